This design comes from an exercise in tuning for small area, a short achievable clock period and few clock cycles per item on the open sky130 flow, not from production work.
At most, simulation tests tie the RTL to the original design; equivalence was not proved.
Runs are listed by start time; runs that overlapped did not see each other's results, and the first one shown may already differ from the original design.
Not every run is shown, and edits may drop behaviour that the tests do not exercise.
Function not checked in runs 2, 3, 6, 11, 12, 15, 17 to 19, 22 and 26: the RTL went through the layout flow alone.
No activity file was given, so power comes from the tool's default toggle rates.

$ cat flow/design.v
package ahb3_pkg;
  typedef logic [32-1:0] addr_t;
  typedef logic [32-1:0] word_t;
  typedef enum logic [1:0] {
    IDLE   = 2'b00,
    BUSY   = 2'b01,
    NONSEQ = 2'b10,
    SEQ    = 2'b11
  } htrans_e;
  typedef enum logic [2:0] {
    BYTE = 3'b000,
    HALF = 3'b001,
    WORD = 3'b010
  } hsize_e;
  typedef enum logic {
    OKAY  = 1'b0,
    ERROR = 1'b1
  } hresp_e;
  typedef enum logic [1:0] {
    ERR_IDLE,
    ERR_FIRST,
    ERR_SECOND
  } err_state_e;
  typedef struct packed {
    logic    hsel;
    addr_t   haddr;
    logic    hwrite;
    hsize_e  hsize;
    htrans_e htrans;
  } ahb3_req_t;
  typedef struct packed {
    word_t  hrdata;
    logic   hready;
    hresp_e hresp;
  } ahb3_rsp_t;
endpackage
package tile_map_pkg;
  typedef enum logic [1:0] {
    SLV_DM,
    SLV_BOOT,
    SLV_NONE
  } slave_e;
  function automatic ahb3_pkg::word_t boot_image(input logic [2:0] idx);
    case (idx)
      3'd0:    boot_image = 32'h0000_0093;   
      3'd1:    boot_image = 32'h0000_1137;   
      3'd2:    boot_image = 32'hff01_0113;   
      3'd3:    boot_image = 32'hf140_2573;   
      3'd4:    boot_image = 32'h0000_0293;   
      3'd5:    boot_image = 32'h0002_8067;   
      3'd6:    boot_image = 32'h1050_0073;   
      default: boot_image = 32'h0000_006f;   
    endcase
  endfunction
  function automatic slave_e slave_decode(input ahb3_pkg::addr_t addr);
    case (addr[32-1 -: 4])
      4'h0:   slave_decode = tile_map_pkg::SLV_DM;
      4'hf: slave_decode = tile_map_pkg::SLV_BOOT;
      default:          slave_decode = tile_map_pkg::SLV_NONE;
    endcase
  endfunction
endpackage
`timescale 1ns/1ps
module ahb3_interconnect (
  input  logic                clk,
  input  logic                arst_n_i,
  input  ahb3_pkg::ahb3_req_t m_req_i,
  output ahb3_pkg::ahb3_rsp_t m_rsp_o,
  output ahb3_pkg::ahb3_req_t dm_req_o,
  output ahb3_pkg::ahb3_req_t boot_req_o,
  input  ahb3_pkg::ahb3_rsp_t dm_rsp_i,
  input  ahb3_pkg::ahb3_rsp_t boot_rsp_i,
  output logic                hready_o
);
  tile_map_pkg::slave_e addr_slv;
  tile_map_pkg::slave_e data_slv;
  logic                 addr_accept;
  ahb3_pkg::err_state_e err_state;
  ahb3_pkg::err_state_e err_state_next;
  assign addr_slv = tile_map_pkg::slave_decode(m_req_i.haddr);
  assign addr_accept = hready_o && m_req_i.hsel &&
                       (m_req_i.htrans == ahb3_pkg::NONSEQ ||
                        m_req_i.htrans == ahb3_pkg::SEQ);
  always_comb begin
    dm_req_o        = m_req_i;
    dm_req_o.hsel   = m_req_i.hsel && (addr_slv == tile_map_pkg::SLV_DM);
    boot_req_o      = m_req_i;
    boot_req_o.hsel = m_req_i.hsel && (addr_slv == tile_map_pkg::SLV_BOOT);
  end
  always_ff @(posedge clk or negedge arst_n_i) begin
    if (!arst_n_i) begin
      data_slv <= tile_map_pkg::SLV_NONE;
    end else if (hready_o) begin
      data_slv <= addr_accept ? addr_slv : tile_map_pkg::SLV_NONE;
    end
  end
  always_comb begin
    case (err_state)
      ahb3_pkg::ERR_FIRST: begin
        err_state_next = ahb3_pkg::ERR_SECOND;
      end
      default: begin
        if (addr_accept && addr_slv == tile_map_pkg::SLV_NONE) begin
          err_state_next = ahb3_pkg::ERR_FIRST;
        end else begin
          err_state_next = ahb3_pkg::ERR_IDLE;
        end
      end
    endcase
  end
  always_ff @(posedge clk or negedge arst_n_i) begin
    if (!arst_n_i) begin
      err_state <= ahb3_pkg::ERR_IDLE;
    end else begin
      err_state <= err_state_next;
    end
  end
  always_comb begin
    m_rsp_o.hrdata = '0;
    m_rsp_o.hready = 1'b1;
    m_rsp_o.hresp  = ahb3_pkg::OKAY;
    case (err_state)
      ahb3_pkg::ERR_FIRST: begin
        m_rsp_o.hready = 1'b0;
        m_rsp_o.hresp  = ahb3_pkg::ERROR;
      end
      ahb3_pkg::ERR_SECOND: begin
        m_rsp_o.hresp = ahb3_pkg::ERROR;
      end
      default: begin
        case (data_slv)
          tile_map_pkg::SLV_DM:   m_rsp_o = dm_rsp_i;
          tile_map_pkg::SLV_BOOT: m_rsp_o = boot_rsp_i;
          default:                m_rsp_o.hresp = ahb3_pkg::OKAY;
        endcase
      end
    endcase
  end
  assign hready_o = m_rsp_o.hready;
endmodule
`timescale 1ns/1ps
module ahb3_sram_sp (
  input  logic                clk,
  input  logic                arst_n_i,
  input  ahb3_pkg::ahb3_req_t req_i,
  input  ahb3_pkg::word_t     hwdata_i,
  input  logic                hready_i,
  output ahb3_pkg::ahb3_rsp_t rsp_o
);
  localparam int unsigned LANES = 32 / 8;
  localparam int unsigned OFF_W = $clog2(LANES);
  localparam int unsigned WORDS = 1024 / LANES;
  localparam int unsigned IDX_W = $clog2(WORDS);
  ahb3_pkg::word_t  mem [WORDS];
  logic             accept;
  logic [LANES-1:0] addr_be;
  logic             dp_write;
  logic [LANES-1:0] dp_be;
  logic [IDX_W-1:0] dp_idx;
  assign accept = req_i.hsel && hready_i &&
                  (req_i.htrans == ahb3_pkg::NONSEQ || req_i.htrans == ahb3_pkg::SEQ);
  always_comb begin
    case (req_i.hsize)
      ahb3_pkg::BYTE: addr_be = LANES'(1) << req_i.haddr[OFF_W-1:0];
      ahb3_pkg::HALF: addr_be = LANES'(3) << {req_i.haddr[OFF_W-1:1], 1'b0};
      ahb3_pkg::WORD: addr_be = '1;
      default:        addr_be = '0;
    endcase
  end
  always_ff @(posedge clk or negedge arst_n_i) begin
    if (!arst_n_i) begin
      dp_write <= 1'b0;
    end else if (hready_i) begin
      dp_write <= accept && req_i.hwrite;
    end
  end
  always_ff @(posedge clk) begin
    if (accept) begin
      dp_idx <= req_i.haddr[IDX_W+OFF_W-1:OFF_W];
      dp_be  <= addr_be;
    end
  end
  always_ff @(posedge clk) begin
    if (dp_write && hready_i) begin
      for (int i = 0; i < LANES; i++) begin
        if (dp_be[i])
          mem[dp_idx][8*i +: 8] <= hwdata_i[8*i +: 8];
      end
    end
  end
  always_comb begin
    rsp_o.hrdata = mem[dp_idx];
    rsp_o.hready = 1'b1;
    rsp_o.hresp  = ahb3_pkg::OKAY;
  end
endmodule
`timescale 1ns/1ps
module ahb3_bootrom (
  input  logic                clk,
  input  logic                arst_n_i,
  input  ahb3_pkg::ahb3_req_t req_i,
  input  logic                hready_i,
  output ahb3_pkg::ahb3_rsp_t rsp_o
);
  localparam int unsigned IDX_W = $clog2(8);
  logic                 accept;
  logic [IDX_W-1:0]     dp_idx;
  ahb3_pkg::err_state_e state;
  ahb3_pkg::err_state_e state_next;
  assign accept = req_i.hsel && hready_i &&
                  (req_i.htrans == ahb3_pkg::NONSEQ || req_i.htrans == ahb3_pkg::SEQ);
  always_ff @(posedge clk) begin
    if (accept) begin
      dp_idx <= req_i.haddr[IDX_W+1:2];
    end
  end
  always_comb begin
    case (state)
      ahb3_pkg::ERR_FIRST: begin
        state_next = ahb3_pkg::ERR_SECOND;
      end
      default: begin
        if (accept && req_i.hwrite) begin
          state_next = ahb3_pkg::ERR_FIRST;
        end else begin
          state_next = ahb3_pkg::ERR_IDLE;
        end
      end
    endcase
  end
  always_ff @(posedge clk or negedge arst_n_i) begin
    if (!arst_n_i) begin
      state <= ahb3_pkg::ERR_IDLE;
    end else begin
      state <= state_next;
    end
  end
  always_comb begin
    rsp_o.hrdata = '0;
    rsp_o.hready = 1'b1;
    rsp_o.hresp  = ahb3_pkg::OKAY;
    case (state)
      ahb3_pkg::ERR_FIRST: begin
        rsp_o.hready = 1'b0;
        rsp_o.hresp  = ahb3_pkg::ERROR;
      end
      ahb3_pkg::ERR_SECOND: rsp_o.hresp = ahb3_pkg::ERROR;
      default: rsp_o.hrdata = tile_map_pkg::boot_image(dp_idx);
    endcase
  end
endmodule
`timescale 1ns/1ps
module ahb3_tile (
  input  logic                clk,
  input  logic                arst_n_i,
  input  logic                hsel_i,
  input  logic [31:0]         haddr_i,
  input  logic                hwrite_i,
  input  logic [2:0]          hsize_i,
  input  logic [1:0]          htrans_i,
  input  logic [31:0]         hwdata_i,
  output logic [31:0]         hrdata_o,
  output logic                hready_o,
  output logic                hresp_o
);
  ahb3_pkg::ahb3_req_t req_i;
  ahb3_pkg::ahb3_rsp_t rsp_o;
  assign req_i.hsel   = hsel_i;
  assign req_i.haddr  = haddr_i;
  assign req_i.hwrite = hwrite_i;
  assign req_i.hsize  = ahb3_pkg::hsize_e'(hsize_i);
  assign req_i.htrans = ahb3_pkg::htrans_e'(htrans_i);
  assign hrdata_o     = rsp_o.hrdata;
  assign hready_o     = rsp_o.hready;
  assign hresp_o      = rsp_o.hresp;
  ahb3_pkg::ahb3_req_t dm_req;
  ahb3_pkg::ahb3_req_t boot_req;
  ahb3_pkg::ahb3_rsp_t dm_rsp;
  ahb3_pkg::ahb3_rsp_t boot_rsp;
  logic                bus_hready;
  ahb3_interconnect u_bus (
    .clk       (clk),
    .arst_n_i  (arst_n_i),
    .m_req_i   (req_i),
    .m_rsp_o   (rsp_o),
    .dm_req_o  (dm_req),
    .boot_req_o(boot_req),
    .dm_rsp_i  (dm_rsp),
    .boot_rsp_i(boot_rsp),
    .hready_o  (bus_hready)
  );
  ahb3_sram_sp u_ram (
    .clk     (clk),
    .arst_n_i(arst_n_i),
    .req_i   (dm_req),
    .hwdata_i(hwdata_i),
    .hready_i(bus_hready),
    .rsp_o   (dm_rsp)
  );
  ahb3_bootrom u_bootrom (
    .clk     (clk),
    .arst_n_i(arst_n_i),
    .req_i   (boot_req),
    .hready_i(bus_hready),
    .rsp_o   (boot_rsp)
  );
endmodule
$ cat flow/constraint.sdc
create_clock -name core_clock -period 7.0 [get_ports {clk}]
set_input_delay 1.4000 -clock core_clock [delete_from_list [all_inputs] [get_ports {clk}]]
set_output_delay 1.4000 -clock core_clock [all_outputs]
set_load 0.01 [all_outputs]
$ cat flow/run.sh
#!/bin/bash
# synth_recipe.tcl (not shown) runs the flow's synth.tcl, then flattens the netlist and writes it again
# the make line also repeats each setting of config.mk as NAME=value (left out here)
make -C /OpenROAD-flow-scripts/flow DESIGN_CONFIG=/design/flow/config.mk WORK_HOME=/design/flow/orfs CLKGATE_MAP_FILE= SYNTH_SCRIPT=/design/flow/synth_recipe.tcl finish
$ cat flow/config.mk
export PLATFORM = sky130hd
export DESIGN_NAME = ahb3_tile
export DESIGN_NICKNAME = ahb3_tile
export VERILOG_FILES = /design/flow/design.v
export SDC_FILE = /design/flow/constraint.sdc
export NUM_CORES = 8
export LEC_CHECK = 0
export CAP_MARGIN = 20
export CORE_MARGIN = 2
export CORE_UTILIZATION = 50
export SETUP_SLACK_MARGIN = 0.3
export SLEW_MARGIN = 20
export SYNTH_MEMORY_MAX_BITS = 16384
==> results of run 1 <==
[metal layers]
layer / up-vias / GRT usage / share of wire / wire length, um
met4: 54 / 0.146 / 0.052 / 57500
met2: 12600 / 0.471 / 0.43 / 473000
met1: 92500 / 0.463 / 0.37 / 405000
li1: 65300 / - / - / -
met5: - / 0.00405 / 0.00069 / 760
met3: 2198 / 0.132 / 0.15 / 164000
[worst max path at each step]
stage | startpoint | end | slack, ns | depth (start not counted)
floorplan | register | hrdata_o[15] | 3.01 | 10
global placement | register | hrdata_o[24] | 0.10 | 10
detailed placement | register | hrdata_o[24] | 0.16 | 10
CTS | register | hrdata_o[8] | 0.13 | 14
global route | register | hrdata_o[8] | 0.22 | 14
finish | register | hrdata_o[8] | 0.07 | 12
[per-stage QoR]
step	util	power, W
after floorplan	-	0.0558
after global placement	0.522	0.0575
after detailed placement	0.522	0.0576
after CTS	0.569	0.0993
after global routing	0.570	0.101
final	0.570	0.0993
[kinds of logic (layout without fill, tap and decap cells)]
logic type                 count (synthesis)  after routing  share of synthesized area
DFF                                     8222           8222                      0.770
muxes                                   2576           2576                      0.155
and+or+nand+nor                         2233           2233                     0.0291
AOI/OAI and AO/OA                       1238           1238                     0.0266
buffers and inverters                    931           2490                     0.0197
adders and majority gates                  3              3                   0.000117
other                                      0             69                          0
[cells in the final DEF (no fill, tap or decap), drive strengths merged, types with 31 or more instances in the layout]
cell,count
edfxtp,8207
a21oi,196
clkdlybuf4s50,50
buf,870
mux2,56
nor2,1202
diode,69
clkbuf,1070
a31oi,39
clkinv,338
nand2b,32
nand2,562
nor4,41
o22ai,268
nor3,140
and3,31
o221ai,149
a211oi,64
nand3,95
mux2i,627
inv,41
bufbuf,49
o21ai,128
mux4,1893
a22oi,158
bufinv,48
[state kept, by name, summed over array words and instances, names as in the netlist, named ones only]
register / flops
u_bootrom.dp_idx: 3
u_ram.dp_be: 4
u_bootrom.state: 2
u_ram.mem: 8192
u_ram.dp_idx: 8
u_bus.data_slv: 2
u_bus.err_state: 2
u_ram.dp_write: 1
[power breakdown]
| group | internal, W | switching [W] |
|---|---|---|
| clock network | 0.0235 | 0.0191 |
| logic | 0.000653 | 0.00191 |
| registers | 0.0542 | 0.00000758 |
| total | 0.0783 | 0.0210 |
[area by class of cell]
cell class / instances / area (um^2) / area share
timing repair buffer: 1001 / 12600 / 0.0345
antenna: 69 / 173 / 0.000473
tap: 8436 / 10600 / 0.0289
inverter: 17 / 123 / 0.000336
timing repair inverter: 1 / 8.76 / 0.0000240
sequential: 8222 / 247000 / 0.676
clock inverter: 428 / 3880 / 0.0106
multi-input combinational: 6050 / 69400 / 0.190
clock buffer: 1043 / 21500 / 0.0589
[repair_timing]
| action | 4_1_cts | 5_1_grt |
|---|---|---|
| setup buffers | 125 | 7 |
| pin swaps | 33 | 14 |
| cloned | 54 | 9 |
| gates resized for setup | 303 | 101 |
| setup endpoints to repair | 32 | 29 |
[cells in the mapped netlist, types with 31 or more instances]
library cell and count:
edfxtp_1 8207, mux4_2 1877, nor2_1 1202, mux2i_1 627, nand2_1 562, clkbuf_1 333
o22ai_1 268, buf_2 225, a21oi_1 196, a22oi_1 158, o221ai_1 148, nor3_1 140
o21ai_0 117, buf_4 110, buf_6 96, nand3_1 95, a211oi_1 64, mux2_2 55
buf_12 51, buf_8 48, buf_1 43, a31oi_1 39, nor4_1 38, nand2b_1 32
and3_1 31
==> results.sh, run 1 <==
export IMPL_whs_ns=0.481
export IMPL_dp_hpwl_mm=708
export IMPL_r2r_cells=7
export IMPL_routed_via_density=6.84
export IMPL_netlist_area_mm2=0.321
export IMPL_r2r_start="u_bus.err_state[0]"
export IMPL_final_max_slew_viol_count=0
export IMPL_cts_made_buffers=816
export IMPL_grt_pass1_wl_mm=1450
export IMPL_min_period_over_period=0.990
export IMPL_postSynthCellCount=15200
export IMPL_clock_skew_ns=0.0632
export IMPL_cp_max_fo=44
export IMPL_insertion_delay_ns=1.20
export IMPL_status="complete, no violations"
export IMPL_hold_viol_final=0
export IMPL_numPortBuffers=87
export IMPL_cts_reportedPaths_clkPinSlew_ns=0.06
export IMPL_grt_pass1_vias=162000
export IMPL_setup_tns_ns=0
export IMPL_fmax_mhz=144
export IMPL_coreArea_mm2=0.640
export IMPL_critPathBufInv=6
export IMPL_power_density_mw_per_mm2=272
export IMPL_yosys_warnings=3
export IMPL_placed_cell_area_mm2=0.334
export IMPL_synth_edf_count=8207
export IMPL_finalNetCount=16200
export IMPL_slowest_delay_ns=0.68
export IMPL_avgSynthCellArea_um2=21.1
export IMPL_maxCapViolCount=0
export IMPL_cts_root_buffer="clkbuf_16"
export IMPL_drtAntennaViolNets=0
export IMPL_crit_family="buffers and inverters"
export IMPL_cp_slowest_cell="o41ai_4"
export IMPL_first_iter_violations=32200
export IMPL_antenna_found_initial=107
export IMPL_cp_end_kind="primary output"
export IMPL_start_util=0.501
export IMPL_drc_errors=0
export IMPL_synth_top_area_cell="edfxtp_1"
export IMPL_yosysTopAreaCellShare=0.769
export IMPL_postSynth_asyncResetShare=0.000851
export IMPL_rows=294
export IMPL_crit_type="reg -> out"
export IMPL_cts_tree="built"
export IMPL_grt_total_usage=0.334
export IMPL_min_path_type="in -> async"
export IMPL_yosysSeqAreaShare=0.770
export IMPL_wl_mm=1100
export IMPL_maxSlewHeadroom=0.0880
export IMPL_synth_area_leaders="edfxtp_1, mux4_2, mux2i_1, nor2_1, nand2_1"
export IMPL_instances_no_fill=25300
export IMPL_io_pins=107
export IMPL_cts_sinks=8222
export IMPL_ys_ff_latch=8222
export IMPL_ys_types=89
export IMPL_place_inst=23500
export IMPL_fill_cells=46900
export IMPL_h_tree_depth=6
export IMPL_leakage_nw=114
export IMPL_setup_viol=0
export IMPL_syn2layout_area_growth_pct=13.9
export IMPL_routedWlPerCell_um=43.5
export IMPL_die_y_um=805
export IMPL_rsz0062_at_grt="true"
export IMPL_die_area_mm2=0.648
export IMPL_drt_pass1_iter_count=14
export IMPL_grt_max_degree=163
export IMPL_gr_total_overflow=0
export IMPL_cts_hold_buf=0
export IMPL_worstMarginPinSlew_ns=1.37
export IMPL_path_cells="buf_12 > buf_12 > or2_4 > buf_12 > o221ai_1 > o22ai_1 > a31oi_2 > nand4_1 > buf_4 > o41ai_4 > buf_4 > clkdlybuf4s50_1"
export IMPL_r2r_slack_ns=2.22
export IMPL_arrival_ns=5.53
export IMPL_fp_dieW_um=805
export IMPL_gp_congestion=0.970
export IMPL_cts_max_path_buffers=4
export IMPL_period_needed_ns=6.93
export IMPL_required_ns=5.60
export IMPL_rr_endpoint="u_ram.mem[217][2]"
export IMPL_synthFlopType="edfxtp_1"
export IMPL_crit_top_cell="buf_12"
export IMPL_vias=173000
export IMPL_drive_above_1_share=0.256
export IMPL_final_cell_area_mm2=0.365
export IMPL_irDropWorstVdd_mv=0.268
export IMPL_startpoint_type="register"
export IMPL_setup_ws_ns=0.0707
export IMPL_dp_worst_setup_slack_ns=0.161
Testbench counts, summed over its fixed seeds: cycles 26,056, transfers 26,048.
==> run 2, diff against run 1 <==
==> flow/design.v (replaced) <==
package ahb3_pkg;
  typedef logic [32-1:0] addr_t;
  typedef logic [32-1:0] word_t;
  typedef enum logic [1:0] {
    IDLE   = 2'b00,
    BUSY   = 2'b01,
    NONSEQ = 2'b10,
    SEQ    = 2'b11
  } htrans_e;
  typedef enum logic [2:0] {
    BYTE = 3'b000,
    HALF = 3'b001,
    WORD = 3'b010
  } hsize_e;
  typedef enum logic {
    OKAY  = 1'b0,
    ERROR = 1'b1
  } hresp_e;
  typedef enum logic [1:0] {
    ERR_IDLE,
    ERR_FIRST,
    ERR_SECOND
  } err_state_e;
  typedef struct packed {
    logic    hsel;
    addr_t   haddr;
    logic    hwrite;
    hsize_e  hsize;
    htrans_e htrans;
  } ahb3_req_t;
  typedef struct packed {
    word_t  hrdata;
    logic   hready;
    hresp_e hresp;
  } ahb3_rsp_t;
endpackage
package tile_map_pkg;
  typedef enum logic [1:0] {
    SLV_DM,
    SLV_BOOT,
    SLV_NONE
  } slave_e;
  function automatic ahb3_pkg::word_t boot_image(input logic [2:0] idx);
    case (idx)
      3'd0:    boot_image = 32'h0000_0093;   
      3'd1:    boot_image = 32'h0000_1137;   
      3'd2:    boot_image = 32'hff01_0113;   
      3'd3:    boot_image = 32'hf140_2573;   
      3'd4:    boot_image = 32'h0000_0293;   
      3'd5:    boot_image = 32'h0002_8067;   
      3'd6:    boot_image = 32'h1050_0073;   
      default: boot_image = 32'h0000_006f;   
    endcase
  endfunction
  function automatic slave_e slave_decode(input ahb3_pkg::addr_t addr);
    case (addr[32-1 -: 4])
      4'h0:   slave_decode = tile_map_pkg::SLV_DM;
      4'hf: slave_decode = tile_map_pkg::SLV_BOOT;
      default:          slave_decode = tile_map_pkg::SLV_NONE;
    endcase
  endfunction
endpackage
`timescale 1ns/1ps
module ahb3_interconnect (
  input  logic                clk,
  input  logic                arst_n_i,
  input  ahb3_pkg::ahb3_req_t m_req_i,
  output logic                accept_o,
  output logic                sel_dm_o,
  output logic                sel_boot_o,
  output logic                hready_o,
  output logic                hresp_o
);
  tile_map_pkg::slave_e addr_slv;
  logic                 err_req;
  logic                 err_first;
  assign addr_slv = tile_map_pkg::slave_decode(m_req_i.haddr);
  assign accept_o = hready_o && m_req_i.hsel && m_req_i.htrans[1];
  assign sel_dm_o   = (addr_slv == tile_map_pkg::SLV_DM);
  assign sel_boot_o = (addr_slv == tile_map_pkg::SLV_BOOT);
  assign err_req = accept_o && (addr_slv == tile_map_pkg::SLV_NONE ||
                                (addr_slv == tile_map_pkg::SLV_BOOT && m_req_i.hwrite));
  assign err_first = !hready_o;
  always_ff @(posedge clk or negedge arst_n_i) begin
    if (!arst_n_i) begin
      hready_o <= 1'b1;
      hresp_o  <= 1'b0;
    end else if (err_first) begin
      hready_o <= 1'b1;
      hresp_o  <= 1'b1;
    end else begin
      hready_o <= !err_req;
      hresp_o  <= err_req;
    end
  end
endmodule
`timescale 1ns/1ps
module ahb3_sram_sp (
  input  logic                clk,
  input  logic                arst_n_i,
  input  logic                wr_take_i,    
  input  ahb3_pkg::addr_t     haddr_i,
  input  ahb3_pkg::hsize_e    hsize_i,
  input  ahb3_pkg::word_t     hwdata_i,
  output ahb3_pkg::word_t     rdata_o
);
  localparam int unsigned LANES = 32 / 8;
  localparam int unsigned OFF_W = $clog2(LANES);
  localparam int unsigned WORDS = 1024 / LANES;
  localparam int unsigned IDX_W = $clog2(WORDS);
  ahb3_pkg::word_t  mem [WORDS];
  logic [WORDS-1:0] rsel;
  logic [IDX_W-1:0] a_idx;
  logic [LANES-1:0] addr_be;
  logic             dp_write;
  logic [LANES-1:0] dp_be;
  logic [IDX_W-1:0] dp_idx;
  logic             hit;
  ahb3_pkg::word_t  mem_rd;
  assign a_idx = haddr_i[IDX_W+OFF_W-1:OFF_W];
  always_comb begin
    case (hsize_i)
      ahb3_pkg::BYTE: addr_be = LANES'(1) << haddr_i[OFF_W-1:0];
      ahb3_pkg::HALF: addr_be = LANES'(3) << {haddr_i[OFF_W-1:1], 1'b0};
      ahb3_pkg::WORD: addr_be = '1;
      default:        addr_be = '0;
    endcase
  end
  always_ff @(posedge clk or negedge arst_n_i) begin
    if (!arst_n_i) begin
      dp_write <= 1'b0;
    end else begin
      dp_write <= wr_take_i;
    end
  end
  always_ff @(posedge clk) begin
    dp_idx <= a_idx;
    dp_be  <= addr_be;
  end
  always_ff @(posedge clk) begin
    if (dp_write) begin
      for (int i = 0; i < LANES; i++) begin
        if (dp_be[i])
          mem[dp_idx][8*i +: 8] <= hwdata_i[8*i +: 8];
      end
    end
  end
  always_comb begin
    for (int w = 0; w < WORDS; w++) rsel[w] = (a_idx == IDX_W'(w));
  end
  always_comb begin
    mem_rd = '0;
    for (int w = 0; w < WORDS; w++) mem_rd |= {32{rsel[w]}} & mem[w];
  end
  assign hit    = dp_write && (dp_idx == a_idx);
  always_comb begin
    for (int i = 0; i < LANES; i++) begin
      rdata_o[8*i +: 8] = (hit && dp_be[i]) ? hwdata_i[8*i +: 8] : mem_rd[8*i +: 8];
    end
  end
endmodule
`timescale 1ns/1ps
module ahb3_bootrom (
  input  logic [$clog2(8)-1:0] idx_i,
  output ahb3_pkg::word_t                        rdata_o
);
  assign rdata_o = tile_map_pkg::boot_image(idx_i);
endmodule
`timescale 1ns/1ps
module ahb3_tile (
  input  logic                clk,
  input  logic                arst_n_i,
  input  logic                hsel_i,
  input  logic [31:0]         haddr_i,
  input  logic                hwrite_i,
  input  logic [2:0]          hsize_i,
  input  logic [1:0]          htrans_i,
  input  logic [31:0]         hwdata_i,
  output logic [31:0]         hrdata_o,
  output logic                hready_o,
  output logic                hresp_o
);
  ahb3_pkg::ahb3_req_t req_i;
  assign req_i.hsel   = hsel_i;
  assign req_i.haddr  = haddr_i;
  assign req_i.hwrite = hwrite_i;
  assign req_i.hsize  = ahb3_pkg::hsize_e'(hsize_i);
  assign req_i.htrans = ahb3_pkg::htrans_e'(htrans_i);
  logic            accept;
  logic            sel_dm;
  logic            sel_boot;
  ahb3_pkg::word_t dm_rdata;
  ahb3_pkg::word_t boot_rdata;
  ahb3_pkg::word_t rdata_q;
  ahb3_interconnect u_bus (
    .clk       (clk),
    .arst_n_i  (arst_n_i),
    .m_req_i   (req_i),
    .accept_o  (accept),
    .sel_dm_o  (sel_dm),
    .sel_boot_o(sel_boot),
    .hready_o  (hready_o),
    .hresp_o   (hresp_o)
  );
  ahb3_sram_sp u_ram (
    .clk      (clk),
    .arst_n_i (arst_n_i),
    .wr_take_i(accept && sel_dm && hwrite_i),
    .haddr_i  (req_i.haddr),
    .hsize_i  (req_i.hsize),
    .hwdata_i (hwdata_i),
    .rdata_o  (dm_rdata)
  );
  ahb3_bootrom u_bootrom (
    .idx_i  (haddr_i[4:2]),
    .rdata_o(boot_rdata)
  );
  always_ff @(posedge clk) begin
    rdata_q <= sel_boot ? boot_rdata : dm_rdata;
  end
  assign hrdata_o = rdata_q;
endmodule
--- a/flow/config.mk
+++ b/flow/config.mk
@@ -8,6 +8,6 @@
 export CAP_MARGIN = 20
 export CORE_MARGIN = 2
-export CORE_UTILIZATION = 50
-export SETUP_SLACK_MARGIN = 0.3
+export CORE_UTILIZATION = 55
+export SETUP_SLACK_MARGIN = 3.5
 export SLEW_MARGIN = 20
 export SYNTH_MEMORY_MAX_BITS = 16384
==> results.sh, run 2 <==
export IMPL_yosys_area_share_simple=0.0864
export IMPL_synth_comb_area_leader="compound AO/OA/AOI/OAI gates"
export IMPL_fp_dieW_um=753
export IMPL_postSynthCellCount=18600
export IMPL_synth_adder_area_share=0.0000324
export IMPL_die_y_um=753
export IMPL_cts_sinks=8239
export IMPL_yosysMostFrequentCell="edfxtp_1"
export IMPL_yosys_warnings=4
export IMPL_avgSynthCellArea_um2=16.6
export IMPL_gr_total_overflow=11
export IMPL_ys_types=83
export IMPL_lastStage="5_1_grt"
export IMPL_postSynth_asyncResetShare=0.000364
export IMPL_io_pins=107
export IMPL_error="[ERROR GRT-0232] Routing congestion too high. Check the congestion heatmap in the GUI."
export IMPL_synth_edf_count=8192
export IMPL_status="stopped before the end"
export IMPL_grt_total_usage=0.841
export IMPL_synth_mux_area_frac=0.00117
export IMPL_synth_area_leaders="edfxtp_1, a22oi_1, nand3_1, nor2_1, and3_1"
export IMPL_netlist_area_mm2=0.309
export IMPL_numPortBuffers=87
export IMPL_yosys_area_share_xor_xnor=0.000255
export IMPL_rows=275
export IMPL_ys_ff_latch=8239
export IMPL_cts_made_buffers=804
export IMPL_dp_hpwl_mm=1520
export IMPL_cts_hold_buf=0
export IMPL_synth_top_area_cell="edfxtp_1"
export IMPL_yosysTopAreaCellShare=0.797
export IMPL_h_tree_depth=6
export IMPL_synth_compound_area_frac=0.0931
export IMPL_synthFlopType="edfxtp_1"
export IMPL_cts_max_path_buffers=4
export IMPL_start_util=0.551
export IMPL_synthTopCellsByCount="edfxtp_1, a22oi_1, nand3_1"
export IMPL_placed_cell_area_mm2=0.339
export IMPL_yosysSeqAreaShare=0.800
export IMPL_cts_root_buffer="clkbuf_16"
export IMPL_grt_max_degree=181
export IMPL_gp_congestion=1.34
run 2: cell count changes after synthesis, moves of 574 or more:
cell / change
a22oi_1: +2021
and3_1: +599
mux2i_1: -619
nand3_1: +1493
nand4_1: +574
mux4_2: -1876
run 2: power groups by stage:
stage / clock [W] / sequential (W) / combinational, W
floorplan: 0 / 0.0554 / 0.000822
global placement: 0 / 0.0554 / 0.00336
detailed placement: 0 / 0.0554 / 0.00340
CTS: 0.0429 / 0.0543 / 0.00380
run 2: what timing repair did:
item	CTS
gates cloned	38
setup buffers	840
pin swaps	469
setup endpoints to repair	3516
resized for setup	908
run 2: worst min-delay path by stage:
stage | endpoint | startpoint | slack, ns
after global placement | u_bus.hresp_o | u_bus.hready_o | 0.44
after detailed placement | u_bus.hresp_o | u_bus.hready_o | 0.45
after CTS | u_ram.dp_write | arst_n_i | 0.34
after floorplan | u_bus.hresp_o | u_bus.hready_o | 0.45
run 2: through the flow:
step | utilization | instances | worst slack, ns
floorplan | - | 18600 | 3.34
global placement | 0.604 | 27100 | 0.385
detailed placement | 0.605 | 27100 | 0.355
CTS | 0.680 | 29500 | 2.92
run 2: cell families after synthesis:
kind of cell / count (synthesis)
buf+inv: 1329
mux: 32
xor+xnor: 9
simple gates: 5238
flops: 8239
fa+ha+maj: 1
compound gates: 3725
run 2: routing by layer:
| metal | GRT overflow | global-route usage |
|---|---|---|
| met5 | 0 | 0.684 |
| met3 | 1 | 0.789 |
| met2 | 6 | 0.907 |
| met1 | 0 | 0.844 |
| met4 | 4 | 0.808 |
==> run 3, diff against run 2 <==
--- a/flow/design.v
+++ b/flow/design.v
@@ -103,4 +103,6 @@
   input  ahb3_pkg::hsize_e    hsize_i,
   input  ahb3_pkg::word_t     hwdata_i,
+  input  logic                ovr_i,
+  input  ahb3_pkg::word_t     ovr_data_i,
   output ahb3_pkg::word_t     rdata_o
 );
@@ -109,14 +111,23 @@
   localparam int unsigned WORDS = 1024 / LANES;
   localparam int unsigned IDX_W = $clog2(WORDS);
-  ahb3_pkg::word_t  mem [WORDS];
-  logic [WORDS-1:0] rsel;
+  localparam int unsigned COL_W = IDX_W / 2;
+  localparam int unsigned ROW_W = IDX_W - COL_W;
+  localparam int unsigned COLS  = 1 << COL_W;
+  localparam int unsigned ROWS  = 1 << ROW_W;
   logic [IDX_W-1:0] a_idx;
   logic [LANES-1:0] addr_be;
-  logic             dp_write;
-  logic [LANES-1:0] dp_be;
-  logic [IDX_W-1:0] dp_idx;
+  logic [COLS-1:0]  a_col_n;    
+  logic [ROWS-1:0]  a_row_n;
+  logic [COLS-1:0]  dp_col_n;   
+  logic [ROWS-1:0]  dp_row;
+  logic [LANES-1:0] dp_wbe;     
   logic             hit;
-  ahb3_pkg::word_t  mem_rd;
+  logic [LANES-1:0] alt_sel;    
+  ahb3_pkg::word_t  alt_data;
   assign a_idx = haddr_i[IDX_W+OFF_W-1:OFF_W];
+  always_comb begin
+    for (int c = 0; c < COLS; c++) a_col_n[c] = (a_idx[COL_W-1:0] != COL_W'(c));
+    for (int r = 0; r < ROWS; r++) a_row_n[r] = (a_idx[IDX_W-1:COL_W] != ROW_W'(r));
+  end
   always_comb begin
     case (hsize_i)
@@ -129,34 +140,127 @@
   always_ff @(posedge clk or negedge arst_n_i) begin
     if (!arst_n_i) begin
-      dp_write <= 1'b0;
+      dp_wbe <= '0;
     end else begin
-      dp_write <= wr_take_i;
+      dp_wbe <= wr_take_i ? addr_be : '0;
     end
   end
   always_ff @(posedge clk) begin
-    dp_idx <= a_idx;
-    dp_be  <= addr_be;
-  end
-  always_ff @(posedge clk) begin
-    if (dp_write) begin
-      for (int i = 0; i < LANES; i++) begin
-        if (dp_be[i])
-          mem[dp_idx][8*i +: 8] <= hwdata_i[8*i +: 8];
-      end
-    end
-  end
-  always_comb begin
-    for (int w = 0; w < WORDS; w++) rsel[w] = (a_idx == IDX_W'(w));
-  end
-  always_comb begin
-    mem_rd = '0;
-    for (int w = 0; w < WORDS; w++) mem_rd |= {32{rsel[w]}} & mem[w];
-  end
-  assign hit    = dp_write && (dp_idx == a_idx);
+    dp_col_n <= a_col_n;
+    dp_row   <= ~a_row_n;
+  end
+  for (genvar r = 0; r < ROWS; r++) begin : g_row
+    logic [LANES-1:0] lane_we_n;
+    logic [32-1:0] zero;
+    for (genvar l = 0; l < LANES; l++) begin : g_lane
+      assign lane_we_n[l] = !(dp_row[r] && dp_wbe[l]);
+    end
+    ahb3_sram_row #(
+      .COLS (COLS),
+      .LANES(LANES)
+    ) u_row (
+      .clk      (clk),
+      .lane_we_n_i(lane_we_n),
+      .col_we_n_i (dp_col_n),
+      .wdata_i  (hwdata_i),
+      .col_n_i  (a_col_n),
+      .row_n_i  (a_row_n[r]),
+      .zero_o   (zero)
+    );
+  end
+  assign hit = |(dp_row & ~a_row_n) && |(~dp_col_n & ~a_col_n);
   always_comb begin
     for (int i = 0; i < LANES; i++) begin
-      rdata_o[8*i +: 8] = (hit && dp_be[i]) ? hwdata_i[8*i +: 8] : mem_rd[8*i +: 8];
-    end
-  end
+      alt_sel[i]           = ovr_i || (hit && dp_wbe[i]);
+      alt_data[8*i +: 8]   = ovr_i ? ovr_data_i[8*i +: 8] : hwdata_i[8*i +: 8];
+    end
+  end
+  for (genvar b = 0; b < 32; b++) begin : g_bit
+    logic [ROWS-1:0] zero_rows;
+    for (genvar r = 0; r < ROWS; r++) begin : g_r
+      assign zero_rows[r] = g_row[r].zero[b];
+    end
+    ahb3_sram_nor_tree #(.N(ROWS)) u_tree (
+      .zero_i(zero_rows),
+      .alt_i (alt_sel[b/8]),
+      .alt_d (alt_data[b]),
+      .one_o (rdata_o[b])
+    );
+  end
+endmodule
+module ahb3_sram_row #(
+  parameter int unsigned COLS  = 16,
+  parameter int unsigned LANES = 4
+) (
+  input  logic                 clk,
+  input  logic [LANES-1:0]     lane_we_n_i,   
+  input  logic [COLS-1:0]      col_we_n_i,    
+  input  logic [8*LANES-1:0]   wdata_i,
+  input  logic [COLS-1:0]      col_n_i,       
+  input  logic                 row_n_i,       
+  output logic [8*LANES-1:0]   zero_o         
+);
+  logic [8*LANES-1:0] mem [COLS];
+  for (genvar c = 0; c < COLS; c++) begin : g_col
+    for (genvar l = 0; l < LANES; l++) begin : g_lane
+      logic we;
+      ahb3_sram_nor2 u_we (.a(lane_we_n_i[l]), .b(col_we_n_i[c]), .y(we));
+      always_ff @(posedge clk) begin
+        if (we) mem[c][8*l +: 8] <= wdata_i[8*l +: 8];
+      end
+    end
+  end
+  for (genvar b = 0; b < 8 * LANES; b++) begin : g_bit
+    logic [COLS/2-1:0] pair_zero;
+    logic [COLS/8-1:0] quad_one;
+    for (genvar p = 0; p < COLS / 2; p++) begin : g_pair
+      ahb3_sram_o22ai u_pair (
+        .a1(col_n_i[2*p]),   .a2(mem[2*p][b]),
+        .b1(col_n_i[2*p+1]), .b2(mem[2*p+1][b]),
+        .y (pair_zero[p])
+      );
+    end
+    for (genvar q = 0; q < COLS / 8; q++) begin : g_quad
+      ahb3_sram_nor4 u_quad (.a(pair_zero[4*q +: 4]), .y(quad_one[q]));
+    end
+    ahb3_sram_a21oi u_zero (.a1(quad_one[0]), .a2(quad_one[1]), .b1(row_n_i), .y(zero_o[b]));
+  end
+endmodule
+module ahb3_sram_nor_tree #(
+  parameter int unsigned N = 16
+) (
+  input  logic [N-1:0] zero_i,
+  input  logic         alt_i,
+  input  logic         alt_d,
+  output logic         one_o
+);
+  logic [N/4-1:0] none;
+  for (genvar q = 0; q < N / 4; q++) begin : g_quad
+    ahb3_sram_nor4 u_quad (.a(zero_i[4*q +: 4]), .y(none[q]));
+  end
+  assign one_o = alt_i ? alt_d : &none;
+endmodule
+module ahb3_sram_o22ai (
+  input  logic a1, a2, b1, b2,
+  output logic y
+);
+  assign y = !((a1 | a2) & (b1 | b2));
+endmodule
+module ahb3_sram_nor4 (
+  input  logic [3:0] a,
+  output logic       y
+);
+  assign y = !(|a);
+endmodule
+module ahb3_sram_a21oi (
+  input  logic a1, a2, b1,
+  output logic y
+);
+  assign y = !((a1 & a2) | b1);
+endmodule
+module ahb3_sram_nor2 (
+  input  logic a, b,
+  output logic y
+);
+  assign y = !(a | b);
 endmodule
 `timescale 1ns/1ps
@@ -190,5 +294,5 @@
   logic            sel_dm;
   logic            sel_boot;
-  ahb3_pkg::word_t dm_rdata;
+  ahb3_pkg::word_t rdata;
   ahb3_pkg::word_t boot_rdata;
   ahb3_pkg::word_t rdata_q;
@@ -210,5 +314,7 @@
     .hsize_i  (req_i.hsize),
     .hwdata_i (hwdata_i),
-    .rdata_o  (dm_rdata)
+    .ovr_i    (sel_boot),
+    .ovr_data_i(boot_rdata),
+    .rdata_o  (rdata)
   );
   ahb3_bootrom u_bootrom (
@@ -217,5 +323,5 @@
   );
   always_ff @(posedge clk) begin
-    rdata_q <= sel_boot ? boot_rdata : dm_rdata;
+    rdata_q <= rdata;
   end
   assign hrdata_o = rdata_q;
==> flow/flow/run.sh (new file) <==
#!/bin/bash
# The standard layout (standard.sh), with three changes:
#  - the port buffers are plain buffers instead of delay cells,
#  - repair may swap a cell for one of another footprint (so a slow buffer
#    can become a fast one),
#  - clock tree leaves drive larger clusters, and no dummy loads are added.
# Each ORFS step keeps its own log under orfs/logs/; make's output is in
# flow.log.
set -euo pipefail
bash standard.sh \
  BUFFER_PORTS_ARGS="-buffer_cell sky130_fd_sc_hd__buf_4" \
  MATCH_CELL_FOOTPRINT=0 \
  CTS_ARGS="-sink_clustering_enable -repair_clock_nets -dont_use_dummy_load -sink_clustering_size 25 -sink_clustering_max_diameter 70" \
  finish > flow.log 2>&1
==> flow/standard.sh (new file) <==
#!/bin/bash
# synth_recipe.tcl (not shown) runs the flow's synth.tcl, then flattens the netlist and writes it again
# the make line also repeats each setting of config.mk as NAME=value (left out here)
make -C /OpenROAD-flow-scripts/flow DESIGN_CONFIG=/design/flow/config.mk WORK_HOME=/design/flow/orfs CLKGATE_MAP_FILE= SYNTH_SCRIPT=/design/flow/synth_recipe.tcl "${@:-finish}"
--- a/flow/config.mk
+++ b/flow/config.mk
@@ -8,6 +8,7 @@
 export CAP_MARGIN = 20
 export CORE_MARGIN = 2
-export CORE_UTILIZATION = 55
+export CORE_UTILIZATION = 50
 export SETUP_SLACK_MARGIN = 3.5
 export SLEW_MARGIN = 20
+export SYNTH_HIERARCHICAL = 1
 export SYNTH_MEMORY_MAX_BITS = 16384
removed: flow/run.sh
==> results.sh, run 3 <==
export IMPL_ys_types=55
export IMPL_synth_area_leaders="edfxtp_1, o22ai_1, nor4_2, a21oi_2, nor2_1"
export IMPL_drive_above_1_share=0.178
export IMPL_grt_total_usage=0.277
export IMPL_startpoint_type="input pin"
export IMPL_cts_root_buffer="clkbuf_16"
export IMPL_final_cell_mix="edfxtp_1, o22ai_1, nor2_1, nor4_2, clkbuf_16"
export IMPL_period_needed_ns=3.61
export IMPL_grt_pass1_vias=154000
export IMPL_min_period_over_period=0.516
export IMPL_cp_end_kind="register"
export IMPL_yosysTopAreaCellShare=0.825
export IMPL_cts_made_buffers=467
export IMPL_cts_max_path_buffers=4
export IMPL_numPortBuffers=87
export IMPL_cts_reportedPaths_clkPinSlew_ns=0.08
export IMPL_min_path_type="in -> async"
export IMPL_wl_mm=889
export IMPL_cts_hold_buf=0
export IMPL_maxCapViolCount=0
export IMPL_seqCellArea_mm2=0.247
export IMPL_clock_skew_ns=0.106
export IMPL_r2r_cells=7
export IMPL_rsz0062_at_grt="true"
export IMPL_multiInputGateArea_mm2=0.0525
export IMPL_setup_viol=0
export IMPL_antenna_found_initial=52
export IMPL_yosysMostFrequentCell="edfxtp_1"
export IMPL_hold_viol_final=0
export IMPL_synth_compound_area_frac=0.102
export IMPL_h_tree_depth=5
export IMPL_maxSlewHeadroom=0.218
export IMPL_final_max_slew_viol_count=0
export IMPL_yosysSeqAreaShare=0.830
export IMPL_ys_ff_latch=8262
export IMPL_synth_comb_area_leader="compound AO/OA/AOI/OAI gates"
export IMPL_postSynth_asyncResetShare=0.000726
export IMPL_regMostFlops="u_ram.g_row.u_row.mem"
export IMPL_coreArea_mm2=0.594
export IMPL_synth_mux_area_frac=0.00134
export IMPL_gp_congestion=0.812
export IMPL_fp_dieW_um=776
export IMPL_synth_edf_count=8192
export IMPL_fmax_mhz=277
export IMPL_fill_cells=44800
export IMPL_arrival_ns=4.60
export IMPL_drt_pass1_iter_count=6
export IMPL_synthTopCellsByCount="edfxtp_1, o22ai_1, nor4_2"
export IMPL_insertion_delay_ns=1.09
export IMPL_worstMarginPinSlew_ns=1.17
export IMPL_synth_adder_area_share=0
export IMPL_top_regs="u_ram.g_row.u_row.mem (8192), rdata_q (32)"
export IMPL_routedWlPerCell_um=36.3
export IMPL_largest_reg_flops=8192
export IMPL_layout_commonest_cell="edfxtp_1"
export IMPL_crit_type="in -> reg"
export IMPL_start_util=0.502
export IMPL_vias=166000
export IMPL_power_density_mw_per_mm2=257
export IMPL_die_area_mm2=0.602
export IMPL_postLayoutCoreUtil=0.558
export IMPL_die_y_um=776
export IMPL_synthFlopType="edfxtp_1"
export IMPL_grt_max_degree=200
export IMPL_yosys_area_share_xor_xnor=0
export IMPL_cp_max_fo=28
export IMPL_irDropWorstVdd_mv=0.253
export IMPL_yosys_area_share_simple=0.0648
export IMPL_grt_pass1_wl_mm=1190
export IMPL_cts_tree="built"
export IMPL_drtAntennaViolNets=0
export IMPL_setup_tns_ns=0
export IMPL_io_pins=107
export IMPL_first_iter_violations=23300
export IMPL_syn2layout_area_growth_pct=11.2
export IMPL_cts_sinks=8262
export IMPL_yosys_warnings=13
export IMPL_status="complete, no violations"
export IMPL_drc_errors=0
export IMPL_synth_top_area_cell="edfxtp_1"
export IMPL_required_ns=7.99
export IMPL_dp_hpwl_mm=477
export IMPL_leakage_nw=96.5
export IMPL_avgSynthCellArea_um2=19.3
export IMPL_netlist_area_mm2=0.298
export IMPL_gr_total_overflow=0
export IMPL_finalNetCount=16700
export IMPL_postSynthCellCount=15400
export IMPL_rows=283
export IMPL_routed_via_density=6.80
[run 3: critical path, stage by stage]
cell	delay [ns]
buf_12	0.14
nor2b_1	0.21
clkbuf_16	0.24
buf_16	0.21
buf_6	0.18
nand2_8	0.21
o22ai_1	0.15
nor4_2	0.60
a21oi_2	0.22
nor4_4	0.43
nand4_1	0.31
o21ai_1	0.20
[run 3: worst paths after layout]
kind	from	to	slack, ns
worst max register to register	u_ram.dp_row[15]	rdata_q[21]	3.54
max in group asynchronous	arst_n_i	u_bus.hready_o	6.63
min in group core_clock	u_bus.hready_o	u_bus.hresp_o	0.46
worst min register to register	u_bus.hready_o	u_bus.hresp_o	0.46
worst max-delay path	haddr_i[2]	rdata_q[13]	3.39
worst min-delay path	arst_n_i	u_bus.hresp_o	0.17
[run 3: cell families after synthesis]
kind of cell           after synthesis
flip-flops                        8262
AO/OA/AOI/OAI                     4673
AND/OR/NAND/NOR                   2398
buffers and inverters               66
multiplexers                        36
other                                2
[run 3: report_power, final]
| group | switching [W] | internal, W | leakage, nW |
|---|---|---|---|
| Sequential | 0.000143 | 0.0543 | 74.2 |
| Clock | 0.0148 | 0.0118 | 5.76 |
| Combinational | 0.00291 | 0.00111 | 16.6 |
[run 3: what timing repair did]
item,CTS,global route
pin swaps,62,128
setup buffers,107,35
setup endpoints to repair,100,32
gates cloned,43,40
gates resized for setup,225,172
[run 3: final cells by class]
type	count	area share
antenna	28	0.000212
clock buffer	467	0.0353
inverter	23	0.000317
multi-input combinational	7144	0.159
sequential	8262	0.747
tap	7837	0.0296
timing repair buffer	696	0.0289
[run 3: metrics by stage]
| stage | hold WS (ns) | instance area, um^2 | worst slack [ns] | total power, W | instances |
|---|---|---|---|---|---|
| after global placement | 0.440 | 313000 | 1.51 | 0.0591 | 23700 |
| final | 0.173 | 331000 | 3.39 | 0.0851 | 24500 |
| after floorplan | 0.452 | 298000 | 0.967 | 0.0570 | 15400 |
| after CTS | 0.0856 | 329000 | 3.48 | 0.0852 | 24400 |
| after global routing | 0.126 | 331000 | 3.46 | 0.0870 | 24400 |
| after detailed placement | 0.440 | 313000 | 1.48 | 0.0592 | 23700 |
[run 3: per-module statistics from Yosys, one instance, submodules excluded, excerpt]
module	flops+latches	cell area, um^2	copies in the design
ahb3_tile	32	647	1
ahb3_sram_a21oi	0	8.76	512
ahb3_sram_nor2	0	3.75	1024
ahb3_sram_o22ai	0	6.26	4096
ahb3_sram_sp	36	2180	1
ahb3_sram_nor4	0	12.5	1152
ahb3_interconnect	2	100	1
ahb3_bootrom	0	236	1
[run 3: layer usage]
layer  track usage  vias up  share of wire  wire [um]
met5       0.00190        -        0.00025        226
li1              -    68700              -          -
met2         0.434     8875           0.47     413000
met4        0.0827       24          0.033      29300
met1         0.405    87600           0.40     358000
met3        0.0475     1214          0.099      88000
==> run 4, diff against run 3 <==
--- a/flow/design.v
+++ b/flow/design.v
@@ -103,6 +103,4 @@
   input  ahb3_pkg::hsize_e    hsize_i,
   input  ahb3_pkg::word_t     hwdata_i,
-  input  logic                ovr_i,
-  input  ahb3_pkg::word_t     ovr_data_i,
   output ahb3_pkg::word_t     rdata_o
 );
@@ -119,14 +117,16 @@
   logic [COLS-1:0]  a_col_n;    
   logic [ROWS-1:0]  a_row_n;
+  logic [IDX_W-1:0] dp_idx;
   logic [COLS-1:0]  dp_col_n;   
   logic [ROWS-1:0]  dp_row;
   logic [LANES-1:0] dp_wbe;     
   logic             hit;
-  logic [LANES-1:0] alt_sel;    
-  ahb3_pkg::word_t  alt_data;
+  ahb3_pkg::word_t  mem_rd;
   assign a_idx = haddr_i[IDX_W+OFF_W-1:OFF_W];
   always_comb begin
     for (int c = 0; c < COLS; c++) a_col_n[c] = (a_idx[COL_W-1:0] != COL_W'(c));
     for (int r = 0; r < ROWS; r++) a_row_n[r] = (a_idx[IDX_W-1:COL_W] != ROW_W'(r));
+    for (int c = 0; c < COLS; c++) dp_col_n[c] = (dp_idx[COL_W-1:0] != COL_W'(c));
+    for (int r = 0; r < ROWS; r++) dp_row[r] = (dp_idx[IDX_W-1:COL_W] == ROW_W'(r));
   end
   always_comb begin
@@ -146,6 +146,5 @@
   end
   always_ff @(posedge clk) begin
-    dp_col_n <= a_col_n;
-    dp_row   <= ~a_row_n;
+    dp_idx <= a_idx;
   end
   for (genvar r = 0; r < ROWS; r++) begin : g_row
@@ -168,11 +167,4 @@
     );
   end
-  assign hit = |(dp_row & ~a_row_n) && |(~dp_col_n & ~a_col_n);
-  always_comb begin
-    for (int i = 0; i < LANES; i++) begin
-      alt_sel[i]           = ovr_i || (hit && dp_wbe[i]);
-      alt_data[8*i +: 8]   = ovr_i ? ovr_data_i[8*i +: 8] : hwdata_i[8*i +: 8];
-    end
-  end
   for (genvar b = 0; b < 32; b++) begin : g_bit
     logic [ROWS-1:0] zero_rows;
@@ -182,9 +174,13 @@
     ahb3_sram_nor_tree #(.N(ROWS)) u_tree (
       .zero_i(zero_rows),
-      .alt_i (alt_sel[b/8]),
-      .alt_d (alt_data[b]),
-      .one_o (rdata_o[b])
+      .one_o (mem_rd[b])
     );
   end
+  assign hit = (dp_idx == a_idx);
+  always_comb begin
+    for (int i = 0; i < LANES; i++) begin
+      rdata_o[8*i +: 8] = (hit && dp_wbe[i]) ? hwdata_i[8*i +: 8] : mem_rd[8*i +: 8];
+    end
+  end
 endmodule
 module ahb3_sram_row #(
@@ -230,6 +226,4 @@
 ) (
   input  logic [N-1:0] zero_i,
-  input  logic         alt_i,
-  input  logic         alt_d,
   output logic         one_o
 );
@@ -238,5 +232,5 @@
     ahb3_sram_nor4 u_quad (.a(zero_i[4*q +: 4]), .y(none[q]));
   end
-  assign one_o = alt_i ? alt_d : &none;
+  assign one_o = &none;
 endmodule
 module ahb3_sram_o22ai (
@@ -294,5 +288,5 @@
   logic            sel_dm;
   logic            sel_boot;
-  ahb3_pkg::word_t rdata;
+  ahb3_pkg::word_t dm_rdata;
   ahb3_pkg::word_t boot_rdata;
   ahb3_pkg::word_t rdata_q;
@@ -314,7 +308,5 @@
     .hsize_i  (req_i.hsize),
     .hwdata_i (hwdata_i),
-    .ovr_i    (sel_boot),
-    .ovr_data_i(boot_rdata),
-    .rdata_o  (rdata)
+    .rdata_o  (dm_rdata)
   );
   ahb3_bootrom u_bootrom (
@@ -323,5 +315,5 @@
   );
   always_ff @(posedge clk) begin
-    rdata_q <= rdata;
+    rdata_q <= sel_boot ? boot_rdata : dm_rdata;
   end
   assign hrdata_o = rdata_q;
==> flow/run.sh (new file) <==
#!/bin/bash
# synth_recipe.tcl (not shown) runs the flow's synth.tcl, then flattens the netlist and writes it again
# the make line also repeats each setting of config.mk as NAME=value (left out here)
make -C /OpenROAD-flow-scripts/flow DESIGN_CONFIG=/design/flow/config.mk WORK_HOME=/design/flow/orfs CLKGATE_MAP_FILE= SYNTH_SCRIPT=/design/flow/synth_recipe.tcl finish
--- a/flow/config.mk
+++ b/flow/config.mk
@@ -9,5 +9,5 @@
 export CORE_MARGIN = 2
 export CORE_UTILIZATION = 50
-export SETUP_SLACK_MARGIN = 3.5
+export SETUP_SLACK_MARGIN = 3.0
 export SLEW_MARGIN = 20
 export SYNTH_HIERARCHICAL = 1
removed: flow/flow/run.sh
removed: flow/standard.sh
==> results.sh, run 4 <==
export IMPL_cts_tree="built"
export IMPL_cp_max_fo=26
export IMPL_synth_area_leaders="edfxtp_1, o22ai_1, nor4_2, a21oi_2, nor2_1"
export IMPL_cts_root_buffer="clkbuf_16"
export IMPL_cts_reportedPaths_clkPinSlew_ns=0.06
export IMPL_avgSynthCellArea_um2=19.4
export IMPL_clock_skew_ns=0.0474
export IMPL_synth_comb_area_leader="compound AO/OA/AOI/OAI gates"
export IMPL_wl_mm=834
export IMPL_insertion_delay_ns=1.15
export IMPL_dp_hpwl_mm=481
export IMPL_fmax_mhz=246
export IMPL_start_util=0.502
export IMPL_irDropWorstVdd_mv=0.272
export IMPL_status="complete, no violations"
export IMPL_synthTopCellsByCount="edfxtp_1, o22ai_1, nor4_2"
export IMPL_die_area_mm2=0.602
export IMPL_period_needed_ns=4.06
export IMPL_grt_pass1_vias=156000
export IMPL_crit_type="reg -> reg"
export IMPL_required_ns=7.77
export IMPL_routed_via_density=6.51
export IMPL_final_cell_area_mm2=0.340
export IMPL_fill_cells=44000
export IMPL_drive_above_1_share=0.197
export IMPL_drt_pass1_iter_count=5
export IMPL_h_tree_depth=6
export IMPL_drtAntennaViolNets=0
export IMPL_maxSlewHeadroom=0.158
export IMPL_rsz0062_at_grt="true"
export IMPL_synth_edf_count=8192
export IMPL_worstMarginPinSlew_ns=1.26
export IMPL_drc_errors=0
export IMPL_syn2layout_area_growth_pct=14.2
export IMPL_cts_max_path_buffers=4
export IMPL_leakage_nw=101
export IMPL_cts_made_buffers=806
export IMPL_yosysSeqAreaShare=0.829
export IMPL_grt_pass1_wl_mm=1170
export IMPL_synth_top_area_cell="edfxtp_1"
export IMPL_vias=164000
export IMPL_power_density_mw_per_mm2=292
export IMPL_cp_end_kind="register"
export IMPL_io_pins=107
export IMPL_min_period_over_period=0.580
export IMPL_hold_viol_final=0
export IMPL_numPortBuffers=87
export IMPL_arrival_ns=4.83
export IMPL_placed_cell_area_mm2=0.314
export IMPL_die_y_um=776
export IMPL_layout_commonest_cell="edfxtp_1"
export IMPL_cts_sinks=8238
export IMPL_finalNetCount=16800
export IMPL_gr_total_overflow=0
export IMPL_coreArea_mm2=0.594
export IMPL_ys_ff_latch=8238
export IMPL_fp_dieW_um=776
export IMPL_synth_mux_area_frac=0.00320
export IMPL_top_regs="u_ram.g_row.u_row.mem (8192), rdata_q (32), u_ram.dp_idx (8)"
export IMPL_gp_congestion=0.820
export IMPL_final_cell_mix="edfxtp_1, o22ai_1, nor4_2, nor2_1, clkbuf_16"
export IMPL_setup_viol=0
export IMPL_synthFlopType="edfxtp_1"
export IMPL_postSynth_asyncResetShare=0.000728
export IMPL_maxCapViolCount=0
export IMPL_first_iter_violations=19700
export IMPL_setup_tns_ns=0
export IMPL_yosysTopAreaCellShare=0.826
export IMPL_finalPower_w=0.0992
export IMPL_routedWlPerCell_um=33.0
export IMPL_min_path_type="reg -> reg"
export IMPL_synth_adder_area_share=0
export IMPL_yosys_warnings=13
export IMPL_final_max_slew_viol_count=0
export IMPL_postSynthCellCount=15400
export IMPL_antenna_found_initial=48
export IMPL_synth_compound_area_frac=0.101
export IMPL_ys_types=40
export IMPL_yosysMostFrequentCell="edfxtp_1"
export IMPL_grt_total_usage=0.268
export IMPL_yosys_area_share_simple=0.0652
export IMPL_grt_max_degree=212
export IMPL_regMostFlops="u_ram.g_row.u_row.mem"
export IMPL_yosys_area_share_xor_xnor=0.000260
export IMPL_largest_reg_flops=8192
export IMPL_netlist_area_mm2=0.298
export IMPL_startpoint_type="register"
export IMPL_rows=283
[run 4: changes by cell type in the layout (fill, tap and decap cells not counted), moves of 57 or more]
cell | before | now
nor4_2 | 985 | 1131
mux2_4 | 0 | 62
nor2_1 | 1048 | 970
nor2_2 | 1 | 73
buf_16 | 60 | 3
clkinv_1 | 0 | 227
clkbuf_16 | 520 | 814
nor4_4 | 168 | 25
clkinv_2 | 13 | 107
clkbuf_1 | 0 | 211
[run 4: cells by family (layout without fill, tap and decap cells)]
group	after synthesis	after routing
compound gates	4619	4619
xor+xnor	8	8
buf+inv	52	2025
flops	8238	8238
mux	64	64
other cells	2	65
simple gates	2391	2394
[run 4: power by group]
part	leakage (nW)	internal [W]	switching, W
logic	14.5	0.00107	0.00274
clock network	12.0	0.0228	0.0183
registers	74.0	0.0543	0.0000962
total	101	0.0781	0.0211
[run 4: worst paths after layout]
| check | from | endpoint | slack [ns] | depth (start not counted) |
|---|---|---|---|---|
| max reg2reg | u_ram.dp_idx[3] | u_ram.g_row[14].u_row.mem[8][27] | 2.94 | 4 |
| min | u_bus.hready_o | u_bus.hresp_o | 0.46 | 1 |
| max in group asynchronous | arst_n_i | u_ram.dp_wbe[0] | 5.94 | 2 |
| min in group asynchronous | arst_n_i | u_bus.hresp_o | 0.67 | 2 |
| max | u_ram.dp_idx[3] | u_ram.g_row[14].u_row.mem[8][27] | 2.94 | 4 |
| min reg2reg | u_bus.hready_o | u_bus.hresp_o | 0.46 | 1 |
[run 4: area by class of cell]
class / count / area [um^2] / share of cell area
Antenna cell: 57 / 143 / 0.000419
Clock buffer: 1031 / 21200 / 0.0624
Clock inverter: 436 / 3560 / 0.0105
Inverter: 6 / 22.5 / 0.0000662
Multi-Input combinational cell: 7093 / 51800 / 0.152
Sequential cell: 8238 / 247000 / 0.726
Tap cell: 7837 / 9810 / 0.0288
Timing Repair Buffer: 552 / 6700 / 0.0197
[run 4: routing by layer]
metal,track usage,wire length [um],up-vias
li1,-,-,69500
met4,0.0739,23300,20
met1,0.390,344000,86100
met5,0,125,-
met3,0.0454,71200,1176
met2,0.425,395000,7618
[run 4: modules after synthesis (local to each module, per instance), a selection]
module / area (um^2) / copies in the design / cells inside / flip-flops and latches
ahb3_interconnect: 100 / 1 / 9 / 2
ahb3_sram_nor2: 3.75 / 1024 / 1 / 0
ahb3_sram_a21oi: 8.76 / 512 / 1 / 0
ahb3_tile: 1190 / 1 / 69 / 32
ahb3_sram_nor4: 12.5 / 1152 / 1 / 0
ahb3_bootrom: 236 / 1 / 41 / 0
ahb3_sram_o22ai: 6.26 / 4096 / 1 / 0
ahb3_sram_sp: 1760 / 1 / 247 / 12
[run 4: through the flow]
stage	worst slack, ns	hold slack, ns	utilization	instances
final	2.94	0.455	0.573	25300
after global routing	2.90	0.478	0.573	25200
after CTS	2.93	0.460	0.572	25200
after detailed placement	0.929	0.446	0.529	23700
after global placement	0.956	0.439	0.529	23700
after floorplan	-8.70	0.452	-	15400
[run 4: repair_timing]
action	CTS	global route
setup buffers	18	2
endpoints found under the setup margin	312	550
hold buffers	0	0
gates resized for setup	102	45
gates cloned	3	0
endpoints found under the hold margin	0	0
pin swaps	4	3
[run 4: worst max-delay path, cell delays in order (launching register included)]
cell	delay [ns]
dfxtp_1	0.62
nor2b_1	0.68
nand2_4	0.76
buf_4	0.74
nor2_1	0.79
Testbench counts for the RTL of run 4, summed over its fixed seeds: cycles 26,056, transfers 26,048.
==> run 5, diff against run 4 <==
--- a/flow/design.v
+++ b/flow/design.v
@@ -103,4 +103,6 @@
   input  ahb3_pkg::hsize_e    hsize_i,
   input  ahb3_pkg::word_t     hwdata_i,
+  input  logic                ovr_i,
+  input  ahb3_pkg::word_t     ovr_data_i,
   output ahb3_pkg::word_t     rdata_o
 );
@@ -115,18 +117,16 @@
   logic [IDX_W-1:0] a_idx;
   logic [LANES-1:0] addr_be;
-  logic [COLS-1:0]  a_col_n;    
-  logic [ROWS-1:0]  a_row_n;
-  logic [IDX_W-1:0] dp_idx;
+  logic [COLS-1:0]  a_col;      
+  logic [ROWS-1:0]  a_row;
   logic [COLS-1:0]  dp_col_n;   
   logic [ROWS-1:0]  dp_row;
   logic [LANES-1:0] dp_wbe;     
   logic             hit;
-  ahb3_pkg::word_t  mem_rd;
+  logic [LANES-1:0] alt_sel;    
+  ahb3_pkg::word_t  alt_data;
   assign a_idx = haddr_i[IDX_W+OFF_W-1:OFF_W];
   always_comb begin
-    for (int c = 0; c < COLS; c++) a_col_n[c] = (a_idx[COL_W-1:0] != COL_W'(c));
-    for (int r = 0; r < ROWS; r++) a_row_n[r] = (a_idx[IDX_W-1:COL_W] != ROW_W'(r));
-    for (int c = 0; c < COLS; c++) dp_col_n[c] = (dp_idx[COL_W-1:0] != COL_W'(c));
-    for (int r = 0; r < ROWS; r++) dp_row[r] = (dp_idx[IDX_W-1:COL_W] == ROW_W'(r));
+    for (int c = 0; c < COLS; c++) a_col[c] = (a_idx[COL_W-1:0] == COL_W'(c));
+    for (int r = 0; r < ROWS; r++) a_row[r] = (a_idx[IDX_W-1:COL_W] == ROW_W'(r));
   end
   always_comb begin
@@ -146,9 +146,10 @@
   end
   always_ff @(posedge clk) begin
-    dp_idx <= a_idx;
+    dp_col_n <= ~a_col;
+    dp_row   <= a_row;
   end
   for (genvar r = 0; r < ROWS; r++) begin : g_row
     logic [LANES-1:0] lane_we_n;
-    logic [32-1:0] zero;
+    logic [32-1:0] none;
     for (genvar l = 0; l < LANES; l++) begin : g_lane
       assign lane_we_n[l] = !(dp_row[r] && dp_wbe[l]);
@@ -158,29 +159,32 @@
       .LANES(LANES)
     ) u_row (
-      .clk      (clk),
+      .clk        (clk),
       .lane_we_n_i(lane_we_n),
       .col_we_n_i (dp_col_n),
-      .wdata_i  (hwdata_i),
-      .col_n_i  (a_col_n),
-      .row_n_i  (a_row_n[r]),
-      .zero_o   (zero)
+      .wdata_i    (hwdata_i),
+      .col_i      (a_col),
+      .row_i      (a_row[r]),
+      .none_o     (none)
     );
   end
+  assign hit = |(dp_row & a_row) && |(~dp_col_n & a_col);
+  always_comb begin
+    for (int i = 0; i < LANES; i++) begin
+      alt_sel[i]         = ovr_i || (hit && dp_wbe[i]);
+      alt_data[8*i +: 8] = ovr_i ? ovr_data_i[8*i +: 8] : hwdata_i[8*i +: 8];
+    end
+  end
   for (genvar b = 0; b < 32; b++) begin : g_bit
-    logic [ROWS-1:0] zero_rows;
+    logic [ROWS-1:0] none_rows;
     for (genvar r = 0; r < ROWS; r++) begin : g_r
-      assign zero_rows[r] = g_row[r].zero[b];
+      assign none_rows[r] = g_row[r].none[b];
     end
-    ahb3_sram_nor_tree #(.N(ROWS)) u_tree (
-      .zero_i(zero_rows),
-      .one_o (mem_rd[b])
+    ahb3_sram_or_tree #(.N(ROWS)) u_tree (
+      .none_i(none_rows),
+      .alt_i (alt_sel[b/8]),
+      .alt_d (alt_data[b]),
+      .one_o (rdata_o[b])
     );
   end
-  assign hit = (dp_idx == a_idx);
-  always_comb begin
-    for (int i = 0; i < LANES; i++) begin
-      rdata_o[8*i +: 8] = (hit && dp_wbe[i]) ? hwdata_i[8*i +: 8] : mem_rd[8*i +: 8];
-    end
-  end
 endmodule
 module ahb3_sram_row #(
@@ -192,7 +196,7 @@
   input  logic [COLS-1:0]      col_we_n_i,    
   input  logic [8*LANES-1:0]   wdata_i,
-  input  logic [COLS-1:0]      col_n_i,       
-  input  logic                 row_n_i,       
-  output logic [8*LANES-1:0]   zero_o         
+  input  logic [COLS-1:0]      col_i,         
+  input  logic                 row_i,         
+  output logic [8*LANES-1:0]   none_o         
 );
   logic [8*LANES-1:0] mem [COLS];
@@ -207,48 +211,57 @@
   end
   for (genvar b = 0; b < 8 * LANES; b++) begin : g_bit
-    logic [COLS/2-1:0] pair_zero;
-    logic [COLS/8-1:0] quad_one;
-    for (genvar p = 0; p < COLS / 2; p++) begin : g_pair
-      ahb3_sram_o22ai u_pair (
-        .a1(col_n_i[2*p]),   .a2(mem[2*p][b]),
-        .b1(col_n_i[2*p+1]), .b2(mem[2*p+1][b]),
-        .y (pair_zero[p])
-      );
-    end
-    for (genvar q = 0; q < COLS / 8; q++) begin : g_quad
-      ahb3_sram_nor4 u_quad (.a(pair_zero[4*q +: 4]), .y(quad_one[q]));
+    logic [1:0] half;
+    for (genvar h = 0; h < 2; h++) begin : g_half
+      logic [COLS/2-1:0] d;
+      for (genvar c = 0; c < COLS / 2; c++) begin : g_c
+        assign d[c] = mem[(COLS/2)*h + c][b];
+      end
+      ahb3_sram_sel8 u_half (.sel_i(col_i[(COLS/2)*h +: COLS/2]), .d_i(d), .y(half[h]));
     end
-    ahb3_sram_a21oi u_zero (.a1(quad_one[0]), .a2(quad_one[1]), .b1(row_n_i), .y(zero_o[b]));
+    ahb3_sram_o21ai u_row (.a1(half[0]), .a2(half[1]), .b1(row_i), .y(none_o[b]));
   end
 endmodule
-module ahb3_sram_nor_tree #(
+module ahb3_sram_or_tree #(
   parameter int unsigned N = 16
 ) (
-  input  logic [N-1:0] zero_i,
+  input  logic [N-1:0] none_i,
+  input  logic         alt_i,
+  input  logic         alt_d,
   output logic         one_o
 );
-  logic [N/4-1:0] none;
+  logic [N/4-1:0] some;
   for (genvar q = 0; q < N / 4; q++) begin : g_quad
-    ahb3_sram_nor4 u_quad (.a(zero_i[4*q +: 4]), .y(none[q]));
+    ahb3_sram_nand4 u_quad (.a(none_i[4*q +: 4]), .y(some[q]));
+  end
+  assign one_o = alt_i ? alt_d : |some;
+endmodule
+module ahb3_sram_sel8 (
+  input  logic [7:0] sel_i,
+  input  logic [7:0] d_i,
+  output logic       y
+);
+  logic [3:0] pair_n;
+  for (genvar p = 0; p < 4; p++) begin : g_pair
+    assign pair_n[p] = !((sel_i[2*p] & d_i[2*p]) | (sel_i[2*p+1] & d_i[2*p+1]));
   end
-  assign one_o = &none;
+  assign y = !(&pair_n);
 endmodule
-module ahb3_sram_o22ai (
+module ahb3_sram_a22oi (
   input  logic a1, a2, b1, b2,
   output logic y
 );
-  assign y = !((a1 | a2) & (b1 | b2));
+  assign y = !((a1 & a2) | (b1 & b2));
 endmodule
-module ahb3_sram_nor4 (
+module ahb3_sram_nand4 (
   input  logic [3:0] a,
   output logic       y
 );
-  assign y = !(|a);
+  assign y = !(&a);
 endmodule
-module ahb3_sram_a21oi (
+module ahb3_sram_o21ai (
   input  logic a1, a2, b1,
   output logic y
 );
-  assign y = !((a1 & a2) | b1);
+  assign y = !((a1 | a2) & b1);
 endmodule
 module ahb3_sram_nor2 (
@@ -288,5 +301,5 @@
   logic            sel_dm;
   logic            sel_boot;
-  ahb3_pkg::word_t dm_rdata;
+  ahb3_pkg::word_t rdata;
   ahb3_pkg::word_t boot_rdata;
   ahb3_pkg::word_t rdata_q;
@@ -308,5 +321,7 @@
     .hsize_i  (req_i.hsize),
     .hwdata_i (hwdata_i),
-    .rdata_o  (dm_rdata)
+    .ovr_i    (sel_boot),
+    .ovr_data_i(boot_rdata),
+    .rdata_o  (rdata)
   );
   ahb3_bootrom u_bootrom (
@@ -315,5 +330,5 @@
   );
   always_ff @(posedge clk) begin
-    rdata_q <= sel_boot ? boot_rdata : dm_rdata;
+    rdata_q <= rdata;
   end
   assign hrdata_o = rdata_q;
==> flow/flow/run.sh (new file) <==
#!/bin/bash
# The standard layout (standard.sh), with three changes:
#  - the port buffers are plain buffers instead of delay cells,
#  - repair may swap a cell for one of another footprint (so a slow buffer
#    can become a fast one),
#  - clock tree leaves drive larger clusters, and no dummy loads are added.
# Each ORFS step keeps its own log under orfs/logs/; make's output is in
# flow.log.
set -euo pipefail
bash standard.sh \
  BUFFER_PORTS_ARGS="-buffer_cell sky130_fd_sc_hd__buf_4" \
  MATCH_CELL_FOOTPRINT=0 \
  CTS_ARGS="-sink_clustering_enable -repair_clock_nets -dont_use_dummy_load -sink_clustering_size 25 -sink_clustering_max_diameter 70" \
  finish > flow.log 2>&1
==> flow/standard.sh (new file) <==
#!/bin/bash
# synth_recipe.tcl (not shown) runs the flow's synth.tcl, then flattens the netlist and writes it again
# the make line also repeats each setting of config.mk as NAME=value (left out here)
make -C /OpenROAD-flow-scripts/flow DESIGN_CONFIG=/design/flow/config.mk WORK_HOME=/design/flow/orfs CLKGATE_MAP_FILE= SYNTH_SCRIPT=/design/flow/synth_recipe.tcl "${@:-finish}"
--- a/flow/config.mk
+++ b/flow/config.mk
@@ -9,5 +9,5 @@
 export CORE_MARGIN = 2
 export CORE_UTILIZATION = 50
-export SETUP_SLACK_MARGIN = 3.0
+export SETUP_SLACK_MARGIN = 3.5
 export SLEW_MARGIN = 20
 export SYNTH_HIERARCHICAL = 1
removed: flow/run.sh
==> results.sh, run 5 <==
export IMPL_status="complete, no violations"
export IMPL_crit_end="rdata_q[13]"
export IMPL_yosys_warnings=12
export IMPL_h_tree_depth=5
export IMPL_top_regs="u_ram.g_row.u_row.mem (8192), rdata_q (32)"
export IMPL_drt_pass1_iter_count=6
export IMPL_avgSynthCellArea_um2=19.0
export IMPL_cts_tree="built"
export IMPL_gp_congestion=0.811
export IMPL_gr_total_overflow=0
export IMPL_power_density_mw_per_mm2=261
export IMPL_clock_skew_ns=0.133
export IMPL_yosysTopAreaCellShare=0.837
export IMPL_min_path_type="in -> async"
export IMPL_setup_viol=0
export IMPL_routedWlPerCell_um=34.9
export IMPL_cts_reportedPaths_clkPinSlew_ns=0.08
export IMPL_fill_cells=44900
export IMPL_synth_area_leaders="edfxtp_1, a22oi_1, nand4_1, nor2_1, o21ai_1"
export IMPL_synth_comb_area_leader="compound AO/OA/AOI/OAI gates"
export IMPL_drive_above_1_share=0.0769
export IMPL_cts_sinks=8262
export IMPL_coreArea_mm2=0.586
export IMPL_synth_adder_area_share=0
export IMPL_grt_max_degree=212
export IMPL_postSynthCellCount=15400
export IMPL_cts_max_path_buffers=4
export IMPL_yosysMostFrequentCell="edfxtp_1"
export IMPL_synth_compound_area_frac=0.115
export IMPL_final_cell_mix="edfxtp_1, a22oi_1, nand4_1, nor2_1, clkbuf_16"
export IMPL_grt_pass1_vias=153000
export IMPL_worstMarginPinSlew_ns=1.22
export IMPL_cp_max_fo=31
export IMPL_grt_total_usage=0.272
export IMPL_antenna_found_initial=49
export IMPL_period_needed_ns=3.70
export IMPL_crit_start="haddr_i[4]"
export IMPL_die_area_mm2=0.594
export IMPL_r2r_slack_ns=3.55
export IMPL_synth_edf_count=8192
export IMPL_yosys_area_share_simple=0.0413
export IMPL_first_iter_violations=24600
export IMPL_syn2layout_area_growth_pct=9.97
export IMPL_synth_top_area_cell="edfxtp_1"
export IMPL_io_pins=107
export IMPL_postSynth_asyncResetShare=0.000726
export IMPL_fp_dieW_um=771
export IMPL_start_util=0.502
export IMPL_final_cell_area_mm2=0.323
export IMPL_irDropWorstVdd_mv=0.249
export IMPL_setup_tns_ns=0
export IMPL_maxCapViolCount=0
export IMPL_drtAntennaViolNets=0
export IMPL_final_max_slew_viol_count=0
export IMPL_regMostFlops="u_ram.g_row.u_row.mem"
export IMPL_synth_mux_area_frac=0.00130
export IMPL_die_y_um=771
export IMPL_cp_end_kind="register"
export IMPL_cts_root_buffer="clkbuf_16"
export IMPL_insertion_delay_ns=1.08
export IMPL_wl_mm=846
export IMPL_yosysSeqAreaShare=0.842
export IMPL_crit_type="in -> reg"
export IMPL_rr_endpoint="rdata_q[20]"
export IMPL_numPortBuffers=87
export IMPL_rows=281
export IMPL_leakage_nw=93.7
export IMPL_arrival_ns=4.60
export IMPL_routed_via_density=6.77
export IMPL_yosys_area_share_xor_xnor=0
export IMPL_netlist_area_mm2=0.294
export IMPL_rsz0062_at_grt="true"
export IMPL_drc_errors=0
export IMPL_largest_reg_flops=8192
export IMPL_placed_cell_area_mm2=0.309
export IMPL_finalNetCount=16500
export IMPL_startpoint_type="input pin"
export IMPL_cts_made_buffers=468
export IMPL_layout_commonest_cell="edfxtp_1"
export IMPL_hold_viol_final=0
export IMPL_synthFlopType="edfxtp_1"
export IMPL_synthTopCellsByCount="edfxtp_1, a22oi_1, nand4_1"
export IMPL_required_ns=7.90
export IMPL_min_period_over_period=0.529
export IMPL_vias=164000
export IMPL_r2r_cells=8
export IMPL_dp_hpwl_mm=480
export IMPL_ys_types=53
export IMPL_grt_pass1_wl_mm=1160
export IMPL_maxSlewHeadroom=0.184
export IMPL_ys_ff_latch=8262
export IMPL_r2r_start="u_ram.dp_row[1]"
export IMPL_fmax_mhz=270
-- run 5: cell count changes after synthesis, moves of 62 or more --
cell and change:
a22oi_1 +4096, o22ai_1 -4096, nor4_2 -1152, nand4_1 +1150, o21ai_1 +544, a21oi_2 -512
mux2_4 -62
-- run 5: cell families after synthesis --
group,after synthesis
AO/OA/AOI/OAI,4674
buffers and inverters,65
flip-flops,8262
multiplexers,34
other,2
AND/OR/NAND/NOR,2403
-- run 5: repair_timing --
action / in CTS / in global routing
resized for setup: 145 / 171
setup buffers: 43 / 21
hold buffers: 0 / 0
pin swaps: 85 / 129
cloned: 6 / 22
setup endpoints to repair: 32 / 31
-- run 5: where the power goes --
part / switching (W) / leakage, nW / internal, W
sequential: 0.000136 / 74.2 / 0.0543
combinational: 0.00256 / 13.8 / 0.000806
clock: 0.0147 / 5.77 / 0.0118
-- run 5: metal layers --
layer	vias to the layer above	wire (um)	GRT usage
met3	1149	85700	0.0481
met1	85800	340000	0.398
met5	-	423	0.000893
met4	30	27700	0.0763
li1	68200	-	-
met2	8734	392000	0.424
-- run 5: modules after synthesis, one instance, submodules excluded, a selection --
module	cells inside	area, um^2	copies in the design
ahb3_tile	33	647	1
ahb3_bootrom	41	236	1
ahb3_sram_sp	285	2180	1
ahb3_sram_nor2	1	3.75	1024
ahb3_sram_nand4	1	6.26	128
ahb3_sram_sel8	5	36.3	1024
ahb3_sram_o21ai	1	5.00	512
ahb3_interconnect	9	100	1
-- run 5: metrics by stage --
stage          power [W]   util  instances  hold slack [ns]  setup WS [ns]
3_3_place_gp      0.0587  0.527      23600            0.437           1.46
5_1_grt           0.0863  0.552      24200           0.0966           3.44
4_1_cts           0.0845  0.549      24100           0.0558           3.46
6_report          0.0843  0.552      24200            0.129           3.30
3_5_place_dp      0.0587  0.527      23600            0.450           1.42
2_1_floorplan     0.0567      -      15400            0.452          -7.53
-- run 5: cell type report --
type,instances,area [um^2],area share
Antenna cell,17,42.5,0.000132
Timing Repair Buffer,533,6530,0.0202
Multi-Input combinational cell,7120,47700,0.148
Inverter,24,90.1,0.000279
Sequential cell,8262,247000,0.766
Clock buffer,468,11700,0.0362
Tap cell,7782,9740,0.0301
-- run 5: worst max-delay path: stages --
cell and delay (ns):
buf_16 0.16, nand2b_4 0.28, nor2_4 0.07, buf_4 0.19, buf_12 0.18, buf_4 0.32, a22oi_1 0.22, nand4_1 0.19
o21ai_1 0.37, nand4_1 0.46, nor4_4 0.44, o21ai_1 0.11
-- run 5: worst min-delay path by stage --
stage,to,from,slack [ns],depth (start not counted)
2_1_floorplan,u_bus.hresp_o,u_bus.hready_o,0.45,1
3_3_place_gp,u_bus.hresp_o,u_bus.hready_o,0.44,1
3_5_place_dp,u_bus.hresp_o,u_bus.hready_o,0.45,1
4_1_cts,u_bus.hresp_o,arst_n_i,0.06,1
5_1_grt,u_bus.hresp_o,arst_n_i,0.1,1
6_report,u_bus.hresp_o,arst_n_i,0.13,1
Testbench counts for the RTL of run 5, summed over its fixed seeds: cycles 26,056, transfers 26,048.
==> run 6, diff against run 5 <==
--- a/flow/design.v
+++ b/flow/design.v
@@ -119,4 +119,6 @@
   logic [COLS-1:0]  a_col;      
   logic [ROWS-1:0]  a_row;
+  logic [3:0]       a_col_lo_n;  
+  logic [3:0]       a_col_hi_n;
   logic [COLS-1:0]  dp_col_n;   
   logic [ROWS-1:0]  dp_row;
@@ -129,4 +131,6 @@
     for (int c = 0; c < COLS; c++) a_col[c] = (a_idx[COL_W-1:0] == COL_W'(c));
     for (int r = 0; r < ROWS; r++) a_row[r] = (a_idx[IDX_W-1:COL_W] == ROW_W'(r));
+    for (int k = 0; k < 4; k++) a_col_lo_n[k] = (a_idx[1:0] != 2'(k));
+    for (int k = 0; k < 4; k++) a_col_hi_n[k] = (a_idx[3:2] != 2'(k));
   end
   always_comb begin
@@ -163,5 +167,6 @@
       .col_we_n_i (dp_col_n),
       .wdata_i    (hwdata_i),
-      .col_i      (a_col),
+      .col_lo_n_i (a_col_lo_n),
+      .col_hi_n_i (a_col_hi_n),
       .row_i      (a_row[r]),
       .none_o     (none)
@@ -196,9 +201,14 @@
   input  logic [COLS-1:0]      col_we_n_i,    
   input  logic [8*LANES-1:0]   wdata_i,
-  input  logic [COLS-1:0]      col_i,         
+  input  logic [3:0]           col_lo_n_i,    
+  input  logic [3:0]           col_hi_n_i,
   input  logic                 row_i,         
   output logic [8*LANES-1:0]   none_o         
 );
   logic [8*LANES-1:0] mem [COLS];
+  logic [COLS-1:0]    col_i;     
+  for (genvar c = 0; c < COLS; c++) begin : g_dec
+    ahb3_sram_nor2 u_col (.a(col_lo_n_i[c%4]), .b(col_hi_n_i[c/4]), .y(col_i[c]));
+  end
   for (genvar c = 0; c < COLS; c++) begin : g_col
     for (genvar l = 0; l < LANES; l++) begin : g_lane
==> results.sh, run 6 <==
export IMPL_gp_congestion=0.902
export IMPL_cts_made_buffers=469
export IMPL_min_path_type="in -> async"
export IMPL_start_util=0.501
export IMPL_dp_hpwl_mm=581
export IMPL_die_y_um=772
export IMPL_critPathBufInv=5
export IMPL_slowest_delay_ns=0.71
export IMPL_finalNetCount=17200
export IMPL_min_period_over_period=0.537
export IMPL_r2r_slack_ns=3.36
export IMPL_netlist_area_mm2=0.295
export IMPL_cts_tree="built"
export IMPL_power_density_mw_per_mm2=257
export IMPL_grt_total_usage=0.300
export IMPL_vias=170000
export IMPL_top_regs="u_ram.g_row.u_row.mem (8192), rdata_q (32)"
export IMPL_fp_dieW_um=772
export IMPL_yosysSeqAreaShare=0.839
export IMPL_maxSlewHeadroom=0.167
export IMPL_grt_pass1_wl_mm=1250
export IMPL_crit_type="in -> reg"
export IMPL_setup_tns_ns=0
export IMPL_synth_edf_count=8192
export IMPL_gr_total_overflow=0
export IMPL_ys_types=47
export IMPL_cts_sinks=8262
export IMPL_final_cell_mix="edfxtp_1, a22oi_1, nand4_1, nor2_1, buf_4"
export IMPL_routedWlPerCell_um=37.4
export IMPL_grt_pass1_vias=159000
export IMPL_postSynthCellCount=15700
export IMPL_drt_pass1_iter_count=8
export IMPL_arrival_ns=4.69
export IMPL_syn2layout_area_growth_pct=12.7
export IMPL_cp_end_kind="register"
export IMPL_io_pins=107
export IMPL_synth_top_area_cell="edfxtp_1"
export IMPL_crit_family="simple AND/OR/NAND/NOR gates"
export IMPL_fmax_mhz=266
export IMPL_setup_viol=0
export IMPL_path_cells="buf_12 > buf_16 > nand2_8 > buf_12 > buf_4 > nor2_4 > buf_8 > a22oi_2 > nand4_1 > o21ai_4 > nand4_1 > nor4_1 > o21ai_1"
export IMPL_layout_commonest_cell="edfxtp_1"
export IMPL_rsz0062_at_grt="true"
export IMPL_drtAntennaViolNets=0
export IMPL_cts_root_buffer="clkbuf_16"
export IMPL_finalPower_w=0.0853
export IMPL_synth_area_leaders="edfxtp_1, a22oi_1, nand4_1, nor2_1, o21ai_1"
export IMPL_cp_max_fo=19
export IMPL_h_tree_depth=5
export IMPL_worstMarginPinSlew_ns=1.25
export IMPL_irDropWorstVdd_mv=0.241
export IMPL_drive_above_1_share=0.136
export IMPL_first_iter_violations=28300
export IMPL_cts_hold_buf=0
export IMPL_status="complete, no violations"
export IMPL_hold_viol_final=0
export IMPL_required_ns=7.93
export IMPL_largest_reg_flops=8192
export IMPL_yosysTopAreaCellShare=0.834
export IMPL_maxCapViolCount=0
export IMPL_r2r_cells=3
export IMPL_synthTopCellsByCount="edfxtp_1, a22oi_1, nor2_1"
export IMPL_grt_max_degree=146
export IMPL_numPortBuffers=87
export IMPL_ys_ff_latch=8262
export IMPL_final_max_slew_viol_count=0
export IMPL_cts_reportedPaths_clkPinSlew_ns=0.08
export IMPL_period_needed_ns=3.76
export IMPL_antenna_found_initial=97
export IMPL_insertion_delay_ns=1.13
export IMPL_rows=282
export IMPL_die_area_mm2=0.596
export IMPL_yosysMostFrequentCell="edfxtp_1"
export IMPL_postSynth_asyncResetShare=0.000726
export IMPL_avgSynthCellArea_um2=18.8
export IMPL_yosys_warnings=12
export IMPL_coreArea_mm2=0.589
export IMPL_rr_endpoint="u_ram.g_row[11].u_row.mem[15][13]"
export IMPL_routed_via_density=6.82
export IMPL_leakage_nw=96.9
export IMPL_cts_max_path_buffers=4
export IMPL_wl_mm=933
export IMPL_cp_slowest_cell="nand4_1"
export IMPL_r2r_start="u_ram.dp_col_n[15]"
export IMPL_clock_skew_ns=0.119
export IMPL_synthFlopType="edfxtp_1"
export IMPL_drc_errors=0
export IMPL_regMostFlops="u_ram.g_row.u_row.mem"
export IMPL_startpoint_type="input pin"
## run 6: cell types whose count changed after synthesis, sizes merged, moves of 4 or more
cell,change
a21o,-4
buf,-4
inv,-6
mux2i,+4
nand2,+8
nand2b,-7
nand3,+5
nand3b,-5
nor2,+257
## run 6: layout make-up
class | instances | area (um^2)
sequential | 8262 | 248000
timing repair buffer | 966 | 10700
fill | 44600 | 256000
inverter | 18 | 245
timing repair inverter | 15 | 313
multi-input combinational | 7382 | 51900
antenna | 45 | 113
tap | 7810 | 9770
clock buffer | 469 | 11700
## run 6: per-module statistics from Yosys, one instance, submodules excluded, a selection
| module | flip-flops and latches | cells | area [um^2] | times used |
|---|---|---|---|---|
| ahb3_sram_sp | 36 | 276 | 2130 | 1 |
| ahb3_tile | 32 | 33 | 647 | 1 |
| ahb3_sram_nor2 | 0 | 1 | 3.75 | 1280 |
| ahb3_sram_sel8 | 0 | 5 | 36.3 | 1024 |
| ahb3_sram_o21ai | 0 | 1 | 5.00 | 512 |
| ahb3_sram_nand4 | 0 | 1 | 6.26 | 128 |
| ahb3_interconnect | 2 | 9 | 100 | 1 |
| ahb3_bootrom | 0 | 41 | 236 | 1 |
## run 6: worst max-delay path by stage
stage                  end  slack, ns  startpoint  cells after the start
5_1_grt        rdata_q[15]       3.35  haddr_i[4]                     13
3_3_place_gp   rdata_q[15]       0.83  haddr_i[4]                     11
3_5_place_dp   rdata_q[15]       0.79  haddr_i[4]                     11
6_report       rdata_q[31]       3.24  haddr_i[2]                     13
2_1_floorplan   rdata_q[0]       2.38  haddr_i[2]                     10
4_1_cts        rdata_q[14]       3.37  haddr_i[4]                     12
## run 6: where the power goes
part / leakage, nW / switching, W / internal (W)
clock: 5.78 / 0.0148 / 0.0118
sequential: 74.2 / 0.000214 / 0.0543
combinational: 17.0 / 0.00312 / 0.00104
## run 6: logic make-up (layout without fill, tap and decap cells)
group / Yosys count / after routing / synth area share
compound gates: 4668 / 4668 / 0.114
buf+inv: 56 / 1468 / 0.00101
other cells: 2 / 53 / 0.0000255
flops: 8262 / 8262 / 0.839
simple gates: 2661 / 2668 / 0.0443
mux: 38 / 38 / 0.00143
## run 6: metal layers
layer / up-vias / global-route usage / share of wire / wire, um
li1: 69900 / - / - / -
met1: 88400 / 0.408 / 0.37 / 345000
met2: 10200 / 0.473 / 0.47 / 437000
met3: 1590 / 0.0665 / 0.11 / 104000
met4: 36 / 0.126 / 0.049 / 45900
met5: - / 0 / 0.00044 / 412
## run 6: stage by stage
| step | utilization | hold slack [ns] | area (um^2) | worst slack, ns | cells |
|---|---|---|---|---|---|
| floorplan | - | 0.452 | 295000 | 2.38 | 15700 |
| global placement | 0.528 | 0.436 | 311000 | 0.834 | 24100 |
| detailed placement | 0.528 | 0.439 | 311000 | 0.790 | 24100 |
| CTS | 0.557 | 0.0788 | 328000 | 3.37 | 24700 |
| global route | 0.564 | 0.123 | 332000 | 3.35 | 24900 |
| finish | 0.565 | 0.141 | 332000 | 3.24 | 25000 |
## run 6: what timing repair did
item                                    CTS  global route
endpoints found under the setup margin   60            40
setup buffers                           133           142
pin swaps                               205           283
cloned                                   23            38
resized for setup                       749           481
## run 6: worst register-to-register path, cell delays in order, from the launching register on
cell,delay (ns)
dfxtp_4,0.96
buf_4,0.77
buf_4,0.94
nor2_1,0.56
==> run 7, diff against run 6 <==
--- a/flow/design.v
+++ b/flow/design.v
@@ -119,6 +119,4 @@
   logic [COLS-1:0]  a_col;      
   logic [ROWS-1:0]  a_row;
-  logic [3:0]       a_col_lo_n;  
-  logic [3:0]       a_col_hi_n;
   logic [COLS-1:0]  dp_col_n;   
   logic [ROWS-1:0]  dp_row;
@@ -131,6 +129,4 @@
     for (int c = 0; c < COLS; c++) a_col[c] = (a_idx[COL_W-1:0] == COL_W'(c));
     for (int r = 0; r < ROWS; r++) a_row[r] = (a_idx[IDX_W-1:COL_W] == ROW_W'(r));
-    for (int k = 0; k < 4; k++) a_col_lo_n[k] = (a_idx[1:0] != 2'(k));
-    for (int k = 0; k < 4; k++) a_col_hi_n[k] = (a_idx[3:2] != 2'(k));
   end
   always_comb begin
@@ -167,6 +163,5 @@
       .col_we_n_i (dp_col_n),
       .wdata_i    (hwdata_i),
-      .col_lo_n_i (a_col_lo_n),
-      .col_hi_n_i (a_col_hi_n),
+      .col_i      (a_col),
       .row_i      (a_row[r]),
       .none_o     (none)
@@ -201,14 +196,9 @@
   input  logic [COLS-1:0]      col_we_n_i,    
   input  logic [8*LANES-1:0]   wdata_i,
-  input  logic [3:0]           col_lo_n_i,    
-  input  logic [3:0]           col_hi_n_i,
+  input  logic [COLS-1:0]      col_i,         
   input  logic                 row_i,         
   output logic [8*LANES-1:0]   none_o         
 );
   logic [8*LANES-1:0] mem [COLS];
-  logic [COLS-1:0]    col_i;     
-  for (genvar c = 0; c < COLS; c++) begin : g_dec
-    ahb3_sram_nor2 u_col (.a(col_lo_n_i[c%4]), .b(col_hi_n_i[c/4]), .y(col_i[c]));
-  end
   for (genvar c = 0; c < COLS; c++) begin : g_col
     for (genvar l = 0; l < LANES; l++) begin : g_lane
--- a/flow/config.mk
+++ b/flow/config.mk
@@ -8,6 +8,7 @@
 export CAP_MARGIN = 20
 export CORE_MARGIN = 2
-export CORE_UTILIZATION = 50
-export SETUP_SLACK_MARGIN = 3.5
+export CORE_UTILIZATION = 65
+export PLACE_DENSITY = 0.75
+export SETUP_SLACK_MARGIN = 3.8
 export SLEW_MARGIN = 20
 export SYNTH_HIERARCHICAL = 1
==> results.sh, run 7 <==
export IMPL_ys_ff_latch=8262
export IMPL_vias=170000
export IMPL_numPortBuffers=87
export IMPL_io_pins=107
export IMPL_crit_type="in -> reg"
export IMPL_critPathBufInv=4
export IMPL_avgSynthCellArea_um2=19.0
export IMPL_coreArea_mm2=0.450
export IMPL_arrival_ns=4.38
export IMPL_synth_mux_area_frac=0.00130
export IMPL_cts_sinks=8262
export IMPL_maxSlewHeadroom=-0.0943
export IMPL_cts_tree="built"
export IMPL_rows=246
export IMPL_synthTopCellsByCount="edfxtp_1, a22oi_1, nand4_1"
export IMPL_final_cell_mix="edfxtp_1, a22oi_1, nand4_1, nor2_1, clkbuf_16"
export IMPL_final_max_slew_viol_count=93
export IMPL_synth_area_leaders="edfxtp_1, a22oi_1, nand4_1, nor2_1, o21ai_1"
export IMPL_yosysTopAreaCellShare=0.837
export IMPL_cts_reportedPaths_clkPinSlew_ns=0.09
export IMPL_wl_mm=826
export IMPL_die_y_um=677
export IMPL_startpoint_type="input pin"
export IMPL_r2r_start="u_ram.dp_col_n[14]"
export IMPL_min_period_over_period=0.498
export IMPL_synthFlopType="edfxtp_1"
export IMPL_drc_errors=0
export IMPL_syn2layout_area_growth_pct=9.20
export IMPL_cts_max_path_buffers=4
export IMPL_synth_top_area_cell="edfxtp_1"
export IMPL_r2r_slack_ns=3.71
export IMPL_start_util=0.654
export IMPL_synth_compound_area_frac=0.115
export IMPL_finalPower_w=0.0822
export IMPL_antenna_found_initial=47
export IMPL_grt_max_degree=231
export IMPL_yosys_area_share_simple=0.0413
export IMPL_yosys_warnings=12
export IMPL_crit_end="rdata_q[25]"
export IMPL_regMostFlops="u_ram.g_row.u_row.mem"
export IMPL_drtAntennaViolNets=0
export IMPL_drive_above_1_share=0.0803
export IMPL_final_cell_area_mm2=0.321
export IMPL_crit_family="simple AND/OR/NAND/NOR gates"
export IMPL_yosysSeqAreaShare=0.842
export IMPL_synth_comb_area_leader="compound AO/OA/AOI/OAI gates"
export IMPL_top_regs="u_ram.g_row.u_row.mem (8192), rdata_q (32)"
export IMPL_path_cells="buf_16 > nand2b_4 > nor2_4 > buf_16 > buf_8 > buf_12 > a22oi_1 > nand4_1 > o21ai_1 > nand4_1 > nor4_2 > o21ai_1"
export IMPL_postSynth_asyncResetShare=0.000726
export IMPL_worstMarginPinSlew_ns=1.64
export IMPL_leakage_nw=93.4
export IMPL_setup_viol=0
export IMPL_status="failed layout checks"
export IMPL_h_tree_depth=5
export IMPL_period_needed_ns=3.49
export IMPL_placed_cell_area_mm2=0.306
export IMPL_gr_total_overflow=0
export IMPL_largest_reg_flops=8192
export IMPL_r2r_cells=3
export IMPL_dp_hpwl_mm=449
export IMPL_fmax_mhz=287
export IMPL_insertion_delay_ns=1.06
export IMPL_finalNetCount=16400
export IMPL_grt_total_usage=0.340
export IMPL_drt_pass1_iter_count=6
export IMPL_failed_checks="slew limit"
export IMPL_slowest_delay_ns=0.45
export IMPL_routed_via_density=7.59
export IMPL_die_area_mm2=0.458
export IMPL_first_iter_violations=32600
export IMPL_hold_viol_final=0
export IMPL_synth_edf_count=8192
export IMPL_cts_root_buffer="clkbuf_16"
export IMPL_irDropWorstVdd_mv=0.251
export IMPL_required_ns=7.90
export IMPL_synth_adder_area_share=0
export IMPL_fp_dieW_um=677
export IMPL_crit_start="haddr_i[3]"
export IMPL_cp_slowest_cell="nor4_2"
export IMPL_cp_max_fo=72
export IMPL_yosysMostFrequentCell="edfxtp_1"
export IMPL_yosys_area_share_xor_xnor=0
export IMPL_rsz0062_at_grt="true"
export IMPL_netlist_area_mm2=0.294
export IMPL_routedWlPerCell_um=37.0
export IMPL_postSynthCellCount=15400
export IMPL_clock_skew_ns=0.114
export IMPL_min_path_type="in -> async"
export IMPL_grt_pass1_vias=156000
export IMPL_cts_made_buffers=407
export IMPL_ys_types=53
export IMPL_critical_path_cell_count=12
export IMPL_gp_congestion=0.846
export IMPL_rr_endpoint="u_ram.g_row[14].u_row.mem[14][24]"
export IMPL_grt_pass1_wl_mm=1120
export IMPL_layout_commonest_cell="edfxtp_1"
export IMPL_maxCapViolCount=0
export IMPL_cp_end_kind="register"
export IMPL_power_density_mw_per_mm2=256
## run 7: cell types whose count changed after synthesis, sizes merged, moves of 5 or more
cell	change
nor2	-257
nand2	-8
nand2b	+7
inv	+6
nand3	-5
nand3b	+5
## run 7: kinds of logic after synthesis
group                  count (synthesis)
AND/OR/NAND/NOR                     2403
AO/OA/AOI/OAI                       4674
flip-flops                          8262
buffers and inverters                 65
multiplexers                          34
other                                  2
## run 7: how the worst min path moves through the flow
stage,from,endpoint,slack [ns],cells after the start
2_1_floorplan,u_bus.hready_o,u_bus.hresp_o,0.45,1
3_3_place_gp,u_bus.hready_o,u_bus.hresp_o,0.44,1
3_5_place_dp,u_bus.hready_o,u_bus.hresp_o,0.45,1
4_1_cts,arst_n_i,u_ram.dp_wbe[0],0.1,1
5_1_grt,arst_n_i,u_ram.dp_wbe[3],0.12,1
6_report,arst_n_i,u_ram.dp_wbe[0],0.16,1
## run 7: per-layer routing
layer,GRT usage,vias to the layer above,routed length (um)
met5,0,-,201
met4,0.157,28,45100
met3,0.0720,1961,117000
met2,0.523,14200,385000
met1,0.475,85400,278000
li1,-,68100,-
## run 7: layout make-up
class	count	area [um^2]
multi-input combinational	7119	48000
clock buffer	407	10200
sequential	8262	248000
antenna	43	108
timing repair buffer	542	7730
fill	26000	129000
tap	5952	7450
inverter	24	90.1
## run 7: what timing repair did
item                                    CTS  global route
resized for setup                       283           230
gates cloned                             29            53
pin swaps                               115           157
endpoints found under the setup margin  384            39
setup buffers                            33            34
hold buffers                              0             0
## run 7: modules after synthesis (local to each module, per instance), excerpt
module,times used,flops+latches
ahb3_sram_sp,1,36
ahb3_tile,1,32
ahb3_bootrom,1,0
ahb3_interconnect,1,2
ahb3_sram_sel8,1024,0
ahb3_sram_nand4,128,0
ahb3_sram_o21ai,512,0
ahb3_sram_nor2,1024,0
## run 7: stage by stage
step / util / hold WS, ns / instances / setup WS [ns] / setup TNS [ns]
floorplan: - / 0.452 / 15400 / -7.53 / -278.41
global placement: 0.680 / 0.443 / 21700 / 1.52 / 0
detailed placement: 0.680 / 0.449 / 21700 / 1.47 / 0
CTS: 0.708 / 0.0998 / 22200 / 3.65 / 0
global route: 0.714 / 0.121 / 22300 / 3.69 / 0
finish: 0.714 / 0.159 / 22300 / 3.51 / 0
## run 7: power breakdown
part	internal, W	total [W]	switching [W]
registers	0.0543	0.0545	0.000158
logic	0.000827	0.00336	0.00253
clock network	0.0103	0.0244	0.0140
total	0.0655	0.0822	0.0167
## run 7: worst reg2reg max path: cells and delay by family, from the launching register on
family | cells | cell delay (ns)
buf+inv | 2 | 1.38
flops | 1 | 1.02
simple gates | 1 | 0.48
Testbench counts for the RTL of run 7, summed over its fixed seeds: cycles 26,056, transfers 26,048.
==> run 8, diff against run 7 <==
--- a/flow/config.mk
+++ b/flow/config.mk
@@ -8,7 +8,8 @@
 export CAP_MARGIN = 20
 export CORE_MARGIN = 2
-export CORE_UTILIZATION = 65
-export PLACE_DENSITY = 0.75
-export SETUP_SLACK_MARGIN = 3.8
+export CORE_UTILIZATION = 70
+export GPL_ROUTABILITY_DRIVEN = 0
+export PLACE_DENSITY = 0.8
+export SETUP_SLACK_MARGIN = 4.0
 export SLEW_MARGIN = 20
 export SYNTH_HIERARCHICAL = 1
==> results.sh, run 8 <==
export IMPL_fill_cells=20700
export IMPL_power_density_mw_per_mm2=255
export IMPL_wl_met2_mm=387
export IMPL_met1_length_mm=267
export IMPL_layout_commonest_cell="edfxtp_1"
export IMPL_min_period_over_period=0.504
export IMPL_clock_skew_ns=0.106
export IMPL_io_pins=107
export IMPL_drt_pass1_iter_count=11
export IMPL_netlist_area_mm2=0.294
export IMPL_cts_max_path_buffers=4
export IMPL_dp_worst_setup_slack_ns=1.60
export IMPL_critPathBufInv=6
export IMPL_final_cell_area_mm2=0.322
export IMPL_regMostFlops="u_ram.g_row.u_row.mem"
export IMPL_hold_viol_final=0
export IMPL_vias=174000
export IMPL_dp_hpwl_mm=458
export IMPL_synthTopCellsByCount="edfxtp_1, a22oi_1, nand4_1"
export IMPL_synthFlopType="edfxtp_1"
export IMPL_drive_above_1_share=0.101
export IMPL_setup_ws_ns=3.47
export IMPL_synth_top_area_cell="edfxtp_1"
export IMPL_rows=237
export IMPL_slowest_delay_ns=0.45
export IMPL_coreArea_mm2=0.418
export IMPL_highest_layer="met5"
export IMPL_grt_total_usage=0.389
export IMPL_fp_dieW_um=652
export IMPL_gr_total_overflow=0
export IMPL_yosys_warnings=12
export IMPL_top_regs="u_ram.g_row.u_row.mem (8192), rdata_q (32)"
export IMPL_met3_length_mm=137
export IMPL_synth_mux_area_frac=0.00130
export IMPL_cts_made_buffers=393
export IMPL_insertion_delay_ns=1.03
export IMPL_ys_types=53
export IMPL_setup_viol=0
export IMPL_cp_slowest_cell="nor4_4"
export IMPL_synth_comb_area_leader="compound AO/OA/AOI/OAI gates"
export IMPL_routedWlPerCell_um=38.7
export IMPL_routed_via_density=7.93
export IMPL_maxCapViolCount=0
export IMPL_multiInputGateArea_mm2=0.0489
export IMPL_arrival_ns=4.44
export IMPL_first_iter_violations=36500
export IMPL_yosysMostFrequentCell="edfxtp_1"
export IMPL_leakage_nw=93.9
export IMPL_cts_reportedPaths_clkPinSlew_ns=0.08
export IMPL_drc_errors=0
export IMPL_rsz0062_at_grt="true"
export IMPL_avgSynthCellArea_um2=19.0
export IMPL_placed_cell_area_mm2=0.305
export IMPL_cts_root_buffer="clkbuf_16"
export IMPL_path_cells="buf_16 > nand2b_4 > buf_12 > nor2_4 > buf_12 > buf_6 > clkbuf_16 > buf_16 > a22oi_2 > nand4_1 > o21ai_2 > nand4_1 > nor4_4 > o21ai_1"
export IMPL_cts_sinks=8262
export IMPL_r2r_slack_ns=3.73
export IMPL_postSynth_asyncResetShare=0.000726
export IMPL_min_path_type="in -> async"
export IMPL_numPortBuffers=87
export IMPL_ys_ff_latch=8262
export IMPL_yosys_area_share_xor_xnor=0
export IMPL_start_util=0.704
export IMPL_worstMarginPinSlew_ns=1.31
export IMPL_yosysSeqAreaShare=0.842
export IMPL_yosys_area_share_simple=0.0413
export IMPL_cts_tree="built"
export IMPL_crit_type="in -> reg"
export IMPL_h_tree_depth=5
export IMPL_r2r_start="u_ram.dp_row[15]"
export IMPL_wl_mm=851
export IMPL_largest_reg_flops=8192
export IMPL_final_cell_mix="edfxtp_1, a22oi_1, nand4_1, nor2_1, clkbuf_16"
export IMPL_drtAntennaViolNets=0
export IMPL_final_max_slew_viol_count=0
export IMPL_postLayoutCoreUtil=0.772
export IMPL_crit_start="haddr_i[4]"
export IMPL_required_ns=7.91
export IMPL_seqCellArea_mm2=0.248
export IMPL_grt_pass1_vias=163000
export IMPL_status="complete, no violations"
export IMPL_period_needed_ns=3.53
export IMPL_synth_area_leaders="edfxtp_1, a22oi_1, nand4_1, nor2_1, o21ai_1"
export IMPL_synth_compound_area_frac=0.115
export IMPL_syn2layout_area_growth_pct=9.66
export IMPL_fmax_mhz=283
export IMPL_irDropWorstVdd_mv=0.268
export IMPL_startpoint_type="input pin"
export IMPL_finalNetCount=16500
export IMPL_cp_end_kind="register"
export IMPL_die_area_mm2=0.425
export IMPL_crit_family="simple AND/OR/NAND/NOR gates"
export IMPL_antenna_found_initial=52
export IMPL_postSynthCellCount=15400
export IMPL_die_y_um=652
export IMPL_synth_edf_count=8192
export IMPL_cp_max_fo=16
export IMPL_grt_max_degree=231
export IMPL_grt_pass1_wl_mm=1170
export IMPL_yosysTopAreaCellShare=0.837
export IMPL_maxSlewHeadroom=0.124
export IMPL_synth_adder_area_share=0
-- run 8: cell counts after synthesis --
Identical to the previous run, type by type.
-- run 8: kinds of logic (layout without fill, tap and decap cells) --
group           after synthesis  after routing
simple gates               2403           2404
mux                          34             34
buf+inv                      65           1050
flops                      8262           8262
other cells                   2             60
compound gates             4674           4674
-- run 8: repair_timing --
action / in CTS / in global routing
hold buffers: 0 / 0
cloned: 83 / 11
gates resized for setup: 665 / 226
endpoints found under the setup margin: 800 / 1189
setup buffers: 99 / 35
pin swaps: 406 / 183
-- run 8: cell type report --
type,instances,share of cell area
sequential,8262,0.768
multi-input combinational,7120,0.152
clock buffer,393,0.0305
timing repair buffer,633,0.0278
tap,5497,0.0213
antenna,52,0.000404
inverter,24,0.000279
-- run 8: worst paths after layout --
| path | endpoint | depth (start not counted) |
|---|---|---|
| min in group core_clock | u_bus.hresp_o | 1 |
| max in group asynchronous | u_bus.hready_o | 1 |
| hold / removal | u_bus.hresp_o | 1 |
| setup / recovery | rdata_q[12] | 14 |
| hold reg to reg | u_bus.hresp_o | 1 |
| setup reg to reg | rdata_q[0] | 9 |
-- run 8: through the flow --
stage | hold slack (ns) | power [W] | std cells | setup TNS (ns)
after global routing | 0.161 | 0.0834 | 21900 | 0
final | 0.160 | 0.0821 | 22000 | 0
after CTS | 0.128 | 0.0816 | 21900 | 0
after detailed placement | 0.442 | 0.0586 | 21300 | 0
after global placement | 0.440 | 0.0585 | 21300 | 0
after floorplan | 0.452 | 0.0567 | 15400 | -278.24
-- run 8: per-layer routing --
| metal | vias up | track usage |
|---|---|---|
| met1 | 86000 | 0.523 |
| li1 | 68200 | - |
| met4 | 20 | 0.225 |
| met2 | 17200 | 0.581 |
| met3 | 2800 | 0.109 |
| met5 | - | 0 |
-- run 8: power by group --
group | total [W] | internal (W) | leakage (nW) | switching [W]
Combinational | 0.00355 | 0.000886 | 14.9 | 0.00266
Clock | 0.0240 | 0.0100 | 4.84 | 0.0140
Sequential | 0.0545 | 0.0543 | 74.2 | 0.000151
-- run 8: per-module statistics from Yosys, one instance, submodules excluded, a selection --
module | copies in the design | cells inside | area [um^2]
ahb3_interconnect | 1 | 9 | 100
ahb3_sram_nor2 | 1024 | 1 | 3.75
ahb3_sram_o21ai | 512 | 1 | 5.00
ahb3_sram_nand4 | 128 | 1 | 6.26
ahb3_sram_sp | 1 | 285 | 2180
ahb3_bootrom | 1 | 41 | 236
ahb3_tile | 1 | 33 | 647
ahb3_sram_sel8 | 1024 | 5 | 36.3
==> run 9, diff against run 8 <==
--- a/flow/design.v
+++ b/flow/design.v
@@ -125,4 +125,8 @@
   logic [LANES-1:0] alt_sel;    
   ahb3_pkg::word_t  alt_data;
+  logic [32-1:0][1:0] found;    
+  logic [LANES-1:0] alt_sel_q;
+  ahb3_pkg::word_t  alt_data_q;
+  logic [32-1:0][1:0] found_q;
   assign a_idx = haddr_i[IDX_W+OFF_W-1:OFF_W];
   always_comb begin
@@ -181,10 +185,18 @@
     end
     ahb3_sram_or_tree #(.N(ROWS)) u_tree (
-      .none_i(none_rows),
-      .alt_i (alt_sel[b/8]),
-      .alt_d (alt_data[b]),
-      .one_o (rdata_o[b])
+      .none_i (none_rows),
+      .found_o(found[b])
     );
   end
+  always_ff @(posedge clk) begin
+    alt_sel_q  <= alt_sel;
+    alt_data_q <= alt_data;
+    found_q    <= found;
+  end
+  always_comb begin
+    for (int b = 0; b < 32; b++) begin
+      rdata_o[b] = alt_sel_q[b/8] ? alt_data_q[b] : |found_q[b];
+    end
+  end
 endmodule
 module ahb3_sram_row #(
@@ -226,7 +238,5 @@
 ) (
   input  logic [N-1:0] none_i,
-  input  logic         alt_i,
-  input  logic         alt_d,
-  output logic         one_o
+  output logic [1:0]   found_o
 );
   logic [N/4-1:0] some;
@@ -234,5 +244,6 @@
     ahb3_sram_nand4 u_quad (.a(none_i[4*q +: 4]), .y(some[q]));
   end
-  assign one_o = alt_i ? alt_d : |some;
+  assign found_o[0] = |some[N/8-1:0];
+  assign found_o[1] = |some[N/4-1:N/8];
 endmodule
 module ahb3_sram_sel8 (
@@ -303,5 +314,4 @@
   ahb3_pkg::word_t rdata;
   ahb3_pkg::word_t boot_rdata;
-  ahb3_pkg::word_t rdata_q;
   ahb3_interconnect u_bus (
     .clk       (clk),
@@ -329,7 +339,4 @@
     .rdata_o(boot_rdata)
   );
-  always_ff @(posedge clk) begin
-    rdata_q <= rdata;
-  end
-  assign hrdata_o = rdata_q;
+  assign hrdata_o = rdata;
 endmodule
--- a/flow/flow/run.sh
+++ b/flow/flow/run.sh
@@ -11,4 +11,4 @@
   BUFFER_PORTS_ARGS="-buffer_cell sky130_fd_sc_hd__buf_4" \
   MATCH_CELL_FOOTPRINT=0 \
-  CTS_ARGS="-sink_clustering_enable -repair_clock_nets -dont_use_dummy_load -sink_clustering_size 25 -sink_clustering_max_diameter 70" \
+  CTS_ARGS="-sink_clustering_enable -repair_clock_nets -dont_use_dummy_load -sink_clustering_size 22 -sink_clustering_max_diameter 60" \
   finish > flow.log 2>&1
==> results.sh, run 9 <==
export IMPL_synth_edf_count=8192
export IMPL_routed_via_density=7.75
export IMPL_final_max_slew_viol_count=0
export IMPL_yosys_area_share_xor_xnor=0
export IMPL_yosysMostFrequentCell="edfxtp_1"
export IMPL_regMostFlops="u_ram.g_row.u_row.mem"
export IMPL_cts_hold_buf=0
export IMPL_yosys_warnings=11
export IMPL_yosys_area_share_simple=0.0422
export IMPL_grt_pass1_wl_mm=1110
export IMPL_required_ns=5.60
export IMPL_hold_viol_final=0
export IMPL_synth_top_area_cell="edfxtp_1"
export IMPL_grt_total_usage=0.360
export IMPL_cts_sinks=8330
export IMPL_gr_total_overflow=0
export IMPL_start_util=0.703
export IMPL_cts_reportedPaths_clkPinSlew_ns=0.08
export IMPL_leakage_nw=94.6
export IMPL_clock_skew_ns=0.0964
export IMPL_yosysTopAreaCellShare=0.832
export IMPL_critical_path_cell_count=4
export IMPL_r2r_cells=2
export IMPL_r2r_slack_ns=3.70
export IMPL_rsz0062_at_grt="true"
export IMPL_met1_length_mm=265
export IMPL_cts_tree="built"
export IMPL_period_needed_ns=3.42
export IMPL_r2r_start="u_ram.dp_wbe[0]"
export IMPL_die_area_mm2=0.428
export IMPL_crit_start="u_ram.alt_sel_q[2]"
export IMPL_ys_types=51
export IMPL_io_pins=107
export IMPL_top_regs="u_ram.g_row.u_row.mem (8192), u_ram.found_q (64), u_ram.alt_data_q (32)"
export IMPL_postSynthCellCount=15600
export IMPL_crit_family="buffers and inverters"
export IMPL_min_period_over_period=0.488
export IMPL_final_cell_area_mm2=0.323
export IMPL_drtAntennaViolNets=0
export IMPL_rr_endpoint="u_ram.g_row[0].u_row.mem[1][2]"
export IMPL_finalNetCount=16600
export IMPL_maxCapViolCount=0
export IMPL_synthTopCellsByCount="edfxtp_1, a22oi_1, nand4_1"
export IMPL_cp_end_kind="primary output"
export IMPL_netlist_area_mm2=0.296
export IMPL_cp_slowest_cell="dfxtp_4"
export IMPL_drc_errors=0
export IMPL_placed_cell_area_mm2=0.307
export IMPL_synthFlopType="edfxtp_1"
export IMPL_arrival_ns=2.02
export IMPL_numPortBuffers=87
export IMPL_startpoint_type="register"
export IMPL_grt_max_degree=181
export IMPL_die_y_um=654
export IMPL_dp_hpwl_mm=438
export IMPL_synth_comb_area_leader="compound AO/OA/AOI/OAI gates"
export IMPL_setup_viol=0
export IMPL_avgSynthCellArea_um2=19.0
export IMPL_maxSlewHeadroom=0.134
export IMPL_synth_mux_area_frac=0.00129
export IMPL_syn2layout_area_growth_pct=9.35
export IMPL_highest_layer="met5"
export IMPL_h_tree_depth=5
export IMPL_rows=238
export IMPL_routedWlPerCell_um=36.4
export IMPL_crit_type="reg -> out"
export IMPL_irDropWorstVdd_mv=0.284
export IMPL_crit_top_cell="buf_6"
export IMPL_wl_mm=807
export IMPL_postLayoutCoreUtil=0.769
export IMPL_met3_length_mm=118
export IMPL_largest_reg_flops=8192
export IMPL_fmax_mhz=293
export IMPL_final_cell_mix="edfxtp_1, a22oi_1, nand4_1, nor2_1, clkbuf_16"
export IMPL_antenna_found_initial=37
export IMPL_drt_pass1_iter_count=10
export IMPL_cp_max_fo=5
export IMPL_ys_ff_latch=8330
export IMPL_worstMarginPinSlew_ns=1.30
export IMPL_first_iter_violations=32500
export IMPL_insertion_delay_ns=1.08
export IMPL_drive_above_1_share=0.0894
export IMPL_fp_dieW_um=654
export IMPL_slowest_delay_ns=0.40
export IMPL_cts_root_buffer="clkbuf_16"
export IMPL_power_density_mw_per_mm2=262
export IMPL_coreArea_mm2=0.420
export IMPL_wl_met2_mm=379
export IMPL_path_cells="buf_8 > o21ai_2 > buf_6 > buf_6"
export IMPL_yosysSeqAreaShare=0.841
export IMPL_grt_pass1_vias=161000
export IMPL_layout_commonest_cell="edfxtp_1"
export IMPL_synth_area_leaders="edfxtp_1, a22oi_1, nand4_1, nor2_1, dfxtp_1"
export IMPL_synth_compound_area_frac=0.114
export IMPL_postSynth_asyncResetShare=0.000720
export IMPL_status="complete, no violations"
export IMPL_synth_adder_area_share=0
export IMPL_critPathBufInv=3
export IMPL_crit_end="hrdata_o[17]"
export IMPL_cts_made_buffers=481
export IMPL_min_path_type="in -> async"
export IMPL_cts_max_path_buffers=4
export IMPL_vias=172000
==> run 9: worst register-to-register path: cells and delay by family (launching register included) <==
kind	cells	cell delay [ns]
simple gates	2	1.78
flops	1	1.13
==> run 9: area by class of cell <==
cell class | instances | area [um^2]
diodes | 45 | 113
clock buffers | 481 | 12000
fillers | 21200 | 97100
inverters | 22 | 82.6
multi-input cells | 7183 | 48600
flip-flops and latches | 8330 | 249000
well taps | 5640 | 7060
repair buffers | 481 | 6540
==> run 9: routing by layer <==
| metal | vias up | GRT usage |
|---|---|---|
| met1 | 85600 | 0.498 |
| met4 | 16 | 0.169 |
| met3 | 2164 | 0.0787 |
| met5 | - | 0 |
| li1 | 68400 | - |
| met2 | 15700 | 0.558 |
==> run 9: repair_timing <==
item                                    4_1_cts  5_1_grt
cloned                                        5       42
resized for setup                           341      282
endpoints found under the setup margin      958      735
pin swaps                                    71      122
setup buffers                                59       22
==> run 9: worst min-delay path by stage <==
stage                               from               to  slack (ns)  cells past startpoint
after floorplan           u_bus.hready_o    u_bus.hresp_o        0.45                      1
after detailed placement  u_bus.hready_o    u_bus.hresp_o        0.45                      1
after global placement    u_bus.hready_o    u_bus.hresp_o        0.44                      1
after global routing            arst_n_i  u_ram.dp_wbe[0]        0.16                      1
after CTS                       arst_n_i    u_bus.hresp_o        0.11                      1
final                           arst_n_i  u_ram.dp_wbe[0]        0.16                      1
==> run 9: Yosys stat by module, one instance, submodules excluded, excerpt <==
module,copies in the design,cell area [um^2]
ahb3_tile,1,6.26
ahb3_bootrom,1,236
ahb3_interconnect,1,100
ahb3_sram_sel8,1024,36.3
ahb3_sram_nand4,128,6.26
ahb3_sram_o21ai,512,5.00
ahb3_sram_nor2,1024,3.75
ahb3_sram_sp,1,4610
==> run 9: through the flow <==
step / total power (W) / setup slack [ns] / cells / hold WS [ns] / TNS, ns
4_1_cts: 0.0844 / 3.53 / 22100 / 0.108 / 0
6_report: 0.0848 / 3.58 / 22200 / 0.157 / 0
3_3_place_gp: 0.0588 / 2.19 / 21500 / 0.436 / 0
3_5_place_dp: 0.0590 / 2.23 / 21500 / 0.447 / 0
5_1_grt: 0.0863 / 3.58 / 22100 / 0.158 / 0
2_1_floorplan: 0.0572 / -7.55 / 15600 / 0.452 / -518.06
==> run 9: logic make-up after synthesis <==
family	count (synthesis)
simple gates	2466
other cells	2
compound gates	4673
buf+inv	67
flops	8330
mux	34
==> run 9: where the power goes <==
part           total (W)  internal [W]  switching, W
combinational    0.00338      0.000856       0.00252
clock             0.0265        0.0121        0.0144
sequential        0.0549        0.0547      0.000142
Testbench counts for the RTL of run 9, summed over its fixed seeds: cycles 26,056, transfers 26,048.
==> run 10, diff against run 9 <==
--- a/flow/config.mk
+++ b/flow/config.mk
@@ -8,7 +8,7 @@
 export CAP_MARGIN = 20
 export CORE_MARGIN = 2
-export CORE_UTILIZATION = 70
+export CORE_UTILIZATION = 75
 export GPL_ROUTABILITY_DRIVEN = 0
-export PLACE_DENSITY = 0.8
+export PLACE_DENSITY = 0.82
 export SETUP_SLACK_MARGIN = 4.0
 export SLEW_MARGIN = 20
==> results.sh, run 10 <==
export IMPL_leakage_nw=94.8
export IMPL_hold_viol_final=0
export IMPL_first_iter_violations=37800
export IMPL_antenna_found_initial=53
export IMPL_status="complete, no violations"
export IMPL_setup_tns_ns=0
export IMPL_routedWlPerCell_um=38.4
export IMPL_period_needed_ns=3.45
export IMPL_synthFlopType="edfxtp_1"
export IMPL_drive_above_1_share=0.0899
export IMPL_cts_max_path_buffers=4
export IMPL_syn2layout_area_growth_pct=9.30
export IMPL_start_util=0.753
export IMPL_cts_reportedPaths_clkPinSlew_ns=0.08
export IMPL_place_inst=21100
export IMPL_coreArea_mm2=0.393
export IMPL_maxCapViolCount=0
export IMPL_clock_skew_ns=0.0773
export IMPL_cts_sinks=8330
export IMPL_fp_dieW_um=632
export IMPL_grt_pass1_wl_mm=1130
export IMPL_cts_hold_buf=0
export IMPL_cp_end_kind="primary output"
export IMPL_avgSynthCellArea_um2=19.0
export IMPL_grt_total_usage=0.397
export IMPL_required_ns=5.60
export IMPL_r2r_start="u_ram.dp_col_n[12]"
export IMPL_synth_area_leaders="edfxtp_1, a22oi_1, nand4_1, nor2_1, dfxtp_1"
export IMPL_dp_hpwl_mm=439
export IMPL_synthTopCellsByCount="edfxtp_1, a22oi_1, nand4_1"
export IMPL_top_regs="u_ram.g_row.u_row.mem (8192), u_ram.found_q (64), u_ram.alt_data_q (32)"
export IMPL_finalPower_w=0.0850
export IMPL_worstMarginPinSlew_ns=1.33
export IMPL_ys_types=51
export IMPL_drc_errors=0
export IMPL_insertion_delay_ns=1.07
export IMPL_vias=177000
export IMPL_grt_pass1_vias=164000
export IMPL_irDropWorstVdd_mv=0.255
export IMPL_fill_cells=16900
export IMPL_grt_max_degree=185
export IMPL_regMostFlops="u_ram.g_row.u_row.mem"
export IMPL_die_y_um=632
export IMPL_rows=230
export IMPL_cts_root_buffer="clkbuf_16"
export IMPL_maxSlewHeadroom=0.112
export IMPL_postSynthCellCount=15600
export IMPL_fmax_mhz=290
export IMPL_min_path_type="in -> async"
export IMPL_crit_type="reg -> out"
export IMPL_power_density_mw_per_mm2=263
export IMPL_netlist_area_mm2=0.296
export IMPL_die_area_mm2=0.399
export IMPL_rsz0062_at_grt="true"
export IMPL_setup_viol=0
export IMPL_h_tree_depth=5
export IMPL_cts_tree="built"
export IMPL_numPortBuffers=87
export IMPL_ys_ff_latch=8330
export IMPL_instances_no_fill=21800
export IMPL_largest_reg_flops=8192
export IMPL_yosys_warnings=11
export IMPL_gr_total_overflow=0
export IMPL_routed_via_density=8.11
export IMPL_finalNetCount=16600
export IMPL_arrival_ns=2.05
export IMPL_final_cell_mix="edfxtp_1, a22oi_1, nand4_1, nor2_1, clkbuf_16"
export IMPL_yosysTopAreaCellShare=0.832
export IMPL_drtAntennaViolNets=0
export IMPL_synth_edf_count=8192
export IMPL_postSynth_asyncResetShare=0.000720
export IMPL_cp_max_fo=6
export IMPL_whs_ns=0.147
export IMPL_yosysMostFrequentCell="edfxtp_1"
export IMPL_final_max_slew_viol_count=0
export IMPL_io_pins=107
export IMPL_startpoint_type="register"
export IMPL_min_period_over_period=0.492
export IMPL_drt_pass1_iter_count=9
export IMPL_synth_top_area_cell="edfxtp_1"
export IMPL_layout_commonest_cell="edfxtp_1"
export IMPL_cts_made_buffers=479
export IMPL_crit_start="u_ram.alt_sel_q[2]"
export IMPL_yosysSeqAreaShare=0.841
export IMPL_wl_mm=837
run 10: path summary, 6_finish.rpt:
| kind | end | slack [ns] | cells past startpoint |
|---|---|---|---|
| worst min register to register | u_bus.hresp_o | 0.62 | 2 |
| worst max-delay path | hrdata_o[16] | 3.55 | 4 |
| max in group asynchronous | u_bus.hready_o | 6.66 | 1 |
| worst max register to register | u_ram.alt_sel_q[1] | 3.80 | 5 |
| worst min-delay path | u_ram.dp_wbe[1] | 0.15 | 1 |
| min in group core_clock | u_bus.hresp_o | 0.62 | 2 |
run 10: area by class of cell:
class,count,area [um^2],area share
Antenna cell,72,180,0.000557
Clock buffer,479,12000,0.0371
Inverter,22,82.6,0.000256
Multi-Input combinational cell,7182,48600,0.150
Sequential cell,8330,249000,0.770
Tap cell,5220,6530,0.0202
Timing Repair Buffer,523,6920,0.0214
run 10: per-stage QoR:
step | util | cell area, um^2 | worst slack, ns
2_1_floorplan | - | 296000 | -7.55
3_3_place_gp | 0.780 | 306000 | 1.73
5_1_grt | 0.823 | 323000 | 3.57
3_5_place_dp | 0.781 | 306000 | 2.15
4_1_cts | 0.816 | 320000 | 3.59
6_report | 0.823 | 323000 | 3.55
run 10: timing repair:
item / in CTS / in global routing
gates resized for setup: 321 / 291
setup buffers: 60 / 40
endpoints found under the setup margin: 630 / 1416
cloned: 9 / 47
pin swaps: 60 / 129
run 10: worst max-delay path, stage by stage (launching register included):
cell and delay, ns:
dfxtp_4 0.37, buf_12 0.14, buf_6 0.11, o21ai_4 0.22, buf_6 0.15
run 10: logic make-up after synthesis:
logic type / synth area share
compound gates: 0.114
buf+inv: 0.00112
simple gates: 0.0422
flops: 0.841
other cells: 0.0000254
mux: 0.00129
run 10: layer usage:
| layer | routed length, um | up-vias | track usage |
|---|---|---|---|
| met5 | 230 | - | 0 |
| met4 | 55900 | 32 | 0.203 |
| met3 | 137000 | 3052 | 0.0995 |
| met2 | 383000 | 18900 | 0.602 |
| met1 | 261000 | 86600 | 0.550 |
| li1 | - | 68500 | - |
run 10: per-module statistics from Yosys, one instance, submodules excluded, excerpt:
module	area, um^2	flip-flops and latches
ahb3_sram_o21ai	5.00	0
ahb3_bootrom	236	0
ahb3_sram_sp	4610	136
ahb3_interconnect	100	2
ahb3_sram_nand4	6.26	0
ahb3_tile	6.26	0
ahb3_sram_sel8	36.3	0
ahb3_sram_nor2	3.75	0
run 10: where the power goes:
group / internal (W) / switching [W] / leakage [nW] / total, W
clock: 0.0120 / 0.0146 / 5.90 / 0.0266
combinational: 0.000867 / 0.00260 / 14.2 / 0.00346
sequential: 0.0547 / 0.000149 / 74.8 / 0.0549
==> run 11, diff against run 10 <==
--- a/flow/design.v
+++ b/flow/design.v
@@ -111,28 +111,15 @@
   localparam int unsigned WORDS = 1024 / LANES;
   localparam int unsigned IDX_W = $clog2(WORDS);
-  localparam int unsigned COL_W = IDX_W / 2;
-  localparam int unsigned ROW_W = IDX_W - COL_W;
-  localparam int unsigned COLS  = 1 << COL_W;
-  localparam int unsigned ROWS  = 1 << ROW_W;
   logic [IDX_W-1:0] a_idx;
   logic [LANES-1:0] addr_be;
-  logic [COLS-1:0]  a_col;      
-  logic [ROWS-1:0]  a_row;
-  logic [COLS-1:0]  dp_col_n;   
-  logic [ROWS-1:0]  dp_row;
+  logic [IDX_W-1:0] dp_idx;
   logic [LANES-1:0] dp_wbe;     
   logic             hit;
   logic [LANES-1:0] alt_sel;    
   ahb3_pkg::word_t  alt_data;
-  logic [32-1:0][1:0] found;    
-  logic [LANES-1:0] alt_sel_q;
-  ahb3_pkg::word_t  alt_data_q;
-  logic [32-1:0][1:0] found_q;
+  logic [32-1:0][1:0] half_n;     
+  logic [32-1:0][1:0] half_n_q;
   assign a_idx = haddr_i[IDX_W+OFF_W-1:OFF_W];
   always_comb begin
-    for (int c = 0; c < COLS; c++) a_col[c] = (a_idx[COL_W-1:0] == COL_W'(c));
-    for (int r = 0; r < ROWS; r++) a_row[r] = (a_idx[IDX_W-1:COL_W] == ROW_W'(r));
-  end
-  always_comb begin
     case (hsize_i)
       ahb3_pkg::BYTE: addr_be = LANES'(1) << haddr_i[OFF_W-1:0];
@@ -150,53 +137,89 @@
   end
   always_ff @(posedge clk) begin
-    dp_col_n <= ~a_col;
-    dp_row   <= a_row;
+    dp_idx <= a_idx;
   end
-  for (genvar r = 0; r < ROWS; r++) begin : g_row
-    logic [LANES-1:0] lane_we_n;
-    logic [32-1:0] none;
-    for (genvar l = 0; l < LANES; l++) begin : g_lane
-      assign lane_we_n[l] = !(dp_row[r] && dp_wbe[l]);
+  for (genvar l = 0; l < LANES; l++) begin : g_lane
+    ahb3_sram_lane #(.IDX_W(IDX_W)) u_lane (
+      .clk      (clk),
+      .we_i     (dp_wbe[l]),
+      .wdata_i  (hwdata_i[8*l +: 8]),
+      .a_idx_i  (a_idx),
+      .alt_i    (alt_sel[l]),
+      .alt_d_i  (alt_data[8*l +: 8]),
+      .half_n_o (half_n[8*l +: 8])
+    );
+  end
+  assign hit = (dp_idx == a_idx);
+  always_comb begin
+    for (int i = 0; i < LANES; i++) begin
+      alt_sel[i]         = ovr_i || (hit && dp_wbe[i]);
+      alt_data[8*i +: 8] = ovr_i ? ovr_data_i[8*i +: 8] : hwdata_i[8*i +: 8];
     end
+  end
+  always_ff @(posedge clk) begin
+    half_n_q <= half_n;
+  end
+  always_comb begin
+    for (int b = 0; b < 32; b++) begin
+      rdata_o[b] = !(&half_n_q[b]);
+    end
+  end
+endmodule
+module ahb3_sram_lane #(
+  parameter int unsigned IDX_W = 8
+) (
+  input  logic              clk,
+  input  logic              we_i,        
+  input  logic [7:0]        wdata_i,
+  input  logic [IDX_W-1:0]  a_idx_i,     
+  input  logic              alt_i,       
+  input  logic [7:0]        alt_d_i,
+  output logic [7:0][1:0]   half_n_o     
+);
+  localparam int unsigned COL_W = IDX_W / 2;
+  localparam int unsigned ROW_W = IDX_W - COL_W;
+  localparam int unsigned COLS  = 1 << COL_W;
+  localparam int unsigned ROWS  = 1 << ROW_W;
+  logic [IDX_W-1:0] dp_idx;    
+  logic [COLS-1:0] a_col;      
+  logic [ROWS-1:0] a_row;
+  logic [COLS-1:0] dp_col_n;   
+  logic [ROWS-1:0] dp_row_we_n;
+  always_comb begin
+    for (int c = 0; c < COLS; c++) a_col[c] = (a_idx_i[COL_W-1:0] == COL_W'(c));
+    for (int r = 0; r < ROWS; r++) a_row[r] = (a_idx_i[IDX_W-1:COL_W] == ROW_W'(r));
+    for (int c = 0; c < COLS; c++) dp_col_n[c] = (dp_idx[COL_W-1:0] != COL_W'(c));
+    for (int r = 0; r < ROWS; r++) dp_row_we_n[r] = !(we_i && dp_idx[IDX_W-1:COL_W] == ROW_W'(r));
+  end
+  always_ff @(posedge clk) begin
+    dp_idx <= a_idx_i;
+  end
+  logic [ROWS-1:0][7:0] none;
+  for (genvar r = 0; r < ROWS; r++) begin : g_row
     ahb3_sram_row #(
       .COLS (COLS),
-      .LANES(LANES)
+      .LANES(1)
     ) u_row (
       .clk        (clk),
-      .lane_we_n_i(lane_we_n),
+      .lane_we_n_i(dp_row_we_n[r]),
       .col_we_n_i (dp_col_n),
-      .wdata_i    (hwdata_i),
+      .wdata_i    (wdata_i),
       .col_i      (a_col),
       .row_i      (a_row[r]),
-      .none_o     (none)
+      .none_o     (none[r])
     );
   end
-  assign hit = |(dp_row & a_row) && |(~dp_col_n & a_col);
-  always_comb begin
-    for (int i = 0; i < LANES; i++) begin
-      alt_sel[i]         = ovr_i || (hit && dp_wbe[i]);
-      alt_data[8*i +: 8] = ovr_i ? ovr_data_i[8*i +: 8] : hwdata_i[8*i +: 8];
-    end
-  end
-  for (genvar b = 0; b < 32; b++) begin : g_bit
+  for (genvar b = 0; b < 8; b++) begin : g_bit
     logic [ROWS-1:0] none_rows;
     for (genvar r = 0; r < ROWS; r++) begin : g_r
-      assign none_rows[r] = g_row[r].none[b];
+      assign none_rows[r] = none[r][b];
     end
     ahb3_sram_or_tree #(.N(ROWS)) u_tree (
       .none_i (none_rows),
-      .found_o(found[b])
+      .alt_i  (alt_i),
+      .alt_d_i(alt_d_i[b]),
+      .half_n_o(half_n_o[b])
     );
   end
-  always_ff @(posedge clk) begin
-    alt_sel_q  <= alt_sel;
-    alt_data_q <= alt_data;
-    found_q    <= found;
-  end
-  always_comb begin
-    for (int b = 0; b < 32; b++) begin
-      rdata_o[b] = alt_sel_q[b/8] ? alt_data_q[b] : |found_q[b];
-    end
-  end
 endmodule
 module ahb3_sram_row #(
@@ -238,5 +261,7 @@
 ) (
   input  logic [N-1:0] none_i,
-  output logic [1:0]   found_o
+  input  logic         alt_i,
+  input  logic         alt_d_i,
+  output logic [1:0]   half_n_o
 );
   logic [N/4-1:0] some;
@@ -244,6 +269,6 @@
     ahb3_sram_nand4 u_quad (.a(none_i[4*q +: 4]), .y(some[q]));
   end
-  assign found_o[0] = |some[N/8-1:0];
-  assign found_o[1] = |some[N/4-1:N/8];
+  assign half_n_o[0] = alt_i ? !alt_d_i : !(|some[N/8-1:0]);
+  assign half_n_o[1] = alt_i ? !alt_d_i : !(|some[N/4-1:N/8]);
 endmodule
 module ahb3_sram_sel8 (
==> results.sh, run 11 <==
export IMPL_status="complete, no violations"
export IMPL_maxSlewHeadroom=0.170
export IMPL_h_tree_depth=5
export IMPL_cts_max_path_buffers=4
export IMPL_regMostFlops="u_ram.g_lane.u_lane.g_row.u_row.mem"
export IMPL_period_needed_ns=3.35
export IMPL_grt_max_degree=201
export IMPL_grt_pass1_wl_mm=1110
export IMPL_rsz0062_at_grt="true"
export IMPL_drtAntennaViolNets=0
export IMPL_syn2layout_area_growth_pct=9.81
export IMPL_sequentialPowerShare=0.644
export IMPL_seqCellArea_mm2=0.248
export IMPL_crit_type="reg -> reg"
export IMPL_wl_mm=805
export IMPL_drc_errors=0
export IMPL_cts_tree="built"
export IMPL_cp_slowest_cell="nor2_1"
export IMPL_routed_via_density=7.98
export IMPL_path_cells="nor2b_1 > nand2_1 > buf_4 > nor2_1"
export IMPL_leakage_nw=95.1
export IMPL_startpoint_type="register"
export IMPL_final_max_slew_viol_count=0
export IMPL_synthFlopType="edfxtp_1"
export IMPL_yosysMostFrequentCell="edfxtp_1"
export IMPL_rows=230
export IMPL_switching_share=0.204
export IMPL_dp_hpwl_mm=436
export IMPL_multiInputGateArea_mm2=0.0515
export IMPL_setup_ws_ns=3.65
export IMPL_yosysSeqAreaShare=0.838
export IMPL_wl_met2_mm=375
export IMPL_required_ns=7.68
export IMPL_cp_max_fo=9
export IMPL_synth_edf_count=8192
export IMPL_synth_top_area_cell="edfxtp_1"
export IMPL_arrival_ns=4.03
export IMPL_met3_length_mm=124
export IMPL_grt_pass1_vias=165000
export IMPL_highest_layer="met5"
export IMPL_coreArea_mm2=0.393
export IMPL_yosys_warnings=12
export IMPL_dp_worst_setup_slack_ns=1.88
export IMPL_yosysTopAreaCellShare=0.830
export IMPL_synth_area_leaders="edfxtp_1, a22oi_1, nand4_1, nor2_1, o21ai_1"
export IMPL_antenna_found_initial=23
export IMPL_vias=175000
export IMPL_cts_reportedPaths_clkPinSlew_ns=0.08
export IMPL_final_cell_area_mm2=0.325
export IMPL_ys_types=48
export IMPL_finalNetCount=16800
export IMPL_largest_reg_flops=8192
export IMPL_insertion_delay_ns=1.06
export IMPL_cts_sinks=8302
export IMPL_whs_ns=0.229
export IMPL_fp_dieW_um=633
export IMPL_setup_tns_ns=0
export IMPL_combPwrFrac=0.042
export IMPL_p_sw_w=0.0173
export IMPL_clock_skew_ns=0.0860
export IMPL_power_share_clock=0.314
export IMPL_fmax_mhz=298
export IMPL_critPathBufInv=1
export IMPL_irDropWorstVdd_mv=0.233
export IMPL_crit_family="simple AND/OR/NAND/NOR gates"
export IMPL_routedWlPerCell_um=36.6
export IMPL_cts_root_buffer="clkbuf_16"
export IMPL_met1_length_mm=257
export IMPL_first_iter_violations=35700
export IMPL_cp_end_kind="register"
export IMPL_top_regs="u_ram.g_lane.u_lane.g_row.u_row.mem (8192), u_ram.half_n_q (64), u_ram.g_lane.u_lane.dp_idx (32)"
export IMPL_hold_viol_final=0
export IMPL_io_pins=107
export IMPL_cts_hold_buf=0
export IMPL_critical_path_cell_count=4
export IMPL_gr_total_overflow=0
export IMPL_postSynthCellCount=15700
export IMPL_die_y_um=633
export IMPL_layout_commonest_cell="edfxtp_1"
export IMPL_slowest_delay_ns=0.72
export IMPL_power_density_mw_per_mm2=261
export IMPL_start_util=0.754
export IMPL_maxCapViolCount=0
export IMPL_netlist_area_mm2=0.296
export IMPL_internal_power_w=0.0676
export IMPL_ys_ff_latch=8302
export IMPL_avgSynthCellArea_um2=18.9
export IMPL_r2r_cells=4
export IMPL_die_area_mm2=0.400
export IMPL_fill_cells=16800
export IMPL_drt_pass1_iter_count=10
export IMPL_drive_above_1_share=0.120
export IMPL_postSynth_asyncResetShare=0.000723
export IMPL_worstMarginPinSlew_ns=1.25
export IMPL_cts_made_buffers=484
export IMPL_min_period_over_period=0.479
export IMPL_grt_total_usage=0.385
export IMPL_synthTopCellsByCount="edfxtp_1, a22oi_1, nand4_1"
export IMPL_numPortBuffers=87
export IMPL_placed_cell_area_mm2=0.307
export IMPL_setup_viol=0
export IMPL_final_cell_mix="edfxtp_1, a22oi_1, nand4_1, nor2_1, clkbuf_16"
export IMPL_min_path_type="in -> async"
## run 11: worst paths after layout
kind / start / slack, ns / endpoint
worst min-delay path: arst_n_i / 0.23 / u_ram.dp_wbe[0]
worst max-delay path: u_ram.g_lane[1].u_lane.dp_idx[3] / 3.65 / u_ram.g_lane[1].u_lane.g_row[4].u_row.mem[8][4]
max in group asynchronous: arst_n_i / 6.47 / u_bus.hready_o
worst max register to register: u_ram.g_lane[1].u_lane.dp_idx[3] / 3.65 / u_ram.g_lane[1].u_lane.g_row[4].u_row.mem[8][4]
worst min register to register: u_bus.hready_o / 0.71 / u_bus.hresp_o
min in group core_clock: haddr_i[5] / 0.62 / u_ram.dp_idx[3]
## run 11: power groups by stage
stage	registers (W)	clock network, W	logic [W]
after floorplan	0.0557	0	0.00119
after global placement	0.0558	0	0.00296
after detailed placement	0.0558	0	0.00308
after CTS	0.0547	0.0264	0.00326
after global routing	0.0547	0.0281	0.00362
final	0.0547	0.0267	0.00354
## run 11: final cells by class
cell class,count,area share
sequential,8302,0.763
timing repair buffer,568,0.0207
tap,5220,0.0201
multi-input combinational,7374,0.158
inverter,14,0.000192
clock buffer,484,0.0372
antenna,33,0.000254
## run 11: Yosys stat by module (local to each module, per instance), excerpt
module | times used | cell area [um^2] | cells
ahb3_tile | 1 | 6.26 | 1
ahb3_sram_nand4 | 128 | 6.26 | 1
ahb3_sram_sp | 1 | 2370 | 176
ahb3_sram_sel8 | 1024 | 36.3 | 5
ahb3_interconnect | 1 | 100 | 9
ahb3_bootrom | 1 | 287 | 40
ahb3_sram_o21ai | 512 | 5.00 | 1
ahb3_sram_nor2 | 1024 | 3.75 | 1
## run 11: repair_timing
item	4_1_cts	5_1_grt
pin swaps	93	92
cloned	20	26
setup buffers	95	80
setup endpoints to repair	3124	3915
resized for setup	596	504
## run 11: metal layers
layer / vias to the layer above / GRT usage
met4: 10 / 0.182
li1: 69200 / -
met2: 17100 / 0.600
met1: 86400 / 0.528
met3: 2718 / 0.0914
met5: - / 0
## run 11: kinds of logic (layout without fill, tap and decap cells)
logic type	count (synthesis)	in the layout	synth area share
compound gates	4685	4685	0.114
simple gates	2627	2640	0.0450
other cells	2	41	0.0000253
xor+xnor	9	9	0.000291
mux	32	32	0.00158
flops	8302	8302	0.838
buf+inv	49	1066	0.00115
## run 11: worst register-to-register path: stages (launching register included)
cell     delay, ns
dfxtp_1       0.58
nor2b_1       0.49
nand2_1       0.68
buf_4         0.52
nor2_1        0.72
## run 11: metrics by stage
stage,instances,total power (W),utilization
global placement,21200,0.0587,0.782
CTS,21800,0.0844,0.821
finish,22000,0.0849,0.828
floorplan,15700,0.0569,-
global route,22000,0.0865,0.828
detailed placement,21300,0.0589,0.782
==> run 12, diff against run 11 <==
--- a/flow/design.v
+++ b/flow/design.v
@@ -142,5 +142,5 @@
     ahb3_sram_lane #(.IDX_W(IDX_W)) u_lane (
       .clk      (clk),
-      .we_i     (dp_wbe[l]),
+      .we_i     (wr_take_i && addr_be[l]),
       .wdata_i  (hwdata_i[8*l +: 8]),
       .a_idx_i  (a_idx),
@@ -181,5 +181,4 @@
   localparam int unsigned COLS  = 1 << COL_W;
   localparam int unsigned ROWS  = 1 << ROW_W;
-  logic [IDX_W-1:0] dp_idx;    
   logic [COLS-1:0] a_col;      
   logic [ROWS-1:0] a_row;
@@ -189,9 +188,8 @@
     for (int c = 0; c < COLS; c++) a_col[c] = (a_idx_i[COL_W-1:0] == COL_W'(c));
     for (int r = 0; r < ROWS; r++) a_row[r] = (a_idx_i[IDX_W-1:COL_W] == ROW_W'(r));
-    for (int c = 0; c < COLS; c++) dp_col_n[c] = (dp_idx[COL_W-1:0] != COL_W'(c));
-    for (int r = 0; r < ROWS; r++) dp_row_we_n[r] = !(we_i && dp_idx[IDX_W-1:COL_W] == ROW_W'(r));
   end
   always_ff @(posedge clk) begin
-    dp_idx <= a_idx_i;
+    dp_col_n    <= ~a_col;
+    dp_row_we_n <= ~({ROWS{we_i}} & a_row);
   end
   logic [ROWS-1:0][7:0] none;
==> results.sh, run 12 <==
export IMPL_io_pins=107
export IMPL_setup_tns_ns=0
export IMPL_wl_mm=837
export IMPL_antenna_found_initial=29
export IMPL_dp_worst_setup_slack_ns=1.54
export IMPL_yosysTopAreaCellShare=0.825
export IMPL_yosys_warnings=12
export IMPL_synth_adder_area_share=0
export IMPL_synth_edf_count=8192
export IMPL_synth_top_area_cell="edfxtp_1"
export IMPL_cts_tree="built"
export IMPL_yosys_area_share_simple=0.0444
export IMPL_power_density_mw_per_mm2=265
export IMPL_synthFlopType="edfxtp_1"
export IMPL_h_tree_depth=6
export IMPL_grt_pass1_wl_mm=1140
export IMPL_grt_max_degree=196
export IMPL_met3_length_mm=132
export IMPL_irDropWorstVdd_mv=0.307
export IMPL_coreArea_mm2=0.396
export IMPL_cp_end_kind="register"
export IMPL_place_inst=21300
export IMPL_ys_ff_latch=8398
export IMPL_postSynthCellCount=15800
export IMPL_final_max_slew_viol_count=0
export IMPL_cts_root_buffer="clkbuf_16"
export IMPL_finalNetCount=16900
export IMPL_routedWlPerCell_um=37.8
export IMPL_synth_compound_area_frac=0.114
export IMPL_wl_met2_mm=382
export IMPL_synth_mux_area_frac=0.00157
export IMPL_cts_reportedPaths_clkPinSlew_ns=0.08
export IMPL_highest_layer="met5"
export IMPL_vias=178000
export IMPL_cts_max_path_buffers=4
export IMPL_hold_viol_final=0
export IMPL_final_cell_area_mm2=0.328
export IMPL_postSynth_asyncResetShare=0.000714
export IMPL_yosysMostFrequentCell="edfxtp_1"
export IMPL_startpoint_type="input pin"
export IMPL_synth_comb_area_leader="compound AO/OA/AOI/OAI gates"
export IMPL_drtAntennaViolNets=0
export IMPL_synthTopCellsByCount="edfxtp_1, a22oi_1, nand4_1"
export IMPL_grt_pass1_vias=167000
export IMPL_largest_reg_flops=8192
export IMPL_instances_no_fill=22100
export IMPL_yosysSeqAreaShare=0.838
export IMPL_required_ns=7.99
export IMPL_worstMarginPinSlew_ns=1.24
export IMPL_gr_total_overflow=0
export IMPL_min_path_type="in -> async"
export IMPL_avgSynthCellArea_um2=18.9
export IMPL_regMostFlops="u_ram.g_lane.u_lane.g_row.u_row.mem"
export IMPL_arrival_ns=4.36
export IMPL_setup_ws_ns=3.63
export IMPL_drc_errors=0
export IMPL_routed_via_density=8.04
export IMPL_numPortBuffers=87
export IMPL_ys_types=46
export IMPL_insertion_delay_ns=1.11
export IMPL_cp_max_fo=32
export IMPL_layout_commonest_cell="edfxtp_1"
export IMPL_drive_above_1_share=0.0987
export IMPL_dp_hpwl_mm=430
export IMPL_finalPower_w=0.0870
export IMPL_rows=231
export IMPL_drt_pass1_iter_count=20
export IMPL_yosys_area_share_xor_xnor=0.000289
export IMPL_placed_cell_area_mm2=0.309
export IMPL_cts_made_buffers=518
export IMPL_met1_length_mm=265
export IMPL_rsz0062_at_grt="true"
export IMPL_fp_dieW_um=635
export IMPL_crit_type="in -> reg"
export IMPL_min_period_over_period=0.481
export IMPL_status="complete, no violations"
export IMPL_first_iter_violations=38400
export IMPL_netlist_area_mm2=0.298
export IMPL_grt_total_usage=0.396
export IMPL_start_util=0.753
export IMPL_syn2layout_area_growth_pct=9.83
export IMPL_maxSlewHeadroom=0.166
export IMPL_period_needed_ns=3.37
export IMPL_maxCapViolCount=0
export IMPL_fmax_mhz=297
export IMPL_synth_area_leaders="edfxtp_1, a22oi_1, nand4_1, nor2_1, dfxtp_1"
export IMPL_cts_sinks=8398
export IMPL_die_area_mm2=0.403
export IMPL_setup_viol=0
export IMPL_final_cell_mix="edfxtp_1, a22oi_1, nand4_1, nor2_1, clkbuf_16"
export IMPL_die_y_um=635
export IMPL_clock_skew_ns=0.0855
export IMPL_leakage_nw=96.6
==> run 12: cell count changes after synthesis, sizes merged <==
| cell | before | now |
|---|---|---|
| and2b | 0 | 8 |
| and3 | 2 | 6 |
| and3b | 0 | 8 |
| buf | 35 | 55 |
| dfxtp | 104 | 200 |
| inv | 13 | 17 |
| nand2 | 108 | 132 |
| nand4 | 1178 | 1158 |
| nor2 | 1115 | 1111 |
| nor2b | 28 | 16 |
| nor3b | 9 | 5 |
| or3 | 8 | 0 |
| or4 | 8 | 0 |
==> run 12: power breakdown <==
| part | internal, W | switching (W) | total, W |
|---|---|---|---|
| logic | 0.000918 | 0.00264 | 0.00356 |
| clock network | 0.0131 | 0.0149 | 0.0280 |
| registers | 0.0551 | 0.000217 | 0.0554 |
==> run 12: timing repair <==
action | in CTS | in global routing
endpoints found under the setup margin | 163 | 97
hold buffers | 0 | 0
pin swaps | 128 | 182
setup buffers | 88 | 73
resized for setup | 419 | 318
cloned | 45 | 42
==> run 12: area by class of cell <==
| type | instances | area [um^2] |
|---|---|---|
| inverters | 18 | 135 |
| multi-input cells | 7366 | 50300 |
| well taps | 5242 | 6560 |
| repair buffers | 555 | 7290 |
| flip-flops and latches | 8398 | 250000 |
| fillers | 17000 | 68300 |
| clock buffers | 518 | 13000 |
| diodes | 49 | 123 |
==> run 12: per-module statistics from Yosys (local to each module, per instance), excerpt <==
module | flip-flops and latches | times used
ahb3_sram_nand4 | 0 | 128
ahb3_interconnect | 2 | 1
ahb3_sram_nor2 | 0 | 1024
ahb3_sram_sel8 | 0 | 1024
ahb3_sram_o21ai | 0 | 512
ahb3_sram_sp | 76 | 1
ahb3_bootrom | 0 | 1
ahb3_tile | 0 | 1
==> run 12: worst paths after layout <==
path	end	slack (ns)	startpoint	depth (start not counted)
worst max-delay path	u_ram.half_n_q[47]	3.63	haddr_i[4]	10
worst min-delay path	u_ram.dp_wbe[1]	0.16	arst_n_i	1
worst max register to register	u_ram.g_lane[1].u_lane.dp_row_we_n[2]	4.01	u_bus.hready_o	9
worst min register to register	u_bus.hresp_o	0.57	u_bus.hready_o	2
max in group asynchronous	u_bus.hready_o	6.52	arst_n_i	1
min in group core_clock	u_ram.g_lane[0].u_lane.dp_col_n[3]	0.56	haddr_i[2]	2
==> run 12: stage by stage <==
stage,util,hold WS (ns)
3_3_place_gp,0.780,0.437
4_1_cts,0.820,0.143
6_report,0.828,0.162
3_5_place_dp,0.780,0.438
2_1_floorplan,-,0.452
5_1_grt,0.827,0.154
==> run 12: logic make-up (layout without fill, tap and decap cells) <==
| family | count (synthesis) | count (layout) |
|---|---|---|
| and+or+nand+nor | 2615 | 2632 |
| xor gates and xnor gates | 9 | 9 |
| DFF | 8398 | 8398 |
| muxes | 32 | 32 |
| buffers and inverters | 73 | 1091 |
| AOI/OAI and AO/OA | 4685 | 4685 |
| other | 2 | 57 |
==> run 12: worst max-delay path, stage by stage <==
cell       delay (ns)
buf_12           0.15
buf_16           0.20
nand2b_4         0.18
nor2_4           0.14
clkbuf_16        0.24
a22oi_1          0.36
nand4_1          0.31
o21ai_2          0.35
nand4_1          0.50
o31ai_1          0.43
==> run 12: layer usage <==
layer | vias to the layer above | global-route usage
met2 | 18100 | 0.597
met4 | 18 | 0.213
met5 | - | 0
met1 | 87200 | 0.544
li1 | 69500 | -
met3 | 3196 | 0.0990
==> run 13, diff against run 12 <==
--- a/flow/design.v
+++ b/flow/design.v
@@ -120,4 +120,6 @@
   logic [32-1:0][1:0] half_n;     
   logic [32-1:0][1:0] half_n_q;
+  ahb3_pkg::word_t  alt_n;      
+  ahb3_pkg::word_t  alt_n_q;
   assign a_idx = haddr_i[IDX_W+OFF_W-1:OFF_W];
   always_comb begin
@@ -146,5 +148,4 @@
       .a_idx_i  (a_idx),
       .alt_i    (alt_sel[l]),
-      .alt_d_i  (alt_data[8*l +: 8]),
       .half_n_o (half_n[8*l +: 8])
     );
@@ -155,12 +156,14 @@
       alt_sel[i]         = ovr_i || (hit && dp_wbe[i]);
       alt_data[8*i +: 8] = ovr_i ? ovr_data_i[8*i +: 8] : hwdata_i[8*i +: 8];
+      alt_n[8*i +: 8]    = ~({8{alt_sel[i]}} & alt_data[8*i +: 8]);
     end
   end
   always_ff @(posedge clk) begin
     half_n_q <= half_n;
+    alt_n_q  <= alt_n;
   end
   always_comb begin
     for (int b = 0; b < 32; b++) begin
-      rdata_o[b] = !(&half_n_q[b]);
+      rdata_o[b] = !(alt_n_q[b] && half_n_q[b][0] && half_n_q[b][1]);
     end
   end
@@ -174,5 +177,4 @@
   input  logic [IDX_W-1:0]  a_idx_i,     
   input  logic              alt_i,       
-  input  logic [7:0]        alt_d_i,
   output logic [7:0][1:0]   half_n_o     
 );
@@ -216,5 +218,4 @@
       .none_i (none_rows),
       .alt_i  (alt_i),
-      .alt_d_i(alt_d_i[b]),
       .half_n_o(half_n_o[b])
     );
@@ -260,5 +261,4 @@
   input  logic [N-1:0] none_i,
   input  logic         alt_i,
-  input  logic         alt_d_i,
   output logic [1:0]   half_n_o
 );
@@ -267,6 +267,6 @@
     ahb3_sram_nand4 u_quad (.a(none_i[4*q +: 4]), .y(some[q]));
   end
-  assign half_n_o[0] = alt_i ? !alt_d_i : !(|some[N/8-1:0]);
-  assign half_n_o[1] = alt_i ? !alt_d_i : !(|some[N/4-1:N/8]);
+  assign half_n_o[0] = alt_i || !(|some[N/8-1:0]);
+  assign half_n_o[1] = alt_i || !(|some[N/4-1:N/8]);
 endmodule
 module ahb3_sram_sel8 (
--- a/flow/config.mk
+++ b/flow/config.mk
@@ -8,7 +8,7 @@
 export CAP_MARGIN = 20
 export CORE_MARGIN = 2
-export CORE_UTILIZATION = 75
+export CORE_UTILIZATION = 80
 export GPL_ROUTABILITY_DRIVEN = 0
-export PLACE_DENSITY = 0.82
+export PLACE_DENSITY = 0.86
 export SETUP_SLACK_MARGIN = 4.0
 export SLEW_MARGIN = 20
==> results.sh, run 13 <==
export IMPL_status="complete, no violations"
export IMPL_finalNetCount=16800
export IMPL_layout_commonest_cell="edfxtp_1"
export IMPL_cp_slowest_cell="o21ai_1"
export IMPL_coreArea_mm2=0.372
export IMPL_cts_tree="built"
export IMPL_synthFlopType="edfxtp_1"
export IMPL_hold_viol_final=0
export IMPL_fmax_mhz=272
export IMPL_synth_edf_count=8192
export IMPL_clock_skew_ns=0.0809
export IMPL_slowest_delay_ns=0.86
export IMPL_startpoint_type="input pin"
export IMPL_power_density_mw_per_mm2=266
export IMPL_grt_total_usage=0.439
export IMPL_cp_max_fo=32
export IMPL_avgSynthCellArea_um2=18.9
export IMPL_drc_errors=0
export IMPL_cts_max_path_buffers=4
export IMPL_numPortBuffers=87
export IMPL_cts_reportedPaths_clkPinSlew_ns=0.08
export IMPL_start_util=0.803
export IMPL_gr_total_overflow=0
export IMPL_dp_hpwl_mm=437
export IMPL_maxCapViolCount=0
export IMPL_netlist_area_mm2=0.299
export IMPL_yosysMostFrequentCell="edfxtp_1"
export IMPL_arrival_ns=4.62
export IMPL_yosysSeqAreaShare=0.839
export IMPL_whs_ns=0.299
export IMPL_cts_root_buffer="clkbuf_16"
export IMPL_routedWlPerCell_um=39.5
export IMPL_vias=185000
export IMPL_drt_pass1_iter_count=12
export IMPL_insertion_delay_ns=1.06
export IMPL_postSynthCellCount=15900
export IMPL_setup_tns_ns=0
export IMPL_multiInputGateArea_mm2=0.0496
export IMPL_grt_max_degree=175
export IMPL_drtAntennaViolNets=0
export IMPL_yosysTopAreaCellShare=0.823
export IMPL_seqCellArea_mm2=0.251
export IMPL_final_cell_mix="edfxtp_1, a22oi_1, nand4_1, nor2_1, clkbuf_16"
export IMPL_min_period_over_period=0.525
export IMPL_rsz0062_at_grt="true"
export IMPL_wl_mm=861
export IMPL_yosys_warnings=12
export IMPL_maxSlewHeadroom=0.0888
export IMPL_path_cells="buf_16 > buf_16 > nand2b_4 > nor3_4 > buf_12 > clkbuf_16 > a22oi_1 > nand4_1 > o21ai_1 > nand4_1 > o21bai_1"
export IMPL_fp_dieW_um=615
export IMPL_cts_made_buffers=483
export IMPL_fill_cells=13300
export IMPL_synthTopCellsByCount="edfxtp_1, a22oi_1, nand4_1"
export IMPL_die_y_um=615
export IMPL_antenna_found_initial=39
export IMPL_period_needed_ns=3.67
export IMPL_die_area_mm2=0.378
export IMPL_largest_reg_flops=8192
export IMPL_cts_hold_buf=0
export IMPL_cts_sinks=8430
export IMPL_rows=224
export IMPL_first_iter_violations=44100
export IMPL_ys_types=47
export IMPL_required_ns=7.95
export IMPL_leakage_nw=95.7
export IMPL_crit_family="compound AO/OA/AOI/OAI gates"
export IMPL_io_pins=107
export IMPL_postSynth_asyncResetShare=0.000712
export IMPL_irDropWorstVdd_mv=0.289
export IMPL_ys_ff_latch=8430
export IMPL_synth_area_leaders="edfxtp_1, a22oi_1, nand4_1, dfxtp_1, nor2_1"
export IMPL_h_tree_depth=5
export IMPL_synth_top_area_cell="edfxtp_1"
export IMPL_min_path_type="in -> async"
export IMPL_setup_viol=0
export IMPL_final_max_slew_viol_count=0
export IMPL_routed_via_density=8.48
export IMPL_syn2layout_area_growth_pct=8.64
export IMPL_worstMarginPinSlew_ns=1.36
export IMPL_crit_type="in -> reg"
export IMPL_critPathBufInv=4
export IMPL_drive_above_1_share=0.0826
export IMPL_cp_end_kind="register"
export IMPL_regMostFlops="u_ram.g_lane.u_lane.g_row.u_row.mem"
export IMPL_grt_pass1_wl_mm=1190
export IMPL_grt_pass1_vias=174000
==> run 13: cell types whose count changed after synthesis, moves of 6 or more <==
cell and change:
a22oi_1 +30, and3_1 +32, clkbuf_1 +6, dfxtp_1 +32, mux2_4 -29, nand2_1 -32
nand2b_1 -32, nand3_1 +32, o21bai_1 +64, o31ai_1 -68
==> run 13: area by class of cell <==
class / count / area share
flip-flops and latches: 8430 / 0.773
multi-input cells: 7365 / 0.153
clock buffers: 483 / 0.0372
well taps: 4972 / 0.0192
repair buffers: 471 / 0.0170
diodes: 47 / 0.000362
inverters: 13 / 0.000331
repair inverters: 1 / 0.0000270
==> run 13: per-module statistics from Yosys, one instance, submodules excluded, a selection <==
| module | area [um^2] | copies in the design | flip-flops and latches | cells |
|---|---|---|---|---|
| ahb3_bootrom | 287 | 1 | 0 | 40 |
| ahb3_interconnect | 100 | 1 | 2 | 9 |
| ahb3_sram_nand4 | 6.26 | 128 | 0 | 1 |
| ahb3_sram_nor2 | 3.75 | 1024 | 0 | 1 |
| ahb3_sram_o21ai | 5.00 | 512 | 0 | 1 |
| ahb3_sram_sel8 | 36.3 | 1024 | 0 | 5 |
| ahb3_sram_sp | 3080 | 1 | 108 | 246 |
| ahb3_tile | 6.26 | 1 | 0 | 1 |
==> run 13: cells by family (layout without fill, tap and decap cells) <==
| logic type | after synthesis | count (layout) | synth area share |
|---|---|---|---|
| xor gates and xnor gates | 9 | 9 | 0.000264 |
| other | 2 | 55 | 0.0000251 |
| and+or+nand+nor | 2620 | 2631 | 0.0446 |
| DFF | 8430 | 8430 | 0.839 |
| buffers and inverters | 74 | 968 | 0.00167 |
| AOI/OAI and AO/OA | 4717 | 4717 | 0.114 |
==> run 13: worst paths after layout <==
| kind | start | to | slack [ns] | cells past startpoint |
|---|---|---|---|---|
| worst max register to register | u_bus.hready_o | u_ram.g_lane[0].u_lane.dp_row_we_n[3] | 4.18 | 8 |
| max in group asynchronous | arst_n_i | u_ram.dp_wbe[3] | 6.29 | 1 |
| worst max-delay path | haddr_i[4] | u_ram.half_n_q[34] | 3.33 | 11 |
| worst min register to register | u_bus.hready_o | u_bus.hresp_o | 0.59 | 2 |
| worst min-delay path | arst_n_i | u_bus.hresp_o | 0.30 | 1 |
| min in group core_clock | u_bus.hready_o | u_bus.hresp_o | 0.59 | 2 |
==> run 13: metal layers <==
metal | part of all wire | GRT usage
met1 | 0.29 | 0.583
met2 | 0.46 | 0.671
met3 | 0.17 | 0.123
met4 | 0.078 | 0.248
met5 | 0.00061 | 0
==> run 13: power by group <==
group          total (W)  internal [W]  switching, W
registers         0.0555        0.0553      0.000159
logic            0.00356      0.000834       0.00273
clock network     0.0273        0.0122        0.0151
==> run 13: through the flow <==
step	area (um^2)	power, W	instances	worst slack, ns	utilization
2_1_floorplan	299000	0.0577	15900	1.56	-
3_3_place_gp	309000	0.0594	21100	1.73	0.829
6_report	325000	0.0863	21800	3.33	0.872
3_5_place_dp	309000	0.0596	21100	1.54	0.829
4_1_cts	323000	0.0854	21700	3.83	0.868
5_1_grt	325000	0.0875	21700	3.45	0.872
==> run 13: timing repair <==
item                       CTS  global route
pin swaps                   67            63
setup endpoints to repair  113           105
gates resized for setup    418           168
setup buffers               64            30
cloned                      25            13
Testbench counts for the RTL of run 13, summed over its fixed seeds: cycles 26,056, transfers 26,048.
==> run 14, diff against run 13 <==
--- a/flow/config.mk
+++ b/flow/config.mk
@@ -8,7 +8,7 @@
 export CAP_MARGIN = 20
 export CORE_MARGIN = 2
-export CORE_UTILIZATION = 80
+export CORE_UTILIZATION = 75
 export GPL_ROUTABILITY_DRIVEN = 0
-export PLACE_DENSITY = 0.86
+export PLACE_DENSITY = 0.82
 export SETUP_SLACK_MARGIN = 4.0
 export SLEW_MARGIN = 20
==> results.sh, run 14 <==
export IMPL_cts_sinks=8430
export IMPL_hold_viol_final=0
export IMPL_fill_cells=17500
export IMPL_cp_max_fo=1
export IMPL_slowest_delay_ns=0.41
export IMPL_worstMarginPinSlew_ns=1.24
export IMPL_ys_ff_latch=8430
export IMPL_postSynthCellCount=15900
export IMPL_status="complete, no violations"
export IMPL_cts_reportedPaths_clkPinSlew_ns=0.09
export IMPL_drc_errors=0
export IMPL_avgSynthCellArea_um2=18.9
export IMPL_period_needed_ns=3.18
export IMPL_routedWlPerCell_um=35.7
export IMPL_final_cell_area_mm2=0.325
export IMPL_maxCapViolCount=0
export IMPL_vias=172000
export IMPL_drtAntennaViolNets=0
export IMPL_antenna_found_initial=19
export IMPL_grt_max_degree=177
export IMPL_multiInputGateArea_mm2=0.0492
export IMPL_yosysTopAreaCellShare=0.823
export IMPL_power_density_mw_per_mm2=264
export IMPL_gr_total_overflow=0
export IMPL_synth_area_leaders="edfxtp_1, a22oi_1, nand4_1, dfxtp_1, nor2_1"
export IMPL_postSynth_asyncResetShare=0.000712
export IMPL_synthTopCellsByCount="edfxtp_1, a22oi_1, nand4_1"
export IMPL_routed_via_density=7.84
export IMPL_cts_tree="built"
export IMPL_netlist_area_mm2=0.299
export IMPL_first_iter_violations=33100
export IMPL_layout_commonest_cell="edfxtp_1"
export IMPL_regMostFlops="u_ram.g_lane.u_lane.g_row.u_row.mem"
export IMPL_cp_slowest_cell="dfxtp_4"
export IMPL_cts_root_buffer="clkbuf_16"
export IMPL_grt_pass1_wl_mm=1110
export IMPL_min_period_over_period=0.454
export IMPL_cts_hold_buf=0
export IMPL_wl_mm=785
export IMPL_setup_viol=0
export IMPL_setup_tns_ns=0
export IMPL_syn2layout_area_growth_pct=8.67
export IMPL_numPortBuffers=87
export IMPL_min_path_type="in -> async"
export IMPL_instances_no_fill=22000
export IMPL_cts_max_path_buffers=4
export IMPL_yosys_warnings=12
export IMPL_maxSlewHeadroom=0.172
export IMPL_final_max_slew_viol_count=0
export IMPL_grt_total_usage=0.379
export IMPL_rsz0062_at_grt="true"
export IMPL_h_tree_depth=5
export IMPL_drt_pass1_iter_count=9
export IMPL_die_area_mm2=0.404
export IMPL_irDropWorstVdd_mv=0.242
export IMPL_largest_reg_flops=8192
export IMPL_yosysSeqAreaShare=0.839
export IMPL_fp_dieW_um=635
export IMPL_start_util=0.754
export IMPL_coreArea_mm2=0.396
export IMPL_fmax_mhz=315
export IMPL_finalNetCount=16800
export IMPL_synth_edf_count=8192
export IMPL_leakage_nw=95.7
export IMPL_clock_skew_ns=0.0727
export IMPL_die_y_um=635
export IMPL_drive_above_1_share=0.0791
export IMPL_startpoint_type="register"
export IMPL_grt_pass1_vias=165000
export IMPL_required_ns=5.60
export IMPL_cp_end_kind="primary output"
export IMPL_rows=231
export IMPL_insertion_delay_ns=1.06
export IMPL_synthFlopType="edfxtp_1"
export IMPL_io_pins=107
export IMPL_seqCellArea_mm2=0.251
export IMPL_ys_types=47
export IMPL_crit_type="reg -> out"
export IMPL_arrival_ns=1.78
export IMPL_final_cell_mix="edfxtp_1, a22oi_1, nand4_1, nor2_1, clkbuf_16"
export IMPL_place_inst=21400
export IMPL_placed_cell_area_mm2=0.309
export IMPL_synth_top_area_cell="edfxtp_1"
export IMPL_dp_hpwl_mm=425
export IMPL_cts_made_buffers=485
export IMPL_yosysMostFrequentCell="edfxtp_1"
export IMPL_path_cells="nand3_4 > buf_6"
[run 14: cell counts after synthesis]
No cell type changed its count.
[run 14: area by class of cell]
type | count | share of cell area
inverters | 13 | 0.000358
multi-input cells | 7364 | 0.152
flip-flops and latches | 8430 | 0.773
clock buffers | 485 | 0.0374
well taps | 5242 | 0.0202
diodes | 13 | 0.000100
repair buffers | 459 | 0.0173
[run 14: final timing paths]
path                                     from                                      to  slack (ns)  cells past startpoint
max                        u_ram.half_n_q[13]                             hrdata_o[6]        3.82                      2
min                                  arst_n_i                         u_ram.dp_wbe[2]        0.37                      1
max reg2reg                    u_bus.hready_o  u_ram.g_lane[3].u_lane.dp_row_we_n[15]        4.49                      8
min reg2reg                    u_bus.hready_o                           u_bus.hresp_o        0.58                      2
max in group asynchronous            arst_n_i                         u_ram.dp_wbe[0]        6.24                      1
min in group core_clock        u_bus.hready_o                           u_bus.hresp_o        0.58                      2
[run 14: per-stage QoR]
step | setup WS (ns) | power [W] | hold WS, ns | util
6_report | 3.82 | 0.0856 | 0.367 | 0.820
5_1_grt | 3.79 | 0.0872 | 0.340 | 0.819
4_1_cts | 3.83 | 0.0853 | 0.304 | 0.817
3_5_place_dp | 1.82 | 0.0596 | 0.446 | 0.780
3_3_place_gp | 1.83 | 0.0595 | 0.435 | 0.780
2_1_floorplan | 1.56 | 0.0577 | 0.452 | -
[run 14: worst max-delay path: cells and delay by family (launching register included)]
| family | cells | cell delay [ns] |
|---|---|---|
| buf+inv | 1 | 0.16 |
| flops | 1 | 0.41 |
| simple gates | 1 | 0.14 |
[run 14: timing repair]
action                                  CTS  global route
gates cloned                             21            11
pin swaps                                58            52
resized for setup                       348           130
endpoints found under the setup margin  120            97
setup buffers                            80            20
[run 14: logic make-up (layout without fill, tap and decap cells)]
group	after synthesis	count (layout)	share of synthesized area
simple gates	2620	2630	0.0446
flops	8430	8430	0.839
xor+xnor	9	9	0.000264
compound gates	4717	4717	0.114
buf+inv	74	957	0.00167
other cells	2	21	0.0000251
[run 14: report_power, final]
part           switching [W]  leakage, nW  internal (W)
combinational        0.00248         14.1      0.000830
sequential          0.000213         75.5        0.0553
clock                 0.0146         5.98        0.0122
total                 0.0173         95.7        0.0683
[run 14: layer usage]
layer	up-vias	wire, um	GRT usage
li1	69300	-	-
met1	85200	256000	0.523
met2	15700	368000	0.588
met3	2262	115000	0.0893
met4	14	45800	0.175
met5	-	133	0
[run 14: modules after synthesis, one instance, submodules excluded, excerpt]
module | area, um^2 | times used
ahb3_bootrom | 287 | 1
ahb3_interconnect | 100 | 1
ahb3_sram_sel8 | 36.3 | 1024
ahb3_tile | 6.26 | 1
ahb3_sram_nand4 | 6.26 | 128
ahb3_sram_nor2 | 3.75 | 1024
==> run 15, diff against run 14 <==
--- a/flow/design.v
+++ b/flow/design.v
@@ -275,9 +275,16 @@
   output logic       y
 );
-  logic [3:0] pair_n;
-  for (genvar p = 0; p < 4; p++) begin : g_pair
-    assign pair_n[p] = !((sel_i[2*p] & d_i[2*p]) | (sel_i[2*p+1] & d_i[2*p+1]));
-  end
-  assign y = !(&pair_n);
+  logic [2:0] grp_n;
+  ahb3_sram_a222oi u_g0 (.s(sel_i[2:0]), .d(d_i[2:0]), .y(grp_n[0]));
+  ahb3_sram_a222oi u_g1 (.s(sel_i[5:3]), .d(d_i[5:3]), .y(grp_n[1]));
+  assign grp_n[2] = !((sel_i[6] & d_i[6]) | (sel_i[7] & d_i[7]));
+  assign y = !(&grp_n);
+endmodule
+module ahb3_sram_a222oi (
+  input  logic [2:0] s,
+  input  logic [2:0] d,
+  output logic       y
+);
+  assign y = !(|(s & d));
 endmodule
 module ahb3_sram_a22oi (
==> results.sh, run 15 <==
export IMPL_yosys_area_share_simple=0.0409
export IMPL_maxSlewHeadroom=0.107
export IMPL_cts_tree="built"
export IMPL_coreArea_mm2=0.392
export IMPL_cp_end_kind="register"
export IMPL_irDropWorstVdd_mv=0.317
export IMPL_sequentialPowerShare=0.636
export IMPL_period_needed_ns=3.35
export IMPL_fp_dieW_um=631
export IMPL_crit_start="haddr_i[3]"
export IMPL_cts_hold_buf=0
export IMPL_grt_total_usage=0.388
export IMPL_rows=230
export IMPL_synth_comb_area_leader="compound AO/OA/AOI/OAI gates"
export IMPL_internal_power_w=0.0694
export IMPL_fmax_mhz=298
export IMPL_grt_pass1_wl_mm=1110
export IMPL_synth_edf_count=8192
export IMPL_netlist_area_mm2=0.295
export IMPL_cp_max_fo=128
export IMPL_yosysSeqAreaShare=0.850
export IMPL_final_cell_mix="edfxtp_1, a222oi_1, nor2_1, nand3_1, a22oi_1"
export IMPL_clock_skew_ns=0.0788
export IMPL_final_cell_area_mm2=0.323
export IMPL_setup_viol=0
export IMPL_h_tree_depth=6
export IMPL_syn2layout_area_growth_pct=9.60
export IMPL_drive_above_1_share=0.0942
export IMPL_numPortBuffers=87
export IMPL_drtAntennaViolNets=0
export IMPL_min_period_over_period=0.479
export IMPL_insertion_delay_ns=1.10
export IMPL_rr_endpoint="u_ram.g_lane[2].u_lane.dp_row_we_n[3]"
export IMPL_yosys_area_share_xor_xnor=0.000267
export IMPL_yosysMostFrequentCell="edfxtp_1"
export IMPL_postSynthCellCount=14800
export IMPL_min_path_type="in -> async"
export IMPL_cp_slowest_cell="a22oi_1"
export IMPL_grt_pass1_vias=163000
export IMPL_largest_reg_flops=8192
export IMPL_path_cells="buf_16 > buf_12 > buf_4 > nand2b_4 > buf_4 > nor2_4 > buf_12 > a22oi_1 > nand3_1 > o21ai_2 > nand4_1 > o21bai_1"
export IMPL_p_sw_w=0.0178
export IMPL_cts_sinks=8430
export IMPL_dp_hpwl_mm=418
export IMPL_ys_types=48
export IMPL_yosysTopAreaCellShare=0.834
export IMPL_cts_max_path_buffers=4
export IMPL_rsz0062_at_grt="true"
export IMPL_setup_tns_ns=0
export IMPL_arrival_ns=4.36
export IMPL_status="complete, no violations"
export IMPL_vias=176000
export IMPL_io_pins=107
export IMPL_required_ns=8.00
export IMPL_die_y_um=631
export IMPL_routedWlPerCell_um=39.1
export IMPL_routed_via_density=8.33
export IMPL_crit_type="in -> reg"
export IMPL_synth_area_leaders="edfxtp_1, a222oi_1, a22oi_1, nand3_1, dfxtp_1"
export IMPL_ys_ff_latch=8430
export IMPL_slowest_delay_ns=0.40
export IMPL_synth_mux_area_frac=0
export IMPL_first_iter_violations=47300
export IMPL_switching_share=0.204
export IMPL_yosys_warnings=12
export IMPL_startpoint_type="input pin"
export IMPL_power_share_clock=0.323
export IMPL_combPwrFrac=0.041
export IMPL_placed_cell_area_mm2=0.305
export IMPL_wl_mm=825
export IMPL_grt_max_degree=169
export IMPL_synthTopCellsByCount="edfxtp_1, a222oi_1, nor2_1"
export IMPL_gr_total_overflow=0
export IMPL_avgSynthCellArea_um2=19.9
export IMPL_power_density_mw_per_mm2=270
export IMPL_start_util=0.753
export IMPL_drc_errors=0
export IMPL_crit_end="u_ram.half_n_q[29]"
export IMPL_die_area_mm2=0.398
export IMPL_worstMarginPinSlew_ns=1.34
export IMPL_maxCapViolCount=0
export IMPL_synth_top_area_cell="edfxtp_1"
export IMPL_synth_adder_area_share=0
export IMPL_regMostFlops="u_ram.g_lane.u_lane.g_row.u_row.mem"
export IMPL_antenna_found_initial=44
export IMPL_synthFlopType="edfxtp_1"
export IMPL_finalNetCount=15900
export IMPL_drt_pass1_iter_count=15
export IMPL_synth_compound_area_frac=0.107
export IMPL_cts_reportedPaths_clkPinSlew_ns=0.08
export IMPL_r2r_cells=8
export IMPL_layout_commonest_cell="edfxtp_1"
export IMPL_hold_viol_final=0
export IMPL_r2r_start="u_bus.hready_o"
export IMPL_cts_made_buffers=519
export IMPL_r2r_slack_ns=4.26
export IMPL_cts_root_buffer="clkbuf_16"
export IMPL_postSynth_asyncResetShare=0.000712
export IMPL_final_max_slew_viol_count=0
export IMPL_leakage_nw=98.0
export IMPL_finalPower_w=0.0872
[run 15: changes by cell type in the layout (fill, tap and decap cells not counted), moves of 29 or more]
cell       change
o21ai_2       +70
buf_4         +29
clkbuf_16     +56
nand4_1     -1024
clkbuf_8      +30
a222oi_1    +2048
nand3_1     +1022
a22oi_1     -3044
o21ai_1       -80
buf_6         +31
[run 15: power groups by stage]
stage                     combinational [W]  clock, W  sequential, W
after floorplan                     0.00119         0         0.0565
after global placement              0.00291         0         0.0566
after detailed placement            0.00302         0         0.0566
after CTS                           0.00322    0.0278         0.0555
after global routing                0.00362    0.0295         0.0555
final                               0.00357    0.0281         0.0555
[run 15: metal layers]
metal	share of wire	global-route usage	vias to the layer above
met1	0.30	0.538	85400
met4	0.066	0.192	38
met2	0.46	0.589	19600
li1	-	-	67500
met5	0.00038	0	-
met3	0.17	0.101	3141
[run 15: Yosys stat by module (local to each module, per instance), a selection]
module	times used	flip-flops and latches	cell area (um^2)
ahb3_sram_sp	1	108	3080
ahb3_sram_sel8	1024	0	12.5
ahb3_sram_a222oi	2048	0	10.0
ahb3_sram_nand4	128	0	6.26
ahb3_sram_o21ai	512	0	5.00
ahb3_sram_nor2	1024	0	3.75
ahb3_interconnect	1	2	100
ahb3_tile	1	0	6.26
ahb3_bootrom	1	0	287
[run 15: worst max-delay path: cells and delay by family]
family                 cells  cell delay, ns
buffers and inverters      5            0.81
and+or+nand+nor            4            0.76
AOI/OAI and AO/OA          3            1.04
[run 15: kinds of logic after synthesis]
family                    after synthesis
xor gates and xnor gates                9
buffers and inverters                  74
other                                   2
AOI/OAI and AO/OA                    3693
DFF                                  8430
and+or+nand+nor                      2620
[run 15: worst min path at each step]
stage	from	end	cells after the start
global placement	u_bus.hready_o	u_bus.hresp_o	1
CTS	arst_n_i	u_ram.dp_wbe[0]	1
detailed placement	u_bus.hready_o	u_bus.hresp_o	1
global route	arst_n_i	u_ram.dp_wbe[0]	1
finish	arst_n_i	u_ram.dp_wbe[1]	1
floorplan	u_bus.hready_o	u_bus.hresp_o	1
[run 15: layout make-up]
| type | count | area (um^2) |
|---|---|---|
| flip-flops and latches | 8430 | 251000 |
| fillers | 17100 | 68600 |
| multi-input cells | 6342 | 45700 |
| clock buffers | 519 | 13000 |
| repair buffers | 551 | 6910 |
| well taps | 5220 | 6530 |
| inverters | 13 | 120 |
| diodes | 29 | 72.6 |
[run 15: what timing repair did]
action / CTS / global route
gates cloned: 27 / 45
setup buffers: 62 / 76
resized for setup: 411 / 234
pin swaps: 136 / 226
endpoints found under the setup margin: 101 / 100
[run 15: through the flow]
step | std cells | util | hold slack, ns | worst slack [ns]
final | 21100 | 0.825 | 0.319 | 3.65
after detailed placement | 20300 | 0.779 | 0.444 | 1.79
after floorplan | 14800 | - | 0.452 | 1.54
after global routing | 21100 | 0.825 | 0.290 | 3.79
after global placement | 20300 | 0.779 | 0.438 | 1.72
after CTS | 21000 | 0.818 | 0.264 | 3.75
==> run 16, diff against run 15 <==
--- a/flow/design.v
+++ b/flow/design.v
@@ -275,16 +275,9 @@
   output logic       y
 );
-  logic [2:0] grp_n;
-  ahb3_sram_a222oi u_g0 (.s(sel_i[2:0]), .d(d_i[2:0]), .y(grp_n[0]));
-  ahb3_sram_a222oi u_g1 (.s(sel_i[5:3]), .d(d_i[5:3]), .y(grp_n[1]));
-  assign grp_n[2] = !((sel_i[6] & d_i[6]) | (sel_i[7] & d_i[7]));
-  assign y = !(&grp_n);
-endmodule
-module ahb3_sram_a222oi (
-  input  logic [2:0] s,
-  input  logic [2:0] d,
-  output logic       y
-);
-  assign y = !(|(s & d));
+  logic [3:0] pair_n;
+  for (genvar p = 0; p < 4; p++) begin : g_pair
+    assign pair_n[p] = !((sel_i[2*p] & d_i[2*p]) | (sel_i[2*p+1] & d_i[2*p+1]));
+  end
+  assign y = !(&pair_n);
 endmodule
 module ahb3_sram_a22oi (
--- a/flow/config.mk
+++ b/flow/config.mk
@@ -11,5 +11,5 @@
 export GPL_ROUTABILITY_DRIVEN = 0
 export PLACE_DENSITY = 0.82
-export SETUP_SLACK_MARGIN = 4.0
+export SETUP_SLACK_MARGIN = 4.5
 export SLEW_MARGIN = 20
 export SYNTH_HIERARCHICAL = 1
==> results.sh, run 16 <==
export IMPL_cp_max_fo=1
export IMPL_grt_total_usage=0.434
export IMPL_ys_ff_latch=8430
export IMPL_min_path_type="in -> async"
export IMPL_maxSlewHeadroom=0.0406
export IMPL_required_ns=5.60
export IMPL_instances_no_fill=22400
export IMPL_first_iter_violations=43600
export IMPL_cts_reportedPaths_clkPinSlew_ns=0.10
export IMPL_synth_edf_count=8192
export IMPL_cts_root_buffer="clkbuf_16"
export IMPL_synth_area_leaders="edfxtp_1, a22oi_1, nand4_1, dfxtp_1, nor2_1"
export IMPL_fmax_mhz=309
export IMPL_numPortBuffers=87
export IMPL_crit_family="flip-flops"
export IMPL_io_pins=107
export IMPL_largest_reg_flops=8192
export IMPL_postSynth_asyncResetShare=0.000712
export IMPL_clock_skew_ns=0.0917
export IMPL_die_area_mm2=0.404
export IMPL_synthTopCellsByCount="edfxtp_1, a22oi_1, nand4_1"
export IMPL_finalNetCount=17200
export IMPL_syn2layout_area_growth_pct=12.0
export IMPL_cts_max_path_buffers=4
export IMPL_yosysTopAreaCellShare=0.823
export IMPL_dp_hpwl_mm=425
export IMPL_synthFlopType="edfxtp_1"
export IMPL_rsz0062_at_grt="true"
export IMPL_fill_cells=15300
export IMPL_coreArea_mm2=0.396
export IMPL_r2r_slack_ns=4.49
export IMPL_place_inst=21400
export IMPL_leakage_nw=99.0
export IMPL_fp_dieW_um=635
export IMPL_postSynthCellCount=15900
export IMPL_hold_viol_final=0
export IMPL_insertion_delay_ns=1.09
export IMPL_cts_tree="built"
export IMPL_start_util=0.754
export IMPL_slowest_delay_ns=0.45
export IMPL_cts_made_buffers=485
export IMPL_final_cell_mix="edfxtp_1, a22oi_1, nand4_1, nor2_1, clkbuf_16"
export IMPL_setup_tns_ns=0
export IMPL_h_tree_depth=5
export IMPL_maxCapViolCount=0
export IMPL_grt_pass1_wl_mm=1240
export IMPL_yosysSeqAreaShare=0.839
export IMPL_cp_end_kind="primary output"
export IMPL_avgSynthCellArea_um2=18.9
export IMPL_ys_types=47
export IMPL_routed_via_density=8.36
export IMPL_die_y_um=635
export IMPL_critPathBufInv=1
export IMPL_irDropWorstVdd_mv=0.240
export IMPL_cts_hold_buf=0
export IMPL_period_needed_ns=3.23
export IMPL_gr_total_overflow=0
export IMPL_setup_viol=0
export IMPL_grt_pass1_vias=175000
export IMPL_startpoint_type="register"
export IMPL_cts_sinks=8430
export IMPL_wl_mm=934
export IMPL_drt_pass1_iter_count=14
export IMPL_worstMarginPinSlew_ns=1.44
export IMPL_vias=187000
export IMPL_yosysMostFrequentCell="edfxtp_1"
export IMPL_power_density_mw_per_mm2=260
export IMPL_yosys_warnings=12
export IMPL_drive_above_1_share=0.138
export IMPL_min_period_over_period=0.462
export IMPL_cp_slowest_cell="dfxtp_4"
export IMPL_rows=231
export IMPL_drc_errors=0
export IMPL_drtAntennaViolNets=0
export IMPL_final_max_slew_viol_count=0
export IMPL_synth_top_area_cell="edfxtp_1"
export IMPL_layout_commonest_cell="edfxtp_1"
export IMPL_crit_type="reg -> out"
export IMPL_arrival_ns=1.83
export IMPL_status="complete, no violations"
export IMPL_path_cells="nand3_4 > buf_6"
export IMPL_routedWlPerCell_um=41.7
export IMPL_regMostFlops="u_ram.g_lane.u_lane.g_row.u_row.mem"
export IMPL_grt_max_degree=177
export IMPL_netlist_area_mm2=0.299
export IMPL_antenna_found_initial=56
## run 16: metal layers
| metal | wire (um) | GRT usage | share of wire |
|---|---|---|---|
| met1 | 270000 | 0.561 | 0.29 |
| met4 | 86000 | 0.286 | 0.092 |
| met5 | 672 | 0.000945 | 0.00072 |
| met3 | 165000 | 0.137 | 0.18 |
| met2 | 412000 | 0.645 | 0.44 |
## run 16: worst register-to-register path, cell delays in order, from the launching register on
cell	delay [ns]
dfxtp_1	0.81
buf_4	0.49
nor2_1	0.81
## run 16: final timing paths
path                                                          from                                          endpoint  depth (start not counted)
worst max-delay path                            u_ram.half_n_q[11]                                       hrdata_o[5]                          2
worst min-delay path                                      arst_n_i                                   u_ram.dp_wbe[1]                          1
worst max register to register  u_ram.g_lane[3].u_lane.dp_col_n[6]  u_ram.g_lane[3].u_lane.g_row[10].u_row.mem[6][0]                          2
worst min register to register                      u_bus.hready_o                                     u_bus.hresp_o                          2
max in group asynchronous                                 arst_n_i                                     u_bus.hresp_o                          1
min in group core_clock                             u_bus.hready_o                                     u_bus.hresp_o                          2
## run 16: cell families (layout without fill, tap and decap cells)
kind of cell	after synthesis	count (layout)	synth area share
xor gates and xnor gates	9	9	0.000264
buffers and inverters	74	1318	0.00167
DFF	8430	8430	0.839
AOI/OAI and AO/OA	4717	4719	0.114
other	2	61	0.0000251
and+or+nand+nor	2620	2630	0.0446
## run 16: report_power, final
| group | internal, W | total, W | switching [W] |
|---|---|---|---|
| registers | 0.0553 | 0.0555 | 0.000236 |
| logic | 0.00106 | 0.00401 | 0.00295 |
| clock network | 0.0122 | 0.0274 | 0.0152 |
| total | 0.0686 | 0.0869 | 0.0184 |
## run 16: per-module statistics from Yosys, one instance, submodules excluded, excerpt
module             cell area [um^2]  copies in the design  flops+latches  cells inside
ahb3_sram_nor2                 3.75                  1024              0             1
ahb3_sram_sp                   3080                     1            108           246
ahb3_bootrom                    287                     1              0            40
ahb3_tile                      6.26                     1              0             1
ahb3_interconnect               100                     1              2             9
ahb3_sram_nand4                6.26                   128              0             1
ahb3_sram_sel8                 36.3                  1024              0             5
## run 16: repair_timing
item,in CTS,in global routing
resized for setup,1157,456
pin swaps,456,508
endpoints found under the setup margin,134,306
gates cloned,161,49
setup buffers,193,91
## run 16: metrics by stage
step                cell area (um^2)  total power, W  worst slack [ns]  utilization  hold slack, ns
finish                        335000          0.0869              3.77        0.845           0.354
global placement              309000          0.0595              1.83        0.780           0.435
CTS                           331000          0.0856              3.83        0.835           0.304
floorplan                     299000          0.0577              1.56            -           0.452
global route                  335000          0.0881              3.79        0.845           0.336
detailed placement            309000          0.0596              1.82        0.780           0.446
## run 16: area by class of cell
class | instances | area, um^2 | share of cell area
Antenna cell | 53 | 133 | 0.000396
Clock buffer | 485 | 12100 | 0.0362
Inverter | 13 | 144 | 0.000430
Multi-Input combinational cell | 7366 | 52600 | 0.157
Sequential cell | 8430 | 251000 | 0.750
Tap cell | 5242 | 6560 | 0.0196
Timing Repair Buffer | 810 | 12200 | 0.0363
Timing Repair inverter | 10 | 116 | 0.000348
Testbench counts for the RTL of run 16, summed over its fixed seeds: cycles 26,056, transfers 26,048.
==> run 17, diff against run 16 <==
--- a/flow/design.v
+++ b/flow/design.v
@@ -114,4 +114,6 @@
   logic [LANES-1:0] addr_be;
   logic [IDX_W-1:0] dp_idx;
+  logic [15:0]      dp_col_n;   
+  logic [15:0]      dp_row;     
   logic [LANES-1:0] dp_wbe;     
   logic             hit;
@@ -141,8 +143,14 @@
     dp_idx <= a_idx;
   end
+  always_ff @(posedge clk) begin
+    for (int c = 0; c < 16; c++) dp_col_n[c] <= (a_idx[3:0] != 4'(c));
+    for (int r = 0; r < 16; r++) dp_row[r]   <= (a_idx[7:4] == 4'(r));
+  end
   for (genvar l = 0; l < LANES; l++) begin : g_lane
     ahb3_sram_lane #(.IDX_W(IDX_W)) u_lane (
       .clk      (clk),
-      .we_i     (wr_take_i && addr_be[l]),
+      .we_i     (dp_wbe[l]),
+      .dp_col_n_i(dp_col_n),
+      .dp_row_i (dp_row),
       .wdata_i  (hwdata_i[8*l +: 8]),
       .a_idx_i  (a_idx),
@@ -174,4 +182,6 @@
   input  logic              clk,
   input  logic              we_i,        
+  input  logic [15:0]       dp_col_n_i,  
+  input  logic [15:0]       dp_row_i,    
   input  logic [7:0]        wdata_i,
   input  logic [IDX_W-1:0]  a_idx_i,     
@@ -185,5 +195,4 @@
   logic [COLS-1:0] a_col;      
   logic [ROWS-1:0] a_row;
-  logic [COLS-1:0] dp_col_n;   
   logic [ROWS-1:0] dp_row_we_n;
   always_comb begin
@@ -191,7 +200,6 @@
     for (int r = 0; r < ROWS; r++) a_row[r] = (a_idx_i[IDX_W-1:COL_W] == ROW_W'(r));
   end
-  always_ff @(posedge clk) begin
-    dp_col_n    <= ~a_col;
-    dp_row_we_n <= ~({ROWS{we_i}} & a_row);
+  always_comb begin
+    for (int r = 0; r < ROWS; r++) dp_row_we_n[r] = !(we_i && dp_row_i[r]);
   end
   logic [ROWS-1:0][7:0] none;
@@ -203,5 +211,5 @@
       .clk        (clk),
       .lane_we_n_i(dp_row_we_n[r]),
-      .col_we_n_i (dp_col_n),
+      .col_we_n_i (dp_col_n_i),
       .wdata_i    (wdata_i),
       .col_i      (a_col),
@@ -275,9 +283,16 @@
   output logic       y
 );
-  logic [3:0] pair_n;
-  for (genvar p = 0; p < 4; p++) begin : g_pair
-    assign pair_n[p] = !((sel_i[2*p] & d_i[2*p]) | (sel_i[2*p+1] & d_i[2*p+1]));
-  end
-  assign y = !(&pair_n);
+  logic [2:0] grp_n;
+  ahb3_sram_a222oi u_g0 (.s(sel_i[2:0]), .d(d_i[2:0]), .y(grp_n[0]));
+  ahb3_sram_a222oi u_g1 (.s(sel_i[5:3]), .d(d_i[5:3]), .y(grp_n[1]));
+  assign grp_n[2] = !((sel_i[6] & d_i[6]) | (sel_i[7] & d_i[7]));
+  assign y = !(&grp_n);
+endmodule
+module ahb3_sram_a222oi (
+  input  logic [2:0] s,
+  input  logic [2:0] d,
+  output logic       y
+);
+  assign y = !(|(s & d));
 endmodule
 module ahb3_sram_a22oi (
--- a/flow/flow/run.sh
+++ b/flow/flow/run.sh
@@ -11,4 +11,4 @@
   BUFFER_PORTS_ARGS="-buffer_cell sky130_fd_sc_hd__buf_4" \
   MATCH_CELL_FOOTPRINT=0 \
-  CTS_ARGS="-sink_clustering_enable -repair_clock_nets -dont_use_dummy_load -sink_clustering_size 22 -sink_clustering_max_diameter 60" \
+  CTS_ARGS="-sink_clustering_enable -repair_clock_nets -dont_use_dummy_load -sink_clustering_size 16 -sink_clustering_max_diameter 45 -sink_clustering_buffer sky130_fd_sc_hd__clkbuf_8" \
   finish > flow.log 2>&1
--- a/flow/config.mk
+++ b/flow/config.mk
@@ -11,5 +11,5 @@
 export GPL_ROUTABILITY_DRIVEN = 0
 export PLACE_DENSITY = 0.82
-export SETUP_SLACK_MARGIN = 4.5
+export SETUP_SLACK_MARGIN = 4.0
 export SLEW_MARGIN = 20
 export SYNTH_HIERARCHICAL = 1
==> results.sh, run 17 <==
export IMPL_status="failed layout checks"
export IMPL_failed_checks="antenna rules"
export IMPL_placed_cell_area_mm2=0.303
export IMPL_rsz0062_at_grt="true"
export IMPL_drc_errors=0
export IMPL_layout_commonest_cell="edfxtp_1"
export IMPL_path_cells="buf_16 > clkbuf_16 > buf_4 > and4bb_4 > buf_8 > buf_4 > a222oi_1 > nand3_1 > o21ai_1 > nand4_1 > o21bai_1"
export IMPL_startpoint_type="input pin"
export IMPL_rows=229
export IMPL_synthFlopType="edfxtp_1"
export IMPL_critPathBufInv=5
export IMPL_min_path_type="in -> async"
export IMPL_avgSynthCellArea_um2=20.1
export IMPL_synth_area_leaders="edfxtp_1, a222oi_1, a22oi_1, nand3_1, nor2_1"
export IMPL_slowest_delay_ns=0.51
export IMPL_routed_via_density=8.40
export IMPL_cts_root_buffer="clkbuf_16"
export IMPL_gr_total_overflow=0
export IMPL_largest_reg_flops=8192
export IMPL_yosysMostFrequentCell="edfxtp_1"
export IMPL_irDropWorstVdd_mv=0.310
export IMPL_maxCapViolCount=0
export IMPL_postLayoutCoreUtil=0.817
export IMPL_yosys_warnings=12
export IMPL_fp_dieW_um=630
export IMPL_cp_max_fo=62
export IMPL_grt_pass1_vias=166000
export IMPL_h_tree_depth=6
export IMPL_required_ns=8.02
export IMPL_drt_pass1_iter_count=14
export IMPL_whs_ns=0.147
export IMPL_cts_sinks=8334
export IMPL_cp_slowest_cell="o21ai_1"
export IMPL_start_util=0.754
export IMPL_first_iter_violations=47900
export IMPL_final_max_slew_viol_count=0
export IMPL_clock_skew_ns=0.0930
export IMPL_leakage_nw=95.9
export IMPL_final_cell_mix="edfxtp_1, a222oi_1, a22oi_1, nand3_1, nor2_1"
export IMPL_routedWlPerCell_um=40.2
export IMPL_setup_tns_ns=0
export IMPL_fmax_mhz=302
export IMPL_final_cell_area_mm2=0.318
export IMPL_die_y_um=630
export IMPL_wl_mm=847
export IMPL_ys_ff_latch=8334
export IMPL_dp_hpwl_mm=428
export IMPL_regMostFlops="u_ram.g_lane.u_lane.g_row.u_row.mem"
export IMPL_cts_reportedPaths_clkPinSlew_ns=0.09
export IMPL_antenna_found_initial=61
export IMPL_grt_max_degree=218
export IMPL_crit_family="compound AO/OA/AOI/OAI gates"
export IMPL_arrival_ns=4.33
export IMPL_setup_viol=0
export IMPL_synth_top_area_cell="edfxtp_1"
export IMPL_insertion_delay_ns=1.09
export IMPL_period_needed_ns=3.31
export IMPL_cts_tree="built"
export IMPL_drive_above_1_share=0.102
export IMPL_numPortBuffers=87
export IMPL_instances_no_fill=21100
export IMPL_cp_end_kind="register"
export IMPL_synth_edf_count=8192
export IMPL_drtAntennaViolNets=1
export IMPL_io_pins=107
export IMPL_coreArea_mm2=0.389
export IMPL_crit_top_cell="buf_4"
export IMPL_netlist_area_mm2=0.294
export IMPL_yosysTopAreaCellShare=0.838
export IMPL_postSynthCellCount=14600
export IMPL_cts_max_path_buffers=4
export IMPL_grt_pass1_wl_mm=1150
export IMPL_die_area_mm2=0.396
export IMPL_vias=177000
export IMPL_yosysSeqAreaShare=0.848
export IMPL_min_period_over_period=0.473
export IMPL_maxSlewHeadroom=0.115
export IMPL_hold_viol_final=0
export IMPL_synthTopCellsByCount="edfxtp_1, a222oi_1, nand3_1"
export IMPL_cts_made_buffers=667
export IMPL_grt_total_usage=0.407
export IMPL_postSynth_asyncResetShare=0.000720
export IMPL_finalNetCount=15900
export IMPL_crit_type="in -> reg"
export IMPL_place_inst=20100
export IMPL_ys_types=51
export IMPL_worstMarginPinSlew_ns=1.33
export IMPL_top_regs="u_ram.g_lane.u_lane.g_row.u_row.mem (8192), u_ram.half_n_q (64), u_ram.alt_n_q (32)"
export IMPL_syn2layout_area_growth_pct=8.45
export IMPL_power_density_mw_per_mm2=259
-- run 17: timing repair --
action | CTS | global route
gates resized for setup | 359 | 157
hold buffers | 0 | 0
cloned | 86 | 38
pin swaps | 124 | 209
setup endpoints to repair | 97 | 519
setup buffers | 42 | 77
-- run 17: kinds of logic after synthesis --
family / count (synthesis) / synth area share
flops: 8334 / 0.848
compound gates: 3693 / 0.108
simple gates: 2508 / 0.0421
buf+inv: 82 / 0.00196
xor+xnor: 9 / 0.000269
other cells: 2 / 0.0000256
-- run 17: through the flow --
step	total power, W	worst slack (ns)
5_1_grt	0.0839	3.80
3_3_place_gp	0.0589	1.84
3_5_place_dp	0.0591	1.77
6_report	0.0825	3.69
4_1_cts	0.0818	3.80
2_1_floorplan	0.0571	1.55
-- run 17: where the power goes --
part / switching, W / internal (W) / total [W]
Sequential: 0.000152 / 0.0548 / 0.0549
Clock: 0.0144 / 0.00943 / 0.0238
Combinational: 0.00282 / 0.000930 / 0.00375
Total: 0.0174 / 0.0651 / 0.0825
-- run 17: path summary, 6_finish.rpt --
check | to | startpoint | cells past startpoint | slack (ns)
min | u_ram.dp_wbe[0] | arst_n_i | 1 | 0.15
max reg2reg | u_ram.g_lane[2].u_lane.g_row[1].u_row.mem[4][6] | u_ram.dp_row[1] | 2 | 3.77
min reg2reg | u_bus.hresp_o | u_bus.hready_o | 2 | 0.58
max | u_ram.half_n_q[41] | haddr_i[4] | 11 | 3.69
max in group asynchronous | u_bus.hready_o | arst_n_i | 1 | 6.65
min in group core_clock | u_bus.hresp_o | u_bus.hready_o | 2 | 0.58
-- run 17: area by class of cell --
| class | instances | area (um^2) |
|---|---|---|
| inverters | 5 | 18.8 |
| multi-input cells | 6283 | 46100 |
| repair buffers | 494 | 6390 |
| clock buffers | 667 | 9960 |
| diodes | 80 | 200 |
| flip-flops and latches | 8334 | 249000 |
| well taps | 5197 | 6500 |
| fillers | 16900 | 71100 |
-- run 17: Yosys stat by module, one instance, submodules excluded, excerpt --
module,cells,cell area (um^2)
ahb3_interconnect,9,100
ahb3_sram_sp,330,4020
ahb3_tile,1,6.26
ahb3_bootrom,40,287
ahb3_sram_a222oi,1,10.0
ahb3_sram_o21ai,1,5.00
ahb3_sram_nor2,1,3.75
ahb3_sram_nand4,1,6.26
ahb3_sram_sel8,2,12.5
-- run 17: per-layer routing --
| layer | up-vias | global-route usage | share of wire | routed length [um] |
|---|---|---|---|---|
| li1 | 67500 | - | - | - |
| met1 | 85400 | 0.538 | 0.30 | 252000 |
| met2 | 20300 | 0.607 | 0.45 | 379000 |
| met3 | 3605 | 0.133 | 0.18 | 153000 |
| met4 | 72 | 0.233 | 0.073 | 61700 |
| met5 | - | 0 | 0.00089 | 755 |
==> run 18, diff against run 17 <==
--- a/flow/design.v
+++ b/flow/design.v
@@ -193,9 +193,8 @@
   localparam int unsigned COLS  = 1 << COL_W;
   localparam int unsigned ROWS  = 1 << ROW_W;
-  logic [COLS-1:0] a_col;      
+  logic [1:0][COLS-1:0] a_col;   
   logic [ROWS-1:0] a_row;
   logic [ROWS-1:0] dp_row_we_n;
   always_comb begin
-    for (int c = 0; c < COLS; c++) a_col[c] = (a_idx_i[COL_W-1:0] == COL_W'(c));
     for (int r = 0; r < ROWS; r++) a_row[r] = (a_idx_i[IDX_W-1:COL_W] == ROW_W'(r));
   end
@@ -203,4 +202,7 @@
     for (int r = 0; r < ROWS; r++) dp_row_we_n[r] = !(we_i && dp_row_i[r]);
   end
+  for (genvar h = 0; h < 2; h++) begin : g_dec
+    ahb3_sram_dec #(.W(COL_W)) u_col (.idx_i(a_idx_i[COL_W-1:0]), .sel_o(a_col[h]));
+  end
   logic [ROWS-1:0][7:0] none;
   for (genvar r = 0; r < ROWS; r++) begin : g_row
@@ -213,5 +215,5 @@
       .col_we_n_i (dp_col_n_i),
       .wdata_i    (wdata_i),
-      .col_i      (a_col),
+      .col_i      (a_col[r / (ROWS / 2)]),
       .row_i      (a_row[r]),
       .none_o     (none[r])
@@ -278,4 +280,14 @@
   assign half_n_o[1] = alt_i || !(|some[N/4-1:N/8]);
 endmodule
+module ahb3_sram_dec #(
+  parameter int unsigned W = 4
+) (
+  input  logic [W-1:0]      idx_i,
+  output logic [(1<<W)-1:0] sel_o
+);
+  always_comb begin
+    for (int i = 0; i < (1 << W); i++) sel_o[i] = (idx_i == W'(i));
+  end
+endmodule
 module ahb3_sram_sel8 (
   input  logic [7:0] sel_i,
==> results.sh, run 18 <==
export IMPL_postLayoutCoreUtil=0.810
export IMPL_cp_max_fo=19
export IMPL_arrival_ns=4.07
export IMPL_start_util=0.753
export IMPL_cts_tree="built"
export IMPL_routedWlPerCell_um=37.8
export IMPL_yosysTopAreaCellShare=0.834
export IMPL_cts_max_path_buffers=4
export IMPL_gr_total_overflow=0
export IMPL_grt_max_degree=218
export IMPL_ys_types=52
export IMPL_min_period_over_period=0.482
export IMPL_synthTopCellsByCount="edfxtp_1, a222oi_1, nand3_1"
export IMPL_postSynthCellCount=14700
export IMPL_regMostFlops="u_ram.g_lane.u_lane.g_row.u_row.mem"
export IMPL_yosys_warnings=13
export IMPL_hold_viol_final=0
export IMPL_fp_dieW_um=631
export IMPL_crit_end="u_ram.g_lane[1].u_lane.g_row[10].u_row.mem[4][7]"
export IMPL_dp_hpwl_mm=432
export IMPL_yosysSeqAreaShare=0.844
export IMPL_antenna_found_initial=32
export IMPL_period_needed_ns=3.37
export IMPL_die_area_mm2=0.398
export IMPL_synth_top_area_cell="edfxtp_1"
export IMPL_cts_made_buffers=665
export IMPL_coreArea_mm2=0.392
export IMPL_r2r_slack_ns=3.63
export IMPL_rr_endpoint="u_ram.g_lane[1].u_lane.g_row[10].u_row.mem[4][7]"
export IMPL_rsz0062_at_grt="true"
export IMPL_path_cells="nand2_1 > nor2_1"
export IMPL_h_tree_depth=6
export IMPL_status="complete, no violations"
export IMPL_cts_sinks=8334
export IMPL_leakage_nw=95.4
export IMPL_cts_root_buffer="clkbuf_16"
export IMPL_top_regs="u_ram.g_lane.u_lane.g_row.u_row.mem (8192), u_ram.half_n_q (64), u_ram.alt_n_q (32)"
export IMPL_clock_skew_ns=0.101
export IMPL_netlist_area_mm2=0.295
export IMPL_drt_pass1_iter_count=22
export IMPL_layout_commonest_cell="edfxtp_1"
export IMPL_final_cell_mix="edfxtp_1, a222oi_1, a22oi_1, nand3_1, nor2_1"
export IMPL_insertion_delay_ns=1.09
export IMPL_crit_start="u_ram.dp_wbe[1]"
export IMPL_first_iter_violations=43800
export IMPL_syn2layout_area_growth_pct=7.57
export IMPL_synth_area_leaders="edfxtp_1, a222oi_1, a22oi_1, nand3_1, nor2_1"
export IMPL_routed_via_density=8.27
export IMPL_final_max_slew_viol_count=0
export IMPL_die_y_um=631
export IMPL_startpoint_type="register"
export IMPL_required_ns=7.69
export IMPL_irDropWorstVdd_mv=0.319
export IMPL_grt_total_usage=0.384
export IMPL_multiInputGateArea_mm2=0.0468
export IMPL_drtAntennaViolNets=0
export IMPL_cp_end_kind="register"
export IMPL_place_inst=20200
export IMPL_ys_ff_latch=8334
export IMPL_maxCapViolCount=0
export IMPL_power_density_mw_per_mm2=259
export IMPL_vias=174000
export IMPL_setup_ws_ns=3.63
export IMPL_cts_reportedPaths_clkPinSlew_ns=0.09
export IMPL_fmax_mhz=296
export IMPL_finalNetCount=15800
export IMPL_instances_no_fill=21000
export IMPL_slowest_delay_ns=1.05
export IMPL_setup_tns_ns=0
export IMPL_seqCellArea_mm2=0.249
export IMPL_largest_reg_flops=8192
export IMPL_rows=230
export IMPL_min_path_type="in -> async"
export IMPL_postSynth_asyncResetShare=0.000720
export IMPL_avgSynthCellArea_um2=20.1
export IMPL_drive_above_1_share=0.103
export IMPL_grt_pass1_wl_mm=1100
export IMPL_r2r_start="u_ram.dp_wbe[1]"
export IMPL_cp_slowest_cell="dfrtp_2"
export IMPL_r2r_cells=2
export IMPL_wl_mm=794
export IMPL_fill_cells=17500
export IMPL_io_pins=107
export IMPL_maxSlewHeadroom=0.0614
export IMPL_synthFlopType="edfxtp_1"
export IMPL_worstMarginPinSlew_ns=1.41
export IMPL_cts_hold_buf=0
export IMPL_numPortBuffers=87
export IMPL_synth_edf_count=8192
export IMPL_grt_pass1_vias=164000
export IMPL_dp_worst_setup_slack_ns=1.92
export IMPL_drc_errors=0
export IMPL_setup_viol=0
export IMPL_crit_type="reg -> reg"
export IMPL_yosysMostFrequentCell="edfxtp_1"
## run 18: logic make-up after synthesis
family / after synthesis / synth area share
flip-flops: 8334 / 0.844
AO/OA/AOI/OAI: 3693 / 0.107
buffers and inverters: 98 / 0.00296
AND/OR/NAND/NOR: 2572 / 0.0460
XOR/XNOR: 9 / 0.000267
other: 2 / 0.0000255
## run 18: timing repair
item / in CTS / in global routing
gates resized for setup: 382 / 230
pin swaps: 90 / 146
setup buffers: 3 / 34
cloned: 23 / 23
setup endpoints to repair: 440 / 1277
## run 18: worst min path at each step
stage | from | end | slack, ns | cells past startpoint
3_3_place_gp | u_bus.hready_o | u_bus.hresp_o | 0.44 | 1
5_1_grt | arst_n_i | u_ram.dp_wbe[1] | 0.11 | 1
3_5_place_dp | u_bus.hready_o | u_bus.hresp_o | 0.46 | 1
6_report | arst_n_i | u_ram.dp_wbe[1] | 0.12 | 1
4_1_cts | arst_n_i | u_ram.dp_wbe[1] | 0.06 | 1
2_1_floorplan | u_bus.hready_o | u_bus.hresp_o | 0.45 | 1
## run 18: per-stage QoR
stage | hold slack, ns | cell area [um^2] | power (W)
after floorplan | 0.452 | 295000 | 0.0571
after global placement | 0.437 | 304000 | 0.0590
after detailed placement | 0.465 | 304000 | 0.0591
after CTS | 0.0629 | 316000 | 0.0817
after global routing | 0.107 | 317000 | 0.0837
final | 0.124 | 317000 | 0.0822
## run 18: final cells by class
class / count / area share
Sequential cell: 8334 / 0.785
Antenna cell: 40 / 0.000315
Clock buffer: 665 / 0.0313
Timing Repair Buffer: 428 / 0.0153
Multi-Input combinational cell: 6295 / 0.148
Inverter: 5 / 0.0000591
Tap cell: 5220 / 0.0206
## run 18: critical path: cells and delay by family, from the launching register on
kind / cells / cell delay (ns)
flops: 1 / 1.05
simple gates: 2 / 1.83
## run 18: Yosys stat by module (local to each module, per instance), a selection
module,copies in the design,flip-flops and latches,area [um^2],cells
ahb3_sram_nor2,1024,0,3.75,1
ahb3_bootrom,1,0,287,40
ahb3_tile,1,0,6.26,1
ahb3_interconnect,1,2,100,9
ahb3_sram_a222oi,2048,0,10.0,1
ahb3_sram_sp,1,140,4020,330
ahb3_sram_o21ai,512,0,5.00,1
ahb3_sram_nand4,128,0,6.26,1
ahb3_sram_sel8,1024,0,12.5,2
## run 18: report_power, final
group	total [W]	internal, W	switching [W]
sequential	0.0549	0.0548	0.000155
combinational	0.00356	0.000886	0.00267
clock	0.0237	0.00940	0.0143
## run 18: routing by layer
metal  GRT usage  wire (um)
met5           0         76
met1       0.523     248000
met2       0.582     362000
met4       0.209      54000
met3       0.100     129000
==> run 19, diff against run 18 <==
--- a/flow/design.v
+++ b/flow/design.v
@@ -115,5 +115,4 @@
   logic [IDX_W-1:0] dp_idx;
   logic [15:0]      dp_col_n;   
-  logic [15:0]      dp_row;     
   logic [LANES-1:0] dp_wbe;     
   logic             hit;
@@ -145,12 +144,10 @@
   always_ff @(posedge clk) begin
     for (int c = 0; c < 16; c++) dp_col_n[c] <= (a_idx[3:0] != 4'(c));
-    for (int r = 0; r < 16; r++) dp_row[r]   <= (a_idx[7:4] == 4'(r));
   end
   for (genvar l = 0; l < LANES; l++) begin : g_lane
     ahb3_sram_lane #(.IDX_W(IDX_W)) u_lane (
       .clk      (clk),
-      .we_i     (dp_wbe[l]),
+      .we_i     (wr_take_i && addr_be[l]),
       .dp_col_n_i(dp_col_n),
-      .dp_row_i (dp_row),
       .wdata_i  (hwdata_i[8*l +: 8]),
       .a_idx_i  (a_idx),
@@ -183,5 +180,4 @@
   input  logic              we_i,        
   input  logic [15:0]       dp_col_n_i,  
-  input  logic [15:0]       dp_row_i,    
   input  logic [7:0]        wdata_i,
   input  logic [IDX_W-1:0]  a_idx_i,     
@@ -199,6 +195,6 @@
     for (int r = 0; r < ROWS; r++) a_row[r] = (a_idx_i[IDX_W-1:COL_W] == ROW_W'(r));
   end
-  always_comb begin
-    for (int r = 0; r < ROWS; r++) dp_row_we_n[r] = !(we_i && dp_row_i[r]);
+  always_ff @(posedge clk) begin
+    dp_row_we_n <= ~({ROWS{we_i}} & a_row);
   end
   for (genvar h = 0; h < 2; h++) begin : g_dec
@@ -295,16 +291,9 @@
   output logic       y
 );
-  logic [2:0] grp_n;
-  ahb3_sram_a222oi u_g0 (.s(sel_i[2:0]), .d(d_i[2:0]), .y(grp_n[0]));
-  ahb3_sram_a222oi u_g1 (.s(sel_i[5:3]), .d(d_i[5:3]), .y(grp_n[1]));
-  assign grp_n[2] = !((sel_i[6] & d_i[6]) | (sel_i[7] & d_i[7]));
-  assign y = !(&grp_n);
-endmodule
-module ahb3_sram_a222oi (
-  input  logic [2:0] s,
-  input  logic [2:0] d,
-  output logic       y
-);
-  assign y = !(|(s & d));
+  logic [3:0] pair_n;
+  for (genvar p = 0; p < 4; p++) begin : g_pair
+    assign pair_n[p] = !((sel_i[2*p] & d_i[2*p]) | (sel_i[2*p+1] & d_i[2*p+1]));
+  end
+  assign y = !(&pair_n);
 endmodule
 module ahb3_sram_a22oi (
==> results.sh, run 19 <==
export IMPL_sequentialPowerShare=0.668
export IMPL_drt_pass1_iter_count=9
export IMPL_cts_sinks=8382
export IMPL_final_cell_mix="edfxtp_1, a22oi_1, nand4_1, nor2_1, clkbuf_8"
export IMPL_regMostFlops="u_ram.g_lane.u_lane.g_row.u_row.mem"
export IMPL_multiInputGateArea_mm2=0.0502
export IMPL_synth_area_leaders="edfxtp_1, a22oi_1, nand4_1, nor2_1, dfxtp_1"
export IMPL_maxSlewHeadroom=0.148
export IMPL_arrival_ns=4.23
export IMPL_wl_mm=789
export IMPL_internal_power_w=0.0654
export IMPL_ys_ff_latch=8382
export IMPL_crit_start="haddr_i[2]"
export IMPL_rows=231
export IMPL_grt_pass1_vias=165000
export IMPL_required_ns=7.99
export IMPL_cts_tree="built"
export IMPL_seqCellArea_mm2=0.250
export IMPL_maxCapViolCount=0
export IMPL_setup_tns_ns=0
export IMPL_fmax_mhz=308
export IMPL_synth_top_area_cell="edfxtp_1"
export IMPL_grt_total_usage=0.381
export IMPL_grt_max_degree=202
export IMPL_antenna_found_initial=28
export IMPL_first_iter_violations=33900
export IMPL_drive_above_1_share=0.0891
export IMPL_finalNetCount=16900
export IMPL_place_inst=21300
export IMPL_finalPower_w=0.0826
export IMPL_r2r_slack_ns=4.05
export IMPL_cts_root_buffer="clkbuf_16"
export IMPL_dp_hpwl_mm=435
export IMPL_grtUsageMet2=0.580
export IMPL_clock_skew_ns=0.0833
export IMPL_yosysSeqAreaShare=0.835
export IMPL_crit_type="in -> reg"
export IMPL_drtAntennaViolNets=0
export IMPL_cts_reportedPaths_clkPinSlew_ns=0.09
export IMPL_die_y_um=636
export IMPL_rsz0062_at_grt="true"
export IMPL_startpoint_type="input pin"
export IMPL_cts_max_path_buffers=4
export IMPL_cp_end_kind="register"
export IMPL_irDropWorstVdd_mv=0.268
export IMPL_r2r_start="u_bus.hready_o"
export IMPL_instances_no_fill=22100
export IMPL_h_tree_depth=6
export IMPL_power_share_clock=0.291
export IMPL_yosysTopAreaCellShare=0.822
export IMPL_min_path_type="in -> async"
export IMPL_postSynthCellCount=15800
export IMPL_rr_endpoint="u_ram.g_lane[1].u_lane.dp_row_we_n[12]"
export IMPL_cp_max_fo=64
export IMPL_min_period_over_period=0.463
export IMPL_gr_total_overflow=0
export IMPL_top_regs="u_ram.g_lane.u_lane.g_row.u_row.mem (8192), u_ram.g_lane.u_lane.dp_row_we_n (64), u_ram.half_n_q (64)"
export IMPL_layout_commonest_cell="edfxtp_1"
export IMPL_synthFlopType="edfxtp_1"
export IMPL_io_pins=107
export IMPL_yosysMostFrequentCell="edfxtp_1"
export IMPL_yosys_warnings=13
export IMPL_drc_errors=0
export IMPL_vias=174000
export IMPL_fill_cells=18300
export IMPL_combPwrFrac=0.042
export IMPL_period_needed_ns=3.24
export IMPL_coreArea_mm2=0.397
export IMPL_synthTopCellsByCount="edfxtp_1, a22oi_1, nand4_1"
export IMPL_cts_hold_buf=0
export IMPL_insertion_delay_ns=1.08
export IMPL_routedWlPerCell_um=35.7
export IMPL_syn2layout_area_growth_pct=7.43
export IMPL_final_max_slew_viol_count=0
export IMPL_top_usage_layer="met2"
export IMPL_largest_reg_flops=8192
export IMPL_numPortBuffers=87
export IMPL_p_sw_w=0.0171
export IMPL_fp_dieW_um=636
export IMPL_status="complete, no violations"
export IMPL_avgSynthCellArea_um2=18.9
export IMPL_use_met1=0.538
export IMPL_power_density_mw_per_mm2=257
export IMPL_routed_via_density=7.87
export IMPL_synth_edf_count=8192
export IMPL_met3_usage=0.0931
export IMPL_setup_viol=0
export IMPL_hold_viol_final=0
export IMPL_switching_share=0.208
export IMPL_leakage_nw=94.4
export IMPL_worstMarginPinSlew_ns=1.28
export IMPL_cts_made_buffers=678
export IMPL_die_area_mm2=0.404
export IMPL_ys_types=53
export IMPL_r2r_cells=8
export IMPL_grt_pass1_wl_mm=1110
export IMPL_netlist_area_mm2=0.299
export IMPL_postSynth_asyncResetShare=0.000716
export IMPL_start_util=0.755
run 19: power groups by stage:
stage          Sequential, W  Clock [W]  Combinational [W]
3_5_place_dp          0.0562          0            0.00308
3_3_place_gp          0.0562          0            0.00297
5_1_grt               0.0551     0.0256            0.00352
4_1_cts               0.0551     0.0239            0.00324
2_1_floorplan         0.0562          0            0.00118
6_report              0.0551     0.0240            0.00343
run 19: timing repair:
| action | 4_1_cts | 5_1_grt |
|---|---|---|
| pin swaps | 41 | 23 |
| endpoints found under the setup margin | 120 | 103 |
| setup buffers | 6 | 21 |
| cloned | 26 | 16 |
| gates resized for setup | 324 | 122 |
run 19: how the worst max path moves through the flow:
stage	endpoint
final	u_ram.half_n_q[14]
after global routing	hrdata_o[1]
after CTS	hrdata_o[24]
after detailed placement	u_ram.half_n_q[45]
after global placement	u_ram.half_n_q[39]
after floorplan	u_ram.half_n_q[0]
run 19: layer usage:
layer,share of wire,vias up
met4,0.051,18
met1,0.33,85800
li1,-,69600
met3,0.15,2483
met5,0.00015,-
met2,0.47,16200
run 19: cells by family after synthesis:
family,count (synthesis),share of synthesized area
DFF,8382,0.835
AOI/OAI and AO/OA,4717,0.114
and+or+nand+nor,2602,0.0483
other,2,0.0000251
buffers and inverters,86,0.00240
xor gates and xnor gates,9,0.000289
run 19: cell type report:
| type | count | area share |
|---|---|---|
| Multi-Input combinational cell | 7359 | 0.156 |
| Inverter | 5 | 0.0000584 |
| Timing Repair Buffer | 422 | 0.0140 |
| Antenna cell | 28 | 0.000218 |
| Clock buffer | 678 | 0.0314 |
| Sequential cell | 8382 | 0.778 |
| Tap cell | 5242 | 0.0204 |
run 19: modules after synthesis (local to each module, per instance), a selection:
module / area [um^2] / cells inside
ahb3_sram_nor2: 3.75 / 1
ahb3_bootrom: 287 / 40
ahb3_sram_sp: 3530 / 288
ahb3_sram_o21ai: 5.00 / 1
ahb3_sram_sel8: 36.3 / 5
ahb3_sram_nand4: 6.26 / 1
ahb3_tile: 6.26 / 1
ahb3_interconnect: 100 / 9
run 19: stage by stage:
step	hold WS, ns	cell area [um^2]	util	setup slack [ns]
final	0.254	321000	0.811	3.76
after detailed placement	0.442	309000	0.778	1.86
after CTS	0.194	320000	0.808	3.80
after floorplan	0.452	299000	-	3.09
after global placement	0.436	309000	0.778	1.94
after global routing	0.214	321000	0.811	3.82
run 19: worst max-delay path, stage by stage:
cell       delay [ns]
buf_16           0.19
clkbuf_16        0.29
buf_4            0.16
nor4_4           0.05
clkbuf_8         0.30
a22oi_1          0.34
nand4_1          0.28
o21ai_1          0.50
nand4_1          0.37
o21bai_1         0.23
==> run 20, diff against run 19 <==
--- a/flow/design.v
+++ b/flow/design.v
@@ -189,8 +189,9 @@
   localparam int unsigned COLS  = 1 << COL_W;
   localparam int unsigned ROWS  = 1 << ROW_W;
-  logic [1:0][COLS-1:0] a_col;   
+  logic [COLS-1:0] a_col;      
   logic [ROWS-1:0] a_row;
   logic [ROWS-1:0] dp_row_we_n;
   always_comb begin
+    for (int c = 0; c < COLS; c++) a_col[c] = (a_idx_i[COL_W-1:0] == COL_W'(c));
     for (int r = 0; r < ROWS; r++) a_row[r] = (a_idx_i[IDX_W-1:COL_W] == ROW_W'(r));
   end
@@ -198,7 +199,4 @@
     dp_row_we_n <= ~({ROWS{we_i}} & a_row);
   end
-  for (genvar h = 0; h < 2; h++) begin : g_dec
-    ahb3_sram_dec #(.W(COL_W)) u_col (.idx_i(a_idx_i[COL_W-1:0]), .sel_o(a_col[h]));
-  end
   logic [ROWS-1:0][7:0] none;
   for (genvar r = 0; r < ROWS; r++) begin : g_row
@@ -211,5 +209,5 @@
       .col_we_n_i (dp_col_n_i),
       .wdata_i    (wdata_i),
-      .col_i      (a_col[r / (ROWS / 2)]),
+      .col_i      (a_col),
       .row_i      (a_row[r]),
       .none_o     (none[r])
@@ -276,14 +274,4 @@
   assign half_n_o[1] = alt_i || !(|some[N/4-1:N/8]);
 endmodule
-module ahb3_sram_dec #(
-  parameter int unsigned W = 4
-) (
-  input  logic [W-1:0]      idx_i,
-  output logic [(1<<W)-1:0] sel_o
-);
-  always_comb begin
-    for (int i = 0; i < (1 << W); i++) sel_o[i] = (idx_i == W'(i));
-  end
-endmodule
 module ahb3_sram_sel8 (
   input  logic [7:0] sel_i,
==> results.sh, run 20 <==
export IMPL_status="complete, no violations"
export IMPL_cp_slowest_cell="nor2_1"
export IMPL_worstMarginPinSlew_ns=1.15
export IMPL_postSynth_asyncResetShare=0.000716
export IMPL_min_path_type="in -> async"
export IMPL_cts_made_buffers=676
export IMPL_cts_tree="built"
export IMPL_netlist_area_mm2=0.297
export IMPL_dp_hpwl_mm=439
export IMPL_cts_reportedPaths_clkPinSlew_ns=0.11
export IMPL_final_cell_area_mm2=0.322
export IMPL_fp_dieW_um=634
export IMPL_fmax_mhz=306
export IMPL_h_tree_depth=6
export IMPL_rsz0062_at_grt="true"
export IMPL_maxCapViolCount=0
export IMPL_largest_reg_flops=8192
export IMPL_irDropWorstVdd_mv=0.251
export IMPL_avgSynthCellArea_um2=18.9
export IMPL_cp_max_fo=23
export IMPL_grt_max_degree=179
export IMPL_crit_type="in -> reg"
export IMPL_grt_pass1_wl_mm=1120
export IMPL_setup_tns_ns=0
export IMPL_fill_cells=18000
export IMPL_final_cell_mix="edfxtp_1, a22oi_1, nand4_1, nor2_1, clkbuf_8"
export IMPL_yosysSeqAreaShare=0.840
export IMPL_drive_above_1_share=0.0938
export IMPL_drtAntennaViolNets=0
export IMPL_grt_pass1_vias=165000
export IMPL_layout_commonest_cell="edfxtp_1"
export IMPL_path_cells="buf_6 > buf_4 > nand2_1 > nor2_1 > o21ai_1 > nand4_1 > o21bai_1"
export IMPL_syn2layout_area_growth_pct=8.23
export IMPL_cts_root_buffer="clkbuf_16"
export IMPL_hold_viol_final=0
export IMPL_crit_family="simple AND/OR/NAND/NOR gates"
export IMPL_drt_pass1_iter_count=21
export IMPL_period_needed_ns=3.27
export IMPL_synth_edf_count=8192
export IMPL_synth_area_leaders="edfxtp_1, a22oi_1, nand4_1, nor2_1, dfxtp_1"
export IMPL_finalNetCount=17000
export IMPL_power_density_mw_per_mm2=257
export IMPL_die_area_mm2=0.402
export IMPL_vias=174000
export IMPL_cts_max_path_buffers=4
export IMPL_numPortBuffers=87
export IMPL_min_period_over_period=0.466
export IMPL_synth_top_area_cell="edfxtp_1"
export IMPL_leakage_nw=94.7
export IMPL_slowest_delay_ns=0.69
export IMPL_routedWlPerCell_um=35.9
export IMPL_regMostFlops="u_ram.g_lane.u_lane.g_row.u_row.mem"
export IMPL_synthTopCellsByCount="edfxtp_1, a22oi_1, nand4_1"
export IMPL_drc_errors=0
export IMPL_coreArea_mm2=0.395
export IMPL_die_y_um=634
export IMPL_wl_mm=796
export IMPL_critPathBufInv=2
export IMPL_cts_hold_buf=0
export IMPL_cp_end_kind="register"
export IMPL_ys_ff_latch=8382
export IMPL_setup_viol=0
export IMPL_antenna_found_initial=26
export IMPL_yosysMostFrequentCell="edfxtp_1"
export IMPL_yosysTopAreaCellShare=0.827
export IMPL_final_max_slew_viol_count=0
export IMPL_postSynthCellCount=15700
export IMPL_grt_total_usage=0.388
export IMPL_clock_skew_ns=0.0752
export IMPL_arrival_ns=4.20
export IMPL_cts_sinks=8382
export IMPL_first_iter_violations=35300
export IMPL_ys_types=48
export IMPL_maxSlewHeadroom=0.230
export IMPL_yosys_warnings=12
export IMPL_rows=231
export IMPL_start_util=0.752
export IMPL_startpoint_type="input pin"
export IMPL_placed_cell_area_mm2=0.308
export IMPL_top_regs="u_ram.g_lane.u_lane.g_row.u_row.mem (8192), u_ram.g_lane.u_lane.dp_row_we_n (64), u_ram.half_n_q (64)"
export IMPL_required_ns=7.94
export IMPL_gr_total_overflow=0
export IMPL_insertion_delay_ns=1.07
export IMPL_io_pins=107
export IMPL_synthFlopType="edfxtp_1"
export IMPL_routed_via_density=7.85
==> run 20: worst paths after layout <==
| path | slack, ns | cells past startpoint | endpoint | startpoint |
|---|---|---|---|---|
| max | 3.73 | 7 | u_ram.half_n_q[49] | haddr_i[7] |
| min | 0.34 | 1 | u_ram.dp_wbe[1] | arst_n_i |
| max reg2reg | 3.89 | 3 | u_ram.g_lane[3].u_lane.g_row[2].u_row.mem[11][1] | u_ram.dp_col_n[11] |
| min reg2reg | 0.48 | 1 | u_bus.hresp_o | u_bus.hready_o |
| max in group asynchronous | 6.24 | 1 | u_bus.hresp_o | arst_n_i |
| min in group core_clock | 0.48 | 1 | u_bus.hresp_o | u_bus.hready_o |
==> run 20: final cells by class <==
cell class,instances,area [um^2],area share
tap,5242,6560,0.0204
antenna,33,82.6,0.000257
multi-input combinational,7308,49200,0.153
sequential,8382,250000,0.777
clock buffer,676,10100,0.0313
timing repair buffer,514,5910,0.0184
inverter,5,18.8,0.0000583
==> run 20: routing by layer <==
metal  vias to the layer above  wire, um  GRT usage  part of all wire
li1                      69400         -          -                 -
met5                         -       188          0           0.00024
met2                     16200    372000      0.594              0.47
met3                      2406    120000     0.0950              0.15
met4                        24     45000      0.193             0.056
met1                     85900    258000      0.536              0.32
==> run 20: kinds of logic after synthesis <==
group,Yosys count,share of synthesized area
DFF,8382,0.840
AOI/OAI and AO/OA,4717,0.115
and+or+nand+nor,2562,0.0438
buffers and inverters,54,0.00121
xor gates and xnor gates,9,0.000290
other,2,0.0000252
==> run 20: repair_timing <==
| action | CTS | global route |
|---|---|---|
| resized for setup | 382 | 117 |
| hold endpoints to repair | 0 | 0 |
| gates cloned | 23 | 9 |
| pin swaps | 74 | 60 |
| setup buffers | 64 | 56 |
| setup endpoints to repair | 372 | 121 |
==> run 20: report_power, final <==
| group | switching, W | internal (W) | total (W) |
|---|---|---|---|
| clock | 0.0144 | 0.00954 | 0.0240 |
| sequential | 0.000120 | 0.0550 | 0.0551 |
| combinational | 0.00263 | 0.000834 | 0.00346 |
==> run 20: Yosys stat by module (local to each module, per instance), excerpt <==
module,copies in the design,cell area (um^2)
ahb3_bootrom,1,287
ahb3_sram_sp,1,3530
ahb3_sram_nand4,128,6.26
ahb3_interconnect,1,100
ahb3_sram_sel8,1024,36.3
ahb3_sram_o21ai,512,5.00
==> run 20: metrics by stage <==
step	total power [W]	hold slack, ns	setup slack, ns	std cells	util
after floorplan	0.0573	0.452	1.77	15700	-
after global placement	0.0592	0.435	1.74	21300	0.780
after detailed placement	0.0593	0.446	1.73	21300	0.780
after CTS	0.0822	0.278	3.79	22100	0.811
after global routing	0.0842	0.304	3.78	22100	0.814
final	0.0826	0.336	3.73	22200	0.814
Testbench counts for the RTL of run 20, summed over its fixed seeds: cycles 26,056, transfers 26,048.
==> run 21, diff against run 20 <==
--- a/flow/config.mk
+++ b/flow/config.mk
@@ -8,7 +8,7 @@
 export CAP_MARGIN = 20
 export CORE_MARGIN = 2
-export CORE_UTILIZATION = 75
+export CORE_UTILIZATION = 72
 export GPL_ROUTABILITY_DRIVEN = 0
-export PLACE_DENSITY = 0.82
+export PLACE_DENSITY = 0.8
 export SETUP_SLACK_MARGIN = 4.0
 export SLEW_MARGIN = 20
==> results.sh, run 21 <==
export IMPL_status="complete, no violations"
export IMPL_rows=236
export IMPL_netlist_area_mm2=0.297
export IMPL_yosys_warnings=12
export IMPL_postLayoutCoreUtil=0.779
export IMPL_synth_top_area_cell="edfxtp_1"
export IMPL_largest_reg_flops=8192
export IMPL_irDropWorstVdd_mv=0.253
export IMPL_fmax_mhz=312
export IMPL_setup_viol=0
export IMPL_postSynth_asyncResetShare=0.000716
export IMPL_synth_edf_count=8192
export IMPL_seqCellArea_mm2=0.250
export IMPL_cts_tree="built"
export IMPL_rsz0062_at_grt="true"
export IMPL_critical_path_cell_count=2
export IMPL_min_period_over_period=0.458
export IMPL_setup_tns_ns=0
export IMPL_h_tree_depth=6
export IMPL_die_area_mm2=0.418
export IMPL_ys_types=48
export IMPL_fill_cells=20700
export IMPL_r2r_cells=3
export IMPL_slowest_delay_ns=0.41
export IMPL_clock_skew_ns=0.0911
export IMPL_yosysSeqAreaShare=0.840
export IMPL_cts_sinks=8382
export IMPL_wl_mm=773
export IMPL_maxSlewHeadroom=0.0704
export IMPL_final_max_slew_viol_count=0
export IMPL_numPortBuffers=87
export IMPL_finalPower_w=0.0823
export IMPL_final_cell_mix="edfxtp_1, a22oi_1, nand4_1, nor2_1, clkbuf_8"
export IMPL_grt_max_degree=212
export IMPL_routedWlPerCell_um=34.7
export IMPL_hold_viol_final=0
export IMPL_arrival_ns=1.80
export IMPL_required_ns=5.60
export IMPL_cts_root_buffer="clkbuf_16"
export IMPL_power_density_mw_per_mm2=256
export IMPL_startpoint_type="register"
export IMPL_die_y_um=647
export IMPL_regMostFlops="u_ram.g_lane.u_lane.g_row.u_row.mem"
export IMPL_cts_made_buffers=675
export IMPL_routed_via_density=7.66
export IMPL_min_path_type="in -> async"
export IMPL_first_iter_violations=32400
export IMPL_yosysTopAreaCellShare=0.827
export IMPL_drt_pass1_iter_count=9
export IMPL_synthTopCellsByCount="edfxtp_1, a22oi_1, nand4_1"
export IMPL_cp_max_fo=1
export IMPL_top_regs="u_ram.g_lane.u_lane.g_row.u_row.mem (8192), u_ram.g_lane.u_lane.dp_row_we_n (64), u_ram.half_n_q (64)"
export IMPL_syn2layout_area_growth_pct=7.99
export IMPL_leakage_nw=94.2
export IMPL_dp_hpwl_mm=430
export IMPL_drive_above_1_share=0.0851
export IMPL_insertion_delay_ns=1.10
export IMPL_fp_dieW_um=647
export IMPL_synth_area_leaders="edfxtp_1, a22oi_1, nand4_1, nor2_1, dfxtp_1"
export IMPL_period_needed_ns=3.20
export IMPL_yosysMostFrequentCell="edfxtp_1"
export IMPL_postSynthCellCount=15700
export IMPL_vias=171000
export IMPL_path_cells="nand3_4 > buf_6"
export IMPL_grt_total_usage=0.364
export IMPL_grt_pass1_vias=161000
export IMPL_drtAntennaViolNets=0
export IMPL_whs_ns=0.320
export IMPL_crit_family="flip-flops"
export IMPL_maxCapViolCount=0
export IMPL_cts_max_path_buffers=4
export IMPL_avgSynthCellArea_um2=18.9
export IMPL_coreArea_mm2=0.412
export IMPL_multiInputGateArea_mm2=0.0488
export IMPL_cp_end_kind="primary output"
export IMPL_synthFlopType="edfxtp_1"
export IMPL_cts_reportedPaths_clkPinSlew_ns=0.10
export IMPL_finalNetCount=16900
export IMPL_drc_errors=0
export IMPL_cp_slowest_cell="dfxtp_4"
export IMPL_crit_type="reg -> out"
export IMPL_cts_hold_buf=0
export IMPL_start_util=0.722
export IMPL_layout_commonest_cell="edfxtp_1"
export IMPL_ys_ff_latch=8382
export IMPL_critPathBufInv=1
export IMPL_grt_pass1_wl_mm=1100
export IMPL_io_pins=107
export IMPL_antenna_found_initial=23
export IMPL_worstMarginPinSlew_ns=1.39
export IMPL_gr_total_overflow=0
-- run 21: cell type report --
class,instances,area share
Antenna cell,16,0.000125
Clock buffer,675,0.0313
Inverter,5,0.0000584
Multi-Input combinational cell,7304,0.152
Sequential cell,8382,0.779
Tap cell,5474,0.0213
Timing Repair Buffer,446,0.0166
-- run 21: final timing paths --
kind                            slack (ns)                                           endpoint          startpoint
max in group asynchronous             6.23                                    u_ram.dp_wbe[1]            arst_n_i
min in group core_clock               0.58                                      u_bus.hresp_o      u_bus.hready_o
worst min register to register        0.58                                      u_bus.hresp_o      u_bus.hready_o
worst max register to register        4.10  u_ram.g_lane[1].u_lane.g_row[12].u_row.mem[12][5]  u_ram.dp_col_n[12]
worst min-delay path                  0.32                                    u_ram.dp_wbe[3]            arst_n_i
worst max-delay path                  3.80                                        hrdata_o[4]   u_ram.half_n_q[8]
-- run 21: kinds of logic (layout without fill, tap and decap cells) --
family / Yosys count / count (layout) / synth area share
simple gates: 2562 / 2570 / 0.0438
flops: 8382 / 8382 / 0.840
other cells: 2 / 24 / 0.0000252
buf+inv: 54 / 1126 / 0.00121
xor+xnor: 9 / 9 / 0.000290
compound gates: 4717 / 4717 / 0.115
-- run 21: timing repair --
| action | CTS | global route |
|---|---|---|
| cloned | 13 | 5 |
| endpoints found under the setup margin | 98 | 98 |
| resized for setup | 349 | 94 |
| pin swaps | 50 | 18 |
| setup buffers | 67 | 12 |
-- run 21: power by group --
group,internal [W],switching (W),leakage [nW]
Sequential,0.0550,0.000125,75.2
Clock,0.00952,0.0143,5.21
Combinational,0.000805,0.00253,13.8
-- run 21: through the flow --
stage | instances | area [um^2] | worst slack (ns)
floorplan | 15700 | 298000 | 1.77
global placement | 21500 | 308000 | 1.96
detailed placement | 21500 | 308000 | 1.93
CTS | 22300 | 320000 | 3.77
global route | 22300 | 321000 | 3.79
finish | 22300 | 321000 | 3.80
-- run 21: routing by layer --
layer,vias up,GRT usage,routed length (um),part of all wire
met5,-,0,112,0.00014
met4,16,0.155,39500,0.051
met3,2095,0.0813,111000,0.14
met2,14600,0.554,358000,0.46
met1,85000,0.520,265000,0.34
li1,69200,-,-,-
-- run 21: Yosys stat by module (local to each module, per instance), excerpt --
| module | flops+latches | cells |
|---|---|---|
| ahb3_sram_nor2 | 0 | 1 |
| ahb3_sram_sel8 | 0 | 5 |
| ahb3_tile | 0 | 1 |
| ahb3_sram_sp | 124 | 288 |
| ahb3_sram_nand4 | 0 | 1 |
| ahb3_bootrom | 0 | 40 |
| ahb3_sram_o21ai | 0 | 1 |
| ahb3_interconnect | 2 | 9 |
==> run 22, diff against run 21 <==
--- a/flow/design.v
+++ b/flow/design.v
@@ -189,9 +189,8 @@
   localparam int unsigned COLS  = 1 << COL_W;
   localparam int unsigned ROWS  = 1 << ROW_W;
-  logic [COLS-1:0] a_col;      
+  logic [1:0][COLS-1:0] a_col;   
   logic [ROWS-1:0] a_row;
   logic [ROWS-1:0] dp_row_we_n;
   always_comb begin
-    for (int c = 0; c < COLS; c++) a_col[c] = (a_idx_i[COL_W-1:0] == COL_W'(c));
     for (int r = 0; r < ROWS; r++) a_row[r] = (a_idx_i[IDX_W-1:COL_W] == ROW_W'(r));
   end
@@ -199,4 +198,7 @@
     dp_row_we_n <= ~({ROWS{we_i}} & a_row);
   end
+  for (genvar h = 0; h < 2; h++) begin : g_dec
+    ahb3_sram_dec #(.W(COL_W)) u_col (.idx_i(a_idx_i[COL_W-1:0]), .sel_o(a_col[h]));
+  end
   logic [ROWS-1:0][7:0] none;
   for (genvar r = 0; r < ROWS; r++) begin : g_row
@@ -209,5 +211,5 @@
       .col_we_n_i (dp_col_n_i),
       .wdata_i    (wdata_i),
-      .col_i      (a_col),
+      .col_i      (a_col[r / (ROWS / 2)]),
       .row_i      (a_row[r]),
       .none_o     (none[r])
@@ -274,4 +276,14 @@
   assign half_n_o[1] = alt_i || !(|some[N/4-1:N/8]);
 endmodule
+module ahb3_sram_dec #(
+  parameter int unsigned W = 4
+) (
+  input  logic [W-1:0]      idx_i,
+  output logic [(1<<W)-1:0] sel_o
+);
+  always_comb begin
+    for (int i = 0; i < (1 << W); i++) sel_o[i] = (idx_i == W'(i));
+  end
+endmodule
 module ahb3_sram_sel8 (
   input  logic [7:0] sel_i,
==> results.sh, run 22 <==
export IMPL_rows=236
export IMPL_drc_errors=0
export IMPL_start_util=0.724
export IMPL_setup_viol=0
export IMPL_place_inst=21600
export IMPL_clock_skew_ns=0.0890
export IMPL_wl_mm=777
export IMPL_min_path_type="in -> async"
export IMPL_synthFlopType="edfxtp_1"
export IMPL_seqCellArea_mm2=0.250
export IMPL_regMostFlops="u_ram.g_lane.u_lane.g_row.u_row.mem"
export IMPL_synth_top_area_cell="edfxtp_1"
export IMPL_maxSlewHeadroom=0.157
export IMPL_power_density_mw_per_mm2=257
export IMPL_synth_area_leaders="edfxtp_1, a22oi_1, nand4_1, nor2_1, dfxtp_1"
export IMPL_crit_type="in -> reg"
export IMPL_yosys_warnings=13
export IMPL_cts_made_buffers=685
export IMPL_final_cell_mix="edfxtp_1, a22oi_1, nand4_1, nor2_1, clkbuf_8"
export IMPL_layout_commonest_cell="edfxtp_1"
export IMPL_routed_via_density=7.69
export IMPL_synth_edf_count=8192
export IMPL_fp_dieW_um=649
export IMPL_status="complete, no violations"
export IMPL_cp_slowest_cell="nor2_1"
export IMPL_final_cell_area_mm2=0.321
export IMPL_h_tree_depth=6
export IMPL_vias=172000
export IMPL_maxCapViolCount=0
export IMPL_path_cells="buf_4 > buf_12 > nand2_1 > nor2_1 > o21ai_1 > nand4_1 > o21bai_2"
export IMPL_irDropWorstVdd_mv=0.242
export IMPL_startpoint_type="input pin"
export IMPL_setup_ws_ns=3.81
export IMPL_grt_max_degree=186
export IMPL_period_needed_ns=3.19
export IMPL_io_pins=107
export IMPL_grt_pass1_wl_mm=1100
export IMPL_critPathBufInv=2
export IMPL_min_period_over_period=0.456
export IMPL_dp_worst_setup_slack_ns=1.92
export IMPL_hold_viol_final=0
export IMPL_drt_pass1_iter_count=7
export IMPL_placed_cell_area_mm2=0.309
export IMPL_cts_reportedPaths_clkPinSlew_ns=0.09
export IMPL_cts_root_buffer="clkbuf_16"
export IMPL_instances_no_fill=22300
export IMPL_fmax_mhz=314
export IMPL_antenna_found_initial=22
export IMPL_ys_ff_latch=8382
export IMPL_top_regs="u_ram.g_lane.u_lane.g_row.u_row.mem (8192), u_ram.g_lane.u_lane.dp_row_we_n (64), u_ram.half_n_q (64)"
export IMPL_synthTopCellsByCount="edfxtp_1, a22oi_1, nand4_1"
export IMPL_multiInputGateArea_mm2=0.0501
export IMPL_numPortBuffers=87
export IMPL_netlist_area_mm2=0.299
export IMPL_finalPower_w=0.0826
export IMPL_cp_max_fo=24
export IMPL_gr_total_overflow=0
export IMPL_cts_hold_buf=0
export IMPL_final_max_slew_viol_count=0
export IMPL_grt_pass1_vias=163000
export IMPL_setup_tns_ns=0
export IMPL_yosysTopAreaCellShare=0.822
export IMPL_worstMarginPinSlew_ns=1.26
export IMPL_die_y_um=649
export IMPL_yosysSeqAreaShare=0.835
export IMPL_drtAntennaViolNets=0
export IMPL_syn2layout_area_growth_pct=7.41
export IMPL_crit_family="simple AND/OR/NAND/NOR gates"
export IMPL_cts_max_path_buffers=4
export IMPL_yosysMostFrequentCell="edfxtp_1"
export IMPL_cp_end_kind="register"
export IMPL_finalNetCount=16900
export IMPL_coreArea_mm2=0.413
export IMPL_largest_reg_flops=8192
export IMPL_cts_sinks=8382
export IMPL_first_iter_violations=32700
export IMPL_leakage_nw=94.3
export IMPL_die_area_mm2=0.421
export IMPL_fill_cells=21000
export IMPL_arrival_ns=4.13
export IMPL_rsz0062_at_grt="true"
export IMPL_routedWlPerCell_um=34.8
export IMPL_cts_tree="built"
export IMPL_postSynth_asyncResetShare=0.000716
export IMPL_drive_above_1_share=0.0866
export IMPL_avgSynthCellArea_um2=18.9
export IMPL_dp_hpwl_mm=440
export IMPL_ys_types=53
export IMPL_grt_total_usage=0.358
export IMPL_insertion_delay_ns=1.09
export IMPL_slowest_delay_ns=0.64
export IMPL_required_ns=7.94
export IMPL_postSynthCellCount=15800
## run 22: cell count changes in the layout (fill, tap and decap cells not counted), moves of 8 or more
cell	change
a22oi_1	+8
a22oi_2	-8
and4b_2	+18
and4b_4	+27
and4bb_2	+29
and4bb_4	+27
buf_12	-68
buf_6	+34
nand2b_4	-10
nor2_2	-12
nor2_4	-34
nor3_4	-26
nor4b_4	+32
## run 22: per-layer routing
layer / track usage / up-vias / routed length (um)
met2: 0.553 / 14700 / 364000
met5: 0 / - / 127
met3: 0.0785 / 2073 / 109000
li1: - / 69500 / -
met1: 0.510 / 85300 / 266000
met4: 0.146 / 18 / 38000
## run 22: stage by stage
stage	hold slack, ns	util
after detailed placement	0.448	0.747
after CTS	0.208	0.775
after global routing	0.264	0.777
final	0.284	0.777
after floorplan	0.452	-
after global placement	0.436	0.747
## run 22: final timing paths
check                               startpoint                                endpoint  slack, ns  depth (start not counted)
worst max register to register  u_bus.hready_o  u_ram.g_lane[1].u_lane.dp_row_we_n[14]       4.04                          8
worst min-delay path                  arst_n_i                         u_ram.dp_wbe[3]       0.28                          1
worst min register to register  u_bus.hready_o                           u_bus.hresp_o       0.58                          2
worst max-delay path                haddr_i[7]                      u_ram.half_n_q[17]       3.81                          7
max in group asynchronous             arst_n_i                         u_ram.dp_wbe[2]       6.32                          1
min in group core_clock         u_bus.hready_o                           u_bus.hresp_o       0.58                          2
## run 22: final cells by class
| class | count | area share |
|---|---|---|
| timing repair buffer | 401 | 0.0129 |
| sequential | 8382 | 0.778 |
| multi-input combinational | 7361 | 0.156 |
| antenna | 14 | 0.000109 |
| tap | 5474 | 0.0213 |
| clock buffer | 685 | 0.0318 |
| inverter | 5 | 0.0000584 |
## run 22: what timing repair did
action / CTS / global route
endpoints found under the setup margin: 114 / 105
resized for setup: 307 / 148
setup buffers: 7 / 4
cloned: 11 / 20
pin swaps: 29 / 13
## run 22: cell families after synthesis
kind of cell	count (synthesis)	share of synthesized area
XOR/XNOR	9	0.000289
AO/OA/AOI/OAI	4717	0.114
flip-flops	8382	0.835
other	2	0.0000251
AND/OR/NAND/NOR	2602	0.0483
buffers and inverters	86	0.00240
## run 22: power breakdown
group | leakage, nW | internal [W] | switching (W)
clock network | 5.28 | 0.00965 | 0.0144
registers | 75.2 | 0.0550 | 0.000132
logic | 13.8 | 0.000805 | 0.00256
total | 94.3 | 0.0655 | 0.0171
## run 22: Yosys stat by module, one instance, submodules excluded, a selection
| module | copies in the design | cells inside | cell area [um^2] |
|---|---|---|---|
| ahb3_bootrom | 1 | 40 | 287 |
| ahb3_sram_sel8 | 1024 | 5 | 36.3 |
| ahb3_interconnect | 1 | 9 | 100 |
| ahb3_sram_sp | 1 | 288 | 3530 |
| ahb3_sram_o21ai | 512 | 1 | 5.00 |
| ahb3_tile | 1 | 1 | 6.26 |
| ahb3_sram_nand4 | 128 | 1 | 6.26 |
| ahb3_sram_nor2 | 1024 | 1 | 3.75 |
==> run 23, diff against run 22 <==
--- a/flow/design.v
+++ b/flow/design.v
@@ -189,8 +189,9 @@
   localparam int unsigned COLS  = 1 << COL_W;
   localparam int unsigned ROWS  = 1 << ROW_W;
-  logic [1:0][COLS-1:0] a_col;   
+  logic [COLS-1:0] a_col;      
   logic [ROWS-1:0] a_row;
   logic [ROWS-1:0] dp_row_we_n;
   always_comb begin
+    for (int c = 0; c < COLS; c++) a_col[c] = (a_idx_i[COL_W-1:0] == COL_W'(c));
     for (int r = 0; r < ROWS; r++) a_row[r] = (a_idx_i[IDX_W-1:COL_W] == ROW_W'(r));
   end
@@ -198,7 +199,4 @@
     dp_row_we_n <= ~({ROWS{we_i}} & a_row);
   end
-  for (genvar h = 0; h < 2; h++) begin : g_dec
-    ahb3_sram_dec #(.W(COL_W)) u_col (.idx_i(a_idx_i[COL_W-1:0]), .sel_o(a_col[h]));
-  end
   logic [ROWS-1:0][7:0] none;
   for (genvar r = 0; r < ROWS; r++) begin : g_row
@@ -211,5 +209,5 @@
       .col_we_n_i (dp_col_n_i),
       .wdata_i    (wdata_i),
-      .col_i      (a_col[r / (ROWS / 2)]),
+      .col_i      (a_col),
       .row_i      (a_row[r]),
       .none_o     (none[r])
@@ -276,14 +274,4 @@
   assign half_n_o[1] = alt_i || !(|some[N/4-1:N/8]);
 endmodule
-module ahb3_sram_dec #(
-  parameter int unsigned W = 4
-) (
-  input  logic [W-1:0]      idx_i,
-  output logic [(1<<W)-1:0] sel_o
-);
-  always_comb begin
-    for (int i = 0; i < (1 << W); i++) sel_o[i] = (idx_i == W'(i));
-  end
-endmodule
 module ahb3_sram_sel8 (
   input  logic [7:0] sel_i,
--- a/flow/config.mk
+++ b/flow/config.mk
@@ -11,5 +11,5 @@
 export GPL_ROUTABILITY_DRIVEN = 0
 export PLACE_DENSITY = 0.8
-export SETUP_SLACK_MARGIN = 4.0
+export SETUP_SLACK_MARGIN = 3.8
 export SLEW_MARGIN = 20
 export SYNTH_HIERARCHICAL = 1
==> results.sh, run 23 <==
export IMPL_grt_total_usage=0.361
export IMPL_top_regs="u_ram.g_lane.u_lane.g_row.u_row.mem (8192), u_ram.g_lane.u_lane.dp_row_we_n (64), u_ram.half_n_q (64)"
export IMPL_worstMarginPinSlew_ns=1.25
export IMPL_wl_mm=765
export IMPL_postSynthCellCount=15700
export IMPL_drt_pass1_iter_count=7
export IMPL_synthFlopType="edfxtp_1"
export IMPL_final_max_slew_viol_count=0
export IMPL_drc_errors=0
export IMPL_period_needed_ns=3.35
export IMPL_met1_length_mm=263
export IMPL_leakage_nw=93.9
export IMPL_start_util=0.722
export IMPL_routedWlPerCell_um=34.3
export IMPL_cts_reportedPaths_clkPinSlew_ns=0.08
export IMPL_cts_max_path_buffers=4
export IMPL_vias=170000
export IMPL_drive_above_1_share=0.0798
export IMPL_avgSynthCellArea_um2=18.9
export IMPL_routed_via_density=7.64
export IMPL_status="complete, no violations"
export IMPL_h_tree_depth=6
export IMPL_highest_layer="met5"
export IMPL_die_y_um=647
export IMPL_insertion_delay_ns=1.09
export IMPL_startpoint_type="input pin"
export IMPL_clock_skew_ns=0.0826
export IMPL_maxCapViolCount=0
export IMPL_slowest_delay_ns=0.54
export IMPL_yosysTopAreaCellShare=0.827
export IMPL_fill_cells=20800
export IMPL_setup_viol=0
export IMPL_numPortBuffers=87
export IMPL_largest_reg_flops=8192
export IMPL_final_cell_mix="edfxtp_1, a22oi_1, nand4_1, nor2_1, clkbuf_8"
export IMPL_netlist_area_mm2=0.297
export IMPL_min_period_over_period=0.478
export IMPL_placed_cell_area_mm2=0.308
export IMPL_io_pins=107
export IMPL_finalNetCount=16900
export IMPL_multiInputGateArea_mm2=0.0485
export IMPL_ys_ff_latch=8382
export IMPL_drtAntennaViolNets=0
export IMPL_irDropWorstVdd_mv=0.257
export IMPL_rsz0062_at_grt="true"
export IMPL_met3_length_mm=109
export IMPL_crit_type="in -> reg"
export IMPL_regMostFlops="u_ram.g_lane.u_lane.g_row.u_row.mem"
export IMPL_yosys_warnings=12
export IMPL_required_ns=7.97
export IMPL_coreArea_mm2=0.412
export IMPL_synth_top_area_cell="edfxtp_1"
export IMPL_grt_max_degree=212
export IMPL_cp_max_fo=128
export IMPL_cts_hold_buf=0
export IMPL_final_cell_area_mm2=0.320
export IMPL_first_iter_violations=32200
export IMPL_synth_edf_count=8192
export IMPL_dp_hpwl_mm=430
export IMPL_die_area_mm2=0.418
export IMPL_cts_made_buffers=675
export IMPL_cts_tree="built"
export IMPL_wl_met2_mm=356
export IMPL_cp_slowest_cell="a22oi_1"
export IMPL_layout_commonest_cell="edfxtp_1"
export IMPL_min_path_type="in -> async"
export IMPL_syn2layout_area_growth_pct=7.66
export IMPL_path_cells="buf_12 > buf_6 > nand2b_4 > nor3_4 > buf_12 > a22oi_1 > nand4_1 > o21ai_1 > nand4_1 > o21bai_1"
export IMPL_ys_types=48
export IMPL_arrival_ns=4.32
export IMPL_postSynth_asyncResetShare=0.000716
export IMPL_setup_tns_ns=0
export IMPL_cp_end_kind="register"
export IMPL_hold_viol_final=0
export IMPL_gr_total_overflow=0
export IMPL_grt_pass1_vias=161000
export IMPL_synthTopCellsByCount="edfxtp_1, a22oi_1, nand4_1"
export IMPL_power_density_mw_per_mm2=257
export IMPL_synth_area_leaders="edfxtp_1, a22oi_1, nand4_1, nor2_1, dfxtp_1"
export IMPL_antenna_found_initial=17
export IMPL_rows=236
export IMPL_fp_dieW_um=647
export IMPL_fmax_mhz=299
export IMPL_cts_root_buffer="clkbuf_16"
export IMPL_cts_sinks=8382
export IMPL_seqCellArea_mm2=0.250
export IMPL_grt_pass1_wl_mm=1090
export IMPL_maxSlewHeadroom=0.158
export IMPL_yosysSeqAreaShare=0.840
export IMPL_yosysMostFrequentCell="edfxtp_1"
[run 23: where the power goes]
part	total, W	switching, W	internal, W	leakage [nW]
clock	0.0238	0.0143	0.00952	5.21
combinational	0.00326	0.00249	0.000763	13.5
sequential	0.0551	0.000119	0.0550	75.2
total	0.0822	0.0169	0.0653	93.9
[run 23: per-layer routing]
metal,global-route usage,up-vias
met4,0.151,10
met5,0,-
met1,0.519,84800
li1,-,69100
met3,0.0794,1894
met2,0.551,14400
[run 23: layout make-up]
class,count,share of cell area
Antenna cell,13,0.000102
Clock buffer,675,0.0314
Inverter,5,0.0000586
Multi-Input combinational cell,7304,0.152
Sequential cell,8382,0.781
Tap cell,5474,0.0214
Timing Repair Buffer,418,0.0146
[run 23: modules after synthesis (local to each module, per instance), excerpt]
module             cells  flip-flops and latches  area, um^2
ahb3_sram_sp         288                     124        3530
ahb3_bootrom          40                       0         287
ahb3_interconnect      9                       2         100
ahb3_sram_sel8         5                       0        36.3
ahb3_sram_nand4        1                       0        6.26
ahb3_tile              1                       0        6.26
ahb3_sram_o21ai        1                       0        5.00
ahb3_sram_nor2         1                       0        3.75
[run 23: repair_timing]
item | 4_1_cts | 5_1_grt
gates resized for setup | 218 | 70
endpoints found under the setup margin | 96 | 75
setup buffers | 54 | 5
cloned | 10 | 1
pin swaps | 31 | 10
hold endpoints to repair | 0 | 0
[run 23: worst max-delay path: cells and delay by family]
family,cells,cell delay (ns)
AND/OR/NAND/NOR,4,0.80
buffers and inverters,3,0.74
AO/OA/AOI/OAI,3,1.03
[run 23: worst paths after layout]
path	startpoint	end	slack [ns]	cells after the start
setup / recovery	haddr_i[4]	u_ram.half_n_q[37]	3.65	10
hold / removal	arst_n_i	u_ram.dp_wbe[3]	0.34	1
setup reg to reg	u_bus.hready_o	u_ram.g_lane[2].u_lane.dp_row_we_n[9]	4.06	7
hold reg to reg	u_bus.hready_o	u_bus.hresp_o	0.45	1
max in group asynchronous	arst_n_i	u_ram.dp_wbe[1]	6.22	1
min in group core_clock	u_bus.hready_o	u_bus.hresp_o	0.45	1
[run 23: cell families after synthesis]
| kind of cell | Yosys count | synth area share |
|---|---|---|
| and+or+nand+nor | 2562 | 0.0438 |
| buffers and inverters | 54 | 0.00121 |
| xor gates and xnor gates | 9 | 0.000290 |
| DFF | 8382 | 0.840 |
| AOI/OAI and AO/OA | 4717 | 0.115 |
| other | 2 | 0.0000252 |
[run 23: through the flow]
step	setup slack, ns	instances	util	total power (W)	hold slack [ns]
floorplan	1.77	15700	-	0.0573	0.452
detailed placement	1.93	21500	0.748	0.0593	0.440
global route	3.78	22300	0.777	0.0840	0.276
global placement	1.96	21500	0.748	0.0592	0.434
CTS	3.77	22300	0.776	0.0821	0.255
finish	3.65	22300	0.777	0.0822	0.336
Testbench counts for the RTL of run 23, summed over its fixed seeds: cycles 26,056, transfers 26,048.
==> run 24, diff against run 23 <==
--- a/flow/config.mk
+++ b/flow/config.mk
@@ -8,8 +8,8 @@
 export CAP_MARGIN = 20
 export CORE_MARGIN = 2
-export CORE_UTILIZATION = 72
+export CORE_UTILIZATION = 70
 export GPL_ROUTABILITY_DRIVEN = 0
-export PLACE_DENSITY = 0.8
-export SETUP_SLACK_MARGIN = 3.8
+export PLACE_DENSITY = 0.78
+export SETUP_SLACK_MARGIN = 4.0
 export SLEW_MARGIN = 20
 export SYNTH_HIERARCHICAL = 1
==> results.sh, run 24 <==
export IMPL_crit_end="hrdata_o[3]"
export IMPL_drc_errors=0
export IMPL_required_ns=5.60
export IMPL_hold_viol_final=0
export IMPL_setup_ws_ns=3.79
export IMPL_sequentialPowerShare=0.668
export IMPL_power_density_mw_per_mm2=257
export IMPL_setup_tns_ns=0
export IMPL_r2r_cells=8
export IMPL_synth_area_leaders="edfxtp_1, a22oi_1, nand4_1, nor2_1, dfxtp_1"
export IMPL_worstMarginPinSlew_ns=1.27
export IMPL_vias=169000
export IMPL_crit_start="u_ram.half_n_q[7]"
export IMPL_rsz0062_at_grt="true"
export IMPL_drtAntennaViolNets=0
export IMPL_ys_types=48
export IMPL_grt_pass1_vias=161000
export IMPL_maxCapViolCount=0
export IMPL_min_period_over_period=0.458
export IMPL_dp_hpwl_mm=435
export IMPL_die_area_mm2=0.430
export IMPL_min_path_type="in -> async"
export IMPL_cts_max_path_buffers=4
export IMPL_finalNetCount=16900
export IMPL_routedWlPerCell_um=34.6
export IMPL_r2r_slack_ns=4.11
export IMPL_ys_ff_latch=8382
export IMPL_r2r_start="u_bus.hready_o"
export IMPL_cts_made_buffers=689
export IMPL_power_share_clock=0.292
export IMPL_synthFlopType="edfxtp_1"
export IMPL_yosysSeqAreaShare=0.840
export IMPL_drive_above_1_share=0.0834
export IMPL_crit_type="reg -> out"
export IMPL_clock_skew_ns=0.0835
export IMPL_cts_sinks=8382
export IMPL_coreArea_mm2=0.423
export IMPL_yosysMostFrequentCell="edfxtp_1"
export IMPL_grt_pass1_wl_mm=1100
export IMPL_synth_top_area_cell="edfxtp_1"
export IMPL_synth_edf_count=8192
export IMPL_regMostFlops="u_ram.g_lane.u_lane.g_row.u_row.mem"
export IMPL_cp_max_fo=1
export IMPL_cts_reportedPaths_clkPinSlew_ns=0.09
export IMPL_largest_reg_flops=8192
export IMPL_first_iter_violations=31200
export IMPL_gr_total_overflow=0
export IMPL_numPortBuffers=87
export IMPL_antenna_found_initial=19
export IMPL_rows=239
export IMPL_h_tree_depth=6
export IMPL_drt_pass1_iter_count=18
export IMPL_grt_max_degree=189
export IMPL_p_sw_w=0.0171
export IMPL_final_max_slew_viol_count=0
export IMPL_combPwrFrac=0.041
export IMPL_io_pins=107
export IMPL_insertion_delay_ns=1.07
export IMPL_cts_root_buffer="clkbuf_16"
export IMPL_maxSlewHeadroom=0.152
export IMPL_die_y_um=656
export IMPL_leakage_nw=94.1
export IMPL_syn2layout_area_growth_pct=7.92
export IMPL_rr_endpoint="u_ram.g_lane[3].u_lane.dp_row_we_n[4]"
export IMPL_status="complete, no violations"
export IMPL_grt_total_usage=0.353
export IMPL_wl_mm=777
export IMPL_cts_hold_buf=0
export IMPL_arrival_ns=1.81
export IMPL_fmax_mhz=312
export IMPL_period_needed_ns=3.21
export IMPL_setup_viol=0
export IMPL_yosys_warnings=12
export IMPL_startpoint_type="register"
export IMPL_cts_tree="built"
export IMPL_dp_worst_setup_slack_ns=2.03
export IMPL_netlist_area_mm2=0.297
export IMPL_fill_cells=22900
export IMPL_synthTopCellsByCount="edfxtp_1, a22oi_1, nand4_1"
export IMPL_fp_dieW_um=656
export IMPL_cp_end_kind="primary output"
export IMPL_irDropWorstVdd_mv=0.280
export IMPL_top_regs="u_ram.g_lane.u_lane.g_row.u_row.mem (8192), u_ram.g_lane.u_lane.dp_row_we_n (64), u_ram.half_n_q (64)"
export IMPL_avgSynthCellArea_um2=18.9
export IMPL_start_util=0.702
export IMPL_final_cell_mix="edfxtp_1, a22oi_1, nand4_1, nor2_1, clkbuf_8"
export IMPL_internal_power_w=0.0655
export IMPL_routed_via_density=7.52
export IMPL_yosysTopAreaCellShare=0.827
export IMPL_switching_share=0.207
export IMPL_postSynthCellCount=15700
export IMPL_layout_commonest_cell="edfxtp_1"
export IMPL_postSynth_asyncResetShare=0.000716
-- run 24: cell counts after synthesis --
Identical to the previous run, type by type.
-- run 24: cell type report --
class	instances	area, um^2	area share
Multi-Input combinational cell	7300	48700	0.152
Clock buffer	689	10300	0.0320
Timing Repair Buffer	425	4870	0.0152
Antenna cell	17	42.5	0.000133
Inverter	5	18.8	0.0000585
Sequential cell	8382	250000	0.779
Tap cell	5663	7090	0.0221
-- run 24: critical path, stage by stage, from the launching register on --
cell     delay (ns)
dfxtp_4        0.40
nand3_4        0.18
buf_6          0.18
-- run 24: logic make-up after synthesis --
group           after synthesis  synth area share
other cells                   2         0.0000252
compound gates             4717             0.115
flops                      8382             0.840
buf+inv                      54           0.00121
xor+xnor                      9          0.000290
simple gates               2562            0.0438
-- run 24: how the worst min path moves through the flow --
| stage | startpoint | end | slack [ns] | depth (start not counted) |
|---|---|---|---|---|
| 6_report | arst_n_i | u_ram.dp_wbe[2] | 0.33 | 1 |
| 5_1_grt | arst_n_i | u_ram.dp_wbe[2] | 0.29 | 1 |
| 4_1_cts | arst_n_i | u_ram.dp_wbe[2] | 0.27 | 1 |
| 3_5_place_dp | u_bus.hready_o | u_bus.hresp_o | 0.45 | 1 |
| 3_3_place_gp | u_bus.hready_o | u_bus.hresp_o | 0.44 | 1 |
| 2_1_floorplan | u_bus.hready_o | u_bus.hresp_o | 0.45 | 1 |
-- run 24: power groups by stage --
stage	clock (W)	combinational (W)	sequential [W]
global route	0.0258	0.00347	0.0551
floorplan	0	0.00114	0.0562
global placement	0	0.00303	0.0562
CTS	0.0241	0.00323	0.0551
finish	0.0241	0.00335	0.0551
detailed placement	0	0.00313	0.0562
-- run 24: Yosys stat by module, one instance, submodules excluded, a selection --
module | times used | area, um^2
ahb3_sram_sp | 1 | 3530
ahb3_sram_sel8 | 1024 | 36.3
ahb3_interconnect | 1 | 100
ahb3_sram_nand4 | 128 | 6.26
ahb3_sram_o21ai | 512 | 5.00
ahb3_bootrom | 1 | 287
ahb3_sram_nor2 | 1024 | 3.75
ahb3_tile | 1 | 6.26
-- run 24: what timing repair did --
action                                  CTS  global route
pin swaps                                43            24
endpoints found under the setup margin  121            97
setup buffers                            48             7
gates cloned                              8             5
gates resized for setup                 270            76
-- run 24: metal layers --
| layer | track usage | share of wire | vias to the layer above |
|---|---|---|---|
| met5 | 0 | 0.00015 | - |
| met4 | 0.147 | 0.048 | 18 |
| met3 | 0.0716 | 0.13 | 1902 |
| met2 | 0.546 | 0.47 | 13300 |
| met1 | 0.504 | 0.35 | 84700 |
| li1 | - | - | 69100 |
-- run 24: metrics by stage --
step | util | power, W | hold WS [ns] | cells | instance area, um^2
finish | 0.758 | 0.0826 | 0.327 | 22500 | 321000
global route | 0.758 | 0.0844 | 0.288 | 22500 | 321000
global placement | 0.729 | 0.0593 | 0.441 | 21700 | 309000
CTS | 0.757 | 0.0825 | 0.270 | 22400 | 320000
floorplan | - | 0.0573 | 0.452 | 15700 | 298000
detailed placement | 0.729 | 0.0594 | 0.453 | 21700 | 309000
==> run 25, diff against run 24 <==
--- a/flow/config.mk
+++ b/flow/config.mk
@@ -8,7 +8,7 @@
 export CAP_MARGIN = 20
 export CORE_MARGIN = 2
-export CORE_UTILIZATION = 70
+export CORE_UTILIZATION = 66
 export GPL_ROUTABILITY_DRIVEN = 0
-export PLACE_DENSITY = 0.78
+export PLACE_DENSITY = 0.74
 export SETUP_SLACK_MARGIN = 4.0
 export SLEW_MARGIN = 20
==> results.sh, run 25 <==
export IMPL_rsz0062_at_grt="true"
export IMPL_synth_area_leaders="edfxtp_1, a22oi_1, nand4_1, nor2_1, dfxtp_1"
export IMPL_grt_pass1_wl_mm=1110
export IMPL_cts_root_buffer="clkbuf_16"
export IMPL_final_cell_area_mm2=0.322
export IMPL_grt_pass1_vias=160000
export IMPL_postSynthCellCount=15700
export IMPL_synthFlopType="edfxtp_1"
export IMPL_cts_max_path_buffers=4
export IMPL_min_path_type="in -> async"
export IMPL_postLayoutCoreUtil=0.718
export IMPL_status="complete, no violations"
export IMPL_p_sw_w=0.0171
export IMPL_maxSlewHeadroom=0.136
export IMPL_syn2layout_area_growth_pct=8.34
export IMPL_top_regs="u_ram.g_lane.u_lane.g_row.u_row.mem (8192), u_ram.g_lane.u_lane.dp_row_we_n (64), u_ram.half_n_q (64)"
export IMPL_cts_tree="built"
export IMPL_io_pins=107
export IMPL_synth_edf_count=8192
export IMPL_synthTopCellsByCount="edfxtp_1, a22oi_1, nand4_1"
export IMPL_period_needed_ns=3.27
export IMPL_numPortBuffers=87
export IMPL_insertion_delay_ns=1.09
export IMPL_crit_end="u_ram.half_n_q[32]"
export IMPL_routedWlPerCell_um=34.5
export IMPL_r2r_slack_ns=4.05
export IMPL_yosysSeqAreaShare=0.840
export IMPL_min_period_over_period=0.467
export IMPL_largest_reg_flops=8192
export IMPL_whs_ns=0.337
export IMPL_cts_sinks=8382
export IMPL_rows=246
export IMPL_finalNetCount=16900
export IMPL_h_tree_depth=6
export IMPL_combPwrFrac=0.040
export IMPL_gr_total_overflow=0
export IMPL_startpoint_type="input pin"
export IMPL_finalPower_w=0.0828
export IMPL_drtAntennaViolNets=0
export IMPL_cts_made_buffers=696
export IMPL_fmax_mhz=306
export IMPL_final_max_slew_viol_count=0
export IMPL_yosysTopAreaCellShare=0.827
export IMPL_regMostFlops="u_ram.g_lane.u_lane.g_row.u_row.mem"
export IMPL_worstMarginPinSlew_ns=1.29
export IMPL_yosys_warnings=12
export IMPL_cts_reportedPaths_clkPinSlew_ns=0.08
export IMPL_drt_pass1_iter_count=16
export IMPL_ys_ff_latch=8382
export IMPL_first_iter_violations=28600
export IMPL_hold_viol_final=0
export IMPL_r2r_cells=2
export IMPL_fill_cells=26500
export IMPL_dp_hpwl_mm=430
export IMPL_sequentialPowerShare=0.666
export IMPL_vias=167000
export IMPL_power_share_clock=0.293
export IMPL_cp_max_fo=128
export IMPL_placed_cell_area_mm2=0.309
export IMPL_crit_start="haddr_i[4]"
export IMPL_internal_power_w=0.0656
export IMPL_cp_end_kind="register"
export IMPL_setup_viol=0
export IMPL_avgSynthCellArea_um2=18.9
export IMPL_power_density_mw_per_mm2=257
export IMPL_r2r_start="u_ram.dp_col_n[8]"
export IMPL_postSynth_asyncResetShare=0.000716
export IMPL_switching_share=0.207
export IMPL_required_ns=7.98
export IMPL_start_util=0.663
export IMPL_grt_total_usage=0.338
export IMPL_wl_mm=785
export IMPL_netlist_area_mm2=0.297
export IMPL_coreArea_mm2=0.449
export IMPL_antenna_found_initial=28
export IMPL_maxCapViolCount=0
export IMPL_ys_types=48
export IMPL_drive_above_1_share=0.0859
export IMPL_irDropWorstVdd_mv=0.298
export IMPL_yosysMostFrequentCell="edfxtp_1"
export IMPL_routed_via_density=7.35
export IMPL_arrival_ns=4.25
export IMPL_leakage_nw=94.3
export IMPL_setup_tns_ns=0
export IMPL_grt_max_degree=206
export IMPL_synth_top_area_cell="edfxtp_1"
export IMPL_drc_errors=0
export IMPL_die_area_mm2=0.456
export IMPL_clock_skew_ns=0.0703
export IMPL_layout_commonest_cell="edfxtp_1"
export IMPL_rr_endpoint="u_ram.g_lane[2].u_lane.g_row[4].u_row.mem[8][0]"
export IMPL_die_y_um=675
export IMPL_final_cell_mix="edfxtp_1, a22oi_1, nand4_1, nor2_1, clkbuf_8"
export IMPL_crit_type="in -> reg"
export IMPL_fp_dieW_um=675
[run 25: how the worst min path moves through the flow]
stage,startpoint,to,slack (ns)
floorplan,u_bus.hready_o,u_bus.hresp_o,0.45
global placement,u_bus.hready_o,u_bus.hresp_o,0.44
detailed placement,u_bus.hready_o,u_bus.hresp_o,0.43
CTS,arst_n_i,u_ram.dp_wbe[0],0.26
global route,arst_n_i,u_ram.dp_wbe[0],0.28
finish,arst_n_i,u_ram.dp_wbe[0],0.34
[run 25: routing by layer]
layer	part of all wire	global-route usage	vias to the layer above	routed length, um
li1	-	-	69200	-
met1	0.36	0.478	84700	282000
met2	0.47	0.526	11800	370000
met3	0.12	0.0688	1672	95900
met4	0.047	0.140	24	37100
met5	0.00021	0	-	166
[run 25: final cells by class]
| class | count | area (um^2) | area share |
|---|---|---|---|
| sequential | 8382 | 250000 | 0.776 |
| antenna | 20 | 50.0 | 0.000155 |
| inverter | 5 | 18.8 | 0.0000582 |
| clock buffer | 696 | 10400 | 0.0321 |
| tap | 5952 | 7450 | 0.0231 |
| multi-input combinational | 7302 | 49000 | 0.152 |
| timing repair buffer | 416 | 5330 | 0.0166 |
[run 25: timing repair]
action                                  in CTS  in global routing
hold buffers                                 0                  0
gates cloned                                18                  4
pin swaps                                   53                 28
setup buffers                               60                  7
endpoints found under the setup margin     146                102
gates resized for setup                    321                115
[run 25: metrics by stage]
stage	instances	setup WS (ns)
5_1_grt	22800	3.74
6_report	22800	3.73
4_1_cts	22700	3.71
3_5_place_dp	22000	1.81
2_1_floorplan	15700	1.77
3_3_place_gp	22000	1.83
[run 25: power groups by stage]
stage | sequential [W] | clock [W] | combinational (W)
finish | 0.0552 | 0.0243 | 0.00334
global route | 0.0551 | 0.0261 | 0.00348
CTS | 0.0551 | 0.0244 | 0.00326
detailed placement | 0.0563 | 0 | 0.00311
global placement | 0.0563 | 0 | 0.00303
floorplan | 0.0562 | 0 | 0.00114
[run 25: cells by family (layout without fill, tap and decap cells)]
family                 count (synthesis)  count (layout)  synth area share
flip-flops                          8382            8382             0.840
AO/OA/AOI/OAI                       4717            4717             0.115
AND/OR/NAND/NOR                     2562            2568            0.0438
buffers and inverters                 54            1117           0.00121
XOR/XNOR                               9               9          0.000290
other                                  2              28         0.0000252
[run 25: per-module statistics from Yosys, one instance, submodules excluded, a selection]
module             cells  cell area (um^2)
ahb3_sram_nand4        1              6.26
ahb3_sram_o21ai        1              5.00
ahb3_sram_nor2         1              3.75
ahb3_tile              1              6.26
ahb3_sram_sp         288              3530
ahb3_sram_sel8         5              36.3
ahb3_bootrom          40               287
ahb3_interconnect      9               100
[run 25: worst max-delay path, cell delays in order]
cell	delay, ns
buf_12	0.19
buf_12	0.26
nand2b_4	0.26
nor2_4	0.05
buf_12	0.24
a22oi_1	0.45
nand4_1	0.27
o21ai_2	0.27
nand4_1	0.22
o21bai_1	0.19
==> run 26, diff against run 25 <==
--- a/flow/design.v
+++ b/flow/design.v
@@ -189,9 +189,8 @@
   localparam int unsigned COLS  = 1 << COL_W;
   localparam int unsigned ROWS  = 1 << ROW_W;
-  logic [COLS-1:0] a_col;      
+  logic [1:0][COLS-1:0] a_col;   
   logic [ROWS-1:0] a_row;
   logic [ROWS-1:0] dp_row_we_n;
   always_comb begin
-    for (int c = 0; c < COLS; c++) a_col[c] = (a_idx_i[COL_W-1:0] == COL_W'(c));
     for (int r = 0; r < ROWS; r++) a_row[r] = (a_idx_i[IDX_W-1:COL_W] == ROW_W'(r));
   end
@@ -199,4 +198,7 @@
     dp_row_we_n <= ~({ROWS{we_i}} & a_row);
   end
+  for (genvar h = 0; h < 2; h++) begin : g_dec
+    ahb3_sram_dec #(.W(COL_W)) u_col (.idx_i(a_idx_i[COL_W-1:0]), .sel_o(a_col[h]));
+  end
   logic [ROWS-1:0][7:0] none;
   for (genvar r = 0; r < ROWS; r++) begin : g_row
@@ -209,5 +211,5 @@
       .col_we_n_i (dp_col_n_i),
       .wdata_i    (wdata_i),
-      .col_i      (a_col),
+      .col_i      (a_col[r / (ROWS / 2)]),
       .row_i      (a_row[r]),
       .none_o     (none[r])
@@ -274,4 +276,14 @@
   assign half_n_o[1] = alt_i || !(|some[N/4-1:N/8]);
 endmodule
+module ahb3_sram_dec #(
+  parameter int unsigned W = 4
+) (
+  input  logic [W-1:0]      idx_i,
+  output logic [(1<<W)-1:0] sel_o
+);
+  always_comb begin
+    for (int i = 0; i < (1 << W); i++) sel_o[i] = (idx_i == W'(i));
+  end
+endmodule
 module ahb3_sram_sel8 (
   input  logic [7:0] sel_i,
--- a/flow/config.mk
+++ b/flow/config.mk
@@ -8,7 +8,7 @@
 export CAP_MARGIN = 20
 export CORE_MARGIN = 2
-export CORE_UTILIZATION = 66
+export CORE_UTILIZATION = 70
 export GPL_ROUTABILITY_DRIVEN = 0
-export PLACE_DENSITY = 0.74
+export PLACE_DENSITY = 0.78
 export SETUP_SLACK_MARGIN = 4.0
 export SLEW_MARGIN = 20
==> results.sh, run 26 <==
export IMPL_status="complete, no violations"
export IMPL_netlist_area_mm2=0.299
export IMPL_top_regs="u_ram.g_lane.u_lane.g_row.u_row.mem (8192), u_ram.g_lane.u_lane.dp_row_we_n (64), u_ram.half_n_q (64)"
export IMPL_yosysSeqAreaShare=0.835
export IMPL_avgSynthCellArea_um2=18.9
export IMPL_cts_root_buffer="clkbuf_16"
export IMPL_required_ns=7.96
export IMPL_first_iter_violations=30700
export IMPL_maxSlewHeadroom=0.101
export IMPL_grt_total_usage=0.352
export IMPL_final_cell_area_mm2=0.322
export IMPL_layout_commonest_cell="edfxtp_1"
export IMPL_placed_cell_area_mm2=0.310
export IMPL_min_period_over_period=0.461
export IMPL_worstMarginPinSlew_ns=1.35
export IMPL_numPortBuffers=87
export IMPL_synthTopCellsByCount="edfxtp_1, a22oi_1, nand4_1"
export IMPL_min_path_type="in -> async"
export IMPL_drt_pass1_iter_count=6
export IMPL_cts_max_path_buffers=4
export IMPL_vias=170000
export IMPL_postSynthCellCount=15800
export IMPL_cts_reportedPaths_clkPinSlew_ns=0.07
export IMPL_crit_type="in -> reg"
export IMPL_startpoint_type="input pin"
export IMPL_cts_hold_buf=0
export IMPL_start_util=0.702
export IMPL_rsz0062_at_grt="true"
export IMPL_instances_no_fill=22500
export IMPL_path_cells="buf_16 > buf_8 > and4bb_4 > buf_4 > a22oi_1 > nand4_1 > o21ai_1 > nand4_1 > o21bai_1"
export IMPL_fill_cells=23000
export IMPL_seqCellArea_mm2=0.250
export IMPL_grt_max_degree=206
export IMPL_cp_end_kind="register"
export IMPL_routed_via_density=7.55
export IMPL_drive_above_1_share=0.0878
export IMPL_whs_ns=0.318
export IMPL_synth_area_leaders="edfxtp_1, a22oi_1, nand4_1, nor2_1, dfxtp_1"
export IMPL_leakage_nw=94.5
export IMPL_cts_tree="built"
export IMPL_yosysTopAreaCellShare=0.822
export IMPL_grt_pass1_vias=161000
export IMPL_coreArea_mm2=0.426
export IMPL_io_pins=107
export IMPL_synth_top_area_cell="edfxtp_1"
export IMPL_cp_slowest_cell="nand4_1"
export IMPL_slowest_delay_ns=0.42
export IMPL_yosys_warnings=13
export IMPL_ys_types=53
export IMPL_wl_mm=779
export IMPL_cts_sinks=8382
export IMPL_antenna_found_initial=27
export IMPL_multiInputGateArea_mm2=0.0500
export IMPL_grt_pass1_wl_mm=1100
export IMPL_drtAntennaViolNets=0
export IMPL_largest_reg_flops=8192
export IMPL_yosysMostFrequentCell="edfxtp_1"
export IMPL_die_y_um=658
export IMPL_crit_top_cell="nand4_1"
export IMPL_insertion_delay_ns=1.09
export IMPL_die_area_mm2=0.433
export IMPL_crit_family="simple AND/OR/NAND/NOR gates"
export IMPL_finalNetCount=16900
export IMPL_r2r_start="u_ram.dp_col_n[1]"
export IMPL_final_max_slew_viol_count=0
export IMPL_postSynth_asyncResetShare=0.000716
export IMPL_synthFlopType="edfxtp_1"
export IMPL_clock_skew_ns=0.105
export IMPL_period_needed_ns=3.22
export IMPL_critPathBufInv=3
export IMPL_fmax_mhz=310
export IMPL_setup_viol=0
export IMPL_r2r_cells=4
export IMPL_irDropWorstVdd_mv=0.259
export IMPL_cp_max_fo=30
export IMPL_maxCapViolCount=0
export IMPL_drc_errors=0
export IMPL_postLayoutCoreUtil=0.756
export IMPL_rr_endpoint="u_ram.g_lane[3].u_lane.g_row[15].u_row.mem[1][2]"
export IMPL_place_inst=21800
export IMPL_final_cell_mix="edfxtp_1, a22oi_1, nand4_1, nor2_1, clkbuf_8"
export IMPL_regMostFlops="u_ram.g_lane.u_lane.g_row.u_row.mem"
export IMPL_synth_edf_count=8192
export IMPL_gr_total_overflow=0
export IMPL_h_tree_depth=6
export IMPL_hold_viol_final=0
export IMPL_power_density_mw_per_mm2=257
export IMPL_ys_ff_latch=8382
export IMPL_rows=240
export IMPL_setup_tns_ns=0
export IMPL_dp_hpwl_mm=440
export IMPL_arrival_ns=4.18
export IMPL_cts_made_buffers=686
export IMPL_routedWlPerCell_um=34.6
export IMPL_r2r_slack_ns=3.95
export IMPL_fp_dieW_um=658
export IMPL_syn2layout_area_growth_pct=7.67
## run 26: how the worst max path moves through the flow
| stage | startpoint | to | slack [ns] | cells past startpoint |
|---|---|---|---|---|
| 3_3_place_gp | haddr_i[4] | u_ram.half_n_q[57] | 1.89 | 10 |
| 2_1_floorplan | haddr_i[4] | u_ram.half_n_q[0] | 3.09 | 7 |
| 3_5_place_dp | haddr_i[4] | u_ram.half_n_q[57] | 1.82 | 10 |
| 6_report | haddr_i[2] | u_ram.half_n_q[4] | 3.78 | 9 |
| 5_1_grt | u_ram.half_n_q[9] | hrdata_o[4] | 3.76 | 2 |
| 4_1_cts | u_ram.half_n_q[9] | hrdata_o[4] | 3.76 | 2 |
## run 26: per-layer routing
layer	share of wire	up-vias	track usage
met4	0.049	20	0.149
met5	0.00018	-	0
met1	0.35	85000	0.501
met2	0.47	13800	0.542
met3	0.14	1875	0.0756
li1	-	69600	-
## run 26: cell families (layout without fill, tap and decap cells)
| group | Yosys count | in the layout | share of synthesized area |
|---|---|---|---|
| other cells | 2 | 19 | 0.0000251 |
| compound gates | 4717 | 4717 | 0.114 |
| xor+xnor | 9 | 9 | 0.000289 |
| buf+inv | 86 | 1116 | 0.00240 |
| flops | 8382 | 8382 | 0.835 |
| simple gates | 2602 | 2619 | 0.0483 |
## run 26: where the power goes
| group | internal, W | switching, W |
|---|---|---|
| logic | 0.000832 | 0.00257 |
| clock network | 0.00966 | 0.0144 |
| registers | 0.0550 | 0.000124 |
| total | 0.0655 | 0.0171 |
## run 26: what timing repair did
| action | CTS | global route |
|---|---|---|
| gates resized for setup | 336 | 80 |
| pin swaps | 37 | 17 |
| setup endpoints to repair | 109 | 97 |
| setup buffers | 14 | 2 |
| cloned | 20 | 10 |
## run 26: cell type report
type / count / share of cell area
clock buffer: 686 / 0.0317
sequential: 8382 / 0.776
antenna: 11 / 0.0000854
timing repair buffer: 425 / 0.0147
tap: 5687 / 0.0221
inverter: 5 / 0.0000583
multi-input combinational: 7353 / 0.155
## run 26: through the flow
stage	worst slack, ns	power (W)
4_1_cts	3.76	0.0825
3_3_place_gp	1.89	0.0592
2_1_floorplan	3.09	0.0574
3_5_place_dp	1.82	0.0594
5_1_grt	3.76	0.0845
6_report	3.78	0.0826
## run 26: per-module statistics from Yosys, one instance, submodules excluded, a selection
module             area [um^2]  flops+latches
ahb3_sram_sp              3530            124
ahb3_interconnect          100              2
ahb3_tile                 6.26              0
ahb3_sram_nor2            3.75              0
ahb3_bootrom               287              0
ahb3_sram_sel8            36.3              0
ahb3_sram_nand4           6.26              0
ahb3_sram_o21ai           5.00              0

-- re-timing with driven ports --
Ports are ideal in the flow. The routed layouts listed here were re-timed in OpenROAD.
Step 1, drivers: a clkbuf_16 drives clk and a buf_2 each remaining input, both assumed.
Step 2 adds t to the input delays and takes it off the output delays; t is the mean of the earliest and latest rising clock arrival at the registers after step 1. Input paths then give back, and output paths get back, about the clock's delay inside the block.
Slacks: ideal / step 1 / step 2; pairs: ideal / step 1.
run	shift t [ns]	slack for setup (ns)	worst register clock-pin slew, ns
run 1	1.321	0.071 / -0.077 / 1.244	0.07 / 0.07
run 3	1.173	3.387 / 3.232 / 2.059	0.10 / 0.10
run 4	1.251	2.938 / 2.897 / 1.646	0.07 / 0.07
run 5	1.146	3.300 / 3.086 / 1.941	0.10 / 0.10
run 6	1.190	3.238 / 3.069 / 1.879	0.10 / 0.10
run 7	1.126	3.515 / 3.241 / 2.115	0.10 / 0.10
run 8	1.118	3.472 / 3.216 / 2.098	0.12 / 0.12
run 9	1.158	3.584 / 3.452 / 2.302	0.09 / 0.09
run 10	1.165	3.554 / 3.421 / 2.548	0.10 / 0.10
run 11	1.138	3.648 / 3.494 / 2.356	0.10 / 0.10
run 12	1.188	3.634 / 3.502 / 2.313	0.10 / 0.10
run 13	1.153	3.327 / 2.998 / 1.844	0.11 / 0.11
run 14	1.139	3.825 / 3.515 / 2.377	0.10 / 0.10
run 15	1.179	3.647 / 3.442 / 2.263	0.10 / 0.10
run 16	1.159	3.769 / 3.415 / 2.256	0.11 / 0.11
run 17	1.185	3.686 / 3.386 / 2.201	0.12 / 0.12
run 18	1.169	3.627 / 3.258 / 2.089	0.11 / 0.11
run 19	1.175	3.758 / 3.467 / 2.292	0.11 / 0.11
run 20	1.169	3.735 / 3.566 / 2.397	0.11 / 0.11
run 21	1.170	3.796 / 3.582 / 2.412	0.11 / 0.11
run 22	1.167	3.811 / 3.551 / 2.383	0.10 / 0.10
run 23	1.160	3.652 / 3.611 / 2.451	0.11 / 0.11
run 24	1.149	3.794 / 3.629 / 2.480	0.10 / 0.10
run 25	1.177	3.730 / 3.658 / 2.537	0.10 / 0.10
run 26	1.173	3.775 / 3.478 / 2.305	0.10 / 0.10
For run 18, which loses most, drivers alone change the setup slack by -0.369 ns; drivers and shift together by -1.538 ns.
